From an optimization exercise on the open Yosys and OpenROAD flow, aimed at small area and a short achievable clock period; shortcuts taken in it are not production practice. Where RTL was checked, it was by simulation tests only, not by an equivalence proof against the original. Order is by start time. A run may have started before the one above it ended, and the first run may already hold edits. The series may have gaps, and a smaller design here may also do less where the tests do not look. Function not checked in runs 1, 2, 10 and 15: the RTL went through the layout flow alone. Power and IR drop assume default switching activity.

==> design.v <==
module fp_result_drain #(
  parameter int BIT_VEC_SIZE = 128,
  parameter int BIT_VEC_SIZE_LOG = 7,
  parameter int INPUTS = 2,
  parameter int FIFO_DEPTH = 4,
  parameter int LANE_W = (INPUTS > 1) ? $clog2(INPUTS) : 1
) (
  input logic clk,
  input logic rst,
  input logic [INPUTS-1:0][BIT_VEC_SIZE-1:0] in,
  input logic [INPUTS-1:0] valid_in,
  output logic [BIT_VEC_SIZE_LOG-1:0] id_out,
  output logic [LANE_W-1:0] lane_out,
  output logic last_out,
  output logic valid_out,
  input logic ready_in,
  output logic overflow,
  output logic busy,
  output logic [BIT_VEC_SIZE_LOG:0] count_out,
  output logic count_valid
);
  localparam int N = BIT_VEC_SIZE;
  localparam int LG = BIT_VEC_SIZE_LOG;
  logic [1:0][3:0][N-1:0] mem_q;
  logic [1:0][1:0] wp_q, rp_q;
  logic [1:0][2:0] n_q;
  logic [1:0][2:0] n_d;
  logic [1:0] ne, full, pop, we, push;
  logic rr_q, sel, any_ne, load;
  logic emit_q, has_q, last_q, cv_q, ovf_q, busy_q, lane_q;
  logic [LG-1:0] id_q;
  logic [N-1:0] rest_q;
  logic [LG:0] cnt_q;
  always_comb begin
    for (int l = 0; l < 2; l++) begin
      ne[l] = n_q[l] != 3'd0;
      full[l] = n_q[l][2];
    end
    any_ne = ne[0] | ne[1];
    sel = ne[rr_q] ? rr_q : ~rr_q;
    load = ~emit_q & any_ne;
    for (int l = 0; l < 2; l++) begin
      pop[l] = load & (sel == l[0]);
      we[l] = ~full[l] | pop[l];
      push[l] = valid_in[l] & we[l];
      n_d[l] = n_q[l] + {2'b0, push[l]} - {2'b0, pop[l]};
    end
  end
  always_ff @(posedge clk) begin
    for (int l = 0; l < 2; l++)
      for (int k = 0; k < 4; k++)
        if (we[l] && wp_q[l] == k[1:0]) mem_q[l][k] <= in[l];
  end
  logic [N-1:0] src;
  always_comb begin
    src = emit_q ? rest_q : '0;
    for (int l = 0; l < 2; l++)
      for (int k = 0; k < 4; k++)
        if (load && sel == l[0] && rp_q[l] == k[1:0]) src = src | mem_q[l][k];
  end
  logic [N-1:0] pl [0:LG];
  assign pl[0] = src;
  for (genvar k = 0; k < LG; k++) begin : g_pfx
    for (genvar i = 0; i < N; i++) begin : g_bit
      if (i & (1 << k)) begin : g_or
        assign pl[k+1][i] = pl[k][i] | pl[k][((i >> k) << k) - 1];
      end else begin : g_pass
        assign pl[k+1][i] = pl[k][i];
      end
    end
  end
  logic [N-1:0] pfx, clr;
  assign pfx = pl[LG];
  assign clr = src & {pfx[N-2:0], 1'b0};
  logic any, multi;
  assign any = pfx[N-1];
  assign multi = |clr;
  logic [LG-1:0] idx;
  always_comb begin
    idx = '0;
    for (int i = N - 1; i >= 0; i--) if (src[i]) idx = LG'(i);
  end
  logic upd, adv, fin;
  assign upd = load | ready_in;
  assign adv = has_q & ready_in;
  assign fin = emit_q & (~has_q | (ready_in & last_q));
  always_ff @(posedge clk) begin
    if (upd) begin
      rest_q <= clr;
      id_q <= idx;
      last_q <= ~multi;
    end
    if (load) lane_q <= sel;
    if (load) cnt_q <= '0;
    else if (adv) cnt_q <= cnt_q + 1'b1;
  end
  always_ff @(posedge clk or negedge rst) begin
    if (!rst) begin
      emit_q <= 1'b0;
      has_q <= 1'b0;
      cv_q <= 1'b0;
      ovf_q <= 1'b0;
      busy_q <= 1'b0;
      rr_q <= 1'b0;
      wp_q <= '0;
      rp_q <= '0;
      n_q <= '0;
    end else begin
      emit_q <= load | (emit_q & ~fin);
      has_q <= load ? any : (has_q & ~(ready_in & last_q));
      cv_q <= fin;
      ovf_q <= ovf_q | (valid_in[0] & ~we[0]) | (valid_in[1] & ~we[1]);
      busy_q <= (n_d[0] != 3'd0) | (n_d[1] != 3'd0) | load | (emit_q & ~fin);
      if (load) rr_q <= ~sel;
      for (int l = 0; l < 2; l++) begin
        if (push[l]) wp_q[l] <= wp_q[l] + 2'd1;
        if (pop[l]) rp_q[l] <= rp_q[l] + 2'd1;
      end
      n_q <= n_d;
    end
  end
  assign valid_out = has_q;
  assign id_out = id_q;
  assign lane_out = lane_q;
  assign last_out = last_q;
  assign overflow = ovf_q;
  assign busy = busy_q;
  assign count_out = cnt_q;
  assign count_valid = cv_q;
endmodule
module fp_result_drain_top (
  input  logic         clk,
  input  logic         rst,
  input  logic [255:0] in_vec,
  input  logic [1:0]   valid_in,
  input  logic         ready_in,
  output logic [6:0]   id_out,
  output logic         lane_out,
  output logic         last_out,
  output logic         valid_out,
  output logic         overflow,
  output logic         busy,
  output logic [7:0]   count_out,
  output logic         count_valid
);
  fp_result_drain #(.BIT_VEC_SIZE(128), .BIT_VEC_SIZE_LOG(7), .INPUTS(2), .FIFO_DEPTH(4))
    u_drain (
      .clk(clk), .rst(rst), .in(in_vec), .valid_in(valid_in), .id_out(id_out),
      .lane_out(lane_out), .last_out(last_out), .valid_out(valid_out), .ready_in(ready_in),
      .overflow(overflow), .busy(busy), .count_out(count_out), .count_valid(count_valid)
    );
endmodule
==> run.sh <==
#!/bin/bash
# synth_recipe.tcl (not shown) runs the flow's synth.tcl, then flattens the netlist and writes it again
# the make line also repeats each setting of config.mk as NAME=value (left out here)
make -C /OpenROAD-flow-scripts/flow DESIGN_CONFIG=/design/flow/config.mk WORK_HOME=/design/flow/orfs CLKGATE_MAP_FILE= SYNTH_SCRIPT=/design/flow/synth_recipe.tcl finish
==> config.mk <==
export PLATFORM = sky130hd
export DESIGN_NAME = fp_result_drain_top
export DESIGN_NICKNAME = fp_result_drain_top
export VERILOG_FILES = /design/flow/design.v
export SDC_FILE = /design/flow/constraint.sdc
export NUM_CORES = 4
export LEC_CHECK = 0
export CAP_MARGIN = 20
export CORE_MARGIN = 2
export CORE_UTILIZATION = 30
export SLEW_MARGIN = 20
==> constraint.sdc <==
create_clock -name core_clock -period 12.0 [get_ports {clk}]
set_input_delay 2.4000 -clock core_clock [delete_from_list [all_inputs] [get_ports {clk}]]
set_output_delay 2.4000 -clock core_clock [all_outputs]
set_load 0.01 [all_outputs]
==> run notes, run 1 <==
status=no timing/DRC/antenna violations; R2R Path End=u_drain.last_q; core area=0.157 sq mm; Commonest cells post-synth=edfxtp_1 (1160), a22oi_1 (248), nand2_1 (173); Setup TNS=0 ns; Buffers on Ports=approximately 280; CP Launch Type=register; post-synthesis simple-gate area fraction=6.95%; most frequent cell after synthesis=edfxtp_1; worst vdd ir=186 uV; Synth Net Count=between 3000 and 4000; Netlist cell types=86; Hold WC Path Type=reg -> reg; Final Max Slew Viols=0; overall routing resource usage=21.2%; Compound-Gate Fraction of Synth Area=between 10% and 20%; Synth Area per Inst=~16 sq um; crit share post-route=a little over 60%; final-report hold violation count=0; R2R Setup Slk=between 4 and 5 ns; die area=0.161 sq mm; first-pass GRT wire length=244 mm; DRC=0; IO Pins=between 200 and 300; later-pin clock latency in the skew report=0.78 ns; initial core utilization=a little under a third; final worst path period need=roughly 7.4 ns; FMAX=between 100 and 150 MHz; post-synthesis adder-cell area fraction=less than 1%; largest area contributor in the netlist=edfxtp_1; Worst-Margin Slew=approximately 1.1 ns; Worst setup EP type=register; largest net degree at the start of global routing=74; Crit path arrival time=about 8.0 ns; largest family of logic cells by synthesized area=compound AO/OA/AOI/OAI gates; r2r startpoint=u_drain.emit_q; Reg2Reg Depth=15; global route total overflow=0; synth top area cells=edfxtp_1 (73%), a22oi_1 (3.9%), a222oi_1 (1.5%); register area share after synthesis=74.8%; hpwl dp=~120 mm; # rows=between 100 and 150; H-tree depth=3; Longest Clk Path Bufs=3; share of cells above drive strength 1=9.46%; pwr/cell area=approximately 310 mW/mm^2; CP Max Fanout=64; post-CTS setup repair buffer count=0; Yosys reg bits=roughly 1200; XOR/XNOR share of the synthesized area=less than 1%; WL per Instance=between 30 and 40 um; DRT antenna net count=0; Post-Synthesis Cells=just over 3000; Resized cells post-CTS=0; 1st-pass router iterations=9; fraction of registers with async set or reset after synthesis=roughly 1.7%; Hold EP=u_drain.cnt_q[7]; Max Cap Viol=0; WP data required=12.58 ns; Rel. slew slack=around a quarter; Hold Path Origin=u_drain.cnt_q[7]; number of global-route vias before repair=just over 30000; leak pwr=between 15 and 20 nW; worst hold slack=0.523 ns; fraction of synthesized area in multiplexers=0.0211%; number of buffers created by CTS=approximately 120; gpl congestion=around 1; initial antenna violation count=32; Die X-Extent=402 um; TritonCTS clock tree=built; Post-synth top flop=edfxtp_1; unrepaired setup endpoints after global routing=false; Post-Syn Area=0.0475 sq mm; skew final=slightly above 0.06 ns; Final setup viols=0; chip height=~400 um; Sink Count=approximately 1200; Via density=roughly 5.7; post-synth top area share=73.4%; Layout area overhead=20.0%; Final nets=3631; Post-synth EDFFs=between 1000 and 1500; hold path depth=2; Clock transition at path regs=~0.060 ns; Hold Buf Count CTS=0; clk root buf=clkbuf_16; vias=about 32000; Synth Warn #=2; Iter 0 DRT Violations=roughly 4400; final wirelength=approximately 180 mm; critical path type=reg -> reg
-- power by group --
group          leakage (nW)  internal (W)  total, W  switching [W]
sequential             11.1       0.00628   0.00675       0.000470
clock                  1.89       0.00214   0.00376        0.00161
combinational          5.22       0.00187   0.00712        0.00525
total                  18.3        0.0103    0.0176        0.00733
-- sequential cells by signal, indices dropped and copies added (netlist names), 4 cells and up --
name            flops
u_drain.id_q        7
u_drain.rest_q    127
u_drain.n_q         6
u_drain.rp_q        4
u_drain.cnt_q       8
u_drain.mem_q    1024
u_drain.wp_q        4
-- per-layer routing --
metal / share of wire [%] / vias up / GRT usage (%)
met5: 0.12 / - / 0
met4: 3.1 / 36 / 6.81
met2: 47 / 1737 / 33.9
li1: - / 13300 / -
met3: 9.1 / 258 / 4.82
met1: 41 / 16200 / 28.7
-- layout make-up --
| type | instances | area [sq um] |
|---|---|---|
| fillers | 14800 | 99800 |
| multi-input cells | 1615 | 11200 |
| repair buffers | 382 | 3590 |
| diodes | 7 | 17.5 |
| well taps | 2058 | 2570 |
| inverters | 39 | 146 |
| flip-flops and latches | 1188 | 35500 |
| clock buffers | 159 | 3220 |
| clock inverters | 64 | 688 |
-- cell families after synthesis --
logic type / after synthesis
flip-flops: 1188
AO/OA/AOI/OAI: 939
AND/OR/NAND/NOR: 635
multiplexers: 1
buffers and inverters: 240
adder cells (fa/ha/maj): 25
XOR/XNOR: 15
-- how the worst max path moves through the flow --
stage                              start          endpoint  cells past startpoint
after detailed placement  u_drain.emit_q    u_drain.last_q                     15
after global routing      u_drain.emit_q    u_drain.last_q                     15
after floorplan           u_drain.n_q[5]  u_drain.mem_q[0]                      9
after global placement    u_drain.n_q[2]    u_drain.last_q                     15
final                     u_drain.emit_q    u_drain.last_q                     15
after CTS                 u_drain.emit_q    u_drain.last_q                     15
-- critical path: stages (launching register included) --
cell and delay, ns:
dfrtp_4 0.74, buf_4 0.75, nor2b_1 0.41, o211a_1 0.51, buf_4 0.39, a22o_1 0.23
nor3b_1 0.76, nand3_1 0.30, nand4b_1 0.38, nor4_2 0.72, nand3_1 0.38, nor2_1 0.55
a31oi_1 0.28, nor2_1 0.21, nand4_1 0.23, nor4_2 0.27
-- stage by stage --
| step | setup WS [ns] | power (W) | area, sq um | util, % | cells |
|---|---|---|---|---|---|
| 2_1_floorplan | 6.50 | 0.0105 | 47500 | - | 3043 |
| 3_3_place_gp | 4.67 | 0.0138 | 53000 | 33.8 | 5281 |
| 3_5_place_dp | 4.64 | 0.0138 | 53000 | 33.8 | 5281 |
| 4_1_cts | 4.57 | 0.0175 | 56900 | 36.3 | 5504 |
| 5_1_grt | 4.42 | 0.0182 | 56900 | 36.3 | 5508 |
| 6_report | 4.59 | 0.0176 | 56900 | 36.3 | 5512 |
-- layout by cell type, fill, tap and decap left out, types with 13 or more instances in the layout --
master and count:
o211ai_1 19, o21ai_0 57, buf_4 98, edfxtp_1 1160, a222oi_1 71, a2111oi_0 35, and2_1 34, a221oi_1 74
a211oi_1 32, inv_1 38, a21boi_0 17, nand3_1 48, nand4_1 41, nor3_1 40, a22o_1 71, a22oi_1 248
and4_1 18, and3_1 34, a21oi_1 109, dfrtp_1 19, o2111ai_1 26, clkinv_1 17, clkbuf_16 123, nor2_1 121
a31oi_1 33, clkdlybuf4s50_1 280, ha_1 13, clkinv_2 20, o22ai_1 13, clkbuf_1 35, nor4_1 28, nand2_1 173
a221o_1 28
==> run 2: changes to the inputs <==
--- a/design.v
+++ b/design.v
@@ -26,5 +26,3 @@
   logic [1:0][2:0] n_q;
-  logic [1:0][2:0] n_d;
-  logic [1:0] ne, full, pop, we, push;
-  logic rr_q, sel, any_ne, load;
+  logic rr_q;
   logic emit_q, has_q, last_q, cv_q, ovf_q, busy_q, lane_q;
@@ -33,28 +31,51 @@
   logic [LG:0] cnt_q;
+  logic load_q, sel_q;
+  logic [1:0] pop_q;
+  logic [1:0][3:0] rs_q;    
+  logic srest_q;            
+  logic [1:0][3:0] ws_q;    
+  logic [1:0] full, we, push;
+  logic [1:0][2:0] n_d;
+  logic [1:0][1:0] wp_d, rp_d;
+  logic [1:0] ne_d, full_d;
+  logic rr_d, emit_d, any_d, load_d, sel_d, fin, upd, adv;
+  logic [1:0] pop_d;
+  logic [1:0][3:0] rs_d, ws_d;
   always_comb begin
+    fin = emit_q & (~has_q | (ready_in & last_q));
+    emit_d = load_q | (emit_q & ~fin);
+    rr_d = load_q ? ~sel_q : rr_q;
     for (int l = 0; l < 2; l++) begin
-      ne[l] = n_q[l] != 3'd0;
       full[l] = n_q[l][2];
-    end
-    any_ne = ne[0] | ne[1];
-    sel = ne[rr_q] ? rr_q : ~rr_q;
-    load = ~emit_q & any_ne;
+      we[l] = ~full[l] | pop_q[l];
+      push[l] = valid_in[l] & we[l];
+      n_d[l] = n_q[l] + {2'b0, push[l]} - {2'b0, pop_q[l]};
+      wp_d[l] = wp_q[l] + {1'b0, push[l]};
+      rp_d[l] = rp_q[l] + {1'b0, pop_q[l]};
+      ne_d[l] = n_d[l] != 3'd0;
+      full_d[l] = n_d[l][2];
+    end
+    any_d = ne_d[0] | ne_d[1];
+    load_d = ~emit_d & any_d;
+    sel_d = ne_d[rr_d] ? rr_d : ~rr_d;
     for (int l = 0; l < 2; l++) begin
-      pop[l] = load & (sel == l[0]);
-      we[l] = ~full[l] | pop[l];
-      push[l] = valid_in[l] & we[l];
-      n_d[l] = n_q[l] + {2'b0, push[l]} - {2'b0, pop[l]};
-    end
-  end
-  always_ff @(posedge clk) begin
+      pop_d[l] = load_d & (sel_d == l[0]);
+      for (int k = 0; k < 4; k++) begin
+        rs_d[l][k] = pop_d[l] & (rp_d[l] == k[1:0]);
+        ws_d[l][k] = (~full_d[l] | pop_d[l]) & (wp_d[l] == k[1:0]);
+      end
+    end
+  end
+  for (genvar l = 0; l < 2; l++) begin : g_lane
+    for (genvar k = 0; k < 4; k++) begin : g_slot
+      always_ff @(posedge clk)
+        mem_q[l][k] <= (in[l] & {N{ws_q[l][k]}}) | (mem_q[l][k] & {N{~ws_q[l][k]}});
+    end
+  end
+  logic [N-1:0] src;
+  always_comb begin
+    src = rest_q & {N{srest_q}};
     for (int l = 0; l < 2; l++)
       for (int k = 0; k < 4; k++)
-        if (we[l] && wp_q[l] == k[1:0]) mem_q[l][k] <= in[l];
-  end
-  logic [N-1:0] src;
-  always_comb begin
-    src = emit_q ? rest_q : '0;
-    for (int l = 0; l < 2; l++)
-      for (int k = 0; k < 4; k++)
-        if (load && sel == l[0] && rp_q[l] == k[1:0]) src = src | mem_q[l][k];
+        src = src | (mem_q[l][k] & {N{rs_q[l][k]}});
   end
@@ -71,20 +92,39 @@
   end
-  logic [N-1:0] pfx, clr;
-  assign pfx = pl[LG];
-  assign clr = src & {pfx[N-2:0], 1'b0};
+  logic [N-1:0] clr;
+  assign clr = src & {pl[LG][N-2:0], 1'b0};
+  logic [N-1:0] ta [0:LG];
+  logic [N-1:0] tm [0:LG];
+  logic [N-1:0][LG-1:0] tx [0:LG];
+  assign ta[0] = src;
+  assign tm[0] = '0;
+  assign tx[0] = '0;
+  for (genvar j = 0; j < LG; j++) begin : g_tree
+    for (genvar i = 0; i < (N >> (j + 1)); i++) begin : g_node
+      logic al, ar;
+      assign al = ta[j][2*i];
+      assign ar = ta[j][2*i+1];
+      assign ta[j+1][i] = al | ar;
+      assign tm[j+1][i] = tm[j][2*i] | tm[j][2*i+1] | (al & ar);
+      if (j == 0) begin : g_leaf
+        assign tx[j+1][i] = {{(LG-1){1'b0}}, ~al};
+      end else begin : g_inner
+        assign tx[j+1][i] = al ? tx[j][2*i] : (tx[j][2*i+1] | LG'(1 << j));
+      end
+    end
+    for (genvar i = (N >> (j + 1)); i < N; i++) begin : g_unused
+      assign ta[j+1][i] = 1'b0;
+      assign tm[j+1][i] = 1'b0;
+      assign tx[j+1][i] = '0;
+    end
+  end
   logic any, multi;
-  assign any = pfx[N-1];
-  assign multi = |clr;
   logic [LG-1:0] idx;
-  always_comb begin
-    idx = '0;
-    for (int i = N - 1; i >= 0; i--) if (src[i]) idx = LG'(i);
-  end
-  logic upd, adv, fin;
-  assign upd = load | ready_in;
+  assign any = ta[LG][0];
+  assign multi = tm[LG][0];
+  assign idx = tx[LG][0];
+  assign upd = load_q | ready_in;
   assign adv = has_q & ready_in;
-  assign fin = emit_q & (~has_q | (ready_in & last_q));
   always_ff @(posedge clk) begin
+    rest_q <= (clr & {N{upd}}) | (rest_q & {N{~upd}});
     if (upd) begin
-      rest_q <= clr;
       id_q <= idx;
@@ -92,4 +132,4 @@
     end
-    if (load) lane_q <= sel;
-    if (load) cnt_q <= '0;
+    if (load_q) lane_q <= sel_q;
+    if (load_q) cnt_q <= '0;
     else if (adv) cnt_q <= cnt_q + 1'b1;
@@ -107,14 +147,24 @@
       n_q <= '0;
+      load_q <= 1'b0;
+      sel_q <= 1'b0;
+      pop_q <= '0;
+      rs_q <= '0;
+      srest_q <= 1'b0;
+      ws_q <= {4'b0001, 4'b0001};
     end else begin
-      emit_q <= load | (emit_q & ~fin);
-      has_q <= load ? any : (has_q & ~(ready_in & last_q));
+      emit_q <= emit_d;
+      has_q <= load_q ? any : (has_q & ~(ready_in & last_q));
       cv_q <= fin;
       ovf_q <= ovf_q | (valid_in[0] & ~we[0]) | (valid_in[1] & ~we[1]);
-      busy_q <= (n_d[0] != 3'd0) | (n_d[1] != 3'd0) | load | (emit_q & ~fin);
-      if (load) rr_q <= ~sel;
-      for (int l = 0; l < 2; l++) begin
-        if (push[l]) wp_q[l] <= wp_q[l] + 2'd1;
-        if (pop[l]) rp_q[l] <= rp_q[l] + 2'd1;
-      end
+      busy_q <= any_d | emit_d;
+      rr_q <= rr_d;
+      wp_q <= wp_d;
+      rp_q <= rp_d;
       n_q <= n_d;
+      load_q <= load_d;
+      sel_q <= sel_d;
+      pop_q <= pop_d;
+      rs_q <= rs_d;
+      srest_q <= emit_d;
+      ws_q <= ws_d;
     end
==> flow/run.sh (new file) <==
#!/bin/bash
# Standard ORFS layout (standard.sh, unchanged synthesis), with a tighter setup
# target for timing repair and plain buffers on the ports. Full make output goes to
# flow_make.log in the work folder; ORFS's per-step logs stay under orfs/logs.
set -euo pipefail
bash standard.sh \
  SETUP_SLACK_MARGIN=${MARGIN:-8.5} \
  TNS_END_PERCENT=100 \
  "BUFFER_PORTS_ARGS=-buffer_cell sky130_fd_sc_hd__buf_2" \
  finish > flow_make.log 2>&1
==> standard.sh (new file) <==
#!/bin/bash
# synth_recipe.tcl (not shown) runs the flow's synth.tcl, then flattens the netlist and writes it again
# the make line also repeats each setting of config.mk as NAME=value (left out here)
make -C /OpenROAD-flow-scripts/flow DESIGN_CONFIG=/design/flow/config.mk WORK_HOME=/design/flow/orfs CLKGATE_MAP_FILE= SYNTH_SCRIPT=/design/flow/synth_recipe.tcl "${@:-finish}"
--- a/config.mk
+++ b/config.mk
@@ -9,3 +9,3 @@
 export CORE_MARGIN = 2
-export CORE_UTILIZATION = 30
+export CORE_UTILIZATION = 60
 export SLEW_MARGIN = 20
removed: run.sh
==> run 2 against run 1 <==
Against the previous run:
- area after synthesis is 3.6% lower
- global-route usage is 19 points higher
- synthesized cell count is 13% lower
- clock power is 5% lower
- power is 14% higher
- sequential share of layout area is 0.46 points lower
- die area is 51% lower
- cell count is 19% lower
- setup slack better by 3.4 ns
- sequential power is 3.7% lower
- clock skew is 0.033 ns lower
- worst hold slack worse by 0.072 ns
- critical endpoint is now u_drain.rs_q[6]
==> run notes, run 2 <==
status=no timing/DRC/antenna violations; Post-Layout Cell Count=between 4000 and 5000; hpwl dp=between 80 and 90 mm; H-tree depth=3; skew final=0.0278 ns; met3 WL=~22 mm; initial antenna violation count=16; first-pass GRT wire length=between 200 and 250 mm; WL per Instance=around 37 um; largest area contributor in the netlist=edfxtp_1; critical path type=in -> reg; clk root buf=clkbuf_16; Longest Clk Path Bufs=3; crit-path cells=buf_6, a21boi_4, ha_2, inv_2, fa_2, xor2_1, xnor2_1, nand3b_1, buf_6, o21ai_4, nand2_2, buf_4, buf_6, buf_4, nor3_2; most frequent cell after synthesis=edfxtp_1; Final Max Slew Viols=0; share of cells above drive strength 1=34.6%; WP data required=~13 ns; Iter 0 DRT Violations=around 5600; Setup WS pre-CTS=around 6.4 ns; 1st-pass router iterations=9; Max Cap Viol=0; Worst-Margin Slew=between 1 and 1.5 ns; largest net degree at the start of global routing=75; Clock transition at path regs=0.06 ns; # rows=101; Layout area overhead=27.5%; Post-Syn Area=~0.046 sq mm; Worst setup EP type=register; leak pwr=between 20 and 25 nW; post-synth top area share=roughly three quarters; final worst path period need=about 4 ns; Synth Warn #=5; Die X-Extent=approximately 280 um; Final setup viols=0; register area share after synthesis=between 70% and 80%; Yosys reg bits=1209; number of global-route vias before repair=30600; FMAX=251 MHz; CP max-delay cell=fa_2; Max Used Layer=met5; Final nets=~3600; Filler Cell Count=around 4300; Setup TNS=0 ns; unrepaired setup endpoints after global routing=true; most frequent cells in the layout=edfxtp_1 (1160), buf_4 (320), a22oi_1 (268), buf_2 (268), nand3_1 (135); Post-Synthesis Cells=about 2700; multi-input logic area=between 0.01 and 0.015 sq mm; DRT antenna net count=0; CP max stage delay=0.33 ns; Via density=around 7.2; Hold WC Path Type=reg -> reg; DRC=0; die area=between 0.07 and 0.08 sq mm; gpl congestion=between 0.9 and 1; synth top area cells=edfxtp_1 (76%), a22oi_1 (4.5%), a222oi_1 (2.8%); TritonCTS clock tree=built; later-pin clock latency in the skew report=0.71 ns; met1 WL=around 58 mm; CP Launch Type=primary input; Netlist cell types=a little under 70; final-report hold violation count=0; Crit path arrival time=between 4 and 5 ns; Sink Count=1209; Post-synth EDFFs=1160; overall routing resource usage=40.4%; Synth Net Count=a little under 3000; final wirelength=roughly 160 mm; PnR Total Power=just over 0.02 W; Post-synth top flop=edfxtp_1; core area=approximately 0.076 sq mm; fraction of registers with async set or reset after synthesis=under 10%; IO Pins=282; commonest non-fill, non-tap cell in the layout=edfxtp_1; vias=32300; Hold Buf Count CTS=0; Rel. slew slack=a little under a quarter; initial core utilization=roughly three fifths; global route total overflow=0; pwr/cell area=between 300 and 400 mW/mm^2; chip height=between 200 and 300 um; dpl cells=3908; number of buffers created by CTS=114; final worst setup slack=~8 ns; worst vdd ir=roughly 290 uV; Synth Area per Inst=about 17 sq um; Crit path top cell by count=buf_6; wire length on met2=76.1 mm; crit share post-route=~33%; CP Max Fanout=3; Buffers on Ports=around 280; register area=about 0.036 sq mm; Commonest cells post-synth=edfxtp_1 (1160), a22oi_1 (272), nand3_1 (138)
-- run 2: changes by cell type after synthesis, sizes merged, moves of 25 or more --
| cell | delta |
|---|---|
| a221o | -26 |
| o2111ai | -25 |
| nand3 | +90 |
| a22o | -68 |
| clkbuf | -69 |
| and2 | -25 |
| a21oi | -30 |
| nand2 | -80 |
| a221oi | +55 |
| a222oi | +57 |
| and3 | -27 |
| a2111oi | -33 |
| a211oi | -26 |
| o21ai | -32 |
-- run 2: cell type report --
class                           count  share of cell area (%)
Sequential cell                  1209                    61.9
Tap cell                          978                    2.10
Clock buffer                      134                    5.13
Clock inverter                     81                    1.24
Multi-Input combinational cell   1285                    18.6
Timing Repair Buffer              725                    10.9
Antenna cell                        7                  0.0300
Inverter                           30                   0.204
-- run 2: metal layers --
metal	up-vias	global-route usage, %
met2	2819	63.0
met3	465	9.93
met1	16200	56.1
li1	12700	-
met5	-	0
met4	16	14.7
-- run 2: worst max-delay path, delay by kind of cell --
family	cells	cell delay (ns)
AOI/OAI and AO/OA	2	0.37
adders and majority gates	2	0.52
xor gates and xnor gates	2	0.37
and+or+nand+nor	3	0.30
buffers and inverters	6	0.64
-- run 2: cells by family (layout without fill, tap and decap cells) --
logic type / count (synthesis) / count (layout) / synth area share [%]
AO/OA/AOI/OAI: 757 / 757 / 13.0
XOR/XNOR: 15 / 15 / 0.287
adder cells (fa/ha/maj): 13 / 13 / 0.377
buffers and inverters: 165 / 970 / 1.88
flip-flops: 1209 / 1209 / 78.7
multiplexers: 2 / 2 / 0.0438
other: 0 / 7 / 0
AND/OR/NAND/NOR: 498 / 498 / 5.65
-- run 2: final timing paths --
| check | from | end | slack, ns | depth (start not counted) |
|---|---|---|---|---|
| setup / recovery | valid_in[0] | u_drain.rs_q[6] | 8.02 | 15 |
| hold / removal | u_drain.sel_q | u_drain.lane_q | 0.45 | 0 |
| setup reg to reg | u_drain.rs_q[5] | register | 8.09 | 14 |
| hold reg to reg | u_drain.sel_q | u_drain.lane_q | 0.45 | 0 |
| max in group asynchronous | rst | u_drain.rs_q[1] | 9.85 | 1 |
| min in group asynchronous | rst | u_drain.has_q | 1.69 | 1 |
-- run 2: report_power, final --
group	switching (W)	internal, W	leakage (nW)
Clock	0.00159	0.00198	1.79
Combinational	0.00629	0.00377	7.23
Sequential	0.000600	0.00590	11.4
Total	0.00848	0.0117	20.4
-- run 2: through the flow --
| stage | hold WS, ns | utilization [%] | cell area [sq um] |
|---|---|---|---|
| 4_1_cts | 0.440 | 75.1 | 56900 |
| 3_5_place_dp | 0.431 | 64.3 | 48700 |
| 6_report | 0.451 | 77.1 | 58300 |
| 2_1_floorplan | 0.409 | - | 45800 |
| 3_3_place_gp | 0.415 | 64.3 | 48700 |
| 5_1_grt | 0.460 | 77.1 | 58300 |
-- run 2: what timing repair did --
item,4_1_cts,5_1_grt
setup endpoints to repair,173,157
gates resized for setup,386,120
cloned,23,9
setup buffers,200,87
pin swaps,133,111
endpoints found under the hold margin,0,0
==> run 3: changes to the inputs <==
--- a/design.v
+++ b/design.v
@@ -24,4 +24,4 @@
   logic [1:0][3:0][N-1:0] mem_q;
-  logic [1:0][1:0] wp_q, rp_q;
-  logic [1:0][2:0] n_q;
+  logic [1:0][3:0] wp_q, rp_q;    
+  logic [1:0][3:0] t_q;           
   logic rr_q;
@@ -36,5 +36,4 @@
   logic [1:0][3:0] ws_q;    
-  logic [1:0] full, we, push;
-  logic [1:0][2:0] n_d;
-  logic [1:0][1:0] wp_d, rp_d;
+  logic [1:0] we, push;
+  logic [1:0][3:0] t_d, wp_d, rp_d;
   logic [1:0] ne_d, full_d;
@@ -48,10 +47,13 @@
     for (int l = 0; l < 2; l++) begin
-      full[l] = n_q[l][2];
-      we[l] = ~full[l] | pop_q[l];
+      we[l] = ~t_q[l][3] | pop_q[l];
       push[l] = valid_in[l] & we[l];
-      n_d[l] = n_q[l] + {2'b0, push[l]} - {2'b0, pop_q[l]};
-      wp_d[l] = wp_q[l] + {1'b0, push[l]};
-      rp_d[l] = rp_q[l] + {1'b0, pop_q[l]};
-      ne_d[l] = n_d[l] != 3'd0;
-      full_d[l] = n_d[l][2];
+      case ({push[l], pop_q[l]})
+        2'b10: t_d[l] = {t_q[l][2:0], 1'b1};
+        2'b01: t_d[l] = {1'b0, t_q[l][3:1]};
+        default: t_d[l] = t_q[l];
+      endcase
+      wp_d[l] = push[l] ? {wp_q[l][2:0], wp_q[l][3]} : wp_q[l];
+      rp_d[l] = pop_q[l] ? {rp_q[l][2:0], rp_q[l][3]} : rp_q[l];
+      ne_d[l] = t_d[l][0];
+      full_d[l] = t_d[l][3];
     end
@@ -62,6 +64,4 @@
       pop_d[l] = load_d & (sel_d == l[0]);
-      for (int k = 0; k < 4; k++) begin
-        rs_d[l][k] = pop_d[l] & (rp_d[l] == k[1:0]);
-        ws_d[l][k] = (~full_d[l] | pop_d[l]) & (wp_d[l] == k[1:0]);
-      end
+      rs_d[l] = rp_d[l] & {4{pop_d[l]}};
+      ws_d[l] = wp_d[l] & {4{~full_d[l] | pop_d[l]}};
     end
@@ -144,5 +144,5 @@
       rr_q <= 1'b0;
-      wp_q <= '0;
-      rp_q <= '0;
-      n_q <= '0;
+      wp_q <= {4'b0001, 4'b0001};
+      rp_q <= {4'b0001, 4'b0001};
+      t_q <= '0;
       load_q <= 1'b0;
@@ -162,3 +162,3 @@
       rp_q <= rp_d;
-      n_q <= n_d;
+      t_q <= t_d;
       load_q <= load_d;
--- a/flow/run.sh
+++ b/flow/run.sh
@@ -8,3 +8,3 @@
   TNS_END_PERCENT=100 \
-  "BUFFER_PORTS_ARGS=-buffer_cell sky130_fd_sc_hd__buf_2" \
+  "BUFFER_PORTS_ARGS=-buffer_cell sky130_fd_sc_hd__buf_1" \
   finish > flow_make.log 2>&1
==> run 3 against run 2 <==
Against the previous run:
- count of clock-buffer cells in the layout grew 15
- synthesized cell count grew 1.8%
- wire length shrank 1.3%
- combinational power shrank 66%
- first-iteration DRC count shrank 4.2%
- critical path depth shrank 14
- power shrank 39%
- critical path type is now reg -> out
- critical endpoint is now id_out[4]
==> run notes, run 3 <==
most frequent cells in the layout=edfxtp_1 (1160), buf_4 (285), a22oi_1 (274); vias=32000; Compound-Gate Fraction of Synth Area=14.6%; Post-Synthesis Cells=around 2700; largest family of logic cells by synthesized area=compound AO/OA/AOI/OAI gates; Synth Warn #=5; worst path bufs/invs=1; Placed Area=about 0.049 sq mm; 1st-pass router iterations=6; chip height=about 280 um; DRT antenna net count=0; Synth Area per Inst=~17 sq um; Clock transition at path regs=0.07 ns; initial antenna violation count=15; crit-path cells=buf_1; Longest Clk Path Bufs=3; pwr/cell area=209 mW/mm^2; Rel. slew slack=between 20% and 30%; r2r startpoint=u_drain.rs_q[2]; Hold Buf Count CTS=0; Filler Cell Count=between 4000 and 5000; Worst-Margin Slew=roughly 1.1 ns; most frequent cell after synthesis=edfxtp_1; global route total overflow=0; Iter 0 DRT Violations=~5400; worst setup path startpoint=u_drain.id_q[4]; core area=0.0776 sq mm; post-synthesis simple-gate area fraction=under 10%; status=no timing/DRC/antenna violations; Max Cap Viol=0; later-pin clock latency in the skew report=around 0.7 ns; synth top area cells=edfxtp_1 (74%), a22oi_1 (4.5%), a221oi_2 (3.6%); Flop pwr share=between 40% and 50%; Hold Path Origin=u_drain.sel_q; Buffers on Ports=281; CP max stage delay=between 0.5 and 0.6 ns; worst vdd ir=approximately 180 uV; Yosys reg bits=between 1000 and 1500; Net Sw Power=between 0.003 and 0.004 W; Die X-Extent=roughly 280 um; IO Pins=approximately 280; Comb pwr share=about 28%; Final Max Slew Viols=0; FMAX=about 260 MHz; number of global-route vias before repair=roughly 31000; # rows=~100; Crit path arrival time=1.41 ns; commonest non-fill, non-tap cell in the layout=edfxtp_1; final wirelength=162 mm; post-synthesis adder-cell area fraction=less than 1%; register area share after synthesis=approximately 77%; share of cells above drive strength 1=a little over a quarter; largest net degree at the start of global routing=76; critical path type=reg -> out; TritonCTS clock tree=built; initial core utilization=between 60% and 70%; dpl cells=between 3000 and 4000; Via density=7.08; Post-synth top flop=edfxtp_1; Layout area overhead=24.8%; XOR/XNOR share of the synthesized area=less than 1%; Worst setup EP type=primary output; overall routing resource usage=approximately 39%; Post-synth EDFFs=between 1000 and 1500; Setup WS pre-CTS=6.56 ns; Post-Syn Area=0.0470 sq mm; hpwl dp=roughly 86 mm; final worst setup slack=about 8.2 ns; H-tree depth=3; die area=between 0.08 and 0.09 sq mm; Final nets=around 3600; DRC=0; Netlist cell types=76; WL per Instance=about 36 um; largest area contributor in the netlist=edfxtp_1; CP Max Fanout=1; Final Cell Area=just under 0.06 sq mm; Synth Net Count=2974; clk root buf=clkbuf_16; Post-Layout Cell Count=about 4500; skew final=around 0.036 ns; leak pwr=just under 20 nW; Net Sw Frac=31.4%; CP max-delay cell=edfxtp_1; post-synth top area share=about three quarters; first-pass GRT wire length=225 mm; number of buffers created by CTS=~120; kind of cell adding the most delay to the critical path=flip-flops; Final setup viols=0; Sink Count=between 1000 and 1500; final worst path period need=around 3.8 ns; fraction of registers with async set or reset after synthesis=under 10%; WP data required=between 9 and 10 ns; PnR Total Power=between 0.01 and 0.015 W; crit share post-route=a little under a third; Hold WC Path Type=reg -> reg; Setup TNS=0 ns; Clk pwr share=approximately 30%; final-report hold violation count=0; CP Launch Type=register; P_int=approximately 0.0084 W; gpl congestion=around 0.94; fraction of synthesized area in multiplexers=less than 1%; Commonest cells post-synth=edfxtp_1 (1160), a22oi_1 (279), nand3_1 (138); unrepaired setup endpoints after global routing=true
run 3: cell count changes in the layout (fill, tap and decap cells not counted), sizes merged, moves of 8 or more:
cell,previous run,this run
nor3,22,12
clkinv,62,45
o211ai,3,11
o21ai,26,36
nor2b,9,19
nand2,93,121
buf,705,656
clkbuf,144,160
mux2,0,8
run 3: logic make-up (layout without fill, tap and decap cells):
group / after synthesis / count (layout)
buffers and inverters: 158 / 918
flip-flops: 1219 / 1219
XOR/XNOR: 6 / 6
AO/OA/AOI/OAI: 792 / 792
multiplexers: 8 / 8
other: 0 / 10
adder cells (fa/ha/maj): 5 / 5
AND/OR/NAND/NOR: 520 / 520
run 3: power groups by stage:
stage | clock [W] | sequential (W) | combinational, W
final | 0.00367 | 0.00516 | 0.00346
after global routing | 0.00386 | 0.00516 | 0.00358
after CTS | 0.00368 | 0.00515 | 0.00309
after detailed placement | 0 | 0.00526 | 0.00226
after global placement | 0 | 0.00526 | 0.00226
after floorplan | 0 | 0.00514 | 0.00143
run 3: worst paths after layout:
check                      cells after the start              end  slack, ns
setup / recovery                               1        id_out[4]       8.19
hold / removal                                 0   u_drain.lane_q       0.46
setup reg to reg                              17         register       8.20
hold reg to reg                                0   u_drain.lane_q       0.46
max in group asynchronous                      2  u_drain.ws_q[1]       9.64
min in group asynchronous                      2    u_drain.sel_q       1.82
run 3: stage by stage:
step / utilization (%) / hold WS [ns]
after global routing: 75.7 / 0.457
after detailed placement: 63.5 / 0.434
after global placement: 63.5 / 0.433
final: 75.7 / 0.456
after CTS: 74.0 / 0.446
after floorplan: - / 0.403
run 3: area by class of cell:
cell class,instances,area (sq um),share of cell area (%)
clock inverter,67,659,1.12
tap,1040,1300,2.22
sequential,1219,36300,61.9
inverter,26,116,0.198
timing repair buffer,676,5460,9.30
antenna,10,25.0,0.0426
clock buffer,149,3160,5.39
multi-input combinational,1331,11600,19.8
run 3: per-layer routing:
metal  track usage, %  part of all wire (%)  wire [um]  vias up
met1             54.8                    36      58300    16100
met3             8.23                    13      21000      419
met4             13.7                   4.0       6520       18
li1                 -                     -          -    12800
met5                0                 0.070        113        -
met2             61.8                    47      75700     2607
run 3: repair_timing:
| item | 4_1_cts | 5_1_grt |
|---|---|---|
| endpoints found under the hold margin | 0 | 0 |
| gates resized for setup | 300 | 120 |
| gates cloned | 19 | 3 |
| setup endpoints to repair | 215 | 202 |
| setup buffers | 212 | 82 |
| pin swaps | 86 | 84 |
==> run 4: changes to the inputs <==
--- a/config.mk
+++ b/config.mk
@@ -10,2 +10,5 @@
 export CORE_UTILIZATION = 60
+export CTS_BUF_LIST = sky130_fd_sc_hd__clkbuf_8
+export CTS_CLUSTER_DIAMETER = 50
+export CTS_CLUSTER_SIZE = 16
 export SLEW_MARGIN = 20
==> run 4 against run 3 <==
Against the previous run:
- still clean
- largest power group unchanged
- critical endpoint is now id_out[2]
- combinational power barely moved
- core utilization fell by 2.1 points
- die area did not move
- clock power fell by 24%
==> run notes, run 4 <==
Final Max Slew Viols=0; fraction of registers with async set or reset after synthesis=4.10%; Final setup viols=0; later-pin clock latency in the skew report=around 0.80 ns; Clock transition at path regs=around 0.090 ns; crit share post-route=between 30% and 40%; commonest non-fill, non-tap cell in the layout=edfxtp_1; initial antenna violation count=21; Post-Syn Area=between 0.04 and 0.05 sq mm; Synth Warn #=5; clk root buf=clkbuf_8; Iter 0 DRT Violations=~5300; Final nets=3598; WL per Instance=approximately 35 um; worst vdd ir=roughly 130 uV; Final Core Density=73.5%; Synth Net Count=~3000; first-pass GRT wire length=between 200 and 250 mm; synth top area cells=edfxtp_1 (74%), a22oi_1 (4.5%), a221oi_2 (3.6%); Crit path arrival time=approximately 1.5 ns; initial core utilization=60.6%; critical path type=reg -> out; Netlist cell types=76; Sink Count=roughly 1200; largest area contributor in the netlist=edfxtp_1; CP max-delay cell=edfxtp_1; IO Pins=about 280; final worst path period need=about 3.9 ns; leak pwr=~19 nW; # rows=around 100; vias=~32000; Hold WC Path Type=reg -> reg; Placed Area=~0.049 sq mm; H-tree depth=3; Worst-Margin Slew=approximately 1.1 ns; global route total overflow=0; Yosys reg bits=roughly 1200; Commonest cells post-synth=edfxtp_1 (1160), a22oi_1 (279), nand3_1 (138); Layout area overhead=21.3%; crit-path cells=buf_1; Setup TNS=0 ns; Post-synth EDFFs=1160; Max Cap Viol=0; Final Cell Area=between 0.05 and 0.06 sq mm; Post-Synthesis Cells=about 2700; DRC=0; kind of cell adding the most delay to the critical path=flip-flops; CP max stage delay=approximately 0.5 ns; TritonCTS clock tree=built; post-synth top area share=between 70% and 80%; CP Max Fanout=1; hpwl dp=between 80 and 90 mm; most frequent cell after synthesis=edfxtp_1; Rel. slew slack=28.0%; Synth Area per Inst=between 15 and 20 sq um; CP Launch Type=register; Post-synth top flop=edfxtp_1; final wirelength=159 mm; overall routing resource usage=between 30% and 40%; largest net degree at the start of global routing=76; Via density=between 7 and 8; Filler Cell Count=4897; Die X-Extent=about 280 um; Buffers on Ports=between 200 and 300; chip height=284 um; number of buffers created by CTS=about 110; die area=about 0.081 sq mm; FMAX=258 MHz; share of cells above drive strength 1=a little over a quarter; final-report hold violation count=0; Worst setup EP type=primary output; DRT antenna net count=0; worst path bufs/invs=1; Longest Clk Path Bufs=3; unrepaired setup endpoints after global routing=true; 1st-pass router iterations=10; most frequent cells in the layout=edfxtp_1 (1160), a22oi_1 (277), buf_1 (262); core area=slightly below 0.08 sq mm; number of global-route vias before repair=31000; register area share after synthesis=about 77%; skew final=just under 0.08 ns; status=no timing/DRC/antenna violations; pwr/cell area=roughly 200 mW/mm^2; WP data required=roughly 9.6 ns; gpl congestion=around 0.94
## run 4: metal layers
metal	up-vias	routed length [um]	GRT usage, %
met5	-	138	0
met4	20	7070	14.8
met3	412	19600	8.34
met2	2436	74300	60.6
met1	16000	57600	53.5
li1	12700	-	-
## run 4: worst reg2reg max path: cells and delay by family, from the launching register on
kind / cells / cell delay [ns]
flip-flops: 1 / 0.54
AND/OR/NAND/NOR: 6 / 1.09
AO/OA/AOI/OAI: 3 / 0.80
buffers and inverters: 7 / 1.15
## run 4: path summary, 6_finish.rpt
kind / start / slack, ns / depth (start not counted) / endpoint
max in group asynchronous: rst / 9.74 / 2 / u_drain.rs_q[5]
max reg2reg: u_drain.rs_q[0] / 8.16 / 16 / register
min reg2reg: u_drain.rest_q[0] / 0.45 / 2 / u_drain.rest_q[0]
min: u_drain.rest_q[0] / 0.45 / 2 / u_drain.rest_q[0]
max: u_drain.id_q[2] / 8.12 / 1 / id_out[2]
min in group asynchronous: rst / 1.74 / 2 / u_drain.ws_q[6]
## run 4: metrics by stage
stage	setup WS (ns)	cells	hold slack [ns]	power (W)
after floorplan	8.18	2708	0.403	0.00657
after global placement	6.73	3976	0.433	0.00752
after detailed placement	6.56	3976	0.434	0.00751
after CTS	8.12	4401	0.449	0.0111
after global routing	8.07	4469	0.465	0.0117
final	8.12	4470	0.452	0.0114
## run 4: final cells by class
cell class                      count  area, sq um  area share [%]
Clock buffer                      114         1570            2.75
Tap cell                         1040         1300            2.28
Sequential cell                  1219        36300            63.7
Timing Repair Buffer              642         5030            8.81
Antenna cell                       10         25.0          0.0439
Multi-Input combinational cell   1331        11700            20.5
Inverter                           26          101           0.178
Clock inverter                     88         1020            1.79
## run 4: what timing repair did
action                     in CTS  in global routing
gates cloned                   14                  5
setup endpoints to repair     215                138
resized for setup             328                 93
hold endpoints to repair        0                  0
pin swaps                     103                 72
hold buffers                    0                  0
setup buffers                 209                 54
## run 4: cells by family after synthesis
group                      synth area share (%)
buffers and inverters                      2.09
muxes                                     0.191
adders and majority gates                 0.133
AOI/OAI and AO/OA                          14.6
DFF                                        77.1
xor gates and xnor gates                  0.112
and+or+nand+nor                            5.79
## run 4: where the power goes
| group | switching (W) | internal [W] | total, W | leakage [nW] |
|---|---|---|---|---|
| sequential | 0.000179 | 0.00496 | 0.00514 | 11.3 |
| clock | 0.00152 | 0.00127 | 0.00280 | 1.31 |
| combinational | 0.00210 | 0.00135 | 0.00345 | 6.18 |
==> run 5: changes to the inputs <==
--- a/design.v
+++ b/design.v
@@ -126,11 +126,19 @@
   assign adv = has_q & ready_in;
-  always_ff @(posedge clk) begin
+  always_ff @(posedge clk)
     rest_q <= (clr & {N{upd}}) | (rest_q & {N{~upd}});
-    if (upd) begin
-      id_q <= idx;
-      last_q <= ~multi;
-    end
-    if (load_q) lane_q <= sel_q;
-    if (load_q) cnt_q <= '0;
-    else if (adv) cnt_q <= cnt_q + 1'b1;
+  always_ff @(posedge clk or negedge rst) begin
+    if (!rst) begin
+      id_q <= '0;
+      last_q <= 1'b0;
+      lane_q <= 1'b0;
+      cnt_q <= '0;
+    end else begin
+      if (upd) begin
+        id_q <= idx;
+        last_q <= ~multi;
+      end
+      if (load_q) lane_q <= sel_q;
+      if (load_q) cnt_q <= '0;
+      else if (adv) cnt_q <= cnt_q + 1'b1;
+    end
   end
==> flow/run.sh (replaced) <==
#!/bin/bash
# Standard ORFS layout (standard.sh, unchanged synthesis) with:
# - a tighter setup target for timing repair (SETUP_SLACK_MARGIN),
# - plain buf_1 cells as the port buffers,
# - a clock tree of clkbuf_8 cells, small sink clusters, no dummy loads.
# Full make output goes to flow_make.log in the work folder; ORFS's per-step logs stay
# under orfs/logs.
set -euo pipefail
MARGIN=8.2
TNS=100
CTS="-sink_clustering_enable -repair_clock_nets -buf_list sky130_fd_sc_hd__clkbuf_8"
CTS="$CTS -sink_clustering_size 16 -sink_clustering_max_diameter 50 -dont_use_dummy_load"
bash standard.sh \
  SETUP_SLACK_MARGIN=$MARGIN \
  TNS_END_PERCENT=$TNS \
  "BUFFER_PORTS_ARGS=-buffer_cell sky130_fd_sc_hd__buf_1" \
  "CTS_ARGS=$CTS" \
  finish > flow_make.log 2>&1
--- a/config.mk
+++ b/config.mk
@@ -10,5 +10,2 @@
 export CORE_UTILIZATION = 60
-export CTS_BUF_LIST = sky130_fd_sc_hd__clkbuf_8
-export CTS_CLUSTER_DIAMETER = 50
-export CTS_CLUSTER_SIZE = 16
 export SLEW_MARGIN = 20
==> run 5 against run 4 <==
Against the previous run:
- still clean on timing, DRC and antenna
- sequential share of layout area increased by 2.0 points
- clock power fell by 26%
- worst hold slack better by 0.019 ns
- first-iteration DRC count decreased by 1.6%
==> run notes, run 5 <==
chip height=284 um; Flop pwr share=around 53%; Net Sw Power=~0.0028 W; # rows=about 100; final-report hold violation count=0; later-pin clock latency in the skew report=between 0.7 and 0.8 ns; IO Pins=~280; CP max-delay cell=dfrtp_4; H-tree depth=3; Setup TNS=0 ns; r2r startpoint=u_drain.emit_q; Worst setup EP type=register; register area=between 0.03 and 0.04 sq mm; Rel. slew slack=around 28%; end point of the critical path=u_drain.id_q[0]; 1st-pass router iterations=8; Crit path depth=15; synth top area cells=edfxtp_1 (73%), a22oi_1 (4.3%), dfrtp_1 (3.2%); pwr/cell area=170 mW/mm^2; FMAX=roughly 250 MHz; leak pwr=around 18 nW; global route total overflow=0; die area=0.0807 sq mm; worst vdd ir=~130 uV; status=no timing/DRC/antenna violations; core area=roughly 0.078 sq mm; Worst-Margin Slew=around 1.1 ns; CP Max Fanout=23; largest net degree at the start of global routing=68; overall routing resource usage=between 30% and 40%; most frequent cell after synthesis=edfxtp_1; number of buffers created by CTS=about 110; worst path bufs/invs=5; gpl congestion=around 0.96; Post-synth top flop=edfxtp_1; Clock transition at path regs=~0.1 ns; CP max stage delay=0.59 ns; Sink Count=approximately 1200; multi-input logic area=approximately 0.011 sq mm; Synth Area per Inst=~17 sq um; Post-Syn Area=0.0471 sq mm; number of global-route vias before repair=about 30000; DRT antenna net count=0; most frequent cells in the layout=edfxtp_1 (1151), buf_1 (277), a22oi_1 (267); DRC=0; Commonest cells post-synth=edfxtp_1 (1151), a22oi_1 (272), nand3_1 (134); WP data required=approximately 13 ns; unrepaired setup endpoints after global routing=true; largest area contributor in the netlist=edfxtp_1; Post-Layout Cell Count=4343; crit share post-route=between 30% and 40%; Final Max Slew Viols=0; Reg2Reg Depth=15; P_int=between 0.006 and 0.007 W; commonest non-fill, non-tap cell in the layout=edfxtp_1; vias=between 30000 and 40000; critical path type=reg -> reg; post-synth top area share=73.4%; Post-Synthesis Cells=around 2700; Longest Clk Path Bufs=3; share of cells above drive strength 1=a little over a fifth; Net Sw Frac=between 20 and 30%; crit-path cells=buf_16, buf_12, buf_16, a22oi_2, nand3_2, a221oi_4, buf_12, nand4_4, buf_4, nor2_2, nand2_1, nor2_1, nor4b_1, a22oi_1, o21ai_1; dpl cells=~4000; initial core utilization=60.7%; Synth Net Count=just under 3000; kind of cell adding the most delay to the critical path=simple AND/OR/NAND/NOR gates; worst setup path startpoint=u_drain.emit_q; Hold WC Path Type=reg -> reg; Crit path arrival time=4.50 ns; CP Launch Type=register; clk root buf=clkbuf_8; Clk pwr share=a little over a fifth; Netlist cell types=77; Via density=7.09; Post-synth EDFFs=between 1000 and 1500; Yosys reg bits=1219; Die X-Extent=about 280 um; R2R Setup Slk=8.06 ns; Final setup viols=0; Comb pwr share=roughly 25%; initial antenna violation count=18; first-pass GRT wire length=about 220 mm; WL per Instance=around 36 um; skew final=around 0.10 ns; Max Cap Viol=0; Buffers on Ports=281; Layout area overhead=17.6%; final wirelength=roughly 160 mm; Final nets=around 3600; register area share after synthesis=approximately 77%; R2R Path End=u_drain.id_q[0]; TritonCTS clock tree=built; hpwl dp=around 86 mm; Final Core Density=a little under three quarters; Filler Cell Count=around 5000; Synth Warn #=5; final worst path period need=3.94 ns; Iter 0 DRT Violations=between 5000 and 6000; fraction of registers with async set or reset after synthesis=between 5 and 6%
run 5: cell families (layout without fill, tap and decap cells):
group | after synthesis | in the layout | share of synthesized area (%)
AOI/OAI and AO/OA | 776 | 776 | 14.3
xor gates and xnor gates | 7 | 7 | 0.130
adders and majority gates | 5 | 5 | 0.133
buffers and inverters | 165 | 747 | 2.22
DFF | 1219 | 1219 | 77.0
muxes | 10 | 10 | 0.237
other | 0 | 14 | 0
and+or+nand+nor | 525 | 525 | 5.96
run 5: power by group through the flow:
stage	logic [W]	clock network (W)	registers, W
floorplan	0.000983	0	0.00503
global placement	0.00166	0	0.00509
detailed placement	0.00167	0	0.00509
CTS	0.00216	0.00207	0.00500
global route	0.00243	0.00223	0.00501
finish	0.00234	0.00206	0.00500
run 5: cell type report:
class,count,area share (%)
diodes,14,0.0633
clock buffers,108,2.69
inverters,33,0.271
multi-input cells,1323,20.4
flip-flops and latches,1219,65.7
well taps,1040,2.35
repair buffers,605,8.55
repair inverters,1,0.0294
run 5: worst min path at each step:
stage                      startpoint                 to  slack, ns  depth (start not counted)
floorplan           u_drain.rest_q[0]  u_drain.rest_q[0]       0.43                          1
global placement    u_drain.rest_q[0]  u_drain.rest_q[0]       0.46                          1
detailed placement  u_drain.rest_q[0]  u_drain.rest_q[0]       0.45                          1
CTS                 u_drain.rest_q[0]  u_drain.rest_q[0]       0.47                          1
global route        u_drain.rest_q[0]  u_drain.rest_q[0]       0.50                          1
finish              u_drain.rest_q[0]  u_drain.rest_q[0]       0.47                          1
run 5: metal layers:
layer	track usage, %	part of all wire (%)
met2	60.5	48
met4	13.5	4.0
met5	0	0.025
met1	52.7	37
met3	7.05	11
run 5: stage by stage:
stage	total power, W	hold slack (ns)	instance area (sq um)	setup slack [ns]
after global placement	0.00675	0.455	49200	6.56
after CTS	0.00923	0.472	54300	8.20
after global routing	0.00967	0.499	55300	7.99
final	0.00941	0.471	55300	8.06
after floorplan	0.00601	0.431	47100	8.21
after detailed placement	0.00676	0.453	49200	6.45
run 5: timing repair:
item | CTS | global route
pin swaps | 49 | 51
resized for setup | 220 | 79
hold buffers | 0 | 0
setup buffers | 171 | 64
endpoints found under the setup margin | 135 | 71
gates cloned | 13 | 5
==> run 6: changes to the inputs <==
--- a/flow/run.sh
+++ b/flow/run.sh
@@ -8,4 +8,4 @@
 set -euo pipefail
-MARGIN=8.2
-TNS=100
+MARGIN=8.5
+TNS=0
 CTS="-sink_clustering_enable -repair_clock_nets -buf_list sky130_fd_sc_hd__clkbuf_8"
==> run 6 against run 5 <==
Against the previous run:
- non-clock buffer count down 68
- setup slack better by 0.030 ns
- via count down 0.84%
- flip-flop and latch count unchanged
- critical endpoint is now u_drain.last_q
- still clean on timing, DRC and antenna
==> run notes, run 6 <==
Yosys reg bits=around 1200; CP Max Fanout=5; gpl congestion=about 1.0; worst path bufs/invs=3; Layout area overhead=15.5%; status=no timing/DRC/antenna violations; number of global-route vias before repair=between 30000 and 40000; overall routing resource usage=37.9%; Crit path arrival time=about 4.5 ns; Worst setup EP type=register; Hold Path Origin=u_drain.wp_q[4]; Synth Net Count=around 3000; crit-path cells=buf_12, buf_16, buf_4, a222oi_1, nand3_1, a221oi_4, o22ai_1, nor4_1, nand4_1, nor4_2, nand4_1, o41ai_2; R2R Path End=u_drain.last_q; WL per Instance=between 30 and 40 um; WP data required=~13 ns; DRC=0; Worst-Margin Slew=around 1.2 ns; Crit path top cell by count=nand4_1; Compound-Gate Fraction of Synth Area=14.3%; Die X-Extent=around 280 um; PnR Total Power=between 0.009 and 0.01 W; pwr/cell area=171 mW/mm^2; kind of cell adding the most delay to the critical path=simple AND/OR/NAND/NOR gates; Hold WC Path Type=reg -> reg; die area=~0.08 sq mm; later-pin clock latency in the skew report=0.78 ns; Clock transition at path regs=approximately 0.07 ns; initial antenna violation count=11; post-synthesis simple-gate area fraction=5.96%; XOR/XNOR share of the synthesized area=less than 1%; Post-Synthesis Cells=roughly 2700; CP Launch Type=register; post-synthesis adder-cell area fraction=0.133%; most frequent cells in the layout=edfxtp_1 (1151), buf_1 (279), a22oi_1 (270); # rows=about 100; fraction of registers with async set or reset after synthesis=between 5 and 6%; fraction of synthesized area in multiplexers=0.237%; Commonest cells post-synth=edfxtp_1 (1151), a22oi_1 (272), nand3_1 (134); Post-Syn Area=about 0.047 sq mm; leak pwr=about 17 nW; final-report hold violation count=0; Iter 0 DRT Violations=~4700; Post-synth EDFFs=around 1200; critical path type=reg -> reg; final wirelength=around 150 mm; post-synth top area share=approximately 73%; register area share after synthesis=between 70% and 80%; vias=around 31000; skew final=~0.13 ns; clk root buf=clkbuf_8; number of buffers created by CTS=approximately 110; unrepaired setup endpoints after global routing=true; final worst path period need=3.91 ns; commonest non-fill, non-tap cell in the layout=edfxtp_1; CP max-delay cell=dfrtp_4; Hold EP=u_drain.wp_q[4]; R2R Setup Slk=between 8 and 9 ns; largest area contributor in the netlist=edfxtp_1; Post-synth top flop=edfxtp_1; largest net degree at the start of global routing=68; share of cells above drive strength 1=between 10% and 20%; worst vdd ir=~110 uV; Reg2Reg Depth=12; Setup TNS=0 ns; initial core utilization=between 60% and 70%; Rel. slew slack=21.9%; Via density=around 7.1; Synth Area per Inst=17.4 sq um; Max Cap Viol=0; synth top area cells=edfxtp_1 (73%), a22oi_1 (4.3%), dfrtp_1 (3.2%); Longest Clk Path Bufs=3; largest family of logic cells by synthesized area=compound AO/OA/AOI/OAI gates; r2r startpoint=u_drain.rs_q[0]; CP max stage delay=roughly 0.52 ns; Synth Warn #=5; Crit path depth=12; Sink Count=around 1200; first-pass GRT wire length=roughly 220 mm; 1st-pass router iterations=8; Final Max Slew Viols=0; chip height=around 280 um; IO Pins=between 200 and 300; crit share post-route=between 30% and 40%; Buffers on Ports=approximately 280; hold path depth=2; global route total overflow=0; TritonCTS clock tree=built; Final nets=3492; Hold Buf Count CTS=0; core area=0.0776 sq mm; hpwl dp=86.6 mm; DRT antenna net count=0; most frequent cell after synthesis=edfxtp_1; FMAX=around 260 MHz; Netlist cell types=77; H-tree depth=3; Final setup viols=0
## run 6: cell count changes in the layout (fill, tap and decap cells not counted), sizes merged
| cell | before | now |
|---|---|---|
| bufbuf | 9 | 10 |
| buf | 591 | 524 |
| clkbuf | 113 | 114 |
| diode | 14 | 11 |
## run 6: routing by layer
layer	global-route usage (%)	wire length, um
met1	52.3	56200
met2	60.9	74200
met3	6.44	17000
met4	15.1	6530
met5	0	13
## run 6: cell type report
cell class,instances,area (sq um)
Sequential cell,1219,36300
Antenna cell,11,27.5
Multi-Input combinational cell,1323,11000
Clock buffer,111,1530
Timing Repair Buffer,537,4070
Inverter,33,150
Tap cell,1040,1300
Fill cell,5202,23200
Timing Repair inverter,1,16.3
## run 6: through the flow
step / setup slack (ns) / util (%) / instance area (sq um) / hold slack, ns / instances
2_1_floorplan: 8.37 / - / 47200 / 0.431 / 2707
3_3_place_gp: 6.62 / 63.5 / 49300 / 0.456 / 3970
3_5_place_dp: 6.48 / 63.5 / 49300 / 0.463 / 3970
4_1_cts: 8.19 / 69.6 / 54000 / 0.478 / 4240
5_1_grt: 7.97 / 70.1 / 54400 / 0.502 / 4272
6_report: 8.09 / 70.1 / 54400 / 0.482 / 4275
## run 6: logic make-up (layout without fill, tap and decap cells)
family | after synthesis | in the layout
other | 0 | 11
multiplexers | 10 | 10
AND/OR/NAND/NOR | 525 | 525
buffers and inverters | 165 | 682
adder cells (fa/ha/maj) | 5 | 5
XOR/XNOR | 7 | 7
flip-flops | 1219 | 1219
AO/OA/AOI/OAI | 776 | 776
## run 6: repair_timing
| item | CTS | global route |
|---|---|---|
| gates resized for setup | 182 | 30 |
| pin swaps | 42 | 27 |
| hold endpoints to repair | 0 | 0 |
| endpoints found under the setup margin | 235 | 145 |
| setup buffers | 145 | 22 |
| cloned | 14 | 2 |
## run 6: worst max-delay path by stage
stage | startpoint | to | slack (ns)
global route | u_drain.rs_q[0] | register | 7.97
detailed placement | u_drain.rs_q[1] | register | 6.48
finish | u_drain.rs_q[0] | u_drain.last_q | 8.09
CTS | u_drain.rs_q[0] | u_drain.last_q | 8.19
floorplan | valid_in[0] | u_drain.ws_q[5] | 8.37
global placement | u_drain.rs_q[1] | register | 6.62
## run 6: report_power, final
part           switching (W)  internal (W)  leakage [nW]
registers           0.000136       0.00488          11.3
logic                0.00137      0.000860          5.32
clock network        0.00126      0.000819         0.798
## run 6: worst register-to-register path, delay by kind of cell, from the launching register on
family                 cells  cell delay [ns]
AND/OR/NAND/NOR            5             1.44
AO/OA/AOI/OAI              4             1.28
flip-flops                 1             0.52
buffers and inverters      3             0.49
==> run 7: changes to the inputs <==
--- a/flow/run.sh
+++ b/flow/run.sh
@@ -8,3 +8,3 @@
 set -euo pipefail
-MARGIN=8.5
+MARGIN=8.8
 TNS=0
--- a/config.mk
+++ b/config.mk
@@ -9,3 +9,3 @@
 export CORE_MARGIN = 2
-export CORE_UTILIZATION = 60
+export CORE_UTILIZATION = 70
 export SLEW_MARGIN = 20
==> run 7 against run 6 <==
Against the previous run:
- final area is 0.78% higher
- via count is 4.7% higher
- setup slack improved by 0.0030 ns
- worst hold slack worse by 0.00095 ns
- core utilization rose by 12 points
- largest power group unchanged
- synthesized cell count unchanged
- wire length up 0.25%
- non-clock buffer count rose by 59
- register-to-register slack about the same
==> run notes, run 7 <==
chip height=263 um; Rel. slew slack=a little over a quarter; Crit path arrival time=4.34 ns; initial antenna violation count=15; H-tree depth=3; share of cells above drive strength 1=between 20 and 25%; TritonCTS clock tree=built; Worst setup EP type=register; crit share post-route=between 30 and 40%; later-pin clock latency in the skew report=roughly 0.77 ns; status=no timing/DRC/antenna violations; core area=roughly 0.067 sq mm; Synth Warn #=5; Synth Area per Inst=between 15 and 20 sq um; die area=approximately 0.07 sq mm; FMAX=256 MHz; hpwl dp=approximately 84 mm; vias=roughly 32000; Setup WS pre-CTS=about 6.6 ns; critical path type=reg -> reg; register area share after synthesis=between 70% and 80%; global route total overflow=0; CP Max Fanout=9; final worst path period need=between 3 and 4 ns; WL per Instance=about 37 um; Synth Net Count=2973; Longest Clk Path Bufs=3; IO Pins=roughly 280; Netlist cell types=77; number of buffers created by CTS=98; Final Max Slew Viols=0; 1st-pass router iterations=12; Final nets=approximately 3500; largest area contributor in the netlist=edfxtp_1; Worst-Margin Slew=around 1.1 ns; Sink Count=1219; Setup TNS=0 ns; CP Launch Type=register; synth top area cells=edfxtp_1 (73%), a22oi_1 (4.3%), dfrtp_1 (3.2%); gpl congestion=between 0.9 and 1; # rows=95; Buffers on Ports=approximately 280; most frequent cell after synthesis=edfxtp_1; Layout area overhead=16.4%; Post-synth top flop=edfxtp_1; leak pwr=approximately 18 nW; Yosys reg bits=1219; commonest non-fill, non-tap cell in the layout=edfxtp_1; final-report hold violation count=0; final worst setup slack=a little over 8 ns; Die X-Extent=~260 um; fraction of registers with async set or reset after synthesis=5.50%; final wirelength=roughly 150 mm; Iter 0 DRT Violations=~6400; first-pass GRT wire length=208 mm; worst vdd ir=around 150 uV; most frequent cells in the layout=edfxtp_1 (1151), buf_1 (278), a22oi_1 (268); skew final=approximately 0.096 ns; pwr/cell area=around 170 mW/mm^2; WP data required=between 10 and 15 ns; DRT antenna net count=0; Hold WC Path Type=reg -> reg; Final setup viols=0; overall routing resource usage=roughly 42%; Via density=approximately 7.7; Post-Syn Area=0.0471 sq mm; Commonest cells post-synth=edfxtp_1 (1151), a22oi_1 (272), nand3_1 (134); initial core utilization=a little over two thirds; Clock transition at path regs=roughly 0.070 ns; largest net degree at the start of global routing=68; Max Cap Viol=0; clk root buf=clkbuf_8; post-synth top area share=73.4%; number of global-route vias before repair=roughly 31000; DRC=0; Post-Synthesis Cells=roughly 2700; Post-synth EDFFs=1151; unrepaired setup endpoints after global routing=true
==> run 7: area by class of cell <==
cell class / count / area, sq um
Multi-Input combinational cell: 1323 / 11300
Fill cell: 3229 / 12100
Inverter: 33 / 150
Clock buffer: 98 / 1350
Timing Repair Buffer: 596 / 4480
Antenna cell: 18 / 45.0
Timing Repair inverter: 1 / 16.3
Tap cell: 873 / 1090
Sequential cell: 1219 / 36300
==> run 7: logic make-up after synthesis <==
family,count (synthesis),share of synthesized area (%)
flops,1219,77.0
compound gates,776,14.3
simple gates,525,5.96
buf+inv,165,2.22
mux,10,0.237
xor+xnor,7,0.130
fa+ha+maj,5,0.133
==> run 7: critical path: stages, from the launching register on <==
cell and delay, ns:
dfrtp_4 0.58, buf_16 0.21, clkbuf_16 0.20, a222oi_1 0.35, nand3_1 0.18, a221oi_4 0.35, nand4_4 0.23, nor4_4 0.25
buf_4 0.18, nand4_4 0.16, buf_12 0.20, buf_4 0.16, nor3_1 0.39, a21oi_1 0.14
==> run 7: through the flow <==
stage	std cells	utilization (%)	hold slack, ns	total power (W)	area [sq um]
2_1_floorplan	2707	-	0.431	0.00603	47200
3_5_place_dp	3794	73.2	0.452	0.00675	49000
3_3_place_gp	3794	73.2	0.450	0.00672	49000
4_1_cts	4030	79.7	0.472	0.00900	53300
5_1_grt	4153	81.9	0.502	0.00958	54800
6_report	4161	81.9	0.481	0.00938	54800
==> run 7: layer usage <==
metal	GRT usage [%]	share of wire, %	vias up
met5	0	0.029	-
met4	21.1	6.1	6
met3	7.86	14	623
met2	66.6	47	3285
met1	57.1	33	15600
li1	-	-	12400
==> run 7: final timing paths <==
path | from | end | slack, ns | cells after the start
worst max-delay path | u_drain.rs_q[3] | register | 8.09 | 13
worst min-delay path | u_drain.wp_q[0] | u_drain.wp_q[0] | 0.48 | 2
worst max register to register | u_drain.rs_q[3] | register | 8.09 | 13
worst min register to register | u_drain.wp_q[0] | u_drain.wp_q[0] | 0.48 | 2
max in group asynchronous | rst | u_drain.rp_q[4] | 9.64 | 2
min in group asynchronous | rst | u_drain.emit_q | 1.69 | 1
==> run 7: power breakdown <==
group / total [W] / switching, W / internal [W]
combinational: 0.00240 / 0.00144 / 0.000961
sequential: 0.00501 / 0.000134 / 0.00488
clock: 0.00197 / 0.00124 / 0.000728
total: 0.00938 / 0.00282 / 0.00656
==> run 7: what timing repair did <==
action                     4_1_cts  5_1_grt
cloned                           9        9
gates resized for setup        207       61
pin swaps                       29       78
setup endpoints to repair      298      291
setup buffers                  129      103
hold buffers                     0        0
==> run 8: changes to the inputs <==
--- a/flow/run.sh
+++ b/flow/run.sh
@@ -8,3 +8,3 @@
 set -euo pipefail
-MARGIN=8.8
+MARGIN=8.5
 TNS=0
--- a/config.mk
+++ b/config.mk
@@ -7,5 +7,5 @@
 export LEC_CHECK = 0
-export CAP_MARGIN = 20
+export CAP_MARGIN = 5
 export CORE_MARGIN = 2
-export CORE_UTILIZATION = 70
-export SLEW_MARGIN = 20
+export CORE_UTILIZATION = 60
+export SLEW_MARGIN = 5
==> run 8 against run 7 <==
Against the previous run:
- final area down 0.77%
- global-route usage down 4.2 points
- worst hold slack better by 0.00095 ns
- clock power up 6%
- clock skew up 0.030 ns
- die area up 16%
- power down 0.66%
- largest cell class unchanged
- highest routed layer unchanged
==> run notes, run 8 <==
IO Pins=~280; initial antenna violation count=11; Crit path arrival time=4.50 ns; vias=~31000; FMAX=256 MHz; first-pass GRT wire length=around 220 mm; Rel. slew slack=between 20 and 25%; Layout area overhead=15.5%; Synth Warn #=5; largest area contributor in the netlist=edfxtp_1; worst vdd ir=approximately 110 uV; Placed Area=a little under 0.05 sq mm; number of global-route vias before repair=around 30000; Commonest cells post-synth=edfxtp_1 (1151), a22oi_1 (272), nand3_1 (134); final-report hold violation count=0; critical path type=reg -> reg; most frequent cells in the layout=edfxtp_1 (1151), buf_1 (279), a22oi_1 (270); Post-Syn Area=around 0.047 sq mm; CP max-delay cell=dfrtp_4; Filler Cell Count=5202; Worst setup EP type=register; Post-synth top flop=edfxtp_1; register area share after synthesis=between 70 and 80%; unrepaired setup endpoints after global routing=true; Buffers on Ports=281; Clock transition at path regs=about 0.07 ns; Hold WC Path Type=reg -> reg; CP max stage delay=0.52 ns; Max Cap Viol=0; skew final=approximately 0.13 ns; fraction of registers with async set or reset after synthesis=under 10%; Worst-Margin Slew=~1.2 ns; crit-path cells=buf_12, buf_16, buf_4, a222oi_1, nand3_1, a221oi_4, o22ai_1, nor4_1, nand4_1, nor4_2, nand4_1, o41ai_2; DRC=0; later-pin clock latency in the skew report=just under 0.8 ns; WL per Instance=36.0 um; Iter 0 DRT Violations=roughly 4700; Final Max Slew Viols=0; Synth Net Count=approximately 3000; gpl congestion=~1.0; die area=0.0807 sq mm; number of buffers created by CTS=between 100 and 150; # rows=between 100 and 150; overall routing resource usage=37.9%; TritonCTS clock tree=built; final wirelength=between 150 and 200 mm; largest net degree at the start of global routing=68; hpwl dp=between 80 and 90 mm; Sink Count=~1200; Final Core Density=a little over two thirds; Final nets=approximately 3500; Max Used Layer=met5; Synth Area per Inst=17.4 sq um; global route total overflow=0; pwr/cell area=171 mW/mm^2; Crit path top cell by count=nand4_1; CP Launch Type=register; synth top area cells=edfxtp_1 (73%), a22oi_1 (4.3%), dfrtp_1 (3.2%); Post-Synthesis Cells=between 2000 and 3000; leak pwr=roughly 17 nW; 1st-pass router iterations=8; wire length on met2=74.2 mm; core area=0.0776 sq mm; WP data required=between 10 and 15 ns; status=no timing/DRC/antenna violations; chip height=between 200 and 300 um; met1 WL=between 50 and 60 mm; H-tree depth=3; initial core utilization=about three fifths; Die X-Extent=about 280 um; share of cells above drive strength 1=between 10% and 20%; Via density=a little over 7; DRT antenna net count=0; crit share post-route=about a third; most frequent cell after synthesis=edfxtp_1; Netlist cell types=between 70 and 80; commonest non-fill, non-tap cell in the layout=edfxtp_1; Post-synth EDFFs=about 1200; Final setup viols=0; Yosys reg bits=about 1200; post-synth top area share=approximately three quarters; clk root buf=clkbuf_8; Final Cell Area=approximately 0.054 sq mm; met3 WL=between 15 and 20 mm; CP Max Fanout=5; Longest Clk Path Bufs=3; final worst path period need=approximately 3.9 ns; Setup TNS=0 ns
run 8: cell count changes in the layout (fill, tap and decap cells not counted), sizes merged:
cell    before  now
bufbuf       5   10
clkbuf     108  114
diode       18   11
buf        581  524
run 8: critical path: cells and delay by family (launching register included):
| kind | cells | cell delay, ns |
|---|---|---|
| compound gates | 4 | 1.27 |
| buf+inv | 3 | 0.49 |
| flops | 1 | 0.52 |
| simple gates | 5 | 1.44 |
run 8: what timing repair did:
item                       CTS  global route
gates resized for setup    182            30
setup buffers              145            22
pin swaps                   42            27
setup endpoints to repair  235           145
cloned                      14             2
hold buffers                 0             0
run 8: area by class of cell:
class,count,area [sq um],share of cell area [%]
Sequential cell,1219,36300,66.8
Multi-Input combinational cell,1323,11000,20.1
Timing Repair Buffer,537,4070,7.48
Clock buffer,111,1530,2.81
Tap cell,1040,1300,2.39
Inverter,33,150,0.276
Antenna cell,11,27.5,0.0506
Timing Repair inverter,1,16.3,0.0299
run 8: final timing paths:
| kind | from | to | slack [ns] | cells after the start |
|---|---|---|---|---|
| worst max-delay path | u_drain.rs_q[0] | u_drain.last_q | 8.09 | 12 |
| min in group asynchronous | rst | u_drain.t_q[2] | 1.89 | 2 |
| worst min register to register | u_drain.wp_q[4] | u_drain.wp_q[4] | 0.48 | 2 |
| worst max register to register | u_drain.rs_q[0] | u_drain.last_q | 8.09 | 12 |
| worst min-delay path | u_drain.wp_q[4] | u_drain.wp_q[4] | 0.48 | 2 |
| max in group asynchronous | rst | u_drain.rs_q[1] | 9.30 | 2 |
run 8: cell families after synthesis:
| group | count (synthesis) | share of synthesized area [%] |
|---|---|---|
| buf+inv | 165 | 2.22 |
| compound gates | 776 | 14.3 |
| simple gates | 525 | 5.96 |
| fa+ha+maj | 5 | 0.133 |
| xor+xnor | 7 | 0.130 |
| mux | 10 | 0.237 |
| flops | 1219 | 77.0 |
run 8: per-layer routing:
layer	track usage, %	vias up
li1	-	12400
met1	52.3	15500
met2	60.9	2270
met3	6.44	349
met4	15.1	2
met5	0	-
run 8: per-stage QoR:
stage / hold WS (ns) / instances / power (W) / setup WS (ns)
finish: 0.482 / 4275 / 0.00932 / 8.09
global route: 0.502 / 4272 / 0.00958 / 7.97
CTS: 0.478 / 4240 / 0.00922 / 8.19
detailed placement: 0.463 / 3970 / 0.00680 / 6.48
global placement: 0.456 / 3970 / 0.00679 / 6.62
floorplan: 0.431 / 2707 / 0.00603 / 8.37
run 8: power breakdown:
group          total, W  switching [W]  leakage, nW  internal, W
clock network   0.00208        0.00126        0.798     0.000819
registers       0.00501       0.000136         11.3      0.00488
logic           0.00223        0.00137         5.32     0.000860
==> run 9: changes to the inputs <==
--- a/flow/run.sh
+++ b/flow/run.sh
@@ -8,3 +8,3 @@
 set -euo pipefail
-MARGIN=8.5
+MARGIN=8.0
 TNS=0
--- a/config.mk
+++ b/config.mk
@@ -7,5 +7,5 @@
 export LEC_CHECK = 0
-export CAP_MARGIN = 5
+export CAP_MARGIN = 20
 export CORE_MARGIN = 2
 export CORE_UTILIZATION = 60
-export SLEW_MARGIN = 5
+export SLEW_MARGIN = 20
==> run 9 against run 8 <==
Against the previous run:
- clock power is essentially flat
- sequential power is essentially flat
- setup slack lost 0.12 ns
- core utilization shrank 1.4 points
- non-clock buffer count shrank 38
- register-to-register slack lost 0.12 ns
- count of clock-buffer cells in the layout grew 2
- highest routed layer unchanged
==> run notes, run 9 <==
status=no timing/DRC/antenna violations; hpwl dp=approximately 86 mm; synth top area cells=edfxtp_1 (73%), a22oi_1 (4.3%), dfrtp_1 (3.2%); Layout area overhead=13.3%; crit share post-route=between 30% and 40%; TritonCTS clock tree=built; H-tree depth=3; Synth Net Count=a little under 3000; post-synth top area share=between 70 and 80%; Post-Synthesis Cells=roughly 2700; critical path type=reg -> reg; overall routing resource usage=~36%; Post-synth EDFFs=approximately 1200; Sink Count=around 1200; commonest non-fill, non-tap cell in the layout=edfxtp_1; pwr/cell area=172 mW/mm^2; initial core utilization=around three fifths; fraction of registers with async set or reset after synthesis=under 10%; WP data required=12.46 ns; Netlist cell types=77; largest net degree at the start of global routing=between 100 and 150; Hold Buf Count CTS=0; Hold WC Path Type=reg -> reg; register area share after synthesis=between 70% and 80%; final worst path period need=between 4 and 5 ns; # rows=roughly 100; Iter 0 DRT Violations=5125; first-pass GRT wire length=208 mm; most frequent cells in the layout=edfxtp_1 (1151), buf_1 (280), a22oi_1 (271); Final nets=roughly 3500; Worst setup EP type=register; leak pwr=about 17 nW; worst vdd ir=130 uV; final wirelength=about 150 mm; initial antenna violation count=13; number of buffers created by CTS=113; PnR Total Power=roughly 0.0092 W; Setup WS pre-CTS=a little under 7 ns; die area=approximately 0.08 sq mm; Yosys reg bits=1219; Rel. slew slack=about a fifth; Buffers on Ports=281; number of global-route vias before repair=between 20000 and 30000; chip height=about 280 um; Post-Syn Area=0.0471 sq mm; skew final=around 0.089 ns; Longest Clk Path Bufs=3; Synth Warn #=5; final worst setup slack=~8 ns; gpl congestion=0.941; clk root buf=clkbuf_8; most frequent cell after synthesis=edfxtp_1; unrepaired setup endpoints after global routing=true; global route total overflow=0; share of cells above drive strength 1=around 17%; IO Pins=282; Worst-Margin Slew=about 1.2 ns; 1st-pass router iterations=13; Clock transition at path regs=~0.080 ns; Commonest cells post-synth=edfxtp_1 (1151), a22oi_1 (272), nand3_1 (134); largest area contributor in the netlist=edfxtp_1; vias=approximately 30000; Crit path arrival time=between 4 and 5 ns; Post-synth top flop=edfxtp_1; CP Max Fanout=28; Via density=7.07; Final Max Slew Viols=0; Max Cap Viol=0; Synth Area per Inst=17.4 sq um; Setup TNS=0 ns; final-report hold violation count=0; DRC=0; CP Launch Type=register; Final setup viols=0; later-pin clock latency in the skew report=0.78 ns; DRT antenna net count=0; WL per Instance=about 35 um; core area=approximately 0.078 sq mm; FMAX=approximately 250 MHz; Die X-Extent=between 200 and 300 um
-- run 9: cell counts after synthesis --
Identical to the previous run, type by type.
-- run 9: final cells by class --
type | instances | area [sq um]
Antenna cell | 11 | 27.5
Clock buffer | 113 | 1560
Fill cell | 5334 | 24300
Inverter | 33 | 150
Multi-Input combinational cell | 1323 | 10600
Sequential cell | 1219 | 36300
Tap cell | 1040 | 1300
Timing Repair Buffer | 499 | 3360
-- run 9: timing repair --
item                                    CTS  global route
endpoints found under the setup margin  120            96
setup buffers                            61            70
pin swaps                                13            22
cloned                                    1             5
gates resized for setup                  95            68
-- run 9: kinds of logic after synthesis --
family	Yosys count	synth area share, %
and+or+nand+nor	525	5.96
adders and majority gates	5	0.133
muxes	10	0.237
AOI/OAI and AO/OA	776	14.3
buffers and inverters	165	2.22
DFF	1219	77.0
xor gates and xnor gates	7	0.130
-- run 9: worst max-delay path, stage by stage, from the launching register on --
cell	delay (ns)
dfrtp_4	0.63
buf_4	0.22
clkbuf_16	0.25
a22oi_1	0.22
nand3_1	0.14
a221oi_4	0.30
nand4_2	0.25
nor4_4	0.30
buf_4	0.19
buf_4	0.20
nand2_4	0.16
or3_1	0.46
nor3_1	0.24
a21oi_1	0.11
-- run 9: per-stage QoR --
stage | instance area (sq um) | utilization [%] | hold WS [ns] | cells
floorplan | 47100 | - | 0.431 | 2707
CTS | 52200 | 67.2 | 0.488 | 4152
global route | 53300 | 68.7 | 0.517 | 4237
detailed placement | 49200 | 63.4 | 0.477 | 3977
global placement | 49200 | 63.4 | 0.456 | 3977
finish | 53300 | 68.7 | 0.490 | 4238
-- run 9: path summary, 6_finish.rpt --
kind	cells past startpoint	slack (ns)	start	endpoint
max in group asynchronous	1	9.49	rst	u_drain.rs_q[5]
min	2	0.49	u_drain.wp_q[2]	u_drain.wp_q[3]
min in group asynchronous	1	1.79	rst	u_drain.rp_q[1]
min reg2reg	2	0.49	u_drain.wp_q[2]	u_drain.wp_q[3]
max	13	7.97	u_drain.rs_q[2]	register
max reg2reg	13	7.97	u_drain.rs_q[2]	register
-- run 9: routing by layer --
metal	up-vias	GRT usage [%]	share of wire, %
li1	12300	-	-
met1	15400	51.0	38
met2	2039	58.2	49
met3	263	5.84	10
met4	2	10.3	2.8
met5	-	0	0.0088
-- run 9: power breakdown --
| part | internal, W | switching (W) |
|---|---|---|
| Combinational | 0.000780 | 0.00128 |
| Clock | 0.000833 | 0.00128 |
| Sequential | 0.00488 | 0.000123 |
==> run 10: changes to the inputs <==
--- a/design.v
+++ b/design.v
@@ -94,26 +94,32 @@
   assign clr = src & {pl[LG][N-2:0], 1'b0};
-  logic [N-1:0] ta [0:LG];
-  logic [N-1:0] tm [0:LG];
-  logic [N-1:0][LG-1:0] tx [0:LG];
-  assign ta[0] = src;
-  assign tm[0] = '0;
-  assign tx[0] = '0;
-  for (genvar j = 0; j < LG; j++) begin : g_tree
-    for (genvar i = 0; i < (N >> (j + 1)); i++) begin : g_node
-      logic al, ar;
-      assign al = ta[j][2*i];
-      assign ar = ta[j][2*i+1];
-      assign ta[j+1][i] = al | ar;
-      assign tm[j+1][i] = tm[j][2*i] | tm[j][2*i+1] | (al & ar);
-      if (j == 0) begin : g_leaf
-        assign tx[j+1][i] = {{(LG-1){1'b0}}, ~al};
-      end else begin : g_inner
-        assign tx[j+1][i] = al ? tx[j][2*i] : (tx[j][2*i+1] | LG'(1 << j));
-      end
-    end
-    for (genvar i = (N >> (j + 1)); i < N; i++) begin : g_unused
-      assign ta[j+1][i] = 1'b0;
-      assign tm[j+1][i] = 1'b0;
-      assign tx[j+1][i] = '0;
-    end
+  logic [31:0] a1, m1;
+  logic [31:0][1:0] x1;
+  logic [7:0] a2, m2;
+  logic [7:0][3:0] x2;
+  logic [1:0] a3, m3;
+  logic [1:0][5:0] x3;
+  for (genvar i = 0; i < 32; i++) begin : g_l1
+    logic [3:0] c;
+    assign c = src[4*i +: 4];
+    assign a1[i] = |c;
+    assign m1[i] = (c[0] & (c[1] | c[2] | c[3])) | (c[1] & (c[2] | c[3])) | (c[2] & c[3]);
+    assign x1[i] = c[0] ? 2'd0 : c[1] ? 2'd1 : c[2] ? 2'd2 : 2'd3;
+  end
+  for (genvar i = 0; i < 8; i++) begin : g_l2
+    logic [3:0] c, cm;
+    assign c = a1[4*i +: 4];
+    assign cm = m1[4*i +: 4];
+    assign a2[i] = |c;
+    assign m2[i] = (|cm) | (c[0] & (c[1] | c[2] | c[3])) | (c[1] & (c[2] | c[3])) | (c[2] & c[3]);
+    assign x2[i] = c[0] ? {2'd0, x1[4*i]} : c[1] ? {2'd1, x1[4*i+1]} :
+                   c[2] ? {2'd2, x1[4*i+2]} : {2'd3, x1[4*i+3]};
+  end
+  for (genvar i = 0; i < 2; i++) begin : g_l3
+    logic [3:0] c, cm;
+    assign c = a2[4*i +: 4];
+    assign cm = m2[4*i +: 4];
+    assign a3[i] = |c;
+    assign m3[i] = (|cm) | (c[0] & (c[1] | c[2] | c[3])) | (c[1] & (c[2] | c[3])) | (c[2] & c[3]);
+    assign x3[i] = c[0] ? {2'd0, x2[4*i]} : c[1] ? {2'd1, x2[4*i+1]} :
+                   c[2] ? {2'd2, x2[4*i+2]} : {2'd3, x2[4*i+3]};
   end
@@ -121,5 +127,5 @@
   logic [LG-1:0] idx;
-  assign any = ta[LG][0];
-  assign multi = tm[LG][0];
-  assign idx = tx[LG][0];
+  assign any = a3[0] | a3[1];
+  assign multi = m3[0] | m3[1] | (a3[0] & a3[1]);
+  assign idx = a3[0] ? {1'b0, x3[0]} : {1'b1, x3[1]};
   assign upd = load_q | ready_in;
--- a/flow/run.sh
+++ b/flow/run.sh
@@ -8,3 +8,3 @@
 set -euo pipefail
-MARGIN=8.0
+MARGIN=8.5
 TNS=0
==> run 10 against run 9 <==
Against the previous run:
- sequential power about the same
- cell count up 2.5%
- highest routed layer unchanged
- register-to-register slack worse by 0.09 ns
- critical path type unchanged
- fmax down 2.3%
- first-iteration DRC count down 2.2%
==> run notes, run 10 <==
status=no timing/DRC/antenna violations; Final nets=3568; Worst-Margin Slew=1.12 ns; CP Max Fanout=38; R2R Path End=u_drain.last_q; final wirelength=approximately 150 mm; commonest non-fill, non-tap cell in the layout=edfxtp_1; Longest Clk Path Bufs=3; Reg2Reg Depth=13; synth top area cells=edfxtp_1 (75%), a22oi_1 (4.3%), dfrtp_1 (3.3%); FMAX=243 MHz; crit share post-route=between 30% and 40%; Hold Buf Count CTS=0; register area share after synthesis=78.4%; CP Launch Type=register; DRT antenna net count=0; worst path bufs/invs=4; end point of the critical path=u_drain.last_q; dpl cells=between 4000 and 5000; chip height=roughly 280 um; final worst path period need=roughly 4.1 ns; kind of cell adding the most delay to the critical path=simple AND/OR/NAND/NOR gates; H-tree depth=3; Iter 0 DRT Violations=between 5000 and 6000; Die X-Extent=around 280 um; clk root buf=clkbuf_8; fraction of registers with async set or reset after synthesis=5.50%; most frequent cell after synthesis=edfxtp_1; r2r startpoint=u_drain.rs_q[3]; largest net degree at the start of global routing=~140; PnR Total Power=0.00921 W; core area=approximately 0.076 sq mm; Hold WC Path Type=reg -> reg; gpl congestion=approximately 0.97; Placed Area=between 0.04 and 0.05 sq mm; Post-Synthesis Cells=2734; # rows=101; Worst setup EP type=register; most frequent cells in the layout=edfxtp_1 (1151), buf_1 (280), a22oi_1 (265); initial core utilization=about 60%; Setup TNS=0 ns; Commonest cells post-synth=edfxtp_1 (1151), a22oi_1 (267), nand3_1 (145); TritonCTS clock tree=built; IO Pins=282; worst vdd ir=roughly 110 uV; Synth Area per Inst=16.9 sq um; crit-path cells=buf_12, buf_8, a222oi_1, nand3_1, a221oi_4, buf_6, buf_4, o22ai_1, or4_4, nor4_4, nand4_1, or4_4, o31ai_4; Post-Syn Area=0.0463 sq mm; leak pwr=between 15 and 20 nW; Rel. slew slack=about 25%; Max Cap Viol=0; vias=roughly 31000; R2R Setup Slk=7.88 ns; CP max stage delay=0.55 ns; CP max-delay cell=or4_4; unrepaired setup endpoints after global routing=true; final-report hold violation count=0; Post-synth top flop=edfxtp_1; Post-synth EDFFs=between 1000 and 1500; Final setup viols=0; Clock transition at path regs=approximately 0.10 ns; Post-Layout Cell Count=roughly 4300; Via density=between 7 and 8; Layout area overhead=16.5%; Synth Net Count=3000; Yosys reg bits=~1200; hpwl dp=84.8 mm; pwr/cell area=approximately 170 mW/mm^2; number of global-route vias before repair=about 31000; skew final=between 0.08 and 0.09 ns; die area=0.0794 sq mm; overall routing resource usage=38.1%; global route total overflow=0; post-synth top area share=roughly three quarters; Final Max Slew Viols=0; Crit path arrival time=4.75 ns; largest area contributor in the netlist=edfxtp_1; Final Core Density=70.8%; Netlist cell types=a little over 70; later-pin clock latency in the skew report=just under 0.8 ns; worst setup path startpoint=u_drain.rs_q[3]; number of buffers created by CTS=around 110; WL per Instance=35.0 um; Final Cell Area=0.0539 sq mm; Filler Cell Count=between 5000 and 6000; share of cells above drive strength 1=18.3%; Synth Warn #=2; Crit path depth=13; DRC=0; 1st-pass router iterations=7; Buffers on Ports=between 200 and 300; critical path type=reg -> reg; WP data required=~13 ns; Crit path top cell by count=or4_4; first-pass GRT wire length=roughly 210 mm; initial antenna violation count=18; Sink Count=1219
## run 10: cell count changes after synthesis, moves of 11 or more
cell	previous run	this run
nand3_1	134	145
clkbuf_1	8	28
a221oi_1	25	111
buf_2	69	49
a221oi_2	94	17
## run 10: tightest hold or removal path, cell delays in order, from the launching register on
cell and delay (ns):
dfrtp_1 0.35, a31oi_1 0.04, nand2_1 0.05
## run 10: cell type report
| cell class | count | area [sq um] | area share, % |
|---|---|---|---|
| Timing Repair Buffer | 590 | 4390 | 8.14 |
| Inverter | 37 | 165 | 0.306 |
| Clock buffer | 113 | 1560 | 2.88 |
| Tap cell | 1030 | 1290 | 2.39 |
| Sequential cell | 1219 | 36300 | 67.4 |
| Multi-Input combinational cell | 1340 | 10100 | 18.8 |
| Timing Repair inverter | 1 | 11.3 | 0.0209 |
| Antenna cell | 14 | 35.0 | 0.0650 |
## run 10: power by group
| group | internal [W] | switching (W) | leakage, nW | total, W |
|---|---|---|---|---|
| sequential | 0.00487 | 0.000123 | 11.3 | 0.00500 |
| combinational | 0.000798 | 0.00131 | 5.49 | 0.00211 |
| clock | 0.000832 | 0.00127 | 0.813 | 0.00210 |
| total | 0.00650 | 0.00271 | 17.6 | 0.00921 |
## run 10: logic make-up (layout without fill, tap and decap cells)
logic type	Yosys count	in the layout	share of synthesized area, %
buffers and inverters	175	741	2.29
adder cells (fa/ha/maj)	6	6	0.157
flip-flops	1219	1219	78.4
other	0	14	0
XOR/XNOR	7	7	0.132
multiplexers	10	10	0.241
AND/OR/NAND/NOR	533	533	5.64
AO/OA/AOI/OAI	784	784	13.2
## run 10: how the worst min path moves through the flow
stage / from / end / slack (ns) / cells after the start
2_1_floorplan: u_drain.rest_q[0] / u_drain.rest_q[0] / 0.43 / 1
3_3_place_gp: u_drain.ovf_q / u_drain.ovf_q / 0.46 / 2
3_5_place_dp: u_drain.ovf_q / u_drain.ovf_q / 0.46 / 2
4_1_cts: u_drain.ovf_q / u_drain.ovf_q / 0.48 / 2
5_1_grt: u_drain.ovf_q / u_drain.ovf_q / 0.51 / 2
6_report: u_drain.ovf_q / u_drain.ovf_q / 0.48 / 2
## run 10: per-layer routing
metal / track usage (%) / share of wire (%)
met5: 0 / 0.036
met4: 12.7 / 3.4
met3: 8.78 / 12
met2: 61.0 / 48
met1: 52.5 / 37
## run 10: what timing repair did
| item | in CTS | in global routing |
|---|---|---|
| setup endpoints to repair | 197 | 163 |
| gates cloned | 15 | 4 |
| setup buffers | 120 | 46 |
| hold endpoints to repair | 0 | 0 |
| pin swaps | 55 | 65 |
| resized for setup | 198 | 71 |
## run 10: through the flow
| stage | setup slack [ns] | hold WS, ns |
|---|---|---|
| floorplan | 8.06 | 0.430 |
| global placement | 6.19 | 0.458 |
| detailed placement | 6.16 | 0.463 |
| CTS | 7.96 | 0.480 |
| global route | 7.78 | 0.514 |
| finish | 7.88 | 0.478 |
==> run 11: changes to the inputs <==
--- a/design.v
+++ b/design.v
@@ -94,32 +94,26 @@
   assign clr = src & {pl[LG][N-2:0], 1'b0};
-  logic [31:0] a1, m1;
-  logic [31:0][1:0] x1;
-  logic [7:0] a2, m2;
-  logic [7:0][3:0] x2;
-  logic [1:0] a3, m3;
-  logic [1:0][5:0] x3;
-  for (genvar i = 0; i < 32; i++) begin : g_l1
-    logic [3:0] c;
-    assign c = src[4*i +: 4];
-    assign a1[i] = |c;
-    assign m1[i] = (c[0] & (c[1] | c[2] | c[3])) | (c[1] & (c[2] | c[3])) | (c[2] & c[3]);
-    assign x1[i] = c[0] ? 2'd0 : c[1] ? 2'd1 : c[2] ? 2'd2 : 2'd3;
-  end
-  for (genvar i = 0; i < 8; i++) begin : g_l2
-    logic [3:0] c, cm;
-    assign c = a1[4*i +: 4];
-    assign cm = m1[4*i +: 4];
-    assign a2[i] = |c;
-    assign m2[i] = (|cm) | (c[0] & (c[1] | c[2] | c[3])) | (c[1] & (c[2] | c[3])) | (c[2] & c[3]);
-    assign x2[i] = c[0] ? {2'd0, x1[4*i]} : c[1] ? {2'd1, x1[4*i+1]} :
-                   c[2] ? {2'd2, x1[4*i+2]} : {2'd3, x1[4*i+3]};
-  end
-  for (genvar i = 0; i < 2; i++) begin : g_l3
-    logic [3:0] c, cm;
-    assign c = a2[4*i +: 4];
-    assign cm = m2[4*i +: 4];
-    assign a3[i] = |c;
-    assign m3[i] = (|cm) | (c[0] & (c[1] | c[2] | c[3])) | (c[1] & (c[2] | c[3])) | (c[2] & c[3]);
-    assign x3[i] = c[0] ? {2'd0, x2[4*i]} : c[1] ? {2'd1, x2[4*i+1]} :
-                   c[2] ? {2'd2, x2[4*i+2]} : {2'd3, x2[4*i+3]};
+  logic [N-1:0] ta [0:LG];
+  logic [N-1:0] tm [0:LG];
+  logic [N-1:0][LG-1:0] tx [0:LG];
+  assign ta[0] = src;
+  assign tm[0] = '0;
+  assign tx[0] = '0;
+  for (genvar j = 0; j < LG; j++) begin : g_tree
+    for (genvar i = 0; i < (N >> (j + 1)); i++) begin : g_node
+      logic al, ar;
+      assign al = ta[j][2*i];
+      assign ar = ta[j][2*i+1];
+      assign ta[j+1][i] = al | ar;
+      assign tm[j+1][i] = tm[j][2*i] | tm[j][2*i+1] | (al & ar);
+      if (j == 0) begin : g_leaf
+        assign tx[j+1][i] = {{(LG-1){1'b0}}, ~al};
+      end else begin : g_inner
+        assign tx[j+1][i] = al ? tx[j][2*i] : (tx[j][2*i+1] | LG'(1 << j));
+      end
+    end
+    for (genvar i = (N >> (j + 1)); i < N; i++) begin : g_unused
+      assign ta[j+1][i] = 1'b0;
+      assign tm[j+1][i] = 1'b0;
+      assign tx[j+1][i] = '0;
+    end
   end
@@ -127,5 +121,5 @@
   logic [LG-1:0] idx;
-  assign any = a3[0] | a3[1];
-  assign multi = m3[0] | m3[1] | (a3[0] & a3[1]);
-  assign idx = a3[0] ? {1'b0, x3[0]} : {1'b1, x3[1]};
+  assign any = ta[LG][0];
+  assign multi = tm[LG][0];
+  assign idx = tx[LG][0];
   assign upd = load_q | ready_in;
--- a/flow/run.sh
+++ b/flow/run.sh
@@ -8,3 +8,3 @@
 set -euo pipefail
-MARGIN=8.5
+MARGIN=9.0
 TNS=0
==> run 11 against run 10 <==
Against the previous run:
- largest power group unchanged
- first-iteration DRC count fell by 5.5%
- non-clock buffer count fell by 53
- area after synthesis rose by 1.7%
- largest cell class unchanged
- sequential share of layout area fell by 0.56 points
- global-route usage fell by 0.24 points
- fmax rose by 5.4%
- critical path type unchanged
==> run notes, run 11 <==
final-report hold violation count=0; initial antenna violation count=11; Final setup viols=0; largest area contributor in the netlist=edfxtp_1; Post-synth EDFFs=around 1200; leak pwr=17.4 nW; H-tree depth=3; Max Used Layer=met5; worst path bufs/invs=3; crit-path cells=buf_12, buf_16, buf_4, a222oi_1, nand3_1, a221oi_4, o22ai_1, nor4_1, nand4_1, nor4_2, nand4_1, o41ai_2; # rows=around 100; Netlist cell types=77; first-pass GRT wire length=~220 mm; kind of cell adding the most delay to the critical path=simple AND/OR/NAND/NOR gates; Hold WC Path Type=reg -> reg; critical path type=reg -> reg; Final nets=between 3000 and 4000; commonest non-fill, non-tap cell in the layout=edfxtp_1; most frequent cells in the layout=edfxtp_1 (1151), buf_1 (279), a22oi_1 (270); FMAX=256 MHz; final worst path period need=around 3.9 ns; Yosys reg bits=approximately 1200; Post-Syn Area=between 0.04 and 0.05 sq mm; Setup TNS=0 ns; Filler Cell Count=around 5200; wire length on met2=74.2 mm; later-pin clock latency in the skew report=0.78 ns; register area=~0.036 sq mm; Final Max Slew Viols=0; Worst setup EP type=register; Crit path arrival time=approximately 4.5 ns; share of cells above drive strength 1=around a fifth; vias=~31000; 1st-pass router iterations=8; Clock transition at path regs=around 0.070 ns; Rel. slew slack=21.9%; Longest Clk Path Bufs=3; Via density=7.14; Synth Warn #=5; Synth Net Count=between 2000 and 3000; Max Cap Viol=0; unrepaired setup endpoints after global routing=true; WP data required=roughly 13 ns; status=no timing/DRC/antenna violations; Commonest cells post-synth=edfxtp_1 (1151), a22oi_1 (272), nand3_1 (134); Post-Synthesis Cells=~2700; CP max stage delay=around 0.52 ns; Sink Count=1219; IO Pins=approximately 280; crit share post-route=approximately a third; register area share after synthesis=a little under 80%; Hold Path Origin=u_drain.wp_q[4]; worst hold slack=0.482 ns; met3 WL=roughly 17 mm; Die X-Extent=284 um; synth top area cells=edfxtp_1 (73%), a22oi_1 (4.3%), dfrtp_1 (3.2%); CP Max Fanout=5; final wirelength=154 mm; hpwl dp=between 80 and 90 mm; number of buffers created by CTS=between 100 and 150; met1 WL=between 50 and 60 mm; worst vdd ir=about 110 uV; skew final=0.126 ns; DRC=0; WL per Instance=about 36 um; post-synth top area share=73.4%; clk root buf=clkbuf_8; Crit path top cell by count=nand4_1; Synth Area per Inst=17.4 sq um; chip height=284 um; core area=about 0.078 sq mm; TritonCTS clock tree=built; gpl congestion=about 1; initial core utilization=60.7%; Worst-Margin Slew=between 1 and 1.5 ns; multi-input logic area=0.0110 sq mm; Layout area overhead=15.5%; worst setup path startpoint=u_drain.rs_q[0]; CP Launch Type=register; r2r startpoint=u_drain.rs_q[0]; pwr/cell area=between 150 and 200 mW/mm^2; global route total overflow=0; die area=0.0807 sq mm; number of global-route vias before repair=between 30000 and 40000; most frequent cell after synthesis=edfxtp_1; largest net degree at the start of global routing=68; overall routing resource usage=around 38%; Post-synth top flop=edfxtp_1; Buffers on Ports=approximately 280; Iter 0 DRT Violations=4736; fraction of registers with async set or reset after synthesis=5.50%; CP max-delay cell=dfrtp_4; DRT antenna net count=0
[run 11: changes by cell type after synthesis, moves of 7 or more]
cell / previous run / this run
a221oi_1: 111 / 25
a221oi_2: 17 / 94
buf_2: 49 / 69
clkbuf_1: 28 / 8
nand3_1: 145 / 134
a221oi_4: 0 / 10
nand4_2: 1 / 11
a21oi_1: 86 / 78
nand4_1: 28 / 21
nor3_1: 16 / 9
[run 11: worst paths after layout]
| check | endpoint | slack [ns] | cells past startpoint |
|---|---|---|---|
| min | u_drain.wp_q[4] | 0.48 | 2 |
| min reg2reg | u_drain.wp_q[4] | 0.48 | 2 |
| max in group asynchronous | u_drain.rs_q[1] | 9.30 | 2 |
| max reg2reg | u_drain.last_q | 8.09 | 12 |
| max | u_drain.last_q | 8.09 | 12 |
| min in group asynchronous | u_drain.t_q[2] | 1.89 | 2 |
[run 11: logic make-up after synthesis]
kind of cell	Yosys count	synth area share, %
AOI/OAI and AO/OA	776	14.3
xor gates and xnor gates	7	0.130
adders and majority gates	5	0.133
buffers and inverters	165	2.22
DFF	1219	77.0
muxes	10	0.237
and+or+nand+nor	525	5.96
[run 11: repair_timing]
| item | in CTS | in global routing |
|---|---|---|
| setup buffers | 145 | 22 |
| gates cloned | 14 | 2 |
| pin swaps | 42 | 27 |
| endpoints found under the setup margin | 301 | 169 |
| resized for setup | 182 | 30 |
| hold buffers | 0 | 0 |
| endpoints found under the hold margin | 0 | 0 |
[run 11: power by group]
group | switching [W] | internal (W)
logic | 0.00137 | 0.000860
clock network | 0.00126 | 0.000819
registers | 0.000136 | 0.00488
total | 0.00277 | 0.00656
[run 11: tightest hold or removal path: cells and delay by family, from the launching register on]
| kind | cells | cell delay (ns) |
|---|---|---|
| flip-flops | 1 | 0.37 |
| AND/OR/NAND/NOR | 2 | 0.11 |
[run 11: metrics by stage]
step	util (%)	area (sq um)	instances	power, W	setup WS (ns)
5_1_grt	70.1	54400	4272	0.00958	7.97
2_1_floorplan	-	47200	2707	0.00603	8.37
4_1_cts	69.6	54000	4240	0.00922	8.19
6_report	70.1	54400	4275	0.00932	8.09
3_5_place_dp	63.5	49300	3970	0.00680	6.48
3_3_place_gp	63.5	49300	3970	0.00679	6.62
[run 11: metal layers]
| metal | GRT usage, % | up-vias |
|---|---|---|
| met5 | 0 | - |
| met4 | 15.1 | 2 |
| met3 | 6.44 | 349 |
| met2 | 60.9 | 2270 |
| met1 | 52.3 | 15500 |
| li1 | - | 12400 |
[run 11: cell type report]
cell class,count,area share (%)
sequential,1219,66.8
multi-input combinational,1323,20.1
timing repair buffer,537,7.48
clock buffer,111,2.81
tap,1040,2.39
inverter,33,0.276
antenna,11,0.0506
timing repair inverter,1,0.0299
==> run 12: changes to the inputs <==
--- a/flow/run.sh
+++ b/flow/run.sh
@@ -8,3 +8,3 @@
 set -euo pipefail
-MARGIN=9.0
+MARGIN=8.5
 TNS=0
--- a/config.mk
+++ b/config.mk
@@ -10,2 +10,3 @@
 export CORE_UTILIZATION = 60
+export PLACE_DENSITY = 0.75
 export SLEW_MARGIN = 20
==> run 12 against run 11 <==
Against the previous run:
- wire length down 2.9%
- core utilization down 0.079 points
- setup slack worse by 0.036 ns
- clock power down 2%
- area after synthesis unchanged
- sequential power about the same
- count of clock-buffer cells in the layout down 4
- power down 0.46%
- sequential share of layout area up 0.078 points
- via count up 0.11%
- fmax down 0.92%
==> run notes, run 12 <==
Sink Count=about 1200; Buffers on Ports=281; number of buffers created by CTS=between 100 and 150; Compound-Gate Fraction of Synth Area=14.3%; CP max stage delay=between 0.5 and 0.6 ns; met1 usage=49.3%; Crit path arrival time=4.38 ns; CP Launch Type=register; worst vdd ir=roughly 110 uV; initial antenna violation count=16; Crit path top cell by count=buf_12; overall routing resource usage=between 30% and 40%; vias=30600; Rel. slew slack=31.7%; Hold WC Path Type=reg -> reg; Netlist cell types=between 70 and 80; # rows=102; synth top area cells=edfxtp_1 (73%), a22oi_1 (4.3%), dfrtp_1 (3.2%); IO Pins=282; Yosys reg bits=approximately 1200; largest family of logic cells by synthesized area=compound AO/OA/AOI/OAI gates; Placed Area=roughly 0.049 sq mm; 1st-pass router iterations=9; core area=0.0776 sq mm; fraction of registers with async set or reset after synthesis=about 5.5%; post-synthesis adder-cell area fraction=0.133%; post-synthesis simple-gate area fraction=5.96%; commonest non-fill, non-tap cell in the layout=edfxtp_1; most frequent cells in the layout=edfxtp_1 (1151), buf_1 (278), a22oi_1 (270); die area=between 0.08 and 0.09 sq mm; worst path bufs/invs=5; Post-synth EDFFs=approximately 1200; DRC=0; Die X-Extent=roughly 280 um; final worst path period need=about 4 ns; later-pin clock latency in the skew report=0.78 ns; pwr/cell area=between 150 and 200 mW/mm^2; Iter 0 DRT Violations=around 5000; global route total overflow=0; Worst setup EP type=register; Synth Area per Inst=around 17 sq um; number of global-route vias before repair=around 30000; Worst-Margin Slew=~1.0 ns; leak pwr=17.4 nW; first-pass GRT wire length=around 210 mm; Post-Synthesis Cells=between 2000 and 3000; hpwl dp=roughly 86 mm; Filler Cell Count=slightly below 5000; largest net degree at the start of global routing=about 140; skew final=between 0.1 and 0.15 ns; GR Util met2=between 50% and 60%; crit-path cells=buf_12, buf_12, a222oi_1, nand3_1, a221oi_2, buf_4, nand4_4, nor4_4, nand4_4, buf_12, buf_4, nor3_1, a21oi_1; GR peak layer=met2; Clock transition at path regs=about 0.090 ns; final wirelength=approximately 150 mm; Setup WS pre-CTS=roughly 6.6 ns; Commonest cells post-synth=edfxtp_1 (1151), a22oi_1 (272), nand3_1 (134); Longest Clk Path Bufs=3; TritonCTS clock tree=built; Setup TNS=0 ns; Synth Warn #=5; Via density=around 7; Net Sw Frac=slightly below 30%; status=no timing/DRC/antenna violations; share of cells above drive strength 1=a little under a fifth; DRT antenna net count=0; P_int=0.00654 W; Clk pwr share=22.0%; final worst setup slack=8.05 ns; post-synth top area share=roughly three quarters; H-tree depth=3; initial core utilization=between 60% and 70%; CP Max Fanout=20; R2R Setup Slk=8.05 ns; Max Cap Viol=0; M3 GR Usage=8.39%; gpl congestion=between 0.9 and 1; WL per Instance=between 30 and 40 um; kind of cell adding the most delay to the critical path=simple AND/OR/NAND/NOR gates; unrepaired setup endpoints after global routing=true; clk root buf=clkbuf_8; FMAX=about 250 MHz; fraction of synthesized area in multiplexers=0.237%; chip height=about 280 um; CP max-delay cell=dfrtp_4; Post-synth top flop=edfxtp_1; XOR/XNOR share of the synthesized area=less than 1%; Final nets=approximately 3500; Net Sw Power=between 0.002 and 0.003 W; Final setup viols=0; Final Cell Area=around 0.054 sq mm; WP data required=between 10 and 15 ns; Comb pwr share=between 20% and 30%; critical path type=reg -> reg; Post-Syn Area=between 0.04 and 0.05 sq mm; Synth Net Count=about 3000; register area share after synthesis=around 77%; Final Max Slew Viols=0; crit share post-route=between 30% and 40%; Layout area overhead=15.4%; largest area contributor in the netlist=edfxtp_1; Flop pwr share=53.9%; final-report hold violation count=0; most frequent cell after synthesis=edfxtp_1
==> run 12: cell counts after synthesis <==
No cell type changed its count.
==> run 12: final cells by class <==
| class | instances | area, sq um | area share (%) |
|---|---|---|---|
| antenna | 10 | 25.0 | 0.0461 |
| clock buffer | 107 | 1470 | 2.71 |
| inverter | 33 | 150 | 0.276 |
| multi-input combinational | 1323 | 11100 | 20.5 |
| sequential | 1219 | 36300 | 66.9 |
| tap | 1040 | 1300 | 2.40 |
| timing repair buffer | 540 | 3910 | 7.20 |
| timing repair inverter | 1 | 11.3 | 0.0207 |
==> run 12: final timing paths <==
check / startpoint / end / cells past startpoint
worst max-delay path: u_drain.rs_q[0] / register / 13
worst min-delay path: u_drain.wp_q[1] / u_drain.wp_q[2] / 2
worst max register to register: u_drain.rs_q[0] / register / 13
worst min register to register: u_drain.wp_q[1] / u_drain.wp_q[2] / 2
max in group asynchronous: rst / u_drain.rs_q[3] / 1
min in group asynchronous: rst / u_drain.cnt_q[2] / 1
==> run 12: what timing repair did <==
item / in CTS / in global routing
pin swaps: 26 / 30
setup buffers: 139 / 46
gates resized for setup: 193 / 36
hold buffers: 0 / 0
cloned: 8 / 1
endpoints found under the setup margin: 160 / 143
==> run 12: power by group through the flow <==
stage / clock, W / sequential, W / combinational [W]
2_1_floorplan: 0 / 0.00503 / 0.000993
3_3_place_gp: 0 / 0.00509 / 0.00165
3_5_place_dp: 0 / 0.00509 / 0.00166
4_1_cts: 0.00204 / 0.00499 / 0.00204
5_1_grt: 0.00219 / 0.00501 / 0.00233
6_report: 0.00204 / 0.00500 / 0.00223
==> run 12: cells by family after synthesis <==
kind of cell             count (synthesis)
buffers and inverters                  165
XOR/XNOR                                 7
AO/OA/AOI/OAI                          776
multiplexers                            10
AND/OR/NAND/NOR                        525
adder cells (fa/ha/maj)                  5
flip-flops                            1219
==> run 12: worst reg2reg max path: cells and delay by family, from the launching register on <==
kind	cells	cell delay [ns]
and+or+nand+nor	5	1.46
buffers and inverters	5	0.95
AOI/OAI and AO/OA	3	0.74
DFF	1	0.51
==> run 12: per-stage QoR <==
stage	cells	util [%]	power (W)	hold WS (ns)
global placement	3962	63.4	0.00673	0.443
floorplan	2707	-	0.00603	0.431
finish	4273	70.0	0.00928	0.466
detailed placement	3962	63.4	0.00675	0.448
CTS	4216	69.2	0.00908	0.460
global route	4272	70.0	0.00953	0.493
==> run 12: metal layers <==
layer	share of wire (%)	up-vias
li1	-	12400
met1	35	15400
met2	48	2445
met3	12	375
met4	4.3	12
met5	0.051	-
==> run 13: changes to the inputs <==
--- a/flow/run.sh
+++ b/flow/run.sh
@@ -11,3 +11,3 @@
 CTS="-sink_clustering_enable -repair_clock_nets -buf_list sky130_fd_sc_hd__clkbuf_8"
-CTS="$CTS -sink_clustering_size 16 -sink_clustering_max_diameter 50 -dont_use_dummy_load"
+CTS="$CTS -sink_clustering_size 22 -sink_clustering_max_diameter 45 -dont_use_dummy_load"
 bash standard.sh \
--- a/config.mk
+++ b/config.mk
@@ -10,3 +10,2 @@
 export CORE_UTILIZATION = 60
-export PLACE_DENSITY = 0.75
 export SLEW_MARGIN = 20
==> run 13 against run 12 <==
Against the previous run:
- cell count is 0.33% higher
- count of clock-buffer cells in the layout is 13 higher
- combinational power hardly changed
- worst hold slack better by 0.015 ns
- clock power is 5% higher
- synthesized cell count stayed put
- setup slack better by 0.018 ns
- wire length is 3.0% higher
- core utilization is 0.38 points higher
- clock skew is 0.0081 ns higher
- largest cell class unchanged
- largest power group unchanged
- highest routed layer unchanged
==> run notes, run 13 <==
critical path type=reg -> reg; clk root buf=clkbuf_8; Synth Area per Inst=between 15 and 20 sq um; number of global-route vias before repair=29900; r2r startpoint=u_drain.rs_q[0]; CP Launch Type=register; worst hold slack=approximately 0.48 ns; most frequent cells in the layout=edfxtp_1 (1151), buf_1 (277), a22oi_1 (269); Max Cap Viol=0; synth top area cells=edfxtp_1 (73%), a22oi_1 (4.3%), dfrtp_1 (3.2%); Rel. slew slack=between 15 and 20%; # rows=102; Worst-Margin Slew=approximately 1.2 ns; multi-input logic area=around 0.011 sq mm; TritonCTS clock tree=built; later-pin clock latency in the skew report=around 0.80 ns; post-synth top area share=between 70 and 80%; register area=0.0363 sq mm; vias=slightly above 30000; pwr/cell area=about 170 mW/mm^2; initial core utilization=between 60% and 70%; Post-Layout Cell Count=approximately 4300; status=no timing/DRC/antenna violations; gpl congestion=1.02; Post-Syn Area=0.0471 sq mm; Worst setup EP type=register; most frequent cell after synthesis=edfxtp_1; Post-synth top flop=edfxtp_1; H-tree depth=3; Via density=about 7.1; hold path depth=2; R2R Path End=u_drain.id_q[1]; FMAX=roughly 250 MHz; Synth Net Count=2973; first-pass GRT wire length=around 220 mm; hpwl dp=around 87 mm; Reg2Reg Depth=12; Commonest cells post-synth=edfxtp_1 (1151), a22oi_1 (272), nand3_1 (134); R2R Setup Slk=just over 8 ns; Setup WS pre-CTS=between 6 and 7 ns; Synth Warn #=5; worst vdd ir=~120 uV; Filler Cell Count=~5000; unrepaired setup endpoints after global routing=true; overall routing resource usage=a little under two fifths; Final setup viols=0; Hold WC Path Type=reg -> reg; Yosys reg bits=~1200; Setup TNS=0 ns; Clock transition at path regs=around 0.08 ns; share of cells above drive strength 1=about a fifth; Crit path arrival time=roughly 4.5 ns; register area share after synthesis=about 77%; Layout area overhead=16.0%; Final Max Slew Viols=0; chip height=between 200 and 300 um; Final Core Density=just over 70%; core area=~0.078 sq mm; largest area contributor in the netlist=edfxtp_1; final-report hold violation count=0; DRC=0; Final nets=about 3500; Buffers on Ports=between 200 and 300; dpl cells=between 3000 and 4000; global route total overflow=0; largest net degree at the start of global routing=68; initial antenna violation count=14; Post-synth EDFFs=1151; Post-Synthesis Cells=around 2700; leak pwr=17.5 nW; Netlist cell types=just under 80; number of buffers created by CTS=120; Sink Count=roughly 1200; commonest non-fill, non-tap cell in the layout=edfxtp_1; Hold EP=u_drain.wp_q[4]; skew final=0.115 ns; CP Max Fanout=6; crit share post-route=between 30% and 40%; Iter 0 DRT Violations=around 4900; IO Pins=roughly 280; final wirelength=~150 mm; Die X-Extent=284 um; Hold Path Origin=u_drain.wp_q[4]; final worst path period need=a little under 4 ns; final worst setup slack=approximately 8 ns; die area=~0.081 sq mm; Longest Clk Path Bufs=3; WL per Instance=around 36 um; fraction of registers with async set or reset after synthesis=under 10%; WP data required=~13 ns; 1st-pass router iterations=8; DRT antenna net count=0
## run 13: cell counts after synthesis
Identical to the previous run, type by type.
## run 13: how the worst max path moves through the flow
stage | cells after the start | endpoint | startpoint | slack [ns]
2_1_floorplan | 10 | u_drain.ws_q[5] | valid_in[0] | 8.37
3_3_place_gp | 12 | register | u_drain.rs_q[1] | 6.62
3_5_place_dp | 12 | register | u_drain.rs_q[1] | 6.48
4_1_cts | 1 | valid_out | u_drain.has_q | 8.23
5_1_grt | 14 | u_drain.last_q | u_drain.rs_q[6] | 8.02
6_report | 12 | u_drain.id_q[1] | u_drain.rs_q[0] | 8.07
## run 13: power breakdown
group / switching, W / leakage (nW) / internal, W
clock network: 0.00127 / 0.863 / 0.000881
logic: 0.00137 / 5.33 / 0.000870
registers: 0.000136 / 11.3 / 0.00488
total: 0.00278 / 17.5 / 0.00663
## run 13: routing by layer
metal	track usage (%)	part of all wire, %	vias to the layer above
met1	52.3	37	15700
met5	0	0.018	-
met2	60.2	48	2218
met3	5.96	11	366
li1	-	-	12400
met4	14.3	4.2	4
## run 13: metrics by stage
stage	power, W	area, sq um
floorplan	0.00603	47200
finish	0.00941	54600
global route	0.00966	54600
CTS	0.00926	53900
detailed placement	0.00680	49300
global placement	0.00679	49300
## run 13: worst max-delay path: stages, from the launching register on
cell      delay, ns
dfrtp_4        0.51
buf_12         0.18
buf_4          0.16
a222oi_1       0.34
nand3_1        0.18
a221oi_4       0.42
nand2_1        0.27
nor2_1         0.42
nand2_1        0.15
nor2_2         0.40
a21oi_1        0.18
o221a_2        0.29
a211oi_1       0.21
## run 13: area by class of cell
type / count / share of cell area, %
sequential: 1219 / 66.5
multi-input combinational: 1323 / 20.2
timing repair buffer: 539 / 7.48
clock buffer: 120 / 3.02
tap: 1040 / 2.38
inverter: 33 / 0.275
antenna: 12 / 0.0550
timing repair inverter: 1 / 0.0298
## run 13: cells by family after synthesis
family,after synthesis,share of synthesized area (%)
AOI/OAI and AO/OA,776,14.3
xor gates and xnor gates,7,0.130
adders and majority gates,5,0.133
buffers and inverters,165,2.22
DFF,1219,77.0
muxes,10,0.237
and+or+nand+nor,525,5.96
## run 13: timing repair
action	in CTS	in global routing
cloned	11	4
setup endpoints to repair	223	141
hold buffers	0	0
endpoints found under the hold margin	0	0
setup buffers	132	38
resized for setup	190	35
pin swaps	25	24
==> run 14: changes to the inputs <==
--- a/design.v
+++ b/design.v
@@ -126,19 +126,11 @@
   assign adv = has_q & ready_in;
-  always_ff @(posedge clk)
+  always_ff @(posedge clk) begin
     rest_q <= (clr & {N{upd}}) | (rest_q & {N{~upd}});
-  always_ff @(posedge clk or negedge rst) begin
-    if (!rst) begin
-      id_q <= '0;
-      last_q <= 1'b0;
-      lane_q <= 1'b0;
-      cnt_q <= '0;
-    end else begin
-      if (upd) begin
-        id_q <= idx;
-        last_q <= ~multi;
-      end
-      if (load_q) lane_q <= sel_q;
-      if (load_q) cnt_q <= '0;
-      else if (adv) cnt_q <= cnt_q + 1'b1;
-    end
+    if (upd) begin
+      id_q <= idx;
+      last_q <= ~multi;
+    end
+    if (load_q) lane_q <= sel_q;
+    if (load_q) cnt_q <= '0;
+    else if (adv) cnt_q <= cnt_q + 1'b1;
   end
--- a/flow/run.sh
+++ b/flow/run.sh
@@ -11,3 +11,3 @@
 CTS="-sink_clustering_enable -repair_clock_nets -buf_list sky130_fd_sc_hd__clkbuf_8"
-CTS="$CTS -sink_clustering_size 22 -sink_clustering_max_diameter 45 -dont_use_dummy_load"
+CTS="$CTS -sink_clustering_size 16 -sink_clustering_max_diameter 50 -dont_use_dummy_load"
 bash standard.sh \
==> run 14 against run 13 <==
Against the previous run:
- cell count fell by 1.5%
- clock power barely moved
- clock skew barely moved
- die area barely moved
- fmax rose by 0.52%
- wire length fell by 5.2%
- critical path depth rose by 2
- critical path type unchanged
- largest cell class unchanged
==> run notes, run 14 <==
met3 WL=15.2 mm; final-report hold violation count=0; DRC=0; commonest non-fill, non-tap cell in the layout=edfxtp_1; Post-Layout Cell Count=4223; Post-synth top flop=edfxtp_1; Synth Area per Inst=around 17 sq um; leak pwr=17.2 nW; FMAX=around 260 MHz; core area=~0.078 sq mm; Die X-Extent=~280 um; initial core utilization=between 60 and 70%; most frequent cells in the layout=edfxtp_1 (1160), buf_1 (280), a22oi_1 (279); Final setup viols=0; 1st-pass router iterations=6; Post-Syn Area=0.0470 sq mm; critical path type=reg -> reg; Netlist cell types=76; Yosys reg bits=1219; Synth Net Count=2974; die area=0.0807 sq mm; TritonCTS clock tree=built; CP Max Fanout=13; pwr/cell area=190 mW/mm^2; overall routing resource usage=between 30 and 40%; Sink Count=1219; WL per Instance=between 30 and 40 um; Rel. slew slack=between 20% and 30%; Worst setup EP type=register; most frequent cell after synthesis=edfxtp_1; largest net degree at the start of global routing=65; register area share after synthesis=77.1%; chip height=roughly 280 um; Commonest cells post-synth=edfxtp_1 (1160), a22oi_1 (279), nand3_1 (138); DRT antenna net count=0; Iter 0 DRT Violations=4663; hpwl dp=around 87 mm; initial antenna violation count=8; Post-Synthesis Cells=approximately 2700; fraction of registers with async set or reset after synthesis=between 4 and 5%; Via density=7.10; Setup TNS=0 ns; Longest Clk Path Bufs=3; Max Used Layer=met5; Final Max Slew Viols=0; vias=30000; Hold WC Path Type=reg -> reg; gpl congestion=0.934; later-pin clock latency in the skew report=between 0.7 and 0.8 ns; first-pass GRT wire length=209 mm; Layout area overhead=13.2%; largest area contributor in the netlist=edfxtp_1; Final nets=about 3400; status=no timing/DRC/antenna violations; final worst path period need=between 3 and 4 ns; # rows=roughly 100; Max Cap Viol=0; unrepaired setup endpoints after global routing=true; clk root buf=clkbuf_8; share of cells above drive strength 1=about 17%; global route total overflow=0; number of buffers created by CTS=approximately 120; post-synth top area share=74.0%; Buffers on Ports=between 200 and 300; Crit path arrival time=around 4.4 ns; IO Pins=about 280; worst vdd ir=around 150 uV; Worst-Margin Slew=between 1 and 1.5 ns; PnR Total Power=around 0.01 W; CP Launch Type=register; met1 WL=around 56 mm; Post-synth EDFFs=approximately 1200; WP data required=~12 ns; synth top area cells=edfxtp_1 (74%), a22oi_1 (4.5%), a221oi_2 (3.6%); H-tree depth=3; number of global-route vias before repair=approximately 30000; Final Core Density=approximately 70%; Clock transition at path regs=0.09 ns; dpl cells=between 3000 and 4000; skew final=0.115 ns; Synth Warn #=5; final wirelength=~150 mm; crit share post-route=about 33%; wire length on met2=approximately 71 mm
run 14: cell types whose count changed in the layout (fill, tap and decap cells not counted), moves of 10 or more:
cell,previous run,this run
buf_4,187,160
dfrtp_1,40,28
a22oi_1,269,279
a221oi_2,33,52
a221oi_4,83,69
buf_12,30,18
o21ai_0,41,29
buf_16,19,7
run 14: repair_timing:
| item | CTS | global route |
|---|---|---|
| gates resized for setup | 159 | 15 |
| hold buffers | 0 | 0 |
| setup buffers | 101 | 16 |
| endpoints found under the hold margin | 0 | 0 |
| pin swaps | 33 | 17 |
| endpoints found under the setup margin | 166 | 242 |
| gates cloned | 3 | 0 |
run 14: metrics by stage:
stage | cell area, sq um | setup slack, ns | hold slack (ns)
2_1_floorplan | 47100 | 8.18 | 0.409
3_3_place_gp | 49200 | 6.62 | 0.421
3_5_place_dp | 49200 | 6.71 | 0.417
4_1_cts | 53000 | 8.15 | 0.428
5_1_grt | 53300 | 7.98 | 0.476
6_report | 53300 | 8.09 | 0.443
run 14: logic make-up (layout without fill, tap and decap cells):
family | Yosys count | count (layout) | share of synthesized area (%)
xor gates and xnor gates | 6 | 6 | 0.112
and+or+nand+nor | 520 | 520 | 5.79
muxes | 8 | 8 | 0.191
adders and majority gates | 5 | 5 | 0.133
DFF | 1219 | 1219 | 77.1
AOI/OAI and AO/OA | 792 | 792 | 14.6
other | 0 | 8 | 0
buffers and inverters | 158 | 625 | 2.09
run 14: where the power goes:
group / switching [W] / total [W] / internal (W)
combinational: 0.00182 / 0.00285 / 0.00104
sequential: 0.000176 / 0.00514 / 0.00496
clock: 0.00128 / 0.00212 / 0.000847
run 14: path summary, 6_finish.rpt:
check,start,cells after the start,slack (ns),endpoint
min in group asynchronous,rst,2,1.72,u_drain.rr_q
min reg2reg,u_drain.rest_q[0],2,0.44,u_drain.rest_q[0]
min,u_drain.rest_q[0],2,0.44,u_drain.rest_q[0]
max reg2reg,u_drain.rs_q[0],14,8.09,register
max in group asynchronous,rst,2,9.73,u_drain.rs_q[5]
max,u_drain.rs_q[0],14,8.09,register
run 14: worst max-delay path, stage by stage, from the launching register on:
cell and delay [ns]:
dfrtp_4 0.59, buf_6 0.18, buf_16 0.16, a222oi_1 0.43
nand3_1 0.19, a221oi_4 0.34, nand4_1 0.27, nor4_4 0.28
buf_4 0.19, nand4_4 0.11, buf_12 0.18, nor3_4 0.18
buf_6 0.16, and4_1 0.21, a21oi_1 0.06
run 14: per-layer routing:
| layer | vias up | track usage (%) |
|---|---|---|
| met5 | - | 0 |
| met4 | 4 | 10.2 |
| met3 | 258 | 5.93 |
| met2 | 2031 | 57.9 |
| met1 | 15400 | 51.6 |
| li1 | 12300 | - |
run 14: final cells by class:
type                       count  area [sq um]
antenna                        8          20.0
fill                        5260         24300
timing repair buffer         484          3110
sequential                  1219         36300
tap                         1040          1300
clock buffer                 115          1580
multi-input combinational   1331         10800
inverter                      26          97.6
==> run 15: changes to the inputs <==
--- a/design.v
+++ b/design.v
@@ -23,4 +23,5 @@
   localparam int LG = BIT_VEC_SIZE_LOG;
-  logic [1:0][3:0][N-1:0] mem_q;
-  logic [1:0][3:0] wp_q, rp_q;    
+  logic [1:0][N-1:0] head_q;
+  logic [1:0][2:0][N-1:0] mem_q;
+  logic [1:0][2:0] wp_q, rp_q;    
   logic [1:0][3:0] t_q;           
@@ -32,12 +33,14 @@
   logic load_q, sel_q;
-  logic [1:0] pop_q;
-  logic [1:0][3:0] rs_q;    
+  logic [1:0] pop_q;        
   logic srest_q;            
-  logic [1:0][3:0] ws_q;    
-  logic [1:0] we, push;
-  logic [1:0][3:0] t_d, wp_d, rp_d;
-  logic [1:0] ne_d, full_d;
+  logic [1:0][2:0] ws_q;    
+  logic [1:0] he_q;         
+  logic [1:0][2:0] hr_q;    
+  logic [1:0] hi_q;         
+  logic [1:0] we, push, to_slot, refill;
+  logic [1:0][3:0] t_d;
+  logic [1:0][2:0] wp_d, rp_d;
+  logic [1:0] ne_d, full_d, refill_d;
   logic rr_d, emit_d, any_d, load_d, sel_d, fin, upd, adv;
   logic [1:0] pop_d;
-  logic [1:0][3:0] rs_d, ws_d;
   always_comb begin
@@ -49,2 +52,4 @@
       push[l] = valid_in[l] & we[l];
+      to_slot[l] = push[l] & t_q[l][0] & (t_q[l][1] | ~pop_q[l]);
+      refill[l] = pop_q[l] & t_q[l][1];
       case ({push[l], pop_q[l]})
@@ -54,4 +59,4 @@
       endcase
-      wp_d[l] = push[l] ? {wp_q[l][2:0], wp_q[l][3]} : wp_q[l];
-      rp_d[l] = pop_q[l] ? {rp_q[l][2:0], rp_q[l][3]} : rp_q[l];
+      wp_d[l] = to_slot[l] ? {wp_q[l][1:0], wp_q[l][2]} : wp_q[l];
+      rp_d[l] = refill[l] ? {rp_q[l][1:0], rp_q[l][2]} : rp_q[l];
       ne_d[l] = t_d[l][0];
@@ -64,4 +69,3 @@
       pop_d[l] = load_d & (sel_d == l[0]);
-      rs_d[l] = rp_d[l] & {4{pop_d[l]}};
-      ws_d[l] = wp_d[l] & {4{~full_d[l] | pop_d[l]}};
+      refill_d[l] = pop_d[l] & t_d[l][1];
     end
@@ -69,3 +73,3 @@
   for (genvar l = 0; l < 2; l++) begin : g_lane
-    for (genvar k = 0; k < 4; k++) begin : g_slot
+    for (genvar k = 0; k < 3; k++) begin : g_slot
       always_ff @(posedge clk)
@@ -73,10 +77,13 @@
     end
+    logic [N-1:0] refill_v;
+    always_comb begin
+      refill_v = in[l] & {N{hi_q[l]}};
+      for (int k = 0; k < 3; k++) refill_v = refill_v | (mem_q[l][k] & {N{hr_q[l][k]}});
+    end
+    always_ff @(posedge clk)
+      head_q[l] <= (refill_v & {N{he_q[l]}}) | (head_q[l] & {N{~he_q[l]}});
   end
   logic [N-1:0] src;
-  always_comb begin
-    src = rest_q & {N{srest_q}};
-    for (int l = 0; l < 2; l++)
-      for (int k = 0; k < 4; k++)
-        src = src | (mem_q[l][k] & {N{rs_q[l][k]}});
-  end
+  assign src = (rest_q & {N{srest_q}}) | (head_q[0] & {N{pop_q[0]}}) |
+               (head_q[1] & {N{pop_q[1]}});
   logic [N-1:0] pl [0:LG];
@@ -132,5 +139,12 @@
     end
-    if (load_q) lane_q <= sel_q;
-    if (load_q) cnt_q <= '0;
-    else if (adv) cnt_q <= cnt_q + 1'b1;
+  end
+  always_ff @(posedge clk or negedge rst) begin
+    if (!rst) begin
+      lane_q <= 1'b0;
+      cnt_q <= '0;
+    end else begin
+      if (load_q) lane_q <= sel_q;
+      if (load_q) cnt_q <= '0;
+      else if (adv) cnt_q <= cnt_q + 1'b1;
+    end
   end
@@ -144,4 +158,4 @@
       rr_q <= 1'b0;
-      wp_q <= {4'b0001, 4'b0001};
-      rp_q <= {4'b0001, 4'b0001};
+      wp_q <= {3'b001, 3'b001};
+      rp_q <= {3'b001, 3'b001};
       t_q <= '0;
@@ -150,5 +164,7 @@
       pop_q <= '0;
-      rs_q <= '0;
       srest_q <= 1'b0;
-      ws_q <= {4'b0001, 4'b0001};
+      ws_q <= {3'b001, 3'b001};
+      he_q <= 2'b11;
+      hr_q <= '0;
+      hi_q <= 2'b11;
     end else begin
@@ -166,5 +182,9 @@
       pop_q <= pop_d;
-      rs_q <= rs_d;
       srest_q <= emit_d;
-      ws_q <= ws_d;
+      for (int l = 0; l < 2; l++) begin
+        ws_q[l] <= wp_d[l] & {3{~full_d[l] | refill_d[l]}};
+        he_q[l] <= pop_d[l] | ~ne_d[l];
+        hr_q[l] <= rp_d[l] & {3{refill_d[l]}};
+        hi_q[l] <= ~refill_d[l];
+      end
     end
==> run 15 against run 14 <==
Against the previous run:
- critical path type is now reg -> out
- flip-flop and latch count shrank 4
- non-clock buffer count grew 58
- count of clock-buffer cells in the layout shrank 5
- still clean
- register-to-register slack gained 0.11 ns
==> run notes, run 15 <==
most frequent cell after synthesis=edfxtp_1; core area=just under 0.08 sq mm; met3 WL=between 10 and 15 mm; r2r startpoint=u_drain.pop_q[1]; critical path type=reg -> out; 1st-pass router iterations=11; final-report hold violation count=0; worst vdd ir=126 uV; post-synth top area share=around 74%; die area=slightly above 0.08 sq mm; Post-synth EDFFs=between 1000 and 1500; Worst-Margin Slew=between 1 and 1.5 ns; Post-Syn Area=0.0470 sq mm; TritonCTS clock tree=built; CP Launch Type=register; unrepaired setup endpoints after global routing=true; Die X-Extent=between 200 and 300 um; multi-input logic area=~0.010 sq mm; worst hold slack=roughly 0.43 ns; Reg2Reg Depth=10; largest area contributor in the netlist=edfxtp_1; wire length on met2=62.6 mm; global route total overflow=0; Synth Area per Inst=15.9 sq um; Hold EP=u_drain.rest_q[0]; Synth Warn #=5; Flop pwr share=51.0%; final worst path period need=around 3.8 ns; CP max-delay cell=edfxtp_1; register area=~0.036 sq mm; Final setup viols=0; synth top area cells=edfxtp_1 (74%), a22oi_1 (8.6%), nand2_1 (2.8%); number of buffers created by CTS=110; Netlist cell types=75; Clock transition at path regs=about 0.070 ns; DRT antenna net count=0; PnR Total Power=~0.011 W; Yosys reg bits=~1200; Synth Net Count=approximately 3200; chip height=about 280 um; Final Max Slew Viols=0; Post-synth top flop=edfxtp_1; H-tree depth=3; Filler Cell Count=5434; Comb pwr share=between 30% and 40%; hpwl dp=~83 mm; first-pass GRT wire length=193 mm; Net Sw Frac=between 30 and 40%; pwr/cell area=around 220 mW/mm^2; Buffers on Ports=281; worst path bufs/invs=1; met1 WL=51.9 mm; IO Pins=between 200 and 300; Setup TNS=0 ns; Worst setup EP type=primary output; overall routing resource usage=32.0%; number of global-route vias before repair=approximately 30000; initial core utilization=60.6%; status=no timing/DRC/antenna violations; commonest non-fill, non-tap cell in the layout=edfxtp_1; CP max stage delay=~0.46 ns; Iter 0 DRT Violations=4551; initial antenna violation count=7; final wirelength=between 100 and 150 mm; most frequent cells in the layout=edfxtp_1 (1159), a22oi_1 (541), nand2_1 (354); skew final=0.106 ns; hold path depth=2; Hold WC Path Type=reg -> reg; CP Max Fanout=1; Post-Synthesis Cells=~3000; vias=a little over 30000; Hold Path Origin=u_drain.rest_q[0]; R2R Setup Slk=approximately 8.2 ns; Max Cap Viol=0; Via density=a little under 7; Commonest cells post-synth=edfxtp_1 (1159), a22oi_1 (541), nand2_1 (355); Crit path arrival time=~1.4 ns; share of cells above drive strength 1=13.3%; clk root buf=clkbuf_8; DRC=0; gpl congestion=slightly below 1; dpl cells=4232; Net Sw Power=slightly below 0.004 W; Sink Count=1215; register area share after synthesis=77.0%; crit share post-route=31.8%; fraction of registers with async set or reset after synthesis=4.53%; Layout area overhead=11.7%; FMAX=262 MHz; leak pwr=around 18 nW; # rows=~100; crit-path cells=buf_1; Max Used Layer=met5; Longest Clk Path Bufs=3; kind of cell adding the most delay to the critical path=flip-flops; Post-Layout Cell Count=4499; Clk pwr share=approximately 18%; Rel. slew slack=33.0%; WL per Instance=about 29 um; later-pin clock latency in the skew report=roughly 0.8 ns; largest net degree at the start of global routing=75; WP data required=around 9.6 ns; Final nets=between 3000 and 4000; P_int=0.00752 W
[run 15: worst max-delay path by stage]
stage / from / to / slack (ns) / cells after the start
2_1_floorplan: ready_in / register / 8.18 / 1
3_3_place_gp: u_drain.pop_q[0] / u_drain.last_q / 6.54 / 7
3_5_place_dp: u_drain.pop_q[1] / register / 6.86 / 10
4_1_cts: u_drain.last_q / last_out / 8.17 / 1
5_1_grt: u_drain.pop_q[1] / register / 8.14 / 11
6_report: u_drain.id_q[0] / id_out[0] / 8.18 / 1
[run 15: power by group through the flow]
| stage | Combinational [W] | Clock [W] | Sequential [W] |
|---|---|---|---|
| 3_3_place_gp | 0.00274 | 0 | 0.00594 |
| 4_1_cts | 0.00330 | 0.00208 | 0.00581 |
| 2_1_floorplan | 0.00162 | 0 | 0.00572 |
| 5_1_grt | 0.00375 | 0.00223 | 0.00585 |
| 6_report | 0.00355 | 0.00204 | 0.00582 |
| 3_5_place_dp | 0.00283 | 0 | 0.00592 |
[run 15: kinds of logic after synthesis]
family	Yosys count	synth area share (%)
flops	1215	77.0
compound gates	906	14.4
simple gates	625	6.29
buf+inv	190	1.68
mux	15	0.354
xor+xnor	7	0.130
fa+ha+maj	5	0.133
[run 15: layer usage]
| layer | track usage (%) | up-vias |
|---|---|---|
| met5 | 0 | - |
| met3 | 6.12 | 199 |
| met2 | 50.4 | 1844 |
| met1 | 46.5 | 15400 |
| li1 | - | 13100 |
| met4 | 8.47 | 4 |
[run 15: final cells by class]
type                    count  area share (%)
flip-flops and latches   1215            69.1
multi-input cells        1559            19.4
diodes                      5          0.0238
inverters                  28           0.224
clock buffers             110            2.88
well taps                1040            2.48
repair buffers            542            5.95
[run 15: worst min-delay path, cell delays in order (launching register included)]
cell and delay [ns]:
dfxtp_1 0.31, inv_1 0.05, nor2_1 0.03
[run 15: repair_timing]
action                     CTS  global route
pin swaps                   63            21
resized for setup           28             8
gates cloned                 0             1
setup endpoints to repair  222           200
hold buffers                 0             0
hold endpoints to repair     0             0
setup buffers              109            42
[run 15: per-stage QoR]
| stage | utilization, % | setup WS, ns | instance area (sq um) |
|---|---|---|---|
| CTS | 67.2 | 8.17 | 52200 |
| detailed placement | 63.9 | 6.86 | 49600 |
| finish | 67.7 | 8.18 | 52500 |
| global placement | 63.7 | 6.54 | 49400 |
| floorplan | - | 8.18 | 47100 |
| global route | 67.7 | 8.14 | 52500 |
==> run 16: changes to the inputs <==
--- a/design.v
+++ b/design.v
@@ -133,11 +133,8 @@
   assign adv = has_q & ready_in;
-  always_ff @(posedge clk) begin
+  always_ff @(posedge clk)
     rest_q <= (clr & {N{upd}}) | (rest_q & {N{~upd}});
-    if (upd) begin
-      id_q <= idx;
-      last_q <= ~multi;
-    end
-  end
   always_ff @(posedge clk or negedge rst) begin
     if (!rst) begin
+      id_q <= '0;
+      last_q <= 1'b0;
       lane_q <= 1'b0;
@@ -145,2 +142,6 @@
     end else begin
+      if (upd) begin
+        id_q <= idx;
+        last_q <= ~multi;
+      end
       if (load_q) lane_q <= sel_q;
==> run 16 against run 15 <==
Against the previous run:
- die area down 0.15%
- area after synthesis down 0.16%
- cell count down 0.40%
- count of clock-buffer cells in the layout up 3
- non-clock buffer count down 28
- via count down 0.60%
- highest routed layer unchanged
==> run notes, run 16 <==
leak pwr=~18 nW; Reg2Reg Depth=9; number of global-route vias before repair=roughly 29000; worst vdd ir=about 130 uV; most frequent cell after synthesis=edfxtp_1; Synth Net Count=around 3200; H-tree depth=3; Post-Syn Area=0.0470 sq mm; Worst setup EP type=register; Final Max Slew Viols=0; clk root buf=clkbuf_8; kind of cell adding the most delay to the critical path=simple AND/OR/NAND/NOR gates; Crit path arrival time=~4.3 ns; skew final=roughly 0.088 ns; Placed Area=~0.049 sq mm; crit share post-route=a little under a third; Final Cell Area=approximately 0.052 sq mm; Hold EP=u_drain.rest_q[0]; Yosys reg bits=about 1200; final worst path period need=between 3 and 4 ns; synth top area cells=edfxtp_1 (74%), a22oi_1 (8.4%), nand2_1 (2.9%); Hold WC Path Type=reg -> reg; WP data required=roughly 12 ns; initial antenna violation count=6; Iter 0 DRT Violations=~4500; final worst setup slack=8.22 ns; IO Pins=about 280; Worst-Margin Slew=1.11 ns; most frequent cells in the layout=edfxtp_1 (1151), a22oi_1 (527), nand2_1 (359); largest area contributor in the netlist=edfxtp_1; Synth Warn #=5; pwr/cell area=about 210 mW/mm^2; Post-Layout Cell Count=4481; number of buffers created by CTS=around 110; DRC=0; hpwl dp=~80 mm; final wirelength=between 100 and 150 mm; Clock transition at path regs=~0.090 ns; initial core utilization=~60%; largest net degree at the start of global routing=136; 1st-pass router iterations=14; vias=around 30000; global route total overflow=0; overall routing resource usage=between 30% and 40%; r2r startpoint=u_drain.pop_q[0]; status=no timing/DRC/antenna violations; Netlist cell types=73; Post-synth EDFFs=roughly 1200; Post-synth top flop=edfxtp_1; Commonest cells post-synth=edfxtp_1 (1151), a22oi_1 (527), nand2_1 (362); Max Cap Viol=0; Setup WS pre-CTS=between 6 and 7 ns; Final setup viols=0; Buffers on Ports=about 280; Hold Buf Count CTS=0; unrepaired setup endpoints after global routing=true; CP Max Fanout=98; Filler Cell Count=between 5000 and 6000; Sink Count=between 1000 and 1500; first-pass GRT wire length=190 mm; core area=~0.077 sq mm; Die X-Extent=about 280 um; commonest non-fill, non-tap cell in the layout=edfxtp_1; Via density=about 6.8; CP max-delay cell=or4bb_4; WL per Instance=29.3 um; Rel. slew slack=between 20% and 30%; Hold Path Origin=u_drain.rest_q[0]; Synth Area per Inst=between 15 and 20 sq um; CP max stage delay=around 0.63 ns; post-synth top area share=73.6%; later-pin clock latency in the skew report=approximately 0.76 ns; Layout area overhead=11.3%; hold path depth=1; final-report hold violation count=0; crit-path cells=buf_12, a222oi_1, nand4_1, or4bb_4, or2_4, nor3_4, nand2_2, nor2_4, a31oi_1; fraction of registers with async set or reset after synthesis=under 10%; Final nets=around 3700; worst path bufs/invs=1; register area share after synthesis=around 77%; R2R Setup Slk=between 8 and 9 ns; FMAX=264 MHz; TritonCTS clock tree=built; critical path type=reg -> reg; Post-Synthesis Cells=slightly below 3000; # rows=102; chip height=284 um; Longest Clk Path Bufs=3; share of cells above drive strength 1=between 10% and 20%; dpl cells=about 4200; die area=just over 0.08 sq mm; Setup TNS=0 ns; gpl congestion=0.954; DRT antenna net count=0; CP Launch Type=register
run 16: cell types whose count changed after synthesis, moves of 8 or more:
cell	delta
a21oi_1	+14
edfxtp_1	-8
dfrtp_1	+8
a22oi_1	-14
o21ai_0	+9
nand3_1	-9
run 16: worst max-delay path by stage:
stage	start	to	slack, ns	cells after the start
finish	u_drain.pop_q[0]	register	8.22	9
CTS	u_drain.has_q	valid_out	8.22	1
global placement	u_drain.pop_q[1]	register	7.09	9
detailed placement	u_drain.pop_q[1]	register	6.95	9
floorplan	valid_in[1]	u_drain.ws_q[0]	8.29	10
global route	u_drain.srest_q	u_drain.id_q[0]	8.16	9
run 16: cell families after synthesis:
logic type | Yosys count | share of synthesized area [%]
compound gates | 913 | 14.4
buf+inv | 194 | 1.81
simple gates | 618 | 6.04
mux | 15 | 0.354
xor+xnor | 7 | 0.131
fa+ha+maj | 8 | 0.197
flops | 1215 | 77.0
run 16: layout make-up:
cell class                 count  area (sq um)  area share (%)
antenna                        8          20.0          0.0383
clock buffer                 113          1560            2.97
inverter                      29           140           0.268
multi-input combinational   1561         10100            19.3
sequential                  1215         36200            69.3
tap                         1040          1300            2.49
timing repair buffer         514          2920            5.58
timing repair inverter         1          11.3          0.0215
run 16: worst reg2reg max path, stage by stage, from the launching register on:
cell and delay, ns:
dfrtp_4 0.55, buf_12 0.22, a222oi_1 0.77, nand4_1 0.34
or4bb_4 0.63, or2_4 0.32, nor3_4 0.30, nand2_2 0.14
nor2_4 0.17, a31oi_1 0.11
run 16: through the flow:
| stage | hold WS (ns) | util, % | total power [W] |
|---|---|---|---|
| 6_report | 0.474 | 67.5 | 0.0111 |
| 5_1_grt | 0.487 | 67.5 | 0.0114 |
| 4_1_cts | 0.461 | 67.1 | 0.0109 |
| 3_5_place_dp | 0.447 | 63.6 | 0.00831 |
| 3_3_place_gp | 0.450 | 63.6 | 0.00828 |
| 2_1_floorplan | 0.430 | - | 0.00711 |
run 16: what timing repair did:
action / in CTS / in global routing
endpoints found under the setup margin: 147 / 126
setup buffers: 138 / 31
cloned: 0 / 1
gates resized for setup: 20 / 17
pin swaps: 88 / 22
run 16: routing by layer:
layer | global-route usage (%) | up-vias | routed length, um
li1 | - | 13000 | -
met1 | 45.4 | 15400 | 52000
met2 | 49.8 | 1737 | 62400
met3 | 6.75 | 222 | 12700
met4 | 9.40 | 4 | 4000
met5 | 0.357 | - | 62
run 16: where the power goes:
| group | switching, W | total (W) | internal, W | leakage, nW |
|---|---|---|---|---|
| registers | 0.000397 | 0.00577 | 0.00537 | 11.5 |
| clock network | 0.00125 | 0.00208 | 0.000832 | 0.813 |
| logic | 0.00199 | 0.00320 | 0.00121 | 5.41 |
==> run 17: changes to the inputs <==
--- a/flow/run.sh
+++ b/flow/run.sh
@@ -8,4 +8,4 @@
 set -euo pipefail
-MARGIN=8.5
-TNS=0
+MARGIN=8.3
+TNS=100
 CTS="-sink_clustering_enable -repair_clock_nets -buf_list sky130_fd_sc_hd__clkbuf_8"
==> run 17 against run 16 <==
Against the previous run:
- still clean on timing, DRC and antenna
- sequential power barely moved
- worst hold slack got worse by 0.0065 ns
- final area rose by 0.43%
- register-to-register slack improved by 0.05 ns
- global-route usage rose by 0.58 points
- largest cell class unchanged
- largest power group unchanged
- highest routed layer is now met4
==> run notes, run 17 <==
status=no timing/DRC/antenna violations; DRT antenna net count=0; Post-Synthesis Cells=about 3000; final worst path period need=about 3.7 ns; Iter 0 DRT Violations=~4500; final wirelength=approximately 130 mm; R2R Path End=u_drain.id_q[0]; crit share post-route=slightly above 30%; register area share after synthesis=roughly 77%; Rel. slew slack=about a quarter; Layout area overhead=11.8%; Crit path arrival time=~4.4 ns; Final setup viols=0; Setup TNS=0 ns; hpwl dp=about 83 mm; number of buffers created by CTS=111; Post-synth top flop=edfxtp_1; most frequent cells in the layout=edfxtp_1 (1151), a22oi_1 (526), nand2_1 (361); Buffers on Ports=281; fraction of registers with async set or reset after synthesis=under 10%; most frequent cell after synthesis=edfxtp_1; CP max stage delay=0.67 ns; CP Max Fanout=between 60 and 70; # rows=102; overall routing resource usage=around a third; Final Max Slew Viols=0; synth top area cells=edfxtp_1 (74%), a22oi_1 (8.4%), nand2_1 (2.9%); Synth Area per Inst=approximately 16 sq um; critical path type=reg -> reg; chip height=284 um; Hold WC Path Type=reg -> reg; core area=about 0.077 sq mm; die area=0.0805 sq mm; Commonest cells post-synth=edfxtp_1 (1151), a22oi_1 (527), nand2_1 (362); Synth Net Count=~3200; Hold Path Origin=u_drain.rest_q[0]; largest area contributor in the netlist=edfxtp_1; Longest Clk Path Bufs=3; DRC=0; Hold EP=u_drain.rest_q[0]; clk root buf=clkbuf_8; Post-synth EDFFs=around 1200; Yosys reg bits=about 1200; Worst-Margin Slew=1.13 ns; Netlist cell types=73; initial core utilization=between 60% and 70%; later-pin clock latency in the skew report=0.78 ns; pwr/cell area=211 mW/mm^2; r2r startpoint=u_drain.srest_q; largest net degree at the start of global routing=slightly above 70; WP data required=between 10 and 15 ns; Worst setup EP type=register; Synth Warn #=5; hold path depth=1; 1st-pass router iterations=13; number of global-route vias before repair=slightly below 30000; Post-Syn Area=0.0470 sq mm; WL per Instance=around 29 um; worst vdd ir=~120 uV; IO Pins=between 200 and 300; CP max-delay cell=nor4b_1; Via density=just under 7; R2R Setup Slk=~8.3 ns; share of cells above drive strength 1=roughly 14%; Max Cap Viol=0; gpl congestion=around 0.96; commonest non-fill, non-tap cell in the layout=edfxtp_1; unrepaired setup endpoints after global routing=true; skew final=a little over 0.1 ns; Sink Count=1215; final worst setup slack=roughly 8.3 ns; post-synth top area share=73.6%; global route total overflow=0; final-report hold violation count=0; Setup WS pre-CTS=~6.8 ns; vias=~30000; TritonCTS clock tree=built; Crit path top cell by count=buf_4; Die X-Extent=around 280 um; Clock transition at path regs=roughly 0.070 ns; FMAX=about 270 MHz; initial antenna violation count=5; Final nets=around 3700; first-pass GRT wire length=approximately 190 mm; H-tree depth=3; CP Launch Type=register; crit-path cells=buf_12, a222oi_1, nand4_1, buf_4, or4_4, buf_4, nor4b_1, o32a_1, a221o_1; Reg2Reg Depth=9; leak pwr=around 18 nW
==> run 17: where the power goes <==
part / internal [W] / switching [W] / total (W)
registers: 0.00537 / 0.000421 / 0.00579
clock network: 0.000818 / 0.00125 / 0.00207
logic: 0.00124 / 0.00197 / 0.00322
total: 0.00743 / 0.00365 / 0.0111
==> run 17: worst max-delay path by stage <==
stage                          start         endpoint  slack, ns  depth (start not counted)
CTS                    u_drain.has_q        valid_out       8.23                          1
global placement    u_drain.pop_q[1]         register       6.96                          9
finish               u_drain.srest_q  u_drain.id_q[0]       8.27                          9
global route           u_drain.has_q        valid_out       8.25                          1
detailed placement  u_drain.pop_q[1]         register       6.80                          9
floorplan                valid_in[1]  u_drain.ws_q[0]       8.29                         10
==> run 17: repair_timing <==
| item | in CTS | in global routing |
|---|---|---|
| resized for setup | 36 | 18 |
| endpoints found under the setup margin | 138 | 87 |
| pin swaps | 91 | 22 |
| setup buffers | 157 | 33 |
| gates cloned | 1 | 1 |
| hold buffers | 0 | 0 |
==> run 17: routing by layer <==
layer | global-route usage [%] | routed length [um]
met3 | 5.39 | 11300
met5 | 0 | 0
met1 | 47.4 | 54000
met2 | 51.5 | 63800
met4 | 7.74 | 2980
==> run 17: final cells by class <==
type | count | area, sq um
Antenna cell | 7 | 17.5
Clock buffer | 111 | 1530
Fill cell | 5372 | 25000
Inverter | 29 | 148
Multi-Input combinational cell | 1561 | 10100
Sequential cell | 1215 | 36300
Tap cell | 1040 | 1300
Timing Repair Buffer | 532 | 3140
Timing Repair inverter | 2 | 27.5
==> run 17: logic make-up after synthesis <==
logic type               count (synthesis)  share of synthesized area [%]
AND/OR/NAND/NOR                        618                           6.04
XOR/XNOR                                 7                          0.131
flip-flops                            1215                           77.0
buffers and inverters                  194                           1.81
AO/OA/AOI/OAI                          913                           14.4
adder cells (fa/ha/maj)                  8                          0.197
multiplexers                            15                          0.354
==> run 17: worst max-delay path: cells and delay by family, from the launching register on <==
kind | cells | cell delay, ns
simple gates | 3 | 1.45
compound gates | 3 | 0.84
buf+inv | 3 | 0.64
flops | 1 | 0.64
==> run 17: metrics by stage <==
stage	cells	total power, W	area (sq um)	utilization (%)	hold WS, ns
final	4497	0.0111	52500	67.8	0.467
after global placement	4183	0.00825	49200	63.5	0.470
after global routing	4496	0.0115	52500	67.8	0.485
after detailed placement	4187	0.00829	49200	63.6	0.444
after CTS	4456	0.0109	52200	67.3	0.465
after floorplan	2970	0.00711	47100	-	0.430
==> run 18: changes to the inputs <==
--- a/flow/run.sh
+++ b/flow/run.sh
@@ -8,4 +8,4 @@
 set -euo pipefail
-MARGIN=8.3
-TNS=100
+MARGIN=8.5
+TNS=0
 CTS="-sink_clustering_enable -repair_clock_nets -buf_list sky130_fd_sc_hd__clkbuf_8"
--- a/config.mk
+++ b/config.mk
@@ -9,3 +9,3 @@
 export CORE_MARGIN = 2
-export CORE_UTILIZATION = 60
+export CORE_UTILIZATION = 65
 export SLEW_MARGIN = 20
==> run 18 against run 17 <==
Against the previous run:
- final area shrank 0.88%
- setup slack lost 0.0076 ns
- first-iteration DRC count rose by 7.3%
- non-clock buffer count decreased by 21
- count of clock-buffer cells in the layout is 3 lower
- cell count decreased by 2.5%
- clock skew fell by 0.0046 ns
- flip-flop and latch count stayed put
- sequential power about the same
- fmax down 0.20%
- clock power down 2%
==> run notes, run 18 <==
status=no timing/DRC/antenna violations; crit share post-route=a little under a third; Setup TNS=0 ns; CP Launch Type=register; first-pass GRT wire length=roughly 190 mm; number of buffers created by CTS=roughly 110; post-synth top area share=73.6%; most frequent cells in the layout=edfxtp_1 (1151), a22oi_1 (527), nand2_1 (361); WL per Instance=a little under 30 um; worst vdd ir=around 150 uV; dpl cells=4100; Final Max Slew Viols=0; Yosys reg bits=1215; hpwl dp=about 82 mm; most frequent cell after synthesis=edfxtp_1; Post-Layout Cell Count=about 4400; largest net degree at the start of global routing=136; initial core utilization=between 60 and 70%; Final nets=3693; skew final=just under 0.1 ns; Commonest cells post-synth=edfxtp_1 (1151), a22oi_1 (527), nand2_1 (362); Via density=between 7 and 8; commonest non-fill, non-tap cell in the layout=edfxtp_1; share of cells above drive strength 1=around an eighth; Layout area overhead=10.8%; Synth Warn #=5; Synth Net Count=3236; Crit path arrival time=4.35 ns; CP max stage delay=between 0.6 and 0.7 ns; gpl congestion=0.962; DRT antenna net count=0; Buffers on Ports=~280; Final setup viols=0; Post-synth EDFFs=~1200; initial antenna violation count=11; final-report hold violation count=0; Post-synth top flop=edfxtp_1; final worst path period need=3.74 ns; DRC=0; Post-Synthesis Cells=a little under 3000; die area=around 0.074 sq mm; clk root buf=clkbuf_8; Clock transition at path regs=approximately 0.05 ns; Synth Area per Inst=around 16 sq um; crit-path cells=buf_12, a222oi_1, buf_4, buf_4, nand2_1, a222oi_1, nand3_1, a2111o_1, nor4_1, nand4_1, o31ai_1; pwr/cell area=~210 mW/mm^2; Hold WC Path Type=reg -> reg; Die X-Extent=273 um; Netlist cell types=73; register area share after synthesis=~77%; Post-Syn Area=about 0.047 sq mm; Rel. slew slack=25.7%; TritonCTS clock tree=built; final wirelength=about 130 mm; WP data required=roughly 13 ns; synth top area cells=edfxtp_1 (74%), a22oi_1 (8.4%), nand2_1 (2.9%); CP Max Fanout=80; fraction of registers with async set or reset after synthesis=5.19%; Max Cap Viol=0; FMAX=between 200 and 300 MHz; leak pwr=17.7 nW; H-tree depth=3; core area=0.0715 sq mm; critical path type=reg -> reg; Worst-Margin Slew=approximately 1.1 ns; 1st-pass router iterations=11; number of global-route vias before repair=around 30000; CP max-delay cell=dfrtp_4; # rows=98; IO Pins=approximately 280; chip height=roughly 270 um; overall routing resource usage=between 30% and 40%; largest area contributor in the netlist=edfxtp_1; vias=between 30000 and 40000; Iter 0 DRT Violations=between 4000 and 5000; Sink Count=approximately 1200; Longest Clk Path Bufs=3; global route total overflow=0; later-pin clock latency in the skew report=around 0.76 ns; unrepaired setup endpoints after global routing=true; Worst setup EP type=register
-- run 18: cell counts after synthesis --
Identical to the previous run, type by type.
-- run 18: kinds of logic (layout without fill, tap and decap cells) --
logic type,Yosys count,after routing,synth area share (%)
adder cells (fa/ha/maj),8,8,0.197
other,0,11,0
AND/OR/NAND/NOR,618,618,6.04
AO/OA/AOI/OAI,913,913,14.4
flip-flops,1215,1215,77.0
multiplexers,15,15,0.354
XOR/XNOR,7,7,0.131
buffers and inverters,194,649,1.81
-- run 18: layout make-up --
class                           count  area (sq um)
Antenna cell                       11          27.5
Clock buffer                      108          1490
Fill cell                        4443         19400
Inverter                           29           140
Multi-Input combinational cell   1561         10100
Sequential cell                  1215         36200
Tap cell                          950          1190
Timing Repair Buffer              511          2890
Timing Repair inverter              1          11.3
-- run 18: repair_timing --
item                       4_1_cts  5_1_grt
setup buffers                  131       35
pin swaps                       85       33
hold buffers                     0        0
gates cloned                     0        1
resized for setup               19        8
setup endpoints to repair      156      131
-- run 18: worst max-delay path, delay by kind of cell (launching register included) --
family	cells	cell delay [ns]
AO/OA/AOI/OAI	4	1.40
AND/OR/NAND/NOR	4	0.90
flip-flops	1	0.64
buffers and inverters	3	0.57
-- run 18: metal layers --
| metal | GRT usage (%) | wire [um] |
|---|---|---|
| met4 | 10.9 | 4050 |
| met1 | 50.0 | 50300 |
| met2 | 54.0 | 61700 |
| met5 | 0 | 0 |
| met3 | 5.69 | 13100 |
-- run 18: power breakdown --
part	switching [W]	internal (W)	total (W)
Combinational	0.00194	0.00119	0.00313
Sequential	0.000439	0.00537	0.00581
Clock	0.00123	0.000797	0.00203
-- run 18: path summary, 6_finish.rpt --
check / from / endpoint / slack, ns / cells after the start
hold reg to reg: u_drain.rest_q[0] / u_drain.rest_q[0] / 0.48 / 1
setup reg to reg: u_drain.srest_q / u_drain.last_q / 8.26 / 11
min in group asynchronous: rst / u_drain.wp_q[2] / 1.86 / 2
hold / removal: u_drain.rest_q[0] / u_drain.rest_q[0] / 0.48 / 1
max in group asynchronous: rst / u_drain.hr_q[3] / 9.43 / 2
setup / recovery: u_drain.srest_q / u_drain.last_q / 8.26 / 11
-- run 18: per-stage QoR --
stage / instance area (sq um) / hold WS (ns) / utilization (%) / setup WS [ns] / power (W)
after floorplan: 47100 / 0.430 / - / 8.29 / 0.00711
after global placement: 49100 / 0.446 / 68.7 / 7.18 / 0.00827
after detailed placement: 49100 / 0.459 / 68.7 / 6.97 / 0.00832
after CTS: 51700 / 0.475 / 72.3 / 8.23 / 0.0107
after global routing: 52100 / 0.500 / 72.8 / 8.21 / 0.0113
final: 52100 / 0.476 / 72.8 / 8.26 / 0.0110

[what the ideal ports hide]
How much do the figures lean on ideal ports? The routed layouts below were timed once more, with nothing changed but the port constraints. Step 1: set_driving_cell puts a clkbuf_16 on clk and a buf_2 on each other input, an assumption about the parent block. Step 2 adds t to the input delays and takes it off the output delays; t is the mean of the earliest and latest rising clock arrival at the registers after step 1. Input paths then give back, and output paths get back, about the clock's delay inside the block. Slacks: no drivers / after step 1 / after step 2; pairs: no drivers / after step 1.
run	t, ns	setup WS [ns]	worst hold slack (ns)	clock arrival spread, ns
run 1	0.830	4.587 / 4.587 / 4.587	0.523 / 0.523 / 0.523	0.061 / 0.060
run 2	0.768	8.018 / 8.053 / 7.285	0.451 / 0.451 / 0.451	0.031 / 0.031
run 3	0.766	8.194 / 8.120 / 7.860	0.456 / 0.456 / 0.456	0.037 / 0.037
run 4	0.837	8.120 / 8.048 / 7.707	0.452 / 0.452 / 0.452	0.080 / 0.080
run 5	0.817	8.060 / 8.060 / 7.424	0.471 / 0.471 / 0.471	0.104 / 0.105
run 6	0.787	8.090 / 8.090 / 7.418	0.482 / 0.482 / 0.482	0.126 / 0.126
run 7	0.782	8.092 / 8.092 / 7.433	0.481 / 0.481 / 0.481	0.097 / 0.096
run 8	0.787	8.090 / 8.090 / 7.418	0.482 / 0.482 / 0.482	0.126 / 0.126
run 9	0.805	7.972 / 7.972 / 7.424	0.490 / 0.490 / 0.490	0.089 / 0.089
run 10	0.800	7.878 / 7.878 / 7.361	0.478 / 0.478 / 0.478	0.088 / 0.087
run 11	0.787	8.090 / 8.090 / 7.418	0.482 / 0.482 / 0.482	0.126 / 0.126
run 12	0.795	8.053 / 8.053 / 7.555	0.466 / 0.466 / 0.466	0.107 / 0.107
run 13	0.810	8.072 / 8.072 / 7.529	0.481 / 0.481 / 0.481	0.115 / 0.115
run 14	0.804	8.092 / 8.092 / 7.584	0.443 / 0.443 / 0.443	0.116 / 0.116
run 15	0.792	8.183 / 8.113 / 7.560	0.434 / 0.434 / 0.434	0.106 / 0.105
run 16	0.794	8.217 / 8.190 / 7.644	0.474 / 0.474 / 0.474	0.101 / 0.100
run 17	0.801	8.265 / 8.218 / 7.624	0.467 / 0.467 / 0.467	0.105 / 0.105
run 18	0.776	8.258 / 8.192 / 7.605	0.476 / 0.476 / 0.476	0.098 / 0.099
After both steps setup and hold are still met in every run listed. For run 2, which loses most, drivers alone change the setup slack by +0.035 ns; drivers and shift together by -0.733 ns.
